This design comes from an exercise in tuning for small area, a short achievable clock period and few clock cycles per item on the open sky130 flow, not from production work.
Function was checked by simulation only, so behaviour that the tests miss may differ from the original.
The runs stand in the order in which they began. Some may have run side by side, so a run need not build on the results above it, and the first need not be the original design.
Some runs may be left out. An edit can pass the tests and still lose a function that they never use.
No activity file was given, so power comes from the tool's default toggle rates.

==> flow/design.v <==
package ex_pkg;
  localparam int XLEN     = 32;
  localparam int DIV_ITER = 32;
  localparam logic [4:0] ALU_ADD    = 5'd0;
  localparam logic [4:0] ALU_SUB    = 5'd1;
  localparam logic [4:0] ALU_SLL    = 5'd2;
  localparam logic [4:0] ALU_SLT    = 5'd3;
  localparam logic [4:0] ALU_SLTU   = 5'd4;
  localparam logic [4:0] ALU_XOR    = 5'd5;
  localparam logic [4:0] ALU_SRL    = 5'd6;
  localparam logic [4:0] ALU_SRA    = 5'd7;
  localparam logic [4:0] ALU_OR     = 5'd8;
  localparam logic [4:0] ALU_AND    = 5'd9;
  localparam logic [4:0] ALU_PASSB  = 5'd10;
  localparam logic [4:0] ALU_MUL    = 5'd11;
  localparam logic [4:0] ALU_MULH   = 5'd12;
  localparam logic [4:0] ALU_MULHSU = 5'd13;
  localparam logic [4:0] ALU_MULHU  = 5'd14;
  localparam logic [4:0] ALU_DIV    = 5'd15;
  localparam logic [4:0] ALU_DIVU   = 5'd16;
  localparam logic [4:0] ALU_REM    = 5'd17;
  localparam logic [4:0] ALU_REMU   = 5'd18;
  typedef enum logic [1:0] {
    DIV_IDLE = 2'd0,
    DIV_RUN  = 2'd1,
    DIV_DONE = 2'd2
  } div_state_e;
  function automatic logic is_div_op(input logic [4:0] op);
    is_div_op = (op >= ALU_DIV) && (op <= ALU_REMU);
  endfunction
endpackage
module div_unit #(
  parameter int XLEN = 32
) (
  input  logic            clk,
  input  logic            rst_n,
  input  logic            start,
  input  logic            signed_op,
  input  logic            rem_op,
  input  logic [XLEN-1:0] a,
  input  logic [XLEN-1:0] b,
  input  logic            flush,
  output logic            busy,
  output logic            done,
  output logic [XLEN-1:0] result
);
  ex_pkg::div_state_e      state_q, state_d;
  logic [5:0]      cnt_q;
  logic [XLEN-1:0] quo_q, rem_q, dvs_q;
  logic            q_neg_q, r_neg_q, rem_op_q;
  logic            a_neg, b_neg, div0, ovf, special;
  logic [XLEN-1:0] a_abs, b_abs, spec_result, corrected;
  logic [XLEN:0]   shifted, diff;
  logic            ge;
  assign a_neg   = signed_op & a[XLEN-1];
  assign b_neg   = signed_op & b[XLEN-1];
  assign a_abs   = a_neg ? -a : a;
  assign b_abs   = b_neg ? -b : b;
  assign div0    = (b == '0);
  assign ovf     = signed_op && (a == {1'b1, {(XLEN-1){1'b0}}}) && (b == '1);
  assign special = div0 | ovf;
  assign spec_result = div0 ? (rem_op ? a : '1) : (rem_op ? '0 : a);
  assign shifted = {rem_q, quo_q[XLEN-1]};
  assign diff    = shifted - {1'b0, dvs_q};
  assign ge      = ~diff[XLEN];
  assign corrected = rem_op_q ? (r_neg_q ? -rem_q : rem_q)
                              : (q_neg_q ? -quo_q : quo_q);
  assign result    = (state_q == ex_pkg::DIV_IDLE) ? spec_result : corrected;
  always_comb begin
    state_d = state_q;
    busy    = 1'b0;
    done    = 1'b0;
    case (state_q)
      ex_pkg::DIV_IDLE: begin
        if (start) begin
          if (special) begin
            done = 1'b1;
          end else begin
            busy    = 1'b1;
            state_d = ex_pkg::DIV_RUN;
          end
        end
      end
      ex_pkg::DIV_RUN: begin
        busy = 1'b1;
        if (cnt_q == 6'd1) state_d = ex_pkg::DIV_DONE;
      end
      ex_pkg::DIV_DONE: begin
        done    = 1'b1;
        state_d = ex_pkg::DIV_IDLE;
      end
      default: state_d = ex_pkg::DIV_IDLE;
    endcase
    if (flush) begin
      state_d = ex_pkg::DIV_IDLE;
      busy    = 1'b0;
      done    = 1'b0;
    end
  end
  always_ff @(posedge clk or negedge rst_n) begin
    if (!rst_n) state_q <= ex_pkg::DIV_IDLE;
    else        state_q <= state_d;
  end
  always_ff @(posedge clk or negedge rst_n) begin
    if (!rst_n) begin
      cnt_q    <= '0;
      quo_q    <= '0;
      rem_q    <= '0;
      dvs_q    <= '0;
      q_neg_q  <= 1'b0;
      r_neg_q  <= 1'b0;
      rem_op_q <= 1'b0;
    end else if (state_q == ex_pkg::DIV_IDLE && state_d == ex_pkg::DIV_RUN) begin
      cnt_q    <= 6'(ex_pkg::DIV_ITER);
      quo_q    <= a_abs;
      rem_q    <= '0;
      dvs_q    <= b_abs;
      q_neg_q  <= a_neg ^ b_neg;
      r_neg_q  <= a_neg;
      rem_op_q <= rem_op;
    end else if (state_q == ex_pkg::DIV_RUN) begin
      cnt_q <= cnt_q - 6'd1;
      quo_q <= {quo_q[XLEN-2:0], ge};
      rem_q <= ge ? diff[XLEN-1:0] : shifted[XLEN-1:0];
    end
  end
endmodule
module ex_stage #(
  parameter int XLEN = 32
) (
  input  logic            clk,
  input  logic            rst_n,
  input  logic            id_valid,
  input  logic [XLEN-1:0] id_rs1_data,
  input  logic [XLEN-1:0] id_rs2_data,
  input  logic [XLEN-1:0] id_imm,
  input  logic            id_alu_src,
  input  logic [4:0]      id_alu_op,
  input  logic            id_mem_read,
  input  logic            id_mem_write,
  input  logic            id_reg_write,
  input  logic [4:0]      id_rd,
  input  logic            flush,
  output logic            ex_busy,
  output logic            exm_valid,
  output logic [XLEN-1:0] exm_alu_result,
  output logic [XLEN-1:0] exm_rs2_data,
  output logic            exm_mem_read,
  output logic            exm_mem_write,
  output logic            exm_reg_write,
  output logic [4:0]      exm_rd
);
  logic [XLEN-1:0] op_a, op_b, alu_res, div_res;
  logic [4:0]      op, shamt;
  logic            is_div, div_start, div_busy, div_done, accept;
  logic            div_signed, div_rem;
  logic            ma_sx, mb_sx;
  logic [63:0]     ma, mb, prod;
  logic            exm_valid_q, exm_mr_q, exm_mw_q, exm_rw_q;
  logic [XLEN-1:0] exm_res_q, exm_rs2_q;
  logic [4:0]      exm_rd_q;
  assign op    = id_alu_op;
  assign op_a  = id_rs1_data;
  assign op_b  = id_alu_src ? id_imm : id_rs2_data;
  assign shamt = op_b[4:0];
  assign ma_sx = (op != ex_pkg::ALU_MULHU) & op_a[XLEN-1];
  assign mb_sx = ((op == ex_pkg::ALU_MUL) || (op == ex_pkg::ALU_MULH)) & op_b[XLEN-1];
  assign ma    = {{(64-XLEN){ma_sx}}, op_a};
  assign mb    = {{(64-XLEN){mb_sx}}, op_b};
  assign prod  = ma * mb;
  assign is_div     = ex_pkg::is_div_op(op);
  assign div_start  = id_valid & is_div & ~flush;
  assign div_signed = (op == ex_pkg::ALU_DIV) || (op == ex_pkg::ALU_REM);
  assign div_rem    = (op == ex_pkg::ALU_REM) || (op == ex_pkg::ALU_REMU);
  div_unit #(.XLEN(XLEN)) u_div (
    .clk       (clk),
    .rst_n     (rst_n),
    .start     (div_start),
    .signed_op (div_signed),
    .rem_op    (div_rem),
    .a         (op_a),
    .b         (op_b),
    .flush     (flush),
    .busy      (div_busy),
    .done      (div_done),
    .result    (div_res)
  );
  always_comb begin
    alu_res = '0;
    case (op)
      ex_pkg::ALU_ADD:    alu_res = op_a + op_b;
      ex_pkg::ALU_SUB:    alu_res = op_a - op_b;
      ex_pkg::ALU_SLL:    alu_res = op_a << shamt;
      ex_pkg::ALU_SLT:    alu_res = XLEN'($signed(op_a) < $signed(op_b));
      ex_pkg::ALU_SLTU:   alu_res = XLEN'(op_a < op_b);
      ex_pkg::ALU_XOR:    alu_res = op_a ^ op_b;
      ex_pkg::ALU_SRL:    alu_res = op_a >> shamt;
      ex_pkg::ALU_SRA:    alu_res = $signed(op_a) >>> shamt;
      ex_pkg::ALU_OR:     alu_res = op_a | op_b;
      ex_pkg::ALU_AND:    alu_res = op_a & op_b;
      ex_pkg::ALU_PASSB:  alu_res = op_b;
      ex_pkg::ALU_MUL:    alu_res = prod[XLEN-1:0];
      ex_pkg::ALU_MULH,
      ex_pkg::ALU_MULHSU,
      ex_pkg::ALU_MULHU:  alu_res = prod[63:32];
      ex_pkg::ALU_DIV,
      ex_pkg::ALU_DIVU,
      ex_pkg::ALU_REM,
      ex_pkg::ALU_REMU:   alu_res = div_done ? div_res : '0;
      default:    alu_res = '0;
    endcase
  end
  assign accept = id_valid & ~flush & ~div_busy;
  always_ff @(posedge clk or negedge rst_n) begin
    if (!rst_n) begin
      exm_valid_q <= 1'b0;
      exm_mr_q    <= 1'b0;
      exm_mw_q    <= 1'b0;
      exm_rw_q    <= 1'b0;
      exm_rd_q    <= '0;
      exm_res_q   <= '0;
      exm_rs2_q   <= '0;
    end else begin
      exm_valid_q <= accept;
      exm_mr_q    <= accept & id_mem_read;
      exm_mw_q    <= accept & id_mem_write;
      exm_rw_q    <= accept & id_reg_write;
      if (accept) begin
        exm_rd_q  <= id_rd;
        exm_res_q <= alu_res;
        exm_rs2_q <= id_rs2_data;
      end
    end
  end
  assign ex_busy        = div_busy;
  assign exm_valid      = exm_valid_q;
  assign exm_alu_result = exm_res_q;
  assign exm_rs2_data   = exm_rs2_q;
  assign exm_mem_read   = exm_mr_q;
  assign exm_mem_write  = exm_mw_q;
  assign exm_reg_write  = exm_rw_q;
  assign exm_rd         = exm_rd_q;
endmodule
==> flow/run.sh <==
#!/bin/bash
# synth_recipe.tcl (not shown) runs the flow's synth.tcl, then flattens the netlist and writes it again
# the make line also repeats each setting of config.mk as NAME=value (left out here)
make -C /OpenROAD-flow-scripts/flow DESIGN_CONFIG=/design/flow/config.mk WORK_HOME=/design/flow/orfs CLKGATE_MAP_FILE= SYNTH_SCRIPT=/design/flow/synth_recipe.tcl finish
==> flow/config.mk <==
export PLATFORM = sky130hd
export DESIGN_NAME = ex_stage
export DESIGN_NICKNAME = ex_stage
export VERILOG_FILES = /design/flow/design.v
export SDC_FILE = /design/flow/constraint.sdc
export NUM_CORES = 4
export LEC_CHECK = 0
export CAP_MARGIN = 30
export CORE_MARGIN = 2
export CORE_UTILIZATION = 40
export SLEW_MARGIN = 20
==> flow/constraint.sdc <==
create_clock -name core_clock -period 12.0 [get_ports {clk}]
set_input_delay 2.4000 -clock core_clock [delete_from_list [all_inputs] [get_ports {clk}]]
set_output_delay 2.4000 -clock core_clock [all_outputs]
set_load 0.01 [all_outputs]
==> key figures, run 1 <==
Floorplanning
  • Floorplan die width: between 300 and 400 µm
  • Number of I/O pins: ~190
  • Total die area: 0.1489 mm²
  • Placeable core area: 0.1452 mm²
  • Site Rows: 140
  • Starting Density: between 40% and 50%
  • Die extent in y: around 390 µm

Setup path
  • Path type of the worst setup path: in2reg
  • Type of origin of the critical path: input pin
  • Largest fanout on the critical path: 35
  • Setup slack of the most critical reg-to-reg path: a little over 7 ns
  • Arrival time worst endpoint: 11.78 ns
  • Destination of the worst register-to-register timing path: exm_res_q[27]$_DFFE_PN0P_
  • Highest cell delay on the worst timing path: ~0.74 ns
  • Most numerous cell on the critical path: sky130_fd_sc_hd__fa_1
  • Startpoint of the worst setup timing path: id_alu_src
  • Critical path endpoint category: register
  • Worst reg2reg startpoint: u_div.rem_q[3]$_DFFE_PN0P_
  • Library cell contributing the largest single delay on the critical path: sky130_fd_sc_hd__a211oi_1
  • FF-to-FF path depth: 11
  • WP data required: between 10 and 15 ns

Global routing
  • Global-route wire length before repair: 394,500 µm
  • Number of global-route vias before repair: around 54,000
  • Aggregate global-route resource usage: 37.03%
  • Overflow after GRT: 0
  • Maximum number of pins on one net before global-route repair: between 90 and 100
  • Initial antenna violation count: 23

Clock network
  • Post-cts gate resize count: 0
  • H-tree levels: 4
  • Clock Root Buffer: sky130_fd_sc_hd__clkbuf_16
  • Clock tree from TritonCTS: done
  • Cts-stage hold buffer count: 0
  • Number of buffers on the longest clock path: 2
  • Worst skew pair latency: roughly 0.53 ns
  • Number of sinks driven by the clock tree: 180
  • # Post-CTS Setup Buffers: 0
  • Clock-pin slew reported for the worst setup and hold paths after clock tree synthesis: 0.08 ns
  • TritonCTS Buffers: 17

STA
  • Achievable frequency: 0.08760 GHz
  • Unrepaired setup endpoints after global routing: false
  • Ratio of final minimum period to clock period: around 95%
  • Total of endpoints with negative setup slack in the final report: 0
  • Clock tree skew after final layout: a little over 0.03 ns
  • Relative slew margins: about 18%
  • Least-Margin Pin Slew: between 1 and 1.5 ns
  • Period minus WS final: 11.42 ns
  • Fin. Hold Viols: 0
  • Final slew viol count: 0
  • Total negative setup slack: 0 ns

Worst hold path
  • Hold Path Sink: exm_res_q[5]$_DFFE_PN0P_
  • Type of the most critical hold path: reg2reg
  • Hold Crit Start: exm_res_q[5]$_DFFE_PN0P_
  • Number of instances on the worst hold path: 2

Cells and area
  • Fraction of layout cells with a size suffix above 1: between 6 and 7%
  • Post-route insts no fill: around 9,000
  • Number of filler instances in the final layout: around 14,000
  • Number of nets in the finished design: between 8,000 and 9,000
  • Area growth syn-to-layout: 10.04%
  • Final core utilization: approximately 44%

Detailed routing
  • Vias: approximately 54,000
  • Antenna violation net count after detailed routing: 0
  • DRC Markers: 0
  • First-iteration detailed-routing DRC count: a little under 6,000
  • Total wire length after detailed routing: around 270,000 µm
  • Number of vias per cell: ~5.9
  • Number of search-and-repair iterations in the first detailed-routing pass: 9
  • Wire length per cell after detailed routing: roughly 30 µm

Synthesis
  • Sequential fraction of the synthesis area: approximately 7.7%
  • Cell taking the most area after synthesis: sky130_fd_sc_hd__fa_1
  • Count of flip-flops with a built-in enable after synthesis: 0
  • Synthesized netlist net count: 8,575
  • Most used standard cell by instance count after synthesis: sky130_fd_sc_hd__inv_1
  • Post-synthesis instance area: between 0.05 and 0.06 mm²
  • Top cell types by occurrence after synthesis: sky130_fd_sc_hd__inv_1, sky130_fd_sc_hd__fa_1, sky130_fd_sc_hd__nand2_1
  • Most common flop cell mapped by yosys: sky130_fd_sc_hd__dfrtp_1
  • Area fraction of the dominant cell type after synthesis: between 30% and 40%
  • Most area-consuming cells after synthesis: sky130_fd_sc_hd__fa_1, sky130_fd_sc_hd__inv_1, sky130_fd_sc_hd__dfrtp_1
  • Fraction of synthesis flops using an asynchronous set or reset pin: 100.0%
  • Count of unique library cells instantiated by Yosys: between 80 and 90
  • Yosys warnings: 2
  • #FFs+latches synth: 180
  • Post-Syn Instances: 6,985
  • Post-synthesis area per instance: ~8.4 µm²

Placed design
  • Cell Count Post-Placement: between 8,000 and 9,000
  • Final weighted congestion in routability-driven placement: 1.056
  • HPWL reported at the end of detailed placement: 221,200 µm
  • Number of I/O port buffers: around 190

Run status
  • Result of the run: timing/DRC/antenna clean

Job
  • Max-cap viol count: 0
[layout make-up]
class	count	area [µm²]	area share, %
Tap cell	1917	2399	3.736
Clock buffer	18	439.2	0.6841
Timing Repair Buffer	498	4300	6.699
Inverter	1254	4707	7.332
Clock inverter	14	168.9	0.2631
Multi-Input combinational cell	5119	47630	74.20
Antenna cell	17	42.54	0.06627
Sequential cell	180	4506	7.019
[cell families after synthesis]
| logic type | Yosys count | synth area share (%) |
|---|---|---|
| adders and majority gates | 1476 | 46.17 |
| muxes | 219 | 4.008 |
| AOI/OAI and AO/OA | 1166 | 13.20 |
| buffers and inverters | 1686 | 10.94 |
| and+or+nand+nor | 2037 | 14.65 |
| DFF | 180 | 7.721 |
| xor gates and xnor gates | 221 | 3.318 |
[worst max path at each step]
stage,endpoint,cells past startpoint
after floorplan,exm_res_q[28]$_DFFE_PN0P_,35
after global placement,exm_res_q[26]$_DFFE_PN0P_,30
after detailed placement,exm_res_q[26]$_DFFE_PN0P_,30
after CTS,exm_res_q[26]$_DFFE_PN0P_,30
after global routing,exm_res_q[26]$_DFFE_PN0P_,30
final,exm_res_q[26]$_DFFE_PN0P_,30
[critical path: cells and delay by family]
family | cells | cell delay (ns)
xor gates and xnor gates | 1 | 0.11
and+or+nand+nor | 4 | 0.70
adders and majority gates | 9 | 4.47
AOI/OAI and AO/OA | 6 | 1.72
buffers and inverters | 9 | 1.58
muxes | 1 | 0.73
[registers in the layout, indices dropped and copies added, names as in the netlist]
register        count
u_div.r_neg_q       1
exm_rd_q            5
exm_mw_q            1
u_div.rem_q        32
exm_res_q          32
u_div.q_neg_q       1
u_div.quo_q        32
exm_mr_q            1
exm_rw_q            1
u_div.cnt_q         6
u_div.dvs_q        32
u_div.state_q       2
exm_valid_q         1
exm_rs2_q          32
u_div.rem_op_q      1
[cells in the final DEF, fill, tap and decap left out, drive strengths merged, types with 27 or more instances in the layout]
cell / instances
inv: 1245
fa: 1128
nand2: 1044
nor2: 599
ha: 348
buf: 339
o21ai: 293
a21oi: 268
dfrtp: 180
xnor2: 172
mux2i: 166
clkdlybuf4s50: 157
nand3: 85
nor3: 70
o211ai: 59
a21o: 57
a221o: 50
xor2: 49
mux2: 47
a31oi: 43
o31ai: 43
a221oi: 40
a211oi: 39
a22oi: 32
nand4: 30
nand2b: 29
o22ai: 29
o2bb2ai: 27
[metrics by stage]
stage / hold WS [ns] / setup WS [ns] / cell area [µm²]
2_1_floorplan: 0.4485 / 0.2733 / 58340
3_3_place_gp: 0.4586 / 0.1806 / 63450
3_5_place_dp: 0.4661 / 0.1597 / 63490
4_1_cts: 0.4839 / 0.6723 / 64100
5_1_grt: 0.5103 / 0.2749 / 64160
6_report: 0.4836 / 0.5846 / 64200
[metal layers]
layer  wire length [µm]  GRT usage, %  share of wire (%)  vias to the layer above
met2             118800         55.76                 43                     2897
met1             110000         49.63                 40                    27630
met3              26950         8.076                9.8                      583
met5                153             0              0.056                        -
li1                   -             -                  -                    22400
met4              17700         20.00                6.5                        8
Testbench counts, summed over its fixed seeds: cycles 49,047, items 24,000.
Power of run 1 is left out: the tool's default activity adds up to more than one toggle a clock period on the data nets, which glitch-free logic cannot reach.
==> inputs of run 2 (changes only) <==
==> flow/design.v (replaced) <==
package ex_pkg;
  localparam int XLEN     = 32;
  localparam logic [4:0] ALU_ADD    = 5'd0;
  localparam logic [4:0] ALU_SUB    = 5'd1;
  localparam logic [4:0] ALU_SLL    = 5'd2;
  localparam logic [4:0] ALU_SLT    = 5'd3;
  localparam logic [4:0] ALU_SLTU   = 5'd4;
  localparam logic [4:0] ALU_XOR    = 5'd5;
  localparam logic [4:0] ALU_SRL    = 5'd6;
  localparam logic [4:0] ALU_SRA    = 5'd7;
  localparam logic [4:0] ALU_OR     = 5'd8;
  localparam logic [4:0] ALU_AND    = 5'd9;
  localparam logic [4:0] ALU_PASSB  = 5'd10;
  localparam logic [4:0] ALU_MUL    = 5'd11;
  localparam logic [4:0] ALU_MULH   = 5'd12;
  localparam logic [4:0] ALU_MULHSU = 5'd13;
  localparam logic [4:0] ALU_MULHU  = 5'd14;
  localparam logic [4:0] ALU_DIV    = 5'd15;
  localparam logic [4:0] ALU_DIVU   = 5'd16;
  localparam logic [4:0] ALU_REM    = 5'd17;
  localparam logic [4:0] ALU_REMU   = 5'd18;
  function automatic logic is_div_op(input logic [4:0] op);
    is_div_op = (op >= ALU_DIV) && (op <= ALU_REMU);
  endfunction
  function automatic logic is_mul_op(input logic [4:0] op);
    is_mul_op = (op >= ALU_MUL) && (op <= ALU_MULHU);
  endfunction
  function automatic logic [5:0] clz32(input logic [31:0] x);
    logic [5:0] n;
    n = 6'd32;
    for (int i = 0; i < 32; i++) begin
      if (x[i]) n = 6'(31 - i);
    end
    clz32 = n;
  endfunction
endpackage
module div_unit #(
  parameter int XLEN = 32
) (
  input  logic            clk,
  input  logic            rst_n,
  input  logic            valid,
  input  logic [4:0]      op,
  input  logic [XLEN-1:0] a,
  input  logic [XLEN-1:0] b,
  output logic            busy,
  output logic [XLEN-1:0] result,
  output logic [XLEN-1:0] sh_in,
  output logic [4:0]      sh_amt,
  input  logic [XLEN-1:0] sh_out
);
  logic        active_q, iter_q;
  logic [4:0]  cnt_q;
  logic [1:0]  k_q;
  logic [34:0] s_q, c_q;    
  logic [31:0] q_q;         
  logic        is_mul, is_div, is_mulu;
  logic [2:0]  step;
  assign is_mul  = ex_pkg::is_mul_op(op);
  assign is_div  = ex_pkg::is_div_op(op);
  assign is_mulu = (op == ex_pkg::ALU_MUL);
  assign step    = active_q ? cnt_q[2:0] : 3'd0;
  logic        a_sx, b_sx, neg3;
  logic [32:0] a33;
  logic [8:0]  win;
  logic [42:0] row [6];
  logic [42:0] s1, c1, s2, c2, s3, c3, s4, c4;
  logic [9:0]  low;
  assign a_sx = (op != ex_pkg::ALU_MULHU);
  assign b_sx = (op == ex_pkg::ALU_MUL) || (op == ex_pkg::ALU_MULH);
  assign a33  = {a_sx & a[31], a};
  always_comb begin
    case (step[1:0])
      2'd0:    win = {b[7:0], 1'b0};
      2'd1:    win = b[15:7];
      2'd2:    win = b[23:15];
      default: win = b[31:23];
    endcase
  end
  always_comb begin
    logic [34:0] m;
    logic        neg, one, two;
    logic [3:0]  negs;
    if (active_q) begin
      row[0] = {8'b0, s_q};
      row[1] = {8'b0, c_q};
    end else begin
      row[0] = 43'(1) << 34;
      row[1] = '0;
    end
    for (int j = 0; j < 4; j++) begin
      neg = win[2*j+2];
      one = win[2*j+1] ^ win[2*j];
      two = (win[2*j+2] & ~win[2*j+1] & ~win[2*j]) | (~win[2*j+2] & win[2*j+1] & win[2*j]);
      m   = one ? {{2{a33[32]}}, a33} : (two ? {a33[32], a33, 1'b0} : 35'd0);
      if (neg) m = ~m;
      negs[j]  = neg;
      row[j+2] = 43'({~m[34], m[33:0]}) << (2*j);
    end
    row[2][35] = 1'b1;
    row[2][37] = 1'b1;
    row[2][39] = 1'b1;
    row[2][41] = 1'b1;
    row[3][0]  = negs[0];
    row[3][1]  = active_q & k_q[1];
    row[4][0]  = active_q & k_q[0];
    row[4][2]  = negs[1];
    row[5][4]  = negs[2];
    neg3       = negs[3];
  end
  function automatic logic [85:0] csa(input logic [42:0] p, input logic [42:0] q,
                                      input logic [42:0] r);
    logic [42:0] s, c;
    s = p ^ q ^ r;
    c = ((p & q) | (p & r) | (q & r)) << 1;
    csa = {s, c};
  endfunction
  assign {s1, c1} = csa(row[0], row[1], row[2]);
  assign {s2, c2} = csa(row[3], row[4], row[5]);
  assign {s3, c3} = csa(s1, c1, s2);
  assign {s4, c4} = csa(s3, c3, c2);
  assign low      = 10'(s4[7:0]) + 10'(c4[7:0]) + (10'(neg3) << 6);
  logic        ext;
  logic [31:0] fsum, mul_res;
  logic        mul_fin, mul_cut;
  assign ext  = ~b_sx & b[31];
  assign fsum = s_q[31:0] + c_q[31:0] + 32'(k_q) + (ext ? a : 32'd0);
  always_comb begin
    case (step)
      3'd1:    mul_cut = (b[31:7]  == '0) || (b[31:7]  == '1);
      3'd2:    mul_cut = (b[31:15] == '0) || (b[31:15] == '1);
      3'd3:    mul_cut = (b[31:23] == '0) || (b[31:23] == '1);
      default: mul_cut = 1'b0;
    endcase
    mul_fin = is_mulu ? mul_cut : (step == 3'd4);
  end
  always_comb begin
    if (!is_mulu) mul_res = fsum;
    else if (!mul_fin) mul_res = {low[7:0], q_q[23:0]};
    else begin
      case (step[1:0])
        2'd1:    mul_res = {fsum[23:0], q_q[7:0]};
        2'd2:    mul_res = {fsum[15:0], q_q[15:0]};
        default: mul_res = {fsum[7:0],  q_q[23:0]};
      endcase
    end
  end
  logic        d_signed, d_rem, a_neg, b_neg, div0, triv, ge, neg_res;
  logic [31:0] a_abs, b_abs, r_next, q_next, dsel, div_res;
  logic [32:0] diff;
  logic [5:0]  lz_a, lz_b;
  assign d_signed = (op == ex_pkg::ALU_DIV) || (op == ex_pkg::ALU_REM);
  assign d_rem    = (op == ex_pkg::ALU_REM) || (op == ex_pkg::ALU_REMU);
  assign a_neg    = d_signed & a[31];
  assign b_neg    = d_signed & b[31];
  assign a_abs    = a_neg ? -a : a;
  assign b_abs    = b_neg ? -b : b;
  assign lz_a     = ex_pkg::clz32(s_q[31:0]);
  assign lz_b     = ex_pkg::clz32(c_q[31:0]);
  assign div0     = (c_q[31:0] == '0);
  assign triv     = div0 | (lz_a > lz_b);
  assign sh_in  = c_q[31:0];
  assign sh_amt = 5'(lz_b - lz_a);
  assign diff    = {1'b0, s_q[31:0]} - {1'b0, c_q[31:0]};
  assign ge      = ~diff[32];
  assign r_next  = ge ? diff[31:0] : s_q[31:0];
  assign q_next  = {q_q[30:0], ge};
  assign neg_res = d_rem ? a_neg : (a_neg ^ b_neg);
  assign dsel    = d_rem ? r_next : q_next;
  assign div_res = iter_q ? ((dsel ^ {32{neg_res}}) + 32'(neg_res))
                          : (d_rem ? a : {32{div0}});
  always_comb begin
    busy = 1'b0;
    if (is_mul) busy = ~(mul_fin | (is_mulu & (step == 3'd3)));
    else if (is_div) busy = ~(active_q & (iter_q ? (cnt_q == 5'd0) : triv));
  end
  assign result = is_mul ? mul_res : div_res;
  always_ff @(posedge clk or negedge rst_n) begin
    if (!rst_n) active_q <= 1'b0;
    else        active_q <= valid & busy;
  end
  always_ff @(posedge clk) begin
    if (is_mul) begin
      iter_q <= 1'b0;
      cnt_q  <= 5'(step) + 5'd1;
      s_q    <= s4[42:8];
      c_q    <= c4[42:8];
      k_q    <= low[9:8];
      case (step[1:0])
        2'd0:    q_q[7:0]   <= low[7:0];
        2'd1:    q_q[15:8]  <= low[7:0];
        2'd2:    q_q[23:16] <= low[7:0];
        default: q_q[31:24] <= low[7:0];
      endcase
    end else if (!active_q) begin
      iter_q <= 1'b0;
      s_q    <= {3'b0, a_abs};
      c_q    <= {3'b0, b_abs};
    end else if (!iter_q) begin
      iter_q <= 1'b1;
      cnt_q  <= sh_amt;
      q_q    <= '0;
      c_q    <= {3'b0, sh_out};
    end else begin
      cnt_q <= cnt_q - 5'd1;
      s_q   <= {3'b0, r_next};
      q_q   <= q_next;
      c_q   <= {4'b0, c_q[31:1]};
    end
  end
endmodule
module ex_stage #(
  parameter int XLEN = 32
) (
  input  logic            clk,
  input  logic            rst_n,
  input  logic            id_valid,
  input  logic [XLEN-1:0] id_rs1_data,
  input  logic [XLEN-1:0] id_rs2_data,
  input  logic [XLEN-1:0] id_imm,
  input  logic            id_alu_src,
  input  logic [4:0]      id_alu_op,
  input  logic            id_mem_read,
  input  logic            id_mem_write,
  input  logic            id_reg_write,
  input  logic [4:0]      id_rd,
  input  logic            flush,
  output logic            ex_busy,
  output logic            exm_valid,
  output logic [XLEN-1:0] exm_alu_result,
  output logic [XLEN-1:0] exm_rs2_data,
  output logic            exm_mem_read,
  output logic            exm_mem_write,
  output logic            exm_reg_write,
  output logic [4:0]      exm_rd
);
  logic [XLEN-1:0] op_a, op_b, alu_res, md_res;
  logic [4:0]      op;
  logic            md_busy, accept, valid;
  logic            exm_valid_q, exm_mr_q, exm_mw_q, exm_rw_q;
  logic [XLEN-1:0] exm_res_q, exm_rs2_q;
  logic [4:0]      exm_rd_q;
  assign op    = id_alu_op;
  assign op_a  = id_rs1_data;
  assign op_b  = id_alu_src ? id_imm : id_rs2_data;
  assign valid = id_valid & ~flush;
  logic            sub;
  logic [XLEN+1:0] sum;
  logic            ltu, lts;
  assign sub = (op == ex_pkg::ALU_SUB) || (op == ex_pkg::ALU_SLT) || (op == ex_pkg::ALU_SLTU);
  assign sum = {1'b0, op_a, 1'b1} + {1'b0, op_b ^ {XLEN{sub}}, sub};
  assign ltu = ~sum[XLEN+1];
  assign lts = (op_a[XLEN-1] ^ op_b[XLEN-1]) ? op_a[XLEN-1] : sum[XLEN];
  logic            sll, md_sh;
  logic [XLEN-1:0] sh_x, sh_y, md_sh_in, a_rev, md_rev;
  logic [4:0]      sh_amt, md_sh_amt;
  logic            fill;
  assign sll   = (op == ex_pkg::ALU_SLL);
  assign md_sh = ex_pkg::is_div_op(op);
  always_comb begin
    for (int i = 0; i < XLEN; i++) begin
      a_rev[i]  = op_a[XLEN-1-i];
      md_rev[i] = md_sh_in[XLEN-1-i];
    end
  end
  assign sh_x   = md_sh ? md_rev : (sll ? a_rev : op_a);
  assign sh_amt = md_sh ? md_sh_amt : op_b[4:0];
  assign fill   = (op == ex_pkg::ALU_SRA) & op_a[XLEN-1];
  assign sh_y   = XLEN'($signed({fill, sh_x}) >>> sh_amt);
  logic [XLEN-1:0] sh_rev;
  always_comb begin
    for (int i = 0; i < XLEN; i++) sh_rev[i] = sh_y[XLEN-1-i];
  end
  div_unit #(.XLEN(XLEN)) u_md (
    .clk    (clk),
    .rst_n  (rst_n),
    .valid  (valid),
    .op     (op),
    .a      (op_a),
    .b      (op_b),
    .busy   (md_busy),
    .result (md_res),
    .sh_in  (md_sh_in),
    .sh_amt (md_sh_amt),
    .sh_out (sh_rev)
  );
  always_comb begin
    alu_res = '0;
    case (op)
      ex_pkg::ALU_ADD,
      ex_pkg::ALU_SUB:    alu_res = sum[XLEN:1];
      ex_pkg::ALU_SLL:    alu_res = sh_rev;
      ex_pkg::ALU_SLT:    alu_res = XLEN'(lts);
      ex_pkg::ALU_SLTU:   alu_res = XLEN'(ltu);
      ex_pkg::ALU_XOR:    alu_res = op_a ^ op_b;
      ex_pkg::ALU_SRL,
      ex_pkg::ALU_SRA:    alu_res = sh_y;
      ex_pkg::ALU_OR:     alu_res = op_a | op_b;
      ex_pkg::ALU_AND:    alu_res = op_a & op_b;
      ex_pkg::ALU_PASSB:  alu_res = op_b;
      ex_pkg::ALU_MUL,
      ex_pkg::ALU_MULH,
      ex_pkg::ALU_MULHSU,
      ex_pkg::ALU_MULHU,
      ex_pkg::ALU_DIV,
      ex_pkg::ALU_DIVU,
      ex_pkg::ALU_REM,
      ex_pkg::ALU_REMU:   alu_res = md_res;
      default:            alu_res = '0;
    endcase
  end
  assign accept = valid & ~md_busy;
  always_ff @(posedge clk or negedge rst_n) begin
    if (!rst_n) begin
      exm_valid_q <= 1'b0;
      exm_mr_q    <= 1'b0;
      exm_mw_q    <= 1'b0;
      exm_rw_q    <= 1'b0;
    end else begin
      exm_valid_q <= accept;
      exm_mr_q    <= accept & id_mem_read;
      exm_mw_q    <= accept & id_mem_write;
      exm_rw_q    <= accept & id_reg_write;
    end
  end
  always_ff @(posedge clk) begin
    exm_rd_q  <= id_rd;
    exm_res_q <= alu_res;
    exm_rs2_q <= id_rs2_data;
  end
  assign ex_busy        = md_busy;
  assign exm_valid      = exm_valid_q;
  assign exm_alu_result = exm_res_q;
  assign exm_rs2_data   = exm_rs2_q;
  assign exm_mem_read   = exm_mr_q;
  assign exm_mem_write  = exm_mw_q;
  assign exm_reg_write  = exm_rw_q;
  assign exm_rd         = exm_rd_q;
endmodule
==> run 2 against run 1 <==
  * Via count is 28% lower
  * Critical path depth shrank 7
  * Sequential cell count unchanged
  * Sequential share of layout area rose by 4.9 points
  * Count of clock-buffer cells in the layout decreased by 1
  * Non-clock buffer count decreased by 161
  * Critical endpoint is now exm_res_q[30]$_SDFF_PN0_
==> key figures, run 2 <==
Setup path
  • Type of origin of the critical path: input pin
  • Startpoint of the worst setup timing path: id_alu_src
  • Critical path endpoint category: register
  • Worst reg2reg startpoint: u_md.active_q$_DFF_PN0_
  • Largest fanout on the critical path: 61
  • WP data required: 12.49 ns
  • Arrival time worst endpoint: about 10 ns
  • Path type of the worst setup path: in2reg

Global routing
  • Initial antenna violation count: 18
  • Overflow after GRT: 0
  • Maximum number of pins on one net before global-route repair: 77
  • Number of global-route vias before repair: 34,980
  • Global-route wire length before repair: 272,700 µm
  • Aggregate global-route resource usage: 45.77%

Clock network
  • Clock-pin slew reported for the worst setup and hold paths after clock tree synthesis: ~0.080 ns
  • Number of sinks driven by the clock tree: 180
  • # Post-CTS Setup Buffers: 0
  • Worst skew pair latency: between 0.5 and 0.6 ns
  • Number of buffers on the longest clock path: 2
  • Cts-stage hold buffer count: 0
  • Clock Root Buffer: sky130_fd_sc_hd__clkbuf_16
  • TritonCTS Buffers: 17
  • H-tree levels: 4
  • Clock tree from TritonCTS: done
  • Post-cts gate resize count: 0

STA
  • Period minus WS final: 9.659 ns
  • Unrepaired setup endpoints after global routing: false
  • Fin. Hold Viols: 0
  • Achievable frequency: between 0.1 and 0.15 GHz
  • Clock tree skew after final layout: 0.03524 ns
  • Total of endpoints with negative setup slack in the final report: 0
  • Final slew viol count: 0
  • Ratio of final minimum period to clock period: roughly 80%
  • Total negative setup slack: 0 ns
  • Least-Margin Pin Slew: around 1.2 ns
  • Relative slew margins: around a fifth

Cells and area
  • Area used by multi-input combinational logic: ~0.026 mm²
  • Max reg flops: 34
  • Biggest registers after layout: u_md.s_q (34), u_md.c_q (33)
  • Register with the most flip-flops: u_md.s_q
  • Number of filler instances in the final layout: just over 8,000
  • Number of nets in the finished design: slightly below 5,000
  • Top library cells by usage in the layout, fill and taps aside: sky130_fd_sc_hd__nor2_1, sky130_fd_sc_hd__nand2_1, sky130_fd_sc_hd__a21oi_1
  • Most common cell after layout, fill and taps aside: sky130_fd_sc_hd__nor2_1
  • Area growth syn-to-layout: 11.47%
  • FF+latch area: about 0.0044 mm²
  • Final core utilization: between 40% and 50%
  • Fraction of layout cells with a size suffix above 1: under 10%

Placed design
  • Number of I/O port buffers: 187
  • HPWL reported at the end of detailed placement: 150,400 µm
  • Final weighted congestion in routability-driven placement: approximately 1.1

Floorplanning
  • Floorplan die width: between 200 and 300 µm
  • Placeable core area: 0.08068 mm²
  • Starting Density: between 40% and 50%
  • Number of I/O pins: 188
  • Total die area: ~0.084 mm²
  • Die extent in y: roughly 290 µm
  • Site Rows: approximately 100

Job
  • Max-cap viol count: 0

Synthesis
  • Yosys warnings: 3
  • #FFs+latches synth: 180
  • Post-synthesis instance area: 0.03267 mm²
  • Fraction of synthesis flops using an asynchronous set or reset pin: about 2.8%
  • Cell taking the most area after synthesis: sky130_fd_sc_hd__fa_1
  • Count of unique library cells instantiated by Yosys: between 100 and 150
  • Synthesized netlist net count: about 5,000
  • Post-Syn Instances: around 4,500
  • Most used standard cell by instance count after synthesis: sky130_fd_sc_hd__nor2_1
  • Sequential fraction of the synthesis area: 13.31%
  • Most area-consuming cells after synthesis: sky130_fd_sc_hd__fa_1, sky130_fd_sc_hd__ha_1, sky130_fd_sc_hd__edfxtp_1
  • Most common flop cell mapped by yosys: sky130_fd_sc_hd__dfxtp_1
  • Top cell types by occurrence after synthesis: sky130_fd_sc_hd__nor2_1, sky130_fd_sc_hd__nand2_1, sky130_fd_sc_hd__a21oi_1
  • Post-synthesis area per instance: 7.334 µm²
  • Area fraction of the dominant cell type after synthesis: between 10% and 20%
  • Count of flip-flops with a built-in enable after synthesis: just over 70

Power and ir drop
  • Pwr Density: approximately 170 mW/mm²
  • Overall power of the completed layout: 6.194 mW
  • VDD IR-drop max: approximately 0.14 mV
  • Leakage power total: between 10 and 15 nW

Detailed routing
  • Number of search-and-repair iterations in the first detailed-routing pass: 7
  • M1 WL: just over 70,000 µm
  • Wire length on met3: ~30,000 µm
  • Number of vias per cell: 6.963
  • Wire length per cell after detailed routing: between 30 and 40 µm
  • Total wire length after detailed routing: between 150,000 and 200,000 µm
  • Met2 wirelength from detailed routing: about 78,000 µm
  • First-iteration detailed-routing DRC count: ~6,800
  • DRC Markers: 0
  • Vias: about 39,000
  • Antenna violation net count after detailed routing: 0
  • Top sig layer: met5

Run status
  • Result of the run: timing/DRC/antenna clean

Worst hold path
  • Type of the most critical hold path: reg2reg
  • Hold Crit Start: u_md.q_q[25]$_DFFE_PP_
-- run 2: cell count changes after synthesis, moves of 116 or more --
cell,previous run,this run
sky130_fd_sc_hd__inv_1,1231,296
sky130_fd_sc_hd__a21oi_1,267,398
sky130_fd_sc_hd__nor2_1,599,452
sky130_fd_sc_hd__nand2_1,1044,401
sky130_fd_sc_hd__dfrtp_1,180,5
sky130_fd_sc_hd__fa_1,1128,170
sky130_fd_sc_hd__a211oi_1,38,159
sky130_fd_sc_hd__ha_1,348,232
-- run 2: area by class of cell --
cell class              instances  share of cell area, %
diodes                         21                 0.1443
repair buffers                337                  8.197
multi-input cells            3594                  71.10
clock inverters                15                 0.4397
clock buffers                  17                  1.168
flip-flops and latches        180                  11.96
inverters                     325                  3.356
well taps                    1060                  3.641
-- run 2: through the flow --
step / area [µm²] / cells / hold WS, ns / setup WS [ns]
final: 36420 / 5549 / 0.5623 / 2.341
after global routing: 36380 / 5531 / 0.5836 / 1.986
after CTS: 36330 / 5524 / 0.5597 / 2.550
after detailed placement: 35750 / 5492 / 0.5344 / 1.962
after global placement: 35710 / 5488 / 0.5401 / 2.072
after floorplan: 32670 / 4455 / 0.5175 / 3.294
-- run 2: logic make-up (layout without fill, tap and decap cells) --
family          after synthesis  in the layout  share of synthesized area [%]
buf+inv                     681            694                          7.961
fa+ha+maj                   403            403                          19.33
simple gates               1299           1299                          18.15
other cells                   0             21                              0
flops                       180            180                          13.31
xor+xnor                    230            230                          6.165
mux                         133            133                          4.312
compound gates             1529           1529                          30.77
-- run 2: worst max-delay path, stage by stage --
cell and delay (ns):
sky130_fd_sc_hd__buf_2 0.41, sky130_fd_sc_hd__buf_4 0.45, sky130_fd_sc_hd__mux2i_2 0.63, sky130_fd_sc_hd__nor2_1 0.15, sky130_fd_sc_hd__o41ai_4 0.24, sky130_fd_sc_hd__buf_4 0.46, sky130_fd_sc_hd__inv_1 0.22, sky130_fd_sc_hd__nor2_4 0.13
sky130_fd_sc_hd__buf_4 0.50, sky130_fd_sc_hd__a211oi_1 0.15, sky130_fd_sc_hd__nor2_1 0.13, sky130_fd_sc_hd__a221oi_1 0.07, sky130_fd_sc_hd__fa_1 0.54, sky130_fd_sc_hd__fa_1 0.58, sky130_fd_sc_hd__fa_1 0.44, sky130_fd_sc_hd__fa_1 0.57
sky130_fd_sc_hd__inv_1 0.04, sky130_fd_sc_hd__ha_1 0.31, sky130_fd_sc_hd__xnor2_1 0.68, sky130_fd_sc_hd__nor2_1 0.08, sky130_fd_sc_hd__a2111oi_0 0.58, sky130_fd_sc_hd__o21ai_0 0.18, sky130_fd_sc_hd__o21ai_1 0.16
-- run 2: final timing paths --
path | to | slack, ns | depth (start not counted)
min | u_md.q_q[26]$_DFFE_PP_ | 0.56 | 2
max | exm_res_q[30]$_SDFF_PN0_ | 2.34 | 23
min in group asynchronous | exm_mw_q$_DFF_PN0_ | 2.06 | 1
max reg2reg | exm_res_q[30]$_SDFF_PN0_ | 3.17 | 23
max in group asynchronous | u_md.active_q$_DFF_PN0_ | 9.71 | 1
min reg2reg | u_md.q_q[26]$_DFFE_PP_ | 0.56 | 2
-- run 2: where the power goes --
part	leakage (nW)	internal [mW]	switching (mW)
registers	1.65	0.736	0.226
logic	12.9	1.51	3.09
clock network	0.279	0.278	0.355
total	14.8	2.53	3.67
-- run 2: metal layers --
layer  vias up  track usage [%]
li1      16070                -
met1     18380            55.67
met2      3312            63.22
met3       861            19.07
met4         6            36.18
met5         -                0
Testbench counts for the RTL of run 2, summed over its fixed seeds: cycles 36,422, items 24,000.
==> inputs of run 3 (changes only) <==
--- a/flow/design.v
+++ b/flow/design.v
@@ -51,9 +51,10 @@
 );
   logic        active_q, iter_q;
   logic [4:0]  cnt_q;
-  logic [1:0]  k_q;
   logic [34:0] s_q, c_q;    
   logic [31:0] q_q;         
+  logic [7:0]  lo_s_q, lo_c_q;
+  logic        lo_n_q;
   logic        is_mul, is_div, is_mulu;
   logic [2:0]  step;
   assign is_mul  = ex_pkg::is_mul_op(op);
@@ -61,20 +62,23 @@
   assign is_mulu = (op == ex_pkg::ALU_MUL);
   assign step    = active_q ? cnt_q[2:0] : 3'd0;
   logic        a_sx, b_sx, neg3;
-  logic [32:0] a33;
+  logic [32:0] m33;
   logic [8:0]  win;
   logic [42:0] row [6];
   logic [42:0] s1, c1, s2, c2, s3, c3, s4, c4;
   logic [9:0]  low;
+  logic [1:0]  k;
   assign a_sx = (op != ex_pkg::ALU_MULHU);
   assign b_sx = (op == ex_pkg::ALU_MUL) || (op == ex_pkg::ALU_MULH);
-  assign a33  = {a_sx & a[31], a};
+  assign m33  = {b_sx & b[31], b};
+  assign low = 10'(lo_s_q) + 10'(lo_c_q) + (10'(lo_n_q) << 6);
+  assign k   = active_q ? low[9:8] : 2'd0;
   always_comb begin
     case (step[1:0])
-      2'd0:    win = {b[7:0], 1'b0};
-      2'd1:    win = b[15:7];
-      2'd2:    win = b[23:15];
-      default: win = b[31:23];
+      2'd0:    win = {a[7:0], 1'b0};
+      2'd1:    win = a[15:7];
+      2'd2:    win = a[23:15];
+      default: win = a[31:23];
     endcase
   end
   always_comb begin
@@ -92,7 +96,7 @@
       neg = win[2*j+2];
       one = win[2*j+1] ^ win[2*j];
       two = (win[2*j+2] & ~win[2*j+1] & ~win[2*j]) | (~win[2*j+2] & win[2*j+1] & win[2*j]);
-      m   = one ? {{2{a33[32]}}, a33} : (two ? {a33[32], a33, 1'b0} : 35'd0);
+      m   = one ? {{2{m33[32]}}, m33} : (two ? {m33[32], m33, 1'b0} : 35'd0);
       if (neg) m = ~m;
       negs[j]  = neg;
       row[j+2] = 43'({~m[34], m[33:0]}) << (2*j);
@@ -102,8 +106,8 @@
     row[2][39] = 1'b1;
     row[2][41] = 1'b1;
     row[3][0]  = negs[0];
-    row[3][1]  = active_q & k_q[1];
-    row[4][0]  = active_q & k_q[0];
+    row[3][1]  = k[1];
+    row[4][0]  = k[0];
     row[4][2]  = negs[1];
     row[5][4]  = negs[2];
     neg3       = negs[3];
@@ -119,31 +123,29 @@
   assign {s2, c2} = csa(row[3], row[4], row[5]);
   assign {s3, c3} = csa(s1, c1, s2);
   assign {s4, c4} = csa(s3, c3, c2);
-  assign low      = 10'(s4[7:0]) + 10'(c4[7:0]) + (10'(neg3) << 6);
   logic        ext;
   logic [31:0] fsum, mul_res;
   logic        mul_fin, mul_cut;
-  assign ext  = ~b_sx & b[31];
-  assign fsum = s_q[31:0] + c_q[31:0] + 32'(k_q) + (ext ? a : 32'd0);
+  assign ext  = ~a_sx & a[31];
+  assign fsum = s_q[31:0] + c_q[31:0] + 32'(low[9:8]) + (ext ? b : 32'd0);
   always_comb begin
     case (step)
-      3'd1:    mul_cut = (b[31:7]  == '0) || (b[31:7]  == '1);
-      3'd2:    mul_cut = (b[31:15] == '0) || (b[31:15] == '1);
-      3'd3:    mul_cut = (b[31:23] == '0) || (b[31:23] == '1);
+      3'd1:    mul_cut = (a[31:7]  == '0) || (a[31:7]  == '1);
+      3'd2:    mul_cut = (a[31:15] == '0) || (a[31:15] == '1);
+      3'd3:    mul_cut = (a[31:23] == '0) || (a[31:23] == '1);
+      3'd4:    mul_cut = 1'b1;
       default: mul_cut = 1'b0;
     endcase
     mul_fin = is_mulu ? mul_cut : (step == 3'd4);
   end
   always_comb begin
+    case (step)
+      3'd1:    mul_res = {fsum[23:0], low[7:0]};
+      3'd2:    mul_res = {fsum[15:0], low[7:0], q_q[7:0]};
+      3'd3:    mul_res = {fsum[7:0],  low[7:0], q_q[15:0]};
+      default: mul_res = {low[7:0], q_q[23:0]};
+    endcase
     if (!is_mulu) mul_res = fsum;
-    else if (!mul_fin) mul_res = {low[7:0], q_q[23:0]};
-    else begin
-      case (step[1:0])
-        2'd1:    mul_res = {fsum[23:0], q_q[7:0]};
-        2'd2:    mul_res = {fsum[15:0], q_q[15:0]};
-        default: mul_res = {fsum[7:0],  q_q[23:0]};
-      endcase
-    end
   end
   logic        d_signed, d_rem, a_neg, b_neg, div0, triv, ge, neg_res;
   logic [31:0] a_abs, b_abs, r_next, q_next, dsel, div_res;
@@ -171,7 +173,7 @@
                           : (d_rem ? a : {32{div0}});
   always_comb begin
     busy = 1'b0;
-    if (is_mul) busy = ~(mul_fin | (is_mulu & (step == 3'd3)));
+    if (is_mul) busy = ~mul_fin;
     else if (is_div) busy = ~(active_q & (iter_q ? (cnt_q == 5'd0) : triv));
   end
   assign result = is_mul ? mul_res : div_res;
@@ -185,12 +187,14 @@
       cnt_q  <= 5'(step) + 5'd1;
       s_q    <= s4[42:8];
       c_q    <= c4[42:8];
-      k_q    <= low[9:8];
+      lo_s_q <= s4[7:0];
+      lo_c_q <= c4[7:0];
+      lo_n_q <= neg3;
       case (step[1:0])
-        2'd0:    q_q[7:0]   <= low[7:0];
-        2'd1:    q_q[15:8]  <= low[7:0];
-        2'd2:    q_q[23:16] <= low[7:0];
-        default: q_q[31:24] <= low[7:0];
+        2'd1:    q_q[7:0]   <= low[7:0];
+        2'd2:    q_q[15:8]  <= low[7:0];
+        2'd3:    q_q[23:16] <= low[7:0];
+        default: ;
       endcase
     end else if (!active_q) begin
       iter_q <= 1'b0;
--- a/flow/config.mk
+++ b/flow/config.mk
@@ -8,4 +8,5 @@
 export CAP_MARGIN = 30
 export CORE_MARGIN = 2
 export CORE_UTILIZATION = 40
+export SETUP_SLACK_MARGIN = 5
 export SLEW_MARGIN = 20
==> run 3 against run 2 <==
  * Clock power grew 3%
  * Routed wire length up 8.2%
  * Sequential power grew 11%
  * Global-route usage up 2.3 points
  * Total power is 3.2% higher
  * Clock skew decreased by 0.0090 ns
  * Critical endpoint is now ex_busy
==> key figures, run 3 <==
Cells and area
  • Max reg flops: 34
  • Area growth syn-to-layout: 15.04%
  • Number of filler instances in the final layout: between 8,000 and 9,000
  • Area used by multi-input combinational logic: around 0.027 mm²
  • FF+latch area: 0.004780 mm²
  • Top library cells by usage in the layout, fill and taps aside: sky130_fd_sc_hd__o21ai_0, sky130_fd_sc_hd__nand2_1, sky130_fd_sc_hd__a21oi_1
  • Number of nets in the finished design: between 5,000 and 6,000
  • Register with the most flip-flops: u_md.s_q
  • Fraction of layout cells with a size suffix above 1: a little under an eighth
  • Most common cell after layout, fill and taps aside: sky130_fd_sc_hd__o21ai_0
  • Biggest registers after layout: u_md.s_q (34), u_md.c_q (33)
  • Post-route insts no fill: ~5,800

Power and ir drop
  • VDD IR-drop max: ~0.15 mV
  • Pwr Density: ~160 mW/mm²
  • Leakage power total: between 15 and 20 nW

Synthesis
  • Post-synthesis instance area: about 0.034 mm²
  • Yosys warnings: 3
  • Synthesized netlist net count: about 5,100
  • Sequential fraction of the synthesis area: between 10% and 20%
  • Count of unique library cells instantiated by Yosys: between 100 and 150
  • Most area-consuming cells after synthesis: sky130_fd_sc_hd__fa_1, sky130_fd_sc_hd__ha_1, sky130_fd_sc_hd__edfxtp_1
  • Most used standard cell by instance count after synthesis: sky130_fd_sc_hd__o21ai_0
  • Fraction of synthesis flops using an asynchronous set or reset pin: about 2.6%
  • Top cell types by occurrence after synthesis: sky130_fd_sc_hd__o21ai_0, sky130_fd_sc_hd__nand2_1, sky130_fd_sc_hd__a21oi_1
  • #FFs+latches synth: 193
  • Cell taking the most area after synthesis: sky130_fd_sc_hd__fa_1
  • Count of flip-flops with a built-in enable after synthesis: 85
  • Post-Syn Instances: 4,551
  • Most common flop cell mapped by yosys: sky130_fd_sc_hd__dfxtp_1
  • Post-synthesis area per instance: roughly 7.5 µm²
  • Area fraction of the dominant cell type after synthesis: 9.924%

STA
  • Unrepaired setup endpoints after global routing: true
  • Relative slew margins: about 16%
  • Period minus WS final: approximately 7 ns
  • Total negative setup slack: 0 ns
  • Clock tree skew after final layout: approximately 0.026 ns
  • Ratio of final minimum period to clock period: 58.46%
  • Total of endpoints with negative setup slack in the final report: 0
  • Fin. Hold Viols: 0
  • Least-Margin Pin Slew: about 1.2 ns
  • Final slew viol count: 0
  • Achievable frequency: 0.1425 GHz

Clock network
  • Number of buffers on the longest clock path: 2
  • Clock-pin slew reported for the worst setup and hold paths after clock tree synthesis: ~0.09 ns
  • TritonCTS Buffers: 17
  • Number of sinks driven by the clock tree: between 150 and 200
  • Clock tree from TritonCTS: done
  • Worst skew pair latency: 0.56 ns
  • H-tree levels: 4
  • Clock Root Buffer: sky130_fd_sc_hd__clkbuf_16

Placed design
  • Number of I/O port buffers: about 190
  • HPWL reported at the end of detailed placement: between 150,000 and 200,000 µm
  • Final weighted congestion in routability-driven placement: around 1.2
  • Cell Count Post-Placement: 5,659

Floorplanning
  • Floorplan die width: approximately 300 µm
  • Total die area: 0.08758 mm²
  • Number of I/O pins: 188
  • Placeable core area: 0.08475 mm²
  • Site Rows: 107
  • Starting Density: slightly above 40%
  • Die extent in y: 295.9 µm

Global routing
  • Initial antenna violation count: 26
  • Global-route wire length before repair: between 200,000 and 300,000 µm
  • Maximum number of pins on one net before global-route repair: 82
  • Overflow after GRT: 0
  • Aggregate global-route resource usage: approximately half
  • Number of global-route vias before repair: about 36,000

Setup path
  • Type of origin of the critical path: input pin
  • Largest fanout on the critical path: 9
  • Arrival time worst endpoint: ~4.6 ns
  • Startpoint of the worst setup timing path: id_rs1_data[15]
  • Worst reg2reg startpoint: u_md.s_q[8]$_DFFE_PP_
  • Path type of the worst setup path: in2out
  • Critical path endpoint category: output port
  • WP data required: about 9.6 ns

Detailed routing
  • Number of search-and-repair iterations in the first detailed-routing pass: 9
  • Vias: 40,250
  • Number of vias per cell: between 6 and 7
  • Wire length per cell after detailed routing: 37.37 µm
  • Antenna violation net count after detailed routing: 0
  • Total wire length after detailed routing: between 200,000 and 250,000 µm
  • DRC Markers: 0
  • First-iteration detailed-routing DRC count: roughly 7,300

Run status
  • Result of the run: timing/DRC/antenna clean

Job
  • Max-cap viol count: 0

Worst hold path
  • Hold Crit Start: u_md.q_q[26]$_SDFFCE_PN0P_
  • Type of the most critical hold path: reg2reg
-- run 3: cell types whose count changed after synthesis, moves of 22 or more --
| cell | previous run | this run |
|---|---|---|
| sky130_fd_sc_hd__mux2i_1 | 100 | 158 |
| sky130_fd_sc_hd__a222oi_1 | 5 | 36 |
| sky130_fd_sc_hd__nand2_1 | 401 | 430 |
| sky130_fd_sc_hd__clkinv_1 | 24 | 2 |
| sky130_fd_sc_hd__a211oi_1 | 159 | 58 |
| sky130_fd_sc_hd__a22oi_1 | 54 | 19 |
| sky130_fd_sc_hd__a31oi_1 | 39 | 61 |
| sky130_fd_sc_hd__o221ai_1 | 37 | 107 |
| sky130_fd_sc_hd__inv_1 | 296 | 318 |
| sky130_fd_sc_hd__o21ai_0 | 345 | 483 |
| sky130_fd_sc_hd__nor2_1 | 452 | 318 |
| sky130_fd_sc_hd__mux2_2 | 29 | 51 |
-- run 3: worst paths after layout --
path | to | slack, ns | cells after the start
worst min-delay path | u_md.q_q[27]$_SDFFCE_PN0P_ | 0.65 | 1
worst max-delay path | ex_busy | 4.98 | 9
max in group asynchronous | u_md.active_q$_DFF_PN0_ | 9.72 | 1
worst min register to register | u_md.q_q[27]$_SDFFCE_PN0P_ | 0.65 | 1
min in group asynchronous | exm_mw_q$_DFF_PN0_ | 2.06 | 1
worst max register to register | exm_res_q[12]$_SDFF_PN0_ | 5.01 | 24
-- run 3: kinds of logic after synthesis --
group | Yosys count | share of synthesized area, %
AOI/OAI and AO/OA | 1647 | 31.49
xor gates and xnor gates | 213 | 5.472
adders and majority gates | 398 | 18.33
buffers and inverters | 713 | 8.163
DFF | 193 | 13.90
muxes | 216 | 6.739
and+or+nand+nor | 1171 | 15.90
-- run 3: power breakdown --
group	total, mW	internal (mW)	switching, mW
combinational	4.68	1.54	3.14
clock	0.651	0.284	0.367
sequential	1.07	0.799	0.268
total	6.40	2.62	3.78
-- run 3: worst max-delay path, cell delays in order --
cell,delay [ns]
sky130_fd_sc_hd__clkdlybuf4s15_2,0.52
sky130_fd_sc_hd__inv_1,0.30
sky130_fd_sc_hd__nor3_1,0.32
sky130_fd_sc_hd__a41oi_1,0.18
sky130_fd_sc_hd__a21oi_2,0.19
sky130_fd_sc_hd__o221ai_4,0.15
sky130_fd_sc_hd__a21oi_4,0.34
sky130_fd_sc_hd__inv_2,0.07
sky130_fd_sc_hd__buf_6,0.13
-- run 3: final cells by class --
| class | instances | share of cell area (%) |
|---|---|---|
| flip-flops and latches | 193 | 12.19 |
| repair buffers | 431 | 9.967 |
| diodes | 6 | 0.03828 |
| well taps | 1144 | 3.650 |
| clock inverters | 15 | 0.4626 |
| clock buffers | 17 | 1.085 |
| multi-input cells | 3645 | 69.36 |
| inverters | 325 | 3.254 |
-- run 3: timing repair --
action	CTS	global route
resized for setup	125	111
setup endpoints to repair	90	60
pin swaps	18	31
setup buffers	33	44
endpoints found under the hold margin	0	0
hold buffers	0	0
-- run 3: metrics by stage --
stage | worst slack [ns] | power, mW | utilization (%) | area (µm²) | hold slack, ns
global route | 4.968 | 6.566 | 46.26 | 39200 | 0.6577
CTS | 4.955 | 6.039 | 45.41 | 38480 | 0.6395
global placement | 2.936 | 5.297 | 43.91 | 37210 | 0.6163
finish | 4.985 | 6.395 | 46.28 | 39220 | 0.6457
floorplan | 5.049 | 3.423 | - | 34100 | 0.5291
detailed placement | 2.836 | 5.295 | 44.01 | 37290 | 0.6188
-- run 3: per-layer routing --
layer | share of wire (%) | global-route usage, %
met1 | 37 | 61.54
met2 | 38 | 64.92
met3 | 15 | 18.00
met4 | 9.4 | 36.24
met5 | 0.067 | 0
Testbench counts for the RTL of run 3, summed over its fixed seeds: cycles 37,265, items 24,000.
==> inputs of run 4 (changes only) <==
--- a/flow/design.v
+++ b/flow/design.v
@@ -47,9 +47,13 @@
   output logic [XLEN-1:0] result,
   output logic [XLEN-1:0] sh_in,
   output logic [4:0]      sh_amt,
-  input  logic [XLEN-1:0] sh_out
+  input  logic [XLEN-1:0] sh_out,
+  output logic [XLEN:0]   add_x,
+  output logic [XLEN:0]   add_y,
+  output logic            add_cin,
+  input  logic [XLEN:0]   add_sum
 );
-  logic        active_q, iter_q;
+  logic        active_q, iter_q, fix_q;
   logic [4:0]  cnt_q;
   logic [34:0] s_q, c_q;    
   logic [31:0] q_q;         
@@ -127,7 +131,7 @@
   logic [31:0] fsum, mul_res;
   logic        mul_fin, mul_cut;
   assign ext  = ~a_sx & a[31];
-  assign fsum = s_q[31:0] + c_q[31:0] + 32'(low[9:8]) + (ext ? b : 32'd0);
+  assign fsum = add_sum[31:0];
   always_comb begin
     case (step)
       3'd1:    mul_cut = (a[31:7]  == '0) || (a[31:7]  == '1);
@@ -147,34 +151,57 @@
     endcase
     if (!is_mulu) mul_res = fsum;
   end
-  logic        d_signed, d_rem, a_neg, b_neg, div0, triv, ge, neg_res;
-  logic [31:0] a_abs, b_abs, r_next, q_next, dsel, div_res;
-  logic [32:0] diff;
+  logic        d_signed, d_rem, a_neg, b_neg, div0, triv, ge, neg_res, last;
+  logic [31:0] a_abs, r_next, q_next, dsel, div_res;
   logic [5:0]  lz_a, lz_b;
   assign d_signed = (op == ex_pkg::ALU_DIV) || (op == ex_pkg::ALU_REM);
   assign d_rem    = (op == ex_pkg::ALU_REM) || (op == ex_pkg::ALU_REMU);
   assign a_neg    = d_signed & a[31];
   assign b_neg    = d_signed & b[31];
-  assign a_abs    = a_neg ? -a : a;
-  assign b_abs    = b_neg ? -b : b;
+  assign a_abs    = (a ^ {32{a_neg}}) + 32'(a_neg);
   assign lz_a     = ex_pkg::clz32(s_q[31:0]);
   assign lz_b     = ex_pkg::clz32(c_q[31:0]);
   assign div0     = (c_q[31:0] == '0);
   assign triv     = div0 | (lz_a > lz_b);
   assign sh_in  = c_q[31:0];
   assign sh_amt = 5'(lz_b - lz_a);
-  assign diff    = {1'b0, s_q[31:0]} - {1'b0, c_q[31:0]};
-  assign ge      = ~diff[32];
-  assign r_next  = ge ? diff[31:0] : s_q[31:0];
+  assign ge      = add_sum[32];
+  assign r_next  = ge ? add_sum[31:0] : s_q[31:0];
   assign q_next  = {q_q[30:0], ge};
   assign neg_res = d_rem ? a_neg : (a_neg ^ b_neg);
   assign dsel    = d_rem ? r_next : q_next;
-  assign div_res = iter_q ? ((dsel ^ {32{neg_res}}) + 32'(neg_res))
-                          : (d_rem ? a : {32{div0}});
+  assign last    = iter_q & (cnt_q == 5'd0);
+  assign div_res = fix_q ? add_sum[31:0] : (iter_q ? dsel : (d_rem ? a : {32{div0}}));
+  logic [31:0] ap, aq, ar;
+  logic        ay0;
+  always_comb begin
+    ap      = s_q[31:0];
+    aq      = c_q[31:0];
+    ar      = '0;
+    ay0     = 1'b0;
+    add_cin = 1'b1;
+    if (is_mul) begin
+      ar      = ext ? b : '0;
+      ay0     = low[9] | low[8];
+      add_cin = low[9];
+    end else if (!active_q) begin
+      ap      = '0;
+      aq      = '0;
+      ar      = b ^ {32{b_neg}};
+      add_cin = b_neg;
+    end else if (fix_q) begin
+      ap      = ~s_q[31:0];
+      aq      = '0;
+    end else begin
+      aq      = ~c_q[31:0];
+    end
+  end
+  assign add_x = {1'b0, ap ^ aq ^ ar};
+  assign add_y = {(ap & aq) | (ap & ar) | (aq & ar), ay0};
   always_comb begin
     busy = 1'b0;
     if (is_mul) busy = ~mul_fin;
-    else if (is_div) busy = ~(active_q & (iter_q ? (cnt_q == 5'd0) : triv));
+    else if (is_div) busy = ~(active_q & (fix_q | (last & ~neg_res) | (~iter_q & triv)));
   end
   assign result = is_mul ? mul_res : div_res;
   always_ff @(posedge clk or negedge rst_n) begin
@@ -184,6 +211,7 @@
   always_ff @(posedge clk) begin
     if (is_mul) begin
       iter_q <= 1'b0;
+      fix_q  <= 1'b0;
       cnt_q  <= 5'(step) + 5'd1;
       s_q    <= s4[42:8];
       c_q    <= c4[42:8];
@@ -198,16 +226,18 @@
       endcase
     end else if (!active_q) begin
       iter_q <= 1'b0;
+      fix_q  <= 1'b0;
       s_q    <= {3'b0, a_abs};
-      c_q    <= {3'b0, b_abs};
+      c_q    <= {3'b0, add_sum[31:0]};
     end else if (!iter_q) begin
       iter_q <= 1'b1;
       cnt_q  <= sh_amt;
       q_q    <= '0;
       c_q    <= {3'b0, sh_out};
     end else begin
+      fix_q <= last;
       cnt_q <= cnt_q - 5'd1;
-      s_q   <= {3'b0, r_next};
+      s_q   <= {3'b0, last ? dsel : r_next};
       q_q   <= q_next;
       c_q   <= {4'b0, c_q[31:1]};
     end
@@ -252,7 +282,15 @@
   logic [XLEN+1:0] sum;
   logic            ltu, lts;
   assign sub = (op == ex_pkg::ALU_SUB) || (op == ex_pkg::ALU_SLT) || (op == ex_pkg::ALU_SLTU);
-  assign sum = {1'b0, op_a, 1'b1} + {1'b0, op_b ^ {XLEN{sub}}, sub};
+  logic            md_op, md_cin;
+  logic [XLEN:0]   md_x, md_y;
+  assign md_op = ex_pkg::is_mul_op(op) | ex_pkg::is_div_op(op);
+  logic [XLEN:0]   ax, ay;
+  logic            acin;
+  assign ax   = md_op ? md_x : {1'b0, op_a};
+  assign ay   = md_op ? md_y : {1'b0, op_b ^ {XLEN{sub}}};
+  assign acin = md_op ? md_cin : sub;
+  assign sum  = {ax, 1'b1} + {ay, acin};
   assign ltu = ~sum[XLEN+1];
   assign lts = (op_a[XLEN-1] ^ op_b[XLEN-1]) ? op_a[XLEN-1] : sum[XLEN];
   logic            sll, md_sh;
@@ -286,7 +324,11 @@
     .result (md_res),
     .sh_in  (md_sh_in),
     .sh_amt (md_sh_amt),
-    .sh_out (sh_rev)
+    .sh_out (sh_rev),
+    .add_x  (md_x),
+    .add_y  (md_y),
+    .add_cin(md_cin),
+    .add_sum(sum[XLEN+1:1])
   );
   always_comb begin
     alu_res = '0;
==> run 4 against run 3 <==
  * Utilization rose by 4.4 points
  * Critical path depth did not move
  * Total power fell by 1.5%
  * Largest power group unchanged
  * Worst setup slack got worse by 0.50 ns
  * Synthesized area fell by 10%
  * First-iteration DRC count fell by 6.8%
  * Final cell count fell by 6.7%
  * Sequential power rose by 6%
  * Non-clock buffer count rose by 147
  * Still clean on timing, DRC and antenna
  * Critical path type unchanged
  * Largest cell class unchanged
==> key figures, run 4 <==
Run status
  • Result of the run: timing/DRC/antenna clean

Placed design
  • Number of I/O port buffers: between 150 and 200
  • HPWL reported at the end of detailed placement: 147,900 µm
  • Final weighted congestion in routability-driven placement: about 1.1
  • Pre-CTS WS: about 1.7 ns

Global routing
  • Maximum number of pins on one net before global-route repair: 77
  • Global-route wire length before repair: 281,100 µm
  • Aggregate global-route resource usage: between 50% and 60%
  • Overflow after GRT: 0
  • Initial antenna violation count: 17
  • Number of global-route vias before repair: around 35,000

Cells and area
  • Biggest registers after layout: u_md.s_q (34), u_md.c_q (33)
  • Register with the most flip-flops: u_md.s_q
  • Top library cells by usage in the layout, fill and taps aside: sky130_fd_sc_hd__o21ai_0, sky130_fd_sc_hd__nand2_1, sky130_fd_sc_hd__a21oi_1
  • Number of nets in the finished design: roughly 4,800
  • Max reg flops: 34
  • Area growth syn-to-layout: 25.60%
  • Most common cell after layout, fill and taps aside: sky130_fd_sc_hd__o21ai_0
  • Fraction of layout cells with a size suffix above 1: between 10% and 20%

STA
  • Total negative setup slack: 0 ns
  • Clock tree skew after final layout: ~0.023 ns
  • Ratio of final minimum period to clock period: a little over three fifths
  • Relative slew margins: between 20% and 30%
  • Least-Margin Pin Slew: 1.133 ns
  • Total of endpoints with negative setup slack in the final report: 0
  • Fin. Hold Viols: 0
  • Period minus WS final: ~7.5 ns
  • Crit path setup slack, layout: about 4.5 ns
  • Achievable frequency: around 0.13 GHz
  • Unrepaired setup endpoints after global routing: true
  • Final slew viol count: 0

Worst hold path
  • Type of the most critical hold path: reg2reg

Power and ir drop
  • VDD IR-drop max: about 0.21 mV
  • Leakage power total: between 15 and 20 nW
  • Overall power of the completed layout: 6.302 mW
  • Pwr Density: approximately 160 mW/mm²

Detailed routing
  • DRC Markers: 0
  • Number of vias per cell: around 7
  • First-iteration detailed-routing DRC count: 6,806
  • Number of search-and-repair iterations in the first detailed-routing pass: 8
  • Total wire length after detailed routing: between 200,000 and 250,000 µm
  • Vias: between 30,000 and 40,000
  • Wire length per cell after detailed routing: 38.62 µm
  • Antenna violation net count after detailed routing: 0

Setup path
  • Type of origin of the critical path: input pin
  • Critical path endpoint category: output port
  • WP data required: roughly 9.6 ns
  • Arrival time worst endpoint: 5.12 ns
  • Largest fanout on the critical path: 7
  • Path type of the worst setup path: in2out

Floorplanning
  • Site Rows: between 100 and 150
  • Placeable core area: ~0.076 mm²
  • Total die area: just under 0.08 mm²
  • Floorplan die width: 280.4 µm
  • Starting Density: just over 40%
  • Die extent in y: between 200 and 300 µm
  • Number of I/O pins: around 190

Synthesis
  • Post-synthesis instance area: roughly 0.031 mm²
  • Post-Syn Instances: between 4,000 and 5,000
  • Sequential fraction of the synthesis area: 15.57%
  • #FFs+latches synth: 194
  • Most common flop cell mapped by yosys: sky130_fd_sc_hd__dfxtp_1
  • Cell taking the most area after synthesis: sky130_fd_sc_hd__fa_1
  • Most area-consuming cells after synthesis: sky130_fd_sc_hd__fa_1, sky130_fd_sc_hd__edfxtp_1, sky130_fd_sc_hd__o21ai_0
  • Area fraction of the dominant cell type after synthesis: roughly 11%
  • Most used standard cell by instance count after synthesis: sky130_fd_sc_hd__o21ai_0
  • Post-synthesis area per instance: between 7 and 8 µm²
  • Count of unique library cells instantiated by Yosys: 85
  • Top cell types by occurrence after synthesis: sky130_fd_sc_hd__o21ai_0, sky130_fd_sc_hd__a21oi_1, sky130_fd_sc_hd__nand2_1
  • Count of flip-flops with a built-in enable after synthesis: 85
  • Synthesized netlist net count: 4,623
  • Fraction of synthesis flops using an asynchronous set or reset pin: roughly 2.6%
  • Yosys warnings: 3

Clock network
  • Clock-pin slew reported for the worst setup and hold paths after clock tree synthesis: ~0.10 ns
  • Clock tree from TritonCTS: done
  • Clock Root Buffer: sky130_fd_sc_hd__clkbuf_16
  • H-tree levels: 4
  • Cts-stage hold buffer count: 0
  • Number of sinks driven by the clock tree: 194
  • TritonCTS Buffers: 17
  • Number of buffers on the longest clock path: 2
  • Worst skew pair latency: about 0.55 ns

Job
  • Max-cap viol count: 0
## run 4: cell count changes after synthesis, sizes merged, moves of 47 or more
cell,previous run,this run
a21oi,386,433
clkbuf,305,371
ha,229,134
nor2,321,373
o22ai,31,94
xnor2,177,110
## run 4: kinds of logic (layout without fill, tap and decap cells)
logic type | count (synthesis) | in the layout | synth area share [%]
simple gates | 1080 | 1082 | 15.55
flops | 194 | 194 | 15.57
buf+inv | 705 | 897 | 8.760
mux | 179 | 179 | 6.714
fa+ha+maj | 306 | 306 | 16.62
xor+xnor | 149 | 149 | 4.294
compound gates | 1594 | 1594 | 32.49
other cells | 0 | 11 | 0
## run 4: what timing repair did
action	4_1_cts	5_1_grt
setup buffers	130	45
cloned	13	3
endpoints found under the setup margin	106	84
resized for setup	369	127
pin swaps	101	72
## run 4: layout make-up
| class | instances | area [µm²] |
|---|---|---|
| fillers | 7562 | 37430 |
| clock inverters | 15 | 239.0 |
| inverters | 286 | 1132 |
| multi-input cells | 3310 | 24970 |
| repair inverters | 1 | 6.256 |
| well taps | 978 | 1224 |
| clock buffers | 17 | 425.4 |
| repair buffers | 578 | 5587 |
| diodes | 11 | 27.53 |
| flip-flops and latches | 194 | 4776 |
## run 4: stage by stage
stage | cell area [µm²] | hold WS, ns | instances | utilization [%]
after floorplan | 30780 | 0.5071 | 4207 | -
after global placement | 33880 | 0.5789 | 5148 | 44.68
after detailed placement | 33950 | 0.5730 | 5152 | 44.78
after CTS | 37400 | 0.5854 | 5327 | 49.32
after global routing | 38370 | 0.6155 | 5383 | 50.61
final | 38390 | 0.5916 | 5390 | 50.63
## run 4: final timing paths
path	startpoint	end	slack, ns	depth (start not counted)
worst max-delay path	id_rs1_data[30]	ex_busy	4.48	9
worst min-delay path	u_md.q_q[25]$_SDFFCE_PN0P_	u_md.q_q[26]$_SDFFCE_PN0P_	0.59	1
max in group asynchronous	rst_n	u_md.active_q$_DFF_PN0_	9.70	1
min in group asynchronous	rst_n	exm_valid_q$_DFF_PN0_	2.08	1
worst min register to register	u_md.q_q[25]$_SDFFCE_PN0P_	u_md.q_q[26]$_SDFFCE_PN0P_	0.59	1
worst max register to register	u_md.s_q[3]$_DFFE_PP_	exm_res_q[16]$_SDFF_PN0_	4.59	26
## run 4: report_power, final
group          internal (mW)  switching, mW  total (mW)
Clock                  0.302          0.426       0.728
Combinational           1.52           2.92        4.45
Sequential             0.828          0.299        1.13
Total                   2.65           3.65        6.30
## run 4: per-layer routing
metal / vias up / wire (µm) / track usage [%]
met5: - / 166 / 1.626
met4: 16 / 20740 / 41.00
met3: 951 / 32180 / 21.12
met2: 3547 / 80560 / 69.77
met1: 18320 / 74490 / 63.38
li1: 15500 / - / -
## run 4: worst max-delay path: stages
cell,delay [ns]
sky130_fd_sc_hd__clkdlybuf4s50_1,0.46
sky130_fd_sc_hd__buf_4,0.20
sky130_fd_sc_hd__clkinv_1,0.36
sky130_fd_sc_hd__nand4_1,0.22
sky130_fd_sc_hd__nor2_1,0.05
sky130_fd_sc_hd__a31oi_1,0.66
sky130_fd_sc_hd__o31ai_2,0.18
sky130_fd_sc_hd__a21oi_2,0.37
sky130_fd_sc_hd__buf_2,0.21
Testbench counts for the RTL of run 4, summed over its fixed seeds: cycles 37,365, items 24,000.
==> inputs of run 5 (changes only) <==
--- a/flow/design.v
+++ b/flow/design.v
@@ -51,9 +51,11 @@
   output logic [XLEN:0]   add_x,
   output logic [XLEN:0]   add_y,
   output logic            add_cin,
-  input  logic [XLEN:0]   add_sum
+  input  logic [XLEN:0]   add_sum,
+  output logic            add_own
 );
   logic        active_q, iter_q, fix_q;
+  logic        mul_q, mulu_q, ext_q;   
   logic [4:0]  cnt_q;
   logic [34:0] s_q, c_q;    
   logic [31:0] q_q;         
@@ -132,16 +134,17 @@
   logic        mul_fin, mul_cut;
   assign ext  = ~a_sx & a[31];
   assign fsum = add_sum[31:0];
+  logic fin_q;
   always_comb begin
     case (step)
-      3'd1:    mul_cut = (a[31:7]  == '0) || (a[31:7]  == '1);
-      3'd2:    mul_cut = (a[31:15] == '0) || (a[31:15] == '1);
-      3'd3:    mul_cut = (a[31:23] == '0) || (a[31:23] == '1);
-      3'd4:    mul_cut = 1'b1;
-      default: mul_cut = 1'b0;
+      3'd0:    mul_cut = (a[31:7]  == '0) || (a[31:7]  == '1);
+      3'd1:    mul_cut = (a[31:15] == '0) || (a[31:15] == '1);
+      3'd2:    mul_cut = (a[31:23] == '0) || (a[31:23] == '1);
+      default: mul_cut = 1'b1;
     endcase
-    mul_fin = is_mulu ? mul_cut : (step == 3'd4);
+    if (!is_mulu) mul_cut = (step == 3'd3);
   end
+  assign mul_fin = active_q & fin_q;
   always_comb begin
     case (step)
       3'd1:    mul_res = {fsum[23:0], low[7:0]};
@@ -149,16 +152,17 @@
       3'd3:    mul_res = {fsum[7:0],  low[7:0], q_q[15:0]};
       default: mul_res = {low[7:0], q_q[23:0]};
     endcase
-    if (!is_mulu) mul_res = fsum;
+    if (!mulu_q) mul_res = fsum;
   end
   logic        d_signed, d_rem, a_neg, b_neg, div0, triv, ge, neg_res, last;
-  logic [31:0] a_abs, r_next, q_next, dsel, div_res;
+  logic [31:0] a_abs, b_abs, r_next, q_next, dsel, div_res;
   logic [5:0]  lz_a, lz_b;
   assign d_signed = (op == ex_pkg::ALU_DIV) || (op == ex_pkg::ALU_REM);
   assign d_rem    = (op == ex_pkg::ALU_REM) || (op == ex_pkg::ALU_REMU);
   assign a_neg    = d_signed & a[31];
   assign b_neg    = d_signed & b[31];
   assign a_abs    = (a ^ {32{a_neg}}) + 32'(a_neg);
+  assign b_abs    = (b ^ {32{b_neg}}) + 32'(b_neg);
   assign lz_a     = ex_pkg::clz32(s_q[31:0]);
   assign lz_b     = ex_pkg::clz32(c_q[31:0]);
   assign div0     = (c_q[31:0] == '0);
@@ -180,15 +184,10 @@
     ar      = '0;
     ay0     = 1'b0;
     add_cin = 1'b1;
-    if (is_mul) begin
-      ar      = ext ? b : '0;
+    if (mul_q) begin
+      ar      = ext_q ? b : '0;
       ay0     = low[9] | low[8];
       add_cin = low[9];
-    end else if (!active_q) begin
-      ap      = '0;
-      aq      = '0;
-      ar      = b ^ {32{b_neg}};
-      add_cin = b_neg;
     end else if (fix_q) begin
       ap      = ~s_q[31:0];
       aq      = '0;
@@ -196,23 +195,30 @@
       aq      = ~c_q[31:0];
     end
   end
-  assign add_x = {1'b0, ap ^ aq ^ ar};
-  assign add_y = {(ap & aq) | (ap & ar) | (aq & ar), ay0};
+  assign add_x   = {1'b0, ap ^ aq ^ ar};
+  assign add_y   = {(ap & aq) | (ap & ar) | (aq & ar), ay0};
+  assign add_own = active_q;
   always_comb begin
     busy = 1'b0;
     if (is_mul) busy = ~mul_fin;
     else if (is_div) busy = ~(active_q & (fix_q | (last & ~neg_res) | (~iter_q & triv)));
   end
-  assign result = is_mul ? mul_res : div_res;
+  assign result = mul_q ? mul_res : div_res;
   always_ff @(posedge clk or negedge rst_n) begin
     if (!rst_n) active_q <= 1'b0;
     else        active_q <= valid & busy;
   end
   always_ff @(posedge clk) begin
+    if (!active_q) begin
+      mul_q  <= is_mul;
+      mulu_q <= is_mulu;
+      ext_q  <= ext;
+    end
     if (is_mul) begin
       iter_q <= 1'b0;
       fix_q  <= 1'b0;
       cnt_q  <= 5'(step) + 5'd1;
+      fin_q  <= mul_cut;
       s_q    <= s4[42:8];
       c_q    <= c4[42:8];
       lo_s_q <= s4[7:0];
@@ -228,7 +234,7 @@
       iter_q <= 1'b0;
       fix_q  <= 1'b0;
       s_q    <= {3'b0, a_abs};
-      c_q    <= {3'b0, add_sum[31:0]};
+      c_q    <= {3'b0, b_abs};
     end else if (!iter_q) begin
       iter_q <= 1'b1;
       cnt_q  <= sh_amt;
@@ -284,7 +290,6 @@
   assign sub = (op == ex_pkg::ALU_SUB) || (op == ex_pkg::ALU_SLT) || (op == ex_pkg::ALU_SLTU);
   logic            md_op, md_cin;
   logic [XLEN:0]   md_x, md_y;
-  assign md_op = ex_pkg::is_mul_op(op) | ex_pkg::is_div_op(op);
   logic [XLEN:0]   ax, ay;
   logic            acin;
   assign ax   = md_op ? md_x : {1'b0, op_a};
@@ -328,7 +333,8 @@
     .add_x  (md_x),
     .add_y  (md_y),
     .add_cin(md_cin),
-    .add_sum(sum[XLEN+1:1])
+    .add_sum(sum[XLEN+1:1]),
+    .add_own(md_op)
   );
   always_comb begin
     alu_res = '0;
==> run 5 against run 4 <==
  * Utilization shrank 2.6 points
  * Maximum frequency grew 3.4%
  * Via count grew 1.1%
  * Routed wire length grew 1.5%
  * Sequential power shrank 7%
  * First-iteration DRC count shrank 4.6%
  * Design area shrank 1.7%
  * Critical path depth grew 15
  * Critical endpoint is now exm_res_q[30]$_SDFF_PN0_
  * Largest cell class unchanged
  * Largest power group unchanged
==> key figures, run 5 <==
Run status
  • Result of the run: timing/DRC/antenna clean

Power and ir drop
  • Overall power of the completed layout: 5.981 mW
  • Power share of the combinational group: 70.9%
  • Relative contribution of sequential cells to total power: between 10% and 20%
  • Internal power: 2.560 mW
  • Switch Pwr: around 3.4 mW
  • Fraction of power spent switching nets: between 50% and 60%
  • Pwr Density: 158.5 mW/mm²
  • Leakage power total: ~15 nW
  • Clock group share of total power: ~12%
  • VDD IR-drop max: about 0.14 mV

Clock network
  • Clock tree from TritonCTS: done
  • Clock-pin slew reported for the worst setup and hold paths after clock tree synthesis: approximately 0.11 ns
  • Number of sinks driven by the clock tree: ~200
  • H-tree levels: 4
  • Clock Root Buffer: sky130_fd_sc_hd__clkbuf_16
  • TritonCTS Buffers: 17
  • Worst skew pair latency: 0.57 ns
  • Number of buffers on the longest clock path: 2
  • Cts-stage hold buffer count: 0

Detailed routing
  • Antenna violation net count after detailed routing: 0
  • First-iteration detailed-routing DRC count: approximately 6,500
  • Number of search-and-repair iterations in the first detailed-routing pass: 9
  • Total wire length after detailed routing: about 210,000 µm
  • Number of vias per cell: 7.085
  • Wire length per cell after detailed routing: 38.61 µm
  • DRC Markers: 0
  • Vias: 38,780

STA
  • Final slew viol count: 0
  • Ratio of final minimum period to clock period: 60.59%
  • Least-Margin Pin Slew: roughly 1.2 ns
  • Relative slew margins: around 17%
  • Period minus WS final: around 7.3 ns
  • Clock tree skew after final layout: approximately 0.023 ns
  • Total of endpoints with negative setup slack in the final report: 0
  • Achievable frequency: 0.1375 GHz
  • Unrepaired setup endpoints after global routing: true
  • Crit path setup slack, layout: roughly 4.7 ns
  • Total negative setup slack: 0 ns
  • Fin. Hold Viols: 0

Synthesis
  • Fraction of synthesis flops using an asynchronous set or reset pin: under 10%
  • Area fraction of the dominant cell type after synthesis: between 10% and 20%
  • Count of unique library cells instantiated by Yosys: 93
  • Post-Syn Instances: between 4,000 and 5,000
  • Most common flop cell mapped by yosys: sky130_fd_sc_hd__dfxtp_1
  • Most area-consuming cells after synthesis: sky130_fd_sc_hd__fa_1, sky130_fd_sc_hd__edfxtp_1, sky130_fd_sc_hd__o21ai_0
  • Post-synthesis area per instance: 7.289 µm²
  • Most used standard cell by instance count after synthesis: sky130_fd_sc_hd__nand2_1
  • Sequential fraction of the synthesis area: 15.43%
  • Cell taking the most area after synthesis: sky130_fd_sc_hd__fa_1
  • Top cell types by occurrence after synthesis: sky130_fd_sc_hd__nand2_1, sky130_fd_sc_hd__o21ai_0, sky130_fd_sc_hd__a21oi_1
  • Post-synthesis instance area: 0.03163 mm²
  • Synthesized netlist net count: around 4,800
  • #FFs+latches synth: 198
  • Yosys warnings: 3
  • Count of flip-flops with a built-in enable after synthesis: 89

Floorplanning
  • Total die area: slightly above 0.08 mm²
  • Placeable core area: ~0.079 mm²
  • Floorplan die width: between 200 and 300 µm
  • Starting Density: 40.23%
  • Site Rows: about 100
  • Die extent in y: about 290 µm
  • Number of I/O pins: approximately 190

Placed design
  • Pre-CTS WS: between 2 and 3 ns
  • Number of I/O port buffers: roughly 190
  • Final weighted congestion in routability-driven placement: 1.101
  • Placed cell area: approximately 0.035 mm²
  • HPWL reported at the end of detailed placement: 154,500 µm

Cells and area
  • Number of filler instances in the final layout: ~8,000
  • Biggest registers after layout: u_md.s_q (34), u_md.c_q (33)
  • Post-route cell area: about 0.038 mm²
  • Final core utilization: a little under half
  • Register with the most flip-flops: u_md.s_q
  • Area growth syn-to-layout: 19.28%
  • Number of nets in the finished design: around 4,800
  • Most common cell after layout, fill and taps aside: sky130_fd_sc_hd__nand2_1
  • Max reg flops: 34
  • Top library cells by usage in the layout, fill and taps aside: sky130_fd_sc_hd__nand2_1, sky130_fd_sc_hd__a21oi_1, sky130_fd_sc_hd__o21ai_0
  • Fraction of layout cells with a size suffix above 1: around 15%

Setup path
  • Arrival time worst endpoint: approximately 7.7 ns
  • Type of origin of the critical path: register
  • Largest fanout on the critical path: 27
  • Path type of the worst setup path: reg2reg
  • WP data required: ~12 ns
  • Critical path endpoint category: register

Job
  • Max-cap viol count: 0

Worst hold path
  • Type of the most critical hold path: reg2reg

Global routing
  • Aggregate global-route resource usage: between 40% and 50%
  • Global-route wire length before repair: approximately 280,000 µm
  • Overflow after GRT: 0
  • Number of global-route vias before repair: approximately 35,000
  • Maximum number of pins on one net before global-route repair: 160
  • Initial antenna violation count: 16
[run 5: changes by cell type after synthesis, sizes merged, moves of 18 or more]
| cell | change |
|---|---|
| a221oi | +75 |
| o221ai | -47 |
| o21ai | -65 |
| nand2 | +86 |
| buf | +18 |
| nand3 | +40 |
| mux2i | -30 |
| xnor2 | +58 |
| nor3 | +20 |
| o22ai | -47 |
| nor2 | -59 |
| a211oi | +24 |
| o211ai | +24 |
[run 5: what timing repair did]
item | 4_1_cts | 5_1_grt
endpoints found under the setup margin | 100 | 68
pin swaps | 30 | 43
resized for setup | 172 | 175
setup buffers | 56 | 33
gates cloned | 5 | 7
[run 5: critical path, cell delays in order (launching register included)]
cell and delay, ns:
sky130_fd_sc_hd__edfxtp_1 0.59, sky130_fd_sc_hd__buf_4 0.27, sky130_fd_sc_hd__o21bai_1 0.14, sky130_fd_sc_hd__a21oi_1 0.10, sky130_fd_sc_hd__o21bai_1 0.12, sky130_fd_sc_hd__a21oi_1 0.08, sky130_fd_sc_hd__o21bai_1 0.22, sky130_fd_sc_hd__a21oi_2 0.16
sky130_fd_sc_hd__o31ai_2 0.28, sky130_fd_sc_hd__o211ai_1 0.22, sky130_fd_sc_hd__a311oi_1 0.33, sky130_fd_sc_hd__ha_1 0.24, sky130_fd_sc_hd__inv_1 0.08, sky130_fd_sc_hd__fa_2 0.46, sky130_fd_sc_hd__a21o_1 0.21, sky130_fd_sc_hd__a21oi_1 0.17
sky130_fd_sc_hd__xnor2_1 0.33, sky130_fd_sc_hd__a21oi_4 0.10, sky130_fd_sc_hd__buf_4 0.33, sky130_fd_sc_hd__nand2_1 0.45, sky130_fd_sc_hd__nor3_1 0.10, sky130_fd_sc_hd__nor2_1 0.96, sky130_fd_sc_hd__o21ai_0 0.21, sky130_fd_sc_hd__a221oi_1 0.68
sky130_fd_sc_hd__nand3_1 0.22
[run 5: metrics by stage]
stage	std cells	hold slack, ns
2_1_floorplan	4339	0.4816
3_3_place_gp	5320	0.5332
3_5_place_dp	5330	0.5387
4_1_cts	5423	0.5748
5_1_grt	5469	0.6284
6_report	5473	0.5942
[run 5: cell type report]
type,instances,area [µm²],area share (%)
repair buffers,484,4559,12.09
clock buffers,17,425.4,1.128
multi-input cells,3416,25190,66.77
diodes,5,12.51,0.03317
well taps,1050,1314,3.482
flip-flops and latches,198,4900,12.99
clock inverters,15,205.2,0.5439
inverters,288,1121,2.972
[run 5: cell families after synthesis]
logic type / after synthesis / share of synthesized area, %
multiplexers: 147 / 5.531
AND/OR/NAND/NOR: 1191 / 16.73
XOR/XNOR: 191 / 5.349
flip-flops: 198 / 15.43
buffers and inverters: 731 / 8.779
adder cells (fa/ha/maj): 303 / 15.98
AO/OA/AOI/OAI: 1578 / 32.20
[run 5: power by group through the flow]
stage	combinational [mW]	sequential, mW	clock, mW
2_1_floorplan	1.99	0.907	0
5_1_grt	4.34	1.04	0.707
4_1_cts	3.76	1.03	0.690
3_5_place_dp	3.58	1.05	0
3_3_place_gp	3.57	1.06	0
6_report	4.24	1.05	0.690
[run 5: final timing paths]
kind                            cells past startpoint                  endpoint                     from  slack, ns
min in group asynchronous                           1     exm_valid_q$_DFF_PN0_                    rst_n       2.05
worst min-delay path                                2   u_md.fix_q$_SDFFE_PN0P_  u_md.fix_q$_SDFFE_PN0P_       0.59
worst max-delay path                               24  exm_res_q[30]$_SDFF_PN0_    u_md.s_q[3]$_DFFE_PP_       4.73
worst min register to register                      2   u_md.fix_q$_SDFFE_PN0P_  u_md.fix_q$_SDFFE_PN0P_       0.59
max in group asynchronous                           1   u_md.active_q$_DFF_PN0_                    rst_n       9.72
worst max register to register                     24  exm_res_q[30]$_SDFF_PN0_    u_md.s_q[3]$_DFFE_PP_       4.73
[run 5: per-layer routing]
layer / GRT usage, % / wire (µm)
met5: 1.279 / 206
met3: 19.86 / 32500
met1: 62.81 / 77350
met4: 35.21 / 19440
met2: 67.89 / 81830
Testbench counts for the RTL of run 5, summed over its fixed seeds: cycles 37,365, items 24,000.
==> inputs of run 6 (changes only) <==
==> flow/flow/run.sh (new file) <==
#!/bin/bash
set -euo pipefail
MARGIN=6
sed -E "s/SETUP_SLACK_MARGIN=[0-9.]+/SETUP_SLACK_MARGIN=${MARGIN}/" standard.sh > standard_margin.sh
grep -q "SETUP_SLACK_MARGIN=${MARGIN}" standard_margin.sh
bash standard_margin.sh > standard_margin.log 2>&1
test -f out/final.def
==> flow/standard.sh (new file) <==
#!/bin/bash
# synth_recipe.tcl (not shown) runs the flow's synth.tcl, then flattens the netlist and writes it again
# the make line also repeats each setting of config.mk as NAME=value (left out here)
make -C /OpenROAD-flow-scripts/flow DESIGN_CONFIG=/design/flow/config.mk WORK_HOME=/design/flow/orfs CLKGATE_MAP_FILE= SYNTH_SCRIPT=/design/flow/synth_recipe.tcl "${@:-finish}"
--- a/flow/config.mk
+++ b/flow/config.mk
@@ -7,6 +7,6 @@
 export LEC_CHECK = 0
 export CAP_MARGIN = 30
 export CORE_MARGIN = 2
-export CORE_UTILIZATION = 40
+export CORE_UTILIZATION = 60
 export SETUP_SLACK_MARGIN = 5
 export SLEW_MARGIN = 20
removed: flow/run.sh
==> run 6 against run 5 <==
  * The flow now stops in 5_1_grt
  * Synthesized cell count unchanged
  * Synthesized area unchanged
==> key figures, run 6 <==
Global routing
  • Overflow after GRT: 440
  • Aggregate global-route resource usage: roughly 89%
  • Maximum number of pins on one net before global-route repair: 84
  • Global-route wire length before repair: around 360,000 µm
  • Number of global-route vias before repair: around 49,000

Run status
  • Stage where the flow stopped: 5_1_grt
  • Result of the run: did not finish
  • Stop Error: [ERROR GRT-0116] Global routing finished with congestion. Check the congestion regions in the DRC Viewer.

Placed design
  • Final weighted congestion in routability-driven placement: approximately 1.3
  • Number of I/O port buffers: ~190
  • HPWL reported at the end of detailed placement: approximately 130,000 µm
  • Pre-CTS WS: about 3.2 ns

Synthesis
  • Sequential fraction of the synthesis area: between 15 and 20%
  • Yosys warnings: 3
  • Post-synthesis area per instance: 7.289 µm²
  • Count of flip-flops with a built-in enable after synthesis: 89
  • Post-synthesis instance area: approximately 0.032 mm²
  • Cell taking the most area after synthesis: sky130_fd_sc_hd__fa_1
  • Area fraction of the dominant cell type after synthesis: a little over a tenth
  • Count of unique library cells instantiated by Yosys: between 90 and 100
  • #FFs+latches synth: between 150 and 200
  • Post-Syn Instances: between 4,000 and 5,000
  • Most used standard cell by instance count after synthesis: sky130_fd_sc_hd__nand2_1
  • Most area-consuming cells after synthesis: sky130_fd_sc_hd__fa_1, sky130_fd_sc_hd__edfxtp_1, sky130_fd_sc_hd__o21ai_0
  • Most common flop cell mapped by yosys: sky130_fd_sc_hd__dfxtp_1
  • Top cell types by occurrence after synthesis: sky130_fd_sc_hd__nand2_1, sky130_fd_sc_hd__o21ai_0, sky130_fd_sc_hd__a21oi_1
  • Synthesized netlist net count: 4,756
  • Fraction of synthesis flops using an asynchronous set or reset pin: 2.525%

Clock network
  • Clock Root Buffer: sky130_fd_sc_hd__clkbuf_16
  • TritonCTS Buffers: 17
  • H-tree levels: 4
  • Number of buffers on the longest clock path: 2
  • Number of sinks driven by the clock tree: just under 200

Floorplanning
  • Site Rows: 84
  • Floorplan die width: about 230 µm
  • Number of I/O pins: around 190
  • Starting Density: 60.43%
  • Die extent in y: around 230 µm
## run 6: cell counts after synthesis
No cell type changed its count.
## run 6: kinds of logic after synthesis
family / share of synthesized area (%)
mux: 5.531
compound gates: 32.20
flops: 15.43
xor+xnor: 5.349
simple gates: 16.73
fa+ha+maj: 15.98
buf+inv: 8.779
## run 6: worst min path at each step
| stage | cells after the start | to | slack (ns) |
|---|---|---|---|
| floorplan | 2 | u_md.fix_q$_SDFFE_PN0P_ | 0.50 |
| global placement | 2 | u_md.fix_q$_SDFFE_PN0P_ | 0.55 |
| CTS | 2 | u_md.fix_q$_SDFFE_PN0P_ | 0.58 |
| detailed placement | 2 | u_md.fix_q$_SDFFE_PN0P_ | 0.57 |
## run 6: metal layers
metal,GRT usage [%],overflow
met2,97.04,182
met4,87.12,172
met1,88.53,24
met3,83.62,57
met5,69.67,5
## run 6: metrics by stage
stage | cell area (µm²) | hold slack (ns) | util [%] | cells
global placement | 34180 | 0.5513 | 65.29 | 4924
CTS | 41280 | 0.5811 | 78.87 | 5306
detailed placement | 34300 | 0.5668 | 65.53 | 4935
floorplan | 32060 | 0.5032 | - | 4339
## run 6: what timing repair did
action,in CTS
hold buffers,0
cloned,39
pin swaps,211
setup buffers,300
gates resized for setup,900
endpoints found under the setup margin,130
==> inputs of run 7 (changes only) <==
--- a/flow/design.v
+++ b/flow/design.v
@@ -169,9 +169,12 @@
   assign triv     = div0 | (lz_a > lz_b);
   assign sh_in  = c_q[31:0];
   assign sh_amt = 5'(lz_b - lz_a);
-  assign ge      = add_sum[32];
-  assign r_next  = ge ? add_sum[31:0] : s_q[31:0];
+  logic [32:0] diff;
+  assign diff    = {1'b0, s_q[31:0]} - {1'b0, c_q[31:0]};
+  assign ge      = ~diff[32];
+  assign r_next  = ge ? diff[31:0] : s_q[31:0];
   assign q_next  = {q_q[30:0], ge};
+  logic neg_q;
   assign neg_res = d_rem ? a_neg : (a_neg ^ b_neg);
   assign dsel    = d_rem ? r_next : q_next;
   assign last    = iter_q & (cnt_q == 5'd0);
@@ -188,11 +191,9 @@
       ar      = ext_q ? b : '0;
       ay0     = low[9] | low[8];
       add_cin = low[9];
-    end else if (fix_q) begin
+    end else begin
       ap      = ~s_q[31:0];
       aq      = '0;
-    end else begin
-      aq      = ~c_q[31:0];
     end
   end
   assign add_x   = {1'b0, ap ^ aq ^ ar};
@@ -201,7 +202,7 @@
   always_comb begin
     busy = 1'b0;
     if (is_mul) busy = ~mul_fin;
-    else if (is_div) busy = ~(active_q & (fix_q | (last & ~neg_res) | (~iter_q & triv)));
+    else if (is_div) busy = ~(active_q & (fix_q | (last & ~neg_q) | (~iter_q & triv)));
   end
   assign result = mul_q ? mul_res : div_res;
   always_ff @(posedge clk or negedge rst_n) begin
@@ -213,6 +214,7 @@
       mul_q  <= is_mul;
       mulu_q <= is_mulu;
       ext_q  <= ext;
+      neg_q  <= neg_res;
     end
     if (is_mul) begin
       iter_q <= 1'b0;
==> flow/flow/run.sh (replaced) <==
#!/bin/bash
# Own layout flow: the standard layout (standard.sh: unchanged synthesis,
# floorplan, placement, CTS and routing, constraint.sdc as given), with two
# changes to how the layout is made:
#  - the port buffers that buffer_ports inserts on every input and output
#    are plain buffers (buf_2) instead of the delay cell it picks by itself.
# The whole make output goes to standard_margin.log; ORFS also keeps each
# step's log under orfs/logs.
set -euo pipefail
MARGIN=5
sed -E "s/SETUP_SLACK_MARGIN=[0-9.]+/SETUP_SLACK_MARGIN=${MARGIN}/" standard.sh > standard_margin.sh
grep -q "SETUP_SLACK_MARGIN=${MARGIN}" standard_margin.sh
export BUFFER_PORTS_ARGS="-buffer_cell sky130_fd_sc_hd__buf_2"
bash standard_margin.sh > standard_margin.log 2>&1
test -f out/final.def
--- a/flow/config.mk
+++ b/flow/config.mk
@@ -7,6 +7,6 @@
 export LEC_CHECK = 0
 export CAP_MARGIN = 30
 export CORE_MARGIN = 2
-export CORE_UTILIZATION = 60
+export CORE_UTILIZATION = 55
 export SETUP_SLACK_MARGIN = 5
 export SLEW_MARGIN = 20
==> run 7 against run 6 <==
  * Now clean on timing, DRC and antenna
  * Synthesized cell count up 5.4%
  * Synthesized area up 6.3%
==> key figures, run 7 <==
Detailed routing
  • Vias: about 42,000
  • First-iteration detailed-routing DRC count: 8,496
  • Total wire length after detailed routing: between 150,000 and 200,000 µm
  • DRC Markers: 0
  • Antenna violation net count after detailed routing: 0
  • Number of search-and-repair iterations in the first detailed-routing pass: 13
  • Wire length per cell after detailed routing: roughly 36 µm
  • Number of vias per cell: roughly 7.8

Synthesis
  • Post-synthesis instance area: 0.03362 mm²
  • Most common flop cell mapped by yosys: sky130_fd_sc_hd__dfxtp_1
  • Fraction of synthesis flops using an asynchronous set or reset pin: about 2.5%
  • Count of flip-flops with a built-in enable after synthesis: 90
  • Count of unique library cells instantiated by Yosys: 102
  • Area fraction of the dominant cell type after synthesis: about a tenth
  • Synthesized netlist net count: ~5,000
  • Post-Syn Instances: ~4,600
  • Yosys warnings: 3
  • Cell taking the most area after synthesis: sky130_fd_sc_hd__fa_1
  • Most used standard cell by instance count after synthesis: sky130_fd_sc_hd__o21ai_0
  • Post-synthesis area per instance: 7.351 µm²
  • Most area-consuming cells after synthesis: sky130_fd_sc_hd__fa_1, sky130_fd_sc_hd__edfxtp_1, sky130_fd_sc_hd__o21ai_0
  • #FFs+latches synth: between 150 and 200
  • Sequential fraction of the synthesis area: 14.60%
  • Top cell types by occurrence after synthesis: sky130_fd_sc_hd__o21ai_0, sky130_fd_sc_hd__nand2_1, sky130_fd_sc_hd__nor2_1

Clock network
  • TritonCTS Buffers: 17
  • Clock-pin slew reported for the worst setup and hold paths after clock tree synthesis: around 0.09 ns
  • Worst skew pair latency: approximately 0.55 ns
  • Clock Root Buffer: sky130_fd_sc_hd__clkbuf_16
  • Number of buffers on the longest clock path: 2
  • Number of sinks driven by the clock tree: between 150 and 200
  • H-tree levels: 4
  • Clock tree from TritonCTS: done

Setup path
  • Startpoint of the worst setup timing path: id_rs1_data[20]
  • Type of origin of the critical path: input pin
  • WP data required: between 10 and 15 ns
  • Largest fanout on the critical path: 22
  • Path type of the worst setup path: in2reg
  • Worst reg2reg startpoint: u_md.s_q[0]$_DFFE_PP_
  • Critical path endpoint category: register
  • Arrival time worst endpoint: between 7 and 8 ns

Placed design
  • Pre-CTS WS: roughly 3.7 ns
  • HPWL reported at the end of detailed placement: roughly 140,000 µm
  • Placed cell area: between 0.03 and 0.04 mm²
  • Final weighted congestion in routability-driven placement: around 1.1
  • Number of I/O port buffers: 187
  • Cell Count Post-Placement: around 5,300

Global routing
  • Maximum number of pins on one net before global-route repair: 94
  • Number of global-route vias before repair: about 37,000
  • Aggregate global-route resource usage: between 50% and 60%
  • Global-route wire length before repair: about 270,000 µm
  • Initial antenna violation count: 20
  • Overflow after GRT: 0

Power and ir drop
  • VDD IR-drop max: 0.1209 mV
  • Fraction of power spent switching nets: 56.96%
  • Pwr Density: ~170 mW/mm²
  • Leakage power total: roughly 15 nW
  • Switch Pwr: roughly 3.5 mW
  • Clock group share of total power: about 11%
  • Overall power of the completed layout: between 6 and 7 mW
  • Internal power: between 2 and 3 mW
  • Relative contribution of sequential cells to total power: between 10% and 20%
  • Power share of the combinational group: between 70% and 80%

STA
  • Hold Worst Slack: ~0.62 ns
  • Final slew viol count: 0
  • Unrepaired setup endpoints after global routing: true
  • Clock tree skew after final layout: 0.02287 ns
  • Total of endpoints with negative setup slack in the final report: 0
  • Least-Margin Pin Slew: 1.166 ns
  • Period minus WS final: approximately 7.1 ns
  • Achievable frequency: roughly 0.14 GHz
  • Relative slew margins: between 20% and 30%
  • Total negative setup slack: 0 ns
  • Fin. Hold Viols: 0
  • Crit path setup slack, layout: a little under 5 ns
  • Ratio of final minimum period to clock period: roughly three fifths

Cells and area
  • Biggest registers after layout: u_md.s_q (34), u_md.c_q (33)
  • Post-route cell area: between 0.03 and 0.04 mm²
  • Register with the most flip-flops: u_md.s_q
  • Number of filler instances in the final layout: roughly 5,600
  • Top library cells by usage in the layout, fill and taps aside: sky130_fd_sc_hd__o21ai_0, sky130_fd_sc_hd__nand2_1, sky130_fd_sc_hd__nor2_1
  • Post-route insts no fill: around 5,300
  • Number of nets in the finished design: around 5,000
  • Fraction of layout cells with a size suffix above 1: between 10 and 15%
  • Area growth syn-to-layout: 9.245%
  • Most common cell after layout, fill and taps aside: sky130_fd_sc_hd__o21ai_0
  • Max reg flops: 34
  • Final core utilization: between 60% and 70%

Floorplanning
  • Placeable core area: roughly 0.060 mm²
  • Total die area: about 0.063 mm²
  • Die extent in y: 251.2 µm
  • Number of I/O pins: between 150 and 200
  • Starting Density: 55.70%
  • Site Rows: 90
  • Floorplan die width: roughly 250 µm

Worst hold path
  • Type of the most critical hold path: reg2reg
  • Hold Crit Start: u_md.q_q[29]$_SDFFCE_PN0P_

Job
  • Max-cap viol count: 0

Run status
  • Result of the run: timing/DRC/antenna clean
==> run 7: routing by layer <==
metal | part of all wire [%] | vias to the layer above | GRT usage, %
met1 | 33 | 19250 | 70.76
met2 | 37 | 4560 | 78.50
met3 | 19 | 1336 | 31.60
met4 | 10 | 30 | 40.83
li1 | - | 16490 | -
met5 | 0.22 | - | 4.093
==> run 7: power by group through the flow <==
stage               logic [mW]  registers, mW  clock network [mW]
floorplan                 2.48          0.943                   0
global placement          3.83           1.02                   0
detailed placement        3.89           1.02                   0
CTS                       3.96          0.996               0.667
global route              4.52           1.01               0.684
finish                    4.40           1.02               0.676
==> run 7: worst max-delay path, stage by stage <==
cell,delay [ns]
sky130_fd_sc_hd__buf_2,0.24
sky130_fd_sc_hd__a222oi_1,0.86
sky130_fd_sc_hd__nor2b_1,0.27
sky130_fd_sc_hd__a21o_1,0.65
sky130_fd_sc_hd__nor2_1,0.39
sky130_fd_sc_hd__buf_6,0.25
sky130_fd_sc_hd__nor2_1,0.09
sky130_fd_sc_hd__o21ai_0,0.09
sky130_fd_sc_hd__o221ai_1,0.13
sky130_fd_sc_hd__fa_1,0.48
sky130_fd_sc_hd__fa_1,0.54
sky130_fd_sc_hd__inv_1,0.05
sky130_fd_sc_hd__fa_1,0.43
sky130_fd_sc_hd__nor2_1,0.33
sky130_fd_sc_hd__a31oi_1,0.10
==> run 7: what timing repair did <==
item | CTS | global route
setup buffers | 10 | 25
gates resized for setup | 47 | 97
cloned | 0 | 3
endpoints found under the setup margin | 64 | 72
hold buffers | 0 | 0
pin swaps | 5 | 22
==> run 7: cells by family after synthesis <==
kind of cell / share of synthesized area, %
XOR/XNOR: 5.754
multiplexers: 6.796
AO/OA/AOI/OAI: 30.99
adder cells (fa/ha/maj): 16.28
buffers and inverters: 8.445
flip-flops: 14.60
AND/OR/NAND/NOR: 17.13
==> run 7: cell type report <==
class	instances	area (µm²)	area share (%)
well taps	782	978.4	2.664
diodes	9	22.52	0.06132
clock buffers	18	450.4	1.226
clock inverters	14	175.2	0.4770
inverters	322	1242	3.383
flip-flops and latches	199	4921	13.40
repair buffers	378	2491	6.783
multi-input cells	3627	26440	72.01
==> run 7: final timing paths <==
check,end,slack (ns),cells past startpoint
min reg2reg,u_md.q_q[30]$_SDFFCE_PN0P_,0.62,1
min in group asynchronous,exm_mr_q$_DFF_PN0_,1.65,1
max reg2reg,exm_res_q[15]$_SDFF_PN0_,4.94,24
max in group asynchronous,u_md.active_q$_DFF_PN0_,10.21,1
min,u_md.q_q[30]$_SDFFCE_PN0P_,0.62,1
max,u_md.s_q[0]$_DFFE_PP_,4.91,15
Testbench counts for the RTL of run 7, summed over its fixed seeds: cycles 37,365, items 24,000.
==> inputs of run 8 (changes only) <==
--- a/flow/design.v
+++ b/flow/design.v
@@ -79,14 +79,15 @@
   assign m33  = {b_sx & b[31], b};
   assign low = 10'(lo_s_q) + 10'(lo_c_q) + (10'(lo_n_q) << 6);
   assign k   = active_q ? low[9:8] : 2'd0;
+  logic [8:0] win_q, win_next;
   always_comb begin
     case (step[1:0])
-      2'd0:    win = {a[7:0], 1'b0};
-      2'd1:    win = a[15:7];
-      2'd2:    win = a[23:15];
-      default: win = a[31:23];
+      2'd0:    win_next = a[15:7];
+      2'd1:    win_next = a[23:15];
+      default: win_next = a[31:23];
     endcase
   end
+  assign win = active_q ? win_q : {a[7:0], 1'b0};
   always_comb begin
     logic [34:0] m;
     logic        neg, one, two;
@@ -221,6 +222,7 @@
       fix_q  <= 1'b0;
       cnt_q  <= 5'(step) + 5'd1;
       fin_q  <= mul_cut;
+      win_q  <= win_next;
       s_q    <= s4[42:8];
       c_q    <= c4[42:8];
       lo_s_q <= s4[7:0];
@@ -289,7 +291,7 @@
   logic            sub;
   logic [XLEN+1:0] sum;
   logic            ltu, lts;
-  assign sub = (op == ex_pkg::ALU_SUB) || (op == ex_pkg::ALU_SLT) || (op == ex_pkg::ALU_SLTU);
+  assign sub = op[0] | op[2];
   logic            md_op, md_cin;
   logic [XLEN:0]   md_x, md_y;
   logic [XLEN:0]   ax, ay;
--- a/flow/config.mk
+++ b/flow/config.mk
@@ -5,8 +5,9 @@
 export SDC_FILE = /design/flow/constraint.sdc
 export NUM_CORES = 4
 export LEC_CHECK = 0
+export ABC_AREA = 1
 export CAP_MARGIN = 30
 export CORE_MARGIN = 2
-export CORE_UTILIZATION = 55
+export CORE_UTILIZATION = 50
 export SETUP_SLACK_MARGIN = 5
 export SLEW_MARGIN = 20
==> run 8 against run 7 <==
  * Synthesized area fell by 5.1%
  * Combinational power down 23%
  * Via count decreased by 6.6%
  * Sequential share of layout area grew 1.2 points
  * Routed wire length is 5.6% lower
  * Clock skew rose by 0.0042 ns
  * Critical endpoint is now ex_busy
  * Highest routed layer unchanged
==> key figures, run 8 <==
Run status
  • Result of the run: timing/DRC/antenna clean

Detailed routing
  • Number of vias per cell: 6.606
  • Total wire length after detailed routing: 182,100 µm
  • Wire length per cell after detailed routing: 30.92 µm
  • Number of search-and-repair iterations in the first detailed-routing pass: 12
  • Vias: 38,910
  • First-iteration detailed-routing DRC count: 6,689
  • DRC Markers: 0
  • Antenna violation net count after detailed routing: 0

STA
  • Total negative setup slack: 0 ns
  • Final slew viol count: 0
  • Hold Worst Slack: 0.5366 ns
  • Ratio of final minimum period to clock period: between 50 and 60%
  • Period minus WS final: between 7 and 8 ns
  • Relative slew margins: 15.77%
  • Unrepaired setup endpoints after global routing: true
  • Fin. Hold Viols: 0
  • Total of endpoints with negative setup slack in the final report: 0
  • Clock tree skew after final layout: around 0.027 ns
  • Least-Margin Pin Slew: 1.263 ns
  • Achievable frequency: between 0.1 and 0.15 GHz

Global routing
  • Overflow after GRT: 0
  • Initial antenna violation count: 21
  • Maximum number of pins on one net before global-route repair: 69
  • Number of global-route vias before repair: ~35,000
  • Global-route wire length before repair: roughly 250,000 µm
  • Aggregate global-route resource usage: a little over half

Floorplanning
  • Number of I/O pins: between 150 and 200
  • Starting Density: 50.58%
  • Floorplan die width: around 260 µm
  • Site Rows: slightly above 90
  • Total die area: about 0.066 mm²
  • Die extent in y: roughly 260 µm
  • Placeable core area: roughly 0.063 mm²

Synthesis
  • Most common flop cell mapped by yosys: sky130_fd_sc_hd__dfxtp_1
  • Area fraction of the dominant cell type after synthesis: a little over an eighth
  • Cell taking the most area after synthesis: sky130_fd_sc_hd__nand2_1
  • Count of unique library cells instantiated by Yosys: 67
  • #FFs+latches synth: around 210
  • Most area-consuming cells after synthesis: sky130_fd_sc_hd__nand2_1, sky130_fd_sc_hd__fa_1, sky130_fd_sc_hd__o21ai_0
  • Post-synthesis area per instance: about 6.5 µm²
  • Sequential fraction of the synthesis area: roughly 16%
  • Most used standard cell by instance count after synthesis: sky130_fd_sc_hd__nand2_1
  • Post-Syn Instances: between 4,000 and 5,000
  • Post-synthesis instance area: around 0.032 mm²
  • Top cell types by occurrence after synthesis: sky130_fd_sc_hd__nand2_1, sky130_fd_sc_hd__inv_1, sky130_fd_sc_hd__o21ai_0
  • Synthesized netlist net count: 5,351
  • Count of flip-flops with a built-in enable after synthesis: just under 100
  • Fraction of synthesis flops using an asynchronous set or reset pin: 2.404%
  • Yosys warnings: 3

Worst hold path
  • Hold Crit Start: u_md.q_q[26]$_SDFFCE_PN0P_
  • Hold Path Sink: u_md.q_q[27]$_SDFFCE_PN0P_
  • Number of instances on the worst hold path: 2
  • Type of the most critical hold path: reg2reg

Clock network
  • H-tree levels: 1
  • TritonCTS Buffers: 29
  • Clock tree from TritonCTS: done
  • Number of sinks driven by the clock tree: about 210
  • Cts-stage hold buffer count: 0
  • Clock Root Buffer: sky130_fd_sc_hd__clkbuf_16
  • Number of buffers on the longest clock path: 3
  • Worst skew pair latency: between 0.6 and 0.7 ns
  • Clock-pin slew reported for the worst setup and hold paths after clock tree synthesis: around 0.060 ns

Setup path
  • FF-to-FF path depth: 22
  • Number of buffers and inverters on the critical path: 7
  • Setup slack of the most critical reg-to-reg path: 5.06 ns
  • Most numerous cell on the critical path: sky130_fd_sc_hd__nand3_1
  • Library cell contributing the largest single delay on the critical path: sky130_fd_sc_hd__dfxtp_4
  • Worst reg2reg startpoint: u_md.active_q$_DFF_PN0_
  • Highest cell delay on the worst timing path: 0.37 ns
  • Arrival time worst endpoint: roughly 4.8 ns
  • Largest fanout on the critical path: 3
  • Dominant delay contributor by cell family on the critical path: simple AND/OR/NAND/NOR gates
  • Critical path endpoint category: output port
  • WP data required: 9.60 ns
  • Path type of the worst setup path: reg2out
  • Type of origin of the critical path: register
  • Destination of the worst register-to-register timing path: u_md.s_q[27]$_DFFE_PP_

Cells and area
  • Post-route insts no fill: between 5,000 and 6,000
  • Top library cells by usage in the layout, fill and taps aside: sky130_fd_sc_hd__nand2_1, sky130_fd_sc_hd__inv_1, sky130_fd_sc_hd__o21ai_0
  • Fraction of layout cells with a size suffix above 1: a little under an eighth
  • Biggest registers after layout: u_md.s_q (34), u_md.c_q (33)
  • Post-route cell area: roughly 0.036 mm²
  • Max reg flops: 34
  • Register with the most flip-flops: u_md.s_q
  • Area growth syn-to-layout: 11.47%
  • Most common cell after layout, fill and taps aside: sky130_fd_sc_hd__nand2_1
  • Number of nets in the finished design: 5,454

Power and ir drop
  • Overall power of the completed layout: 5.428 mW
  • Leakage power total: roughly 17 nW
  • Pwr Density: between 150 and 200 mW/mm²
  • VDD IR-drop max: 0.1485 mV

Placed design
  • Number of I/O port buffers: ~190
  • HPWL reported at the end of detailed placement: between 100,000 and 150,000 µm
  • Placed cell area: between 0.03 and 0.04 mm²
  • Final weighted congestion in routability-driven placement: 1.172
  • Cell Count Post-Placement: between 5,000 and 6,000

Job
  • Max-cap viol count: 0
-- run 8: cell count changes after synthesis, sizes merged, moves of 51 or more --
cell / previous run / this run
a221oi: 97 / 31
and2: 55 / 1
mux2i: 80 / 4
a21oi: 380 / 295
nand2: 459 / 1121
xor2: 24 / 265
inv: 314 / 662
clkbuf: 361 / 208
xnor2: 196 / 59
nor2: 414 / 363
o21ai: 509 / 624
nand3: 66 / 205
o221ai: 99 / 44
nor3: 93 / 34
-- run 8: worst max-delay path by stage --
stage	from	to	cells after the start
3_5_place_dp	id_alu_src	exm_res_q[31]$_SDFF_PN0_	25
3_3_place_gp	id_alu_src	exm_res_q[31]$_SDFF_PN0_	25
2_1_floorplan	id_alu_src	exm_res_q[29]$_SDFF_PN0_	28
6_report	u_md.c_q[2]$_DFF_P_	ex_busy	31
4_1_cts	id_alu_src	exm_res_q[31]$_SDFF_PN0_	27
5_1_grt	u_md.c_q[1]$_DFF_P_	ex_busy	31
-- run 8: power breakdown --
group	leakage, nW	switching, mW	internal (mW)	total [mW]
combinational	14.5	2.32	1.05	3.37
sequential	1.92	0.191	0.862	1.05
clock	0.514	0.432	0.571	1.00
-- run 8: final cells by class --
class,instances,area [µm²]
fill,6295,27510
multi-input combinational,3737,23440
sequential,208,5202
inverter,695,2674
timing repair buffer,333,2091
tap,846,1059
clock buffer,30,739.5
clock inverter,24,321.6
antenna,16,40.04
-- run 8: worst register-to-register path, delay by kind of cell (launching register included) --
| kind | cells | cell delay, ns |
|---|---|---|
| XOR/XNOR | 1 | 0.59 |
| AO/OA/AOI/OAI | 2 | 0.40 |
| adder cells (fa/ha/maj) | 3 | 1.28 |
| flip-flops | 1 | 0.47 |
| AND/OR/NAND/NOR | 6 | 1.11 |
| buffers and inverters | 10 | 2.87 |
-- run 8: metrics by stage --
stage	util, %	setup WS (ns)
global route	56.32	4.636
finish	56.38	4.809
CTS	55.64	4.997
floorplan	-	5.736
global placement	53.36	3.272
detailed placement	53.46	3.330
-- run 8: logic make-up after synthesis --
| family | count (synthesis) | share of synthesized area (%) |
|---|---|---|
| flip-flops | 208 | 16.23 |
| AO/OA/AOI/OAI | 1257 | 22.47 |
| multiplexers | 4 | 0.1255 |
| adder cells (fa/ha/maj) | 336 | 17.15 |
| AND/OR/NAND/NOR | 1816 | 23.52 |
| buffers and inverters | 956 | 11.45 |
| XOR/XNOR | 324 | 9.058 |
-- run 8: timing repair --
item	in CTS	in global routing
setup endpoints to repair	61	73
setup buffers	20	14
gates resized for setup	56	66
pin swaps	9	17
-- run 8: per-layer routing --
metal,vias up,global-route usage (%),part of all wire (%)
met5,-,1.023,0.11
met4,20,35.77,9.1
met3,946,24.43,17
met2,3568,73.40,38
met1,18030,66.47,35
li1,16340,-,-
Testbench counts for the RTL of run 8, summed over its fixed seeds: cycles 37,365, items 24,000.
==> inputs of run 9 (changes only) <==
--- a/flow/design.v
+++ b/flow/design.v
@@ -149,21 +149,20 @@
   always_comb begin
     case (step)
       3'd1:    mul_res = {fsum[23:0], low[7:0]};
-      3'd2:    mul_res = {fsum[15:0], low[7:0], q_q[7:0]};
-      3'd3:    mul_res = {fsum[7:0],  low[7:0], q_q[15:0]};
+      3'd2:    mul_res = {fsum[15:0], low[7:0], q_q[23:16]};
+      3'd3:    mul_res = {fsum[7:0],  low[7:0], q_q[23:8]};
       default: mul_res = {low[7:0], q_q[23:0]};
     endcase
     if (!mulu_q) mul_res = fsum;
   end
   logic        d_signed, d_rem, a_neg, b_neg, div0, triv, ge, neg_res, last;
-  logic [31:0] a_abs, b_abs, r_next, q_next, dsel, div_res;
+  logic [31:0] a_abs, r_next, q_next, dsel, div_res;
   logic [5:0]  lz_a, lz_b;
   assign d_signed = (op == ex_pkg::ALU_DIV) || (op == ex_pkg::ALU_REM);
   assign d_rem    = (op == ex_pkg::ALU_REM) || (op == ex_pkg::ALU_REMU);
   assign a_neg    = d_signed & a[31];
   assign b_neg    = d_signed & b[31];
   assign a_abs    = (a ^ {32{a_neg}}) + 32'(a_neg);
-  assign b_abs    = (b ^ {32{b_neg}}) + 32'(b_neg);
   assign lz_a     = ex_pkg::clz32(s_q[31:0]);
   assign lz_b     = ex_pkg::clz32(c_q[31:0]);
   assign div0     = (c_q[31:0] == '0);
@@ -188,7 +187,11 @@
     ar      = '0;
     ay0     = 1'b0;
     add_cin = 1'b1;
-    if (mul_q) begin
+    if (!active_q) begin
+      ap      = b ^ {32{b_neg}};
+      aq      = '0;
+      add_cin = b_neg;
+    end else if (mul_q) begin
       ar      = ext_q ? b : '0;
       ay0     = low[9] | low[8];
       add_cin = low[9];
@@ -199,7 +202,7 @@
   end
   assign add_x   = {1'b0, ap ^ aq ^ ar};
   assign add_y   = {(ap & aq) | (ap & ar) | (aq & ar), ay0};
-  assign add_own = active_q;
+  assign add_own = active_q | is_div;
   always_comb begin
     busy = 1'b0;
     if (is_mul) busy = ~mul_fin;
@@ -211,45 +214,43 @@
     else        active_q <= valid & busy;
   end
   always_ff @(posedge clk) begin
-    if (!active_q) begin
-      mul_q  <= is_mul;
-      mulu_q <= is_mulu;
-      ext_q  <= ext;
-      neg_q  <= neg_res;
-    end
+    mul_q  <= is_mul;
+    mulu_q <= is_mulu;
+    ext_q  <= ext;
+    neg_q  <= neg_res;
+    fin_q  <= mul_cut;
+    win_q  <= win_next;
+    lo_s_q <= s4[7:0];
+    lo_c_q <= c4[7:0];
+    lo_n_q <= neg3;
     if (is_mul) begin
       iter_q <= 1'b0;
       fix_q  <= 1'b0;
       cnt_q  <= 5'(step) + 5'd1;
-      fin_q  <= mul_cut;
-      win_q  <= win_next;
       s_q    <= s4[42:8];
       c_q    <= c4[42:8];
-      lo_s_q <= s4[7:0];
-      lo_c_q <= c4[7:0];
-      lo_n_q <= neg3;
-      case (step[1:0])
-        2'd1:    q_q[7:0]   <= low[7:0];
-        2'd2:    q_q[15:8]  <= low[7:0];
-        2'd3:    q_q[23:16] <= low[7:0];
-        default: ;
-      endcase
+      q_q    <= {8'b0, low[7:0], q_q[23:8]};
     end else if (!active_q) begin
       iter_q <= 1'b0;
       fix_q  <= 1'b0;
+      cnt_q  <= sh_amt;
       s_q    <= {3'b0, a_abs};
-      c_q    <= {3'b0, b_abs};
+      c_q    <= {3'b0, add_sum[31:0]};
+      q_q    <= '0;
     end else if (!iter_q) begin
       iter_q <= 1'b1;
+      fix_q  <= 1'b0;
       cnt_q  <= sh_amt;
-      q_q    <= '0;
+      s_q    <= {3'b0, a_abs};
       c_q    <= {3'b0, sh_out};
+      q_q    <= '0;
     end else begin
-      fix_q <= last;
-      cnt_q <= cnt_q - 5'd1;
-      s_q   <= {3'b0, last ? dsel : r_next};
-      q_q   <= q_next;
-      c_q   <= {4'b0, c_q[31:1]};
+      iter_q <= 1'b1;
+      fix_q  <= last;
+      cnt_q  <= cnt_q - 5'd1;
+      s_q    <= {3'b0, last ? dsel : r_next};
+      c_q    <= {4'b0, c_q[31:1]};
+      q_q    <= q_next;
     end
   end
 endmodule
==> run 9 against run 8 <==
  * Die area shrank 4.0%
  * Maximum frequency shrank 1.9%
  * Global-route usage grew 6.8 points
  * Total power grew 41%
  * Design area shrank 5.3%
  * Synthesized area shrank 4.1%
  * Register-to-register slack gained 0.33 ns
  * Synthesized cell count grew 0.33%
  * Non-clock buffer count shrank 34
  * Via count grew 3.3%
  * Largest cell class unchanged
  * Clock power shrank 5%
==> key figures, run 9 <==
Run status
  • Result of the run: timing/DRC/antenna clean

Setup path
  • Library cell contributing the largest single delay on the critical path: sky130_fd_sc_hd__nor4_1
  • Arrival time worst endpoint: between 4 and 5 ns
  • Worst reg2reg startpoint: u_md.active_q$_DFF_PN0_
  • FF-to-FF path depth: 18
  • Critical path endpoint category: output port
  • Dominant delay contributor by cell family on the critical path: simple AND/OR/NAND/NOR gates
  • Destination of the worst register-to-register timing path: u_md.c_q[16]$_DFF_P_
  • Highest cell delay on the worst timing path: slightly below 0.8 ns
  • Type of origin of the critical path: register
  • Setup slack of the most critical reg-to-reg path: between 5 and 6 ns
  • Largest fanout on the critical path: 7
  • Path type of the worst setup path: reg2out
  • WP data required: approximately 9.6 ns
  • Number of buffers and inverters on the critical path: 3
  • Cell breakdown of the critical path: nor4_1 > inv_1 > nor2_1 > nand2_1 > nor4_1 > ha_1 > nand2_1 > nor2_1 > o21ai_1 > o211ai_1 > a21oi_2 > o221ai_4 > a21oi_4 > nor2_4 > inv_2 > buf_6

Floorplanning
  • Starting Density: between 50% and 60%
  • Die extent in y: 251.4 µm
  • Number of I/O pins: approximately 190
  • Total die area: 0.06320 mm²
  • Placeable core area: around 0.060 mm²
  • Floorplan die width: between 200 and 300 µm
  • Site Rows: 90

Synthesis
  • Fraction of synthesis flops using an asynchronous set or reset pin: 2.415%
  • Count of unique library cells instantiated by Yosys: 66
  • Cell taking the most area after synthesis: sky130_fd_sc_hd__nand2_1
  • Most area-consuming cells after synthesis: sky130_fd_sc_hd__nand2_1, sky130_fd_sc_hd__dfxtp_1, sky130_fd_sc_hd__fa_1
  • Most common flop cell mapped by yosys: sky130_fd_sc_hd__dfxtp_1
  • Post-synthesis instance area: 0.03060 mm²
  • Count of flip-flops with a built-in enable after synthesis: 0
  • Yosys warnings: 3
  • Sequential fraction of the synthesis area: between 10% and 20%
  • Synthesized netlist net count: 5,367
  • Post-Syn Instances: a little under 5,000
  • #FFs+latches synth: ~210
  • Most used standard cell by instance count after synthesis: sky130_fd_sc_hd__nand2_1
  • Top cell types by occurrence after synthesis: sky130_fd_sc_hd__nand2_1, sky130_fd_sc_hd__inv_1, sky130_fd_sc_hd__o21ai_0
  • Area fraction of the dominant cell type after synthesis: around 14%
  • Post-synthesis area per instance: between 6 and 7 µm²

Cells and area
  • Top library cells by usage in the layout, fill and taps aside: sky130_fd_sc_hd__nand2_1, sky130_fd_sc_hd__inv_1, sky130_fd_sc_hd__o21ai_0
  • Fraction of layout cells with a size suffix above 1: 9.486%
  • Post-route cell area: between 0.03 and 0.04 mm²
  • Biggest registers after layout: u_md.s_q (34), u_md.c_q (33)
  • Max reg flops: 34
  • Area growth syn-to-layout: 10.09%
  • Most common cell after layout, fill and taps aside: sky130_fd_sc_hd__nand2_1
  • Post-route insts no fill: 5,807
  • Register with the most flip-flops: u_md.s_q
  • Number of nets in the finished design: 5,425
  • Final core utilization: between 50 and 60%

Global routing
  • Global-route wire length before repair: approximately 270,000 µm
  • Maximum number of pins on one net before global-route repair: 75
  • Aggregate global-route resource usage: 60.27%
  • Number of global-route vias before repair: between 30,000 and 40,000
  • Overflow after GRT: 0
  • Initial antenna violation count: 26

Detailed routing
  • DRC Markers: 0
  • Total wire length after detailed routing: a little under 200,000 µm
  • First-iteration detailed-routing DRC count: between 7,000 and 8,000
  • M1 WL: ~65,000 µm
  • Antenna violation net count after detailed routing: 0
  • Wire length on met3: 35,170 µm
  • Met2 wirelength from detailed routing: between 70,000 and 80,000 µm
  • Number of vias per cell: between 6 and 7
  • Wire length per cell after detailed routing: between 30 and 40 µm
  • Vias: about 40,000
  • Number of search-and-repair iterations in the first detailed-routing pass: 13
  • Top sig layer: met5

Clock network
  • Clock tree from TritonCTS: done
  • Number of sinks driven by the clock tree: between 200 and 250
  • Clock-pin slew reported for the worst setup and hold paths after clock tree synthesis: 0.07 ns
  • Number of buffers on the longest clock path: 3
  • Cts-stage hold buffer count: 0
  • Clock Root Buffer: sky130_fd_sc_hd__clkbuf_16
  • Worst skew pair latency: between 0.6 and 0.7 ns
  • TritonCTS Buffers: 28
  • H-tree levels: 1

Placed design
  • Cell Count Post-Placement: roughly 5,700
  • Pre-CTS WS: between 3 and 4 ns
  • Final weighted congestion in routability-driven placement: around 1.2
  • Placed cell area: between 0.03 and 0.04 mm²
  • HPWL reported at the end of detailed placement: 148,800 µm
  • Number of I/O port buffers: about 190

Job
  • Max-cap viol count: 0

STA
  • Relative slew margins: about 20%
  • Clock tree skew after final layout: between 0.015 and 0.02 ns
  • Least-Margin Pin Slew: 1.182 ns
  • Final slew viol count: 0
  • Achievable frequency: roughly 0.14 GHz
  • Hold Worst Slack: ~0.44 ns
  • Fin. Hold Viols: 0
  • Total negative setup slack: 0 ns
  • Crit path setup slack, layout: roughly 4.7 ns
  • Period minus WS final: between 7 and 8 ns
  • Ratio of final minimum period to clock period: about three fifths
  • Total of endpoints with negative setup slack in the final report: 0
  • Unrepaired setup endpoints after global routing: true

Worst hold path
  • Number of instances on the worst hold path: 2
  • Hold Path Sink: u_md.q_q[28]$_SDFF_PP0_
  • Type of the most critical hold path: reg2reg
  • Hold Crit Start: u_md.q_q[27]$_SDFF_PP0_

Power and ir drop
  • Leakage power total: between 15 and 20 nW
  • Overall power of the completed layout: 7.646 mW
  • VDD IR-drop max: roughly 0.22 mV
  • Pwr Density: between 200 and 250 mW/mm²
run 9: metal layers:
layer / global-route usage [%] / vias up
li1: - / 16390
met1: 67.48 / 18380
met2: 79.72 / 4049
met3: 35.72 / 1343
met4: 52.36 / 26
met5: 3.475 / -
run 9: kinds of logic after synthesis:
kind of cell             Yosys count  synth area share [%]
multiplexers                       8                0.2617
buffers and inverters            952                 11.96
AO/OA/AOI/OAI                   1390                 25.91
flip-flops                       207                 13.62
AND/OR/NAND/NOR                 1792                 23.65
adder cells (fa/ha/maj)          336                 17.88
XOR/XNOR                         232                 6.713
run 9: worst max-delay path by stage:
| stage | from | to | cells after the start |
|---|---|---|---|
| CTS | u_md.s_q[31]$_DFF_P_ | ex_busy | 16 |
| finish | u_md.s_q[31]$_DFF_P_ | ex_busy | 16 |
| global placement | id_alu_src | exm_res_q[25]$_SDFF_PN0_ | 29 |
| global route | u_md.c_q[2]$_DFF_P_ | ex_busy | 40 |
| floorplan | id_alu_op[4] | exm_res_q[25]$_SDFF_PN0_ | 31 |
| detailed placement | id_alu_src | exm_res_q[25]$_SDFF_PN0_ | 29 |
run 9: layout make-up:
class,count,area [µm²]
antenna,28,70.07
clock buffer,33,760.7
sequential,207,4193
multi-input combinational,3760,23000
clock inverter,19,225.2
tap,782,978.4
inverter,679,2611
fill,6172,26780
timing repair buffer,299,1851
run 9: tightest hold or removal path: stages (launching register included):
cell                      delay, ns
sky130_fd_sc_hd__dfxtp_1       0.32
sky130_fd_sc_hd__inv_1         0.05
sky130_fd_sc_hd__nor2_1        0.03
run 9: power breakdown:
group          internal, mW  total [mW]  leakage (nW)  switching, mW
Clock                 0.540       0.954         0.468          0.414
Combinational          1.52        5.45          13.7           3.92
Sequential            0.856        1.24          1.75          0.388
Total                  2.92        7.65          15.9           4.73
run 9: what timing repair did:
action / 4_1_cts / 5_1_grt
setup buffers: 1 / 22
resized for setup: 20 / 63
setup endpoints to repair: 61 / 82
pin swaps: 3 / 5
gates cloned: 2 / 0
Testbench counts for the RTL of run 9, summed over its fixed seeds: cycles 37,365, items 24,000.
==> inputs of run 10 (changes only) <==
--- a/flow/design.v
+++ b/flow/design.v
@@ -54,8 +54,8 @@
   input  logic [XLEN:0]   add_sum,
   output logic            add_own
 );
-  logic        active_q, iter_q, fix_q;
-  logic        mul_q, mulu_q, ext_q;   
+  logic        mact_q, dact_q, own_q, iter_q, fix_q;
+  logic        mul_q, mulu_q;   
   logic [4:0]  cnt_q;
   logic [34:0] s_q, c_q;    
   logic [31:0] q_q;         
@@ -66,7 +66,7 @@
   assign is_mul  = ex_pkg::is_mul_op(op);
   assign is_div  = ex_pkg::is_div_op(op);
   assign is_mulu = (op == ex_pkg::ALU_MUL);
-  assign step    = active_q ? cnt_q[2:0] : 3'd0;
+  assign step    = mact_q ? cnt_q[2:0] : 3'd0;
   logic        a_sx, b_sx, neg3;
   logic [32:0] m33;
   logic [8:0]  win;
@@ -78,21 +78,22 @@
   assign b_sx = (op == ex_pkg::ALU_MUL) || (op == ex_pkg::ALU_MULH);
   assign m33  = {b_sx & b[31], b};
   assign low = 10'(lo_s_q) + 10'(lo_c_q) + (10'(lo_n_q) << 6);
-  assign k   = active_q ? low[9:8] : 2'd0;
+  assign k   = mact_q ? low[9:8] : 2'd0;
   logic [8:0] win_q, win_next;
   always_comb begin
     case (step[1:0])
       2'd0:    win_next = a[15:7];
       2'd1:    win_next = a[23:15];
-      default: win_next = a[31:23];
+      2'd2:    win_next = a[31:23];
+      default: win_next = {8'b0, a[31]};   
     endcase
   end
-  assign win = active_q ? win_q : {a[7:0], 1'b0};
+  assign win = mact_q ? win_q : {a[7:0], 1'b0};
   always_comb begin
     logic [34:0] m;
     logic        neg, one, two;
     logic [3:0]  negs;
-    if (active_q) begin
+    if (mact_q) begin
       row[0] = {8'b0, s_q};
       row[1] = {8'b0, c_q};
     end else begin
@@ -143,9 +144,9 @@
       3'd2:    mul_cut = (a[31:23] == '0) || (a[31:23] == '1);
       default: mul_cut = 1'b1;
     endcase
-    if (!is_mulu) mul_cut = (step == 3'd3);
+    if (!is_mulu) mul_cut = ((step == 3'd3) & ~ext) | (step == 3'd4);
   end
-  assign mul_fin = active_q & fin_q;
+  assign mul_fin = mact_q & fin_q;
   always_comb begin
     case (step)
       3'd1:    mul_res = {fsum[23:0], low[7:0]};
@@ -153,7 +154,7 @@
       3'd3:    mul_res = {fsum[7:0],  low[7:0], q_q[23:8]};
       default: mul_res = {low[7:0], q_q[23:0]};
     endcase
-    if (!mulu_q) mul_res = fsum;
+    if (!mulu_q) mul_res = (step == 3'd5) ? {fsum[23:0], low[7:0]} : fsum;
   end
   logic        d_signed, d_rem, a_neg, b_neg, div0, triv, ge, neg_res, last;
   logic [31:0] a_abs, r_next, q_next, dsel, div_res;
@@ -166,7 +167,12 @@
   assign lz_a     = ex_pkg::clz32(s_q[31:0]);
   assign lz_b     = ex_pkg::clz32(c_q[31:0]);
   assign div0     = (c_q[31:0] == '0);
-  assign triv     = div0 | (lz_a > lz_b);
+  logic [31:0] bmask;
+  always_comb begin
+    bmask = c_q[31:0];
+    for (int sh = 1; sh < 32; sh = sh * 2) bmask = bmask | (bmask >> sh);
+  end
+  assign triv     = div0 | ((s_q[31:0] & ~(bmask >> 1)) == '0);
   assign sh_in  = c_q[31:0];
   assign sh_amt = 5'(lz_b - lz_a);
   logic [32:0] diff;
@@ -179,20 +185,18 @@
   assign dsel    = d_rem ? r_next : q_next;
   assign last    = iter_q & (cnt_q == 5'd0);
   assign div_res = fix_q ? add_sum[31:0] : (iter_q ? dsel : (d_rem ? a : {32{div0}}));
-  logic [31:0] ap, aq, ar;
+  logic [31:0] ap, aq;
   logic        ay0;
   always_comb begin
     ap      = s_q[31:0];
     aq      = c_q[31:0];
-    ar      = '0;
     ay0     = 1'b0;
     add_cin = 1'b1;
-    if (!active_q) begin
+    if (!own_q) begin
       ap      = b ^ {32{b_neg}};
       aq      = '0;
       add_cin = b_neg;
     end else if (mul_q) begin
-      ar      = ext_q ? b : '0;
       ay0     = low[9] | low[8];
       add_cin = low[9];
     end else begin
@@ -200,23 +204,29 @@
       aq      = '0;
     end
   end
-  assign add_x   = {1'b0, ap ^ aq ^ ar};
-  assign add_y   = {(ap & aq) | (ap & ar) | (aq & ar), ay0};
-  assign add_own = active_q | is_div;
+  assign add_x   = {1'b0, ap ^ aq};
+  assign add_y   = {ap & aq, ay0};
+  assign add_own = own_q | is_div;
   always_comb begin
     busy = 1'b0;
     if (is_mul) busy = ~mul_fin;
-    else if (is_div) busy = ~(active_q & (fix_q | (last & ~neg_q) | (~iter_q & triv)));
+    else if (is_div) busy = ~(dact_q & (fix_q | (last & ~neg_q) | (~iter_q & triv)));
   end
   assign result = mul_q ? mul_res : div_res;
   always_ff @(posedge clk or negedge rst_n) begin
-    if (!rst_n) active_q <= 1'b0;
-    else        active_q <= valid & busy;
+    if (!rst_n) begin
+      mact_q <= 1'b0;
+      dact_q <= 1'b0;
+      own_q  <= 1'b0;
+    end else begin
+      mact_q <= valid & busy & is_mul;
+      dact_q <= valid & busy & is_div;
+      own_q  <= valid & busy & (is_div | mul_cut);
+    end
   end
   always_ff @(posedge clk) begin
     mul_q  <= is_mul;
     mulu_q <= is_mulu;
-    ext_q  <= ext;
     neg_q  <= neg_res;
     fin_q  <= mul_cut;
     win_q  <= win_next;
@@ -230,7 +240,7 @@
       s_q    <= s4[42:8];
       c_q    <= c4[42:8];
       q_q    <= {8'b0, low[7:0], q_q[23:8]};
-    end else if (!active_q) begin
+    end else if (!dact_q) begin
       iter_q <= 1'b0;
       fix_q  <= 1'b0;
       cnt_q  <= sh_amt;
==> run 10 against run 9 <==
  * Count of clock-buffer cells in the layout is 4 higher
  * Critical endpoint is now exm_res_q[0]$_SDFF_PN0_
  * Total power is 20% lower
  * Worst setup slack better by 0.42 ns
  * Register-to-register slack worse by 0.28 ns
  * Critical path type is now in2reg
  * Global-route usage is 0.23 points lower
  * Final cell count is 0.33% lower
  * Synthesized area is 1.1% higher
==> key figures, run 10 <==
Run status
  • Result of the run: timing/DRC/antenna clean

Clock network
  • H-tree levels: 1
  • Clock tree from TritonCTS: done
  • Cts-stage hold buffer count: 0
  • Clock-pin slew reported for the worst setup and hold paths after clock tree synthesis: ~0.060 ns
  • TritonCTS Buffers: 29
  • Worst skew pair latency: 0.67 ns
  • Number of sinks driven by the clock tree: ~210
  • Number of buffers on the longest clock path: 3
  • Clock Root Buffer: sky130_fd_sc_hd__clkbuf_16

Setup path
  • Largest fanout on the critical path: 64
  • Library cell contributing the largest single delay on the critical path: sky130_fd_sc_hd__ha_1
  • Type of origin of the critical path: input pin
  • Path type of the worst setup path: in2reg
  • Highest cell delay on the worst timing path: ~0.43 ns
  • WP data required: approximately 13 ns
  • Arrival time worst endpoint: roughly 7.4 ns
  • Critical path endpoint category: register

Synthesis
  • Post-Syn Instances: between 4,000 and 5,000
  • Count of flip-flops with a built-in enable after synthesis: 0
  • Yosys warnings: 3
  • Post-synthesis instance area: around 0.031 mm²
  • Cell taking the most area after synthesis: sky130_fd_sc_hd__dfxtp_1
  • Count of unique library cells instantiated by Yosys: a little under 70
  • Area fraction of the dominant cell type after synthesis: a little over an eighth
  • Synthesized netlist net count: 5,339
  • Most common flop cell mapped by yosys: sky130_fd_sc_hd__dfxtp_1
  • Most used standard cell by instance count after synthesis: sky130_fd_sc_hd__nand2_1
  • #FFs+latches synth: 208
  • Sequential fraction of the synthesis area: 13.57%
  • Post-synthesis area per instance: 6.322 µm²
  • Top cell types by occurrence after synthesis: sky130_fd_sc_hd__nand2_1, sky130_fd_sc_hd__inv_1, sky130_fd_sc_hd__o21ai_0
  • Fraction of synthesis flops using an asynchronous set or reset pin: ~3.4%
  • Most area-consuming cells after synthesis: sky130_fd_sc_hd__dfxtp_1, sky130_fd_sc_hd__nand2_1, sky130_fd_sc_hd__o21ai_0

STA
  • Final slew viol count: 0
  • Total of endpoints with negative setup slack in the final report: 0
  • Ratio of final minimum period to clock period: a little under three fifths
  • Relative slew margins: under 10%
  • Period minus WS final: about 6.9 ns
  • Clock tree skew after final layout: 0.01891 ns
  • Least-Margin Pin Slew: around 1.4 ns
  • Fin. Hold Viols: 0
  • Unrepaired setup endpoints after global routing: true
  • Total negative setup slack: 0 ns
  • Achievable frequency: roughly 0.14 GHz

Floorplanning
  • Site Rows: 91
  • Die extent in y: between 200 and 300 µm
  • Number of I/O pins: between 150 and 200
  • Placeable core area: around 0.061 mm²
  • Floorplan die width: around 250 µm
  • Starting Density: around half
  • Total die area: around 0.064 mm²

Placed design
  • Number of I/O port buffers: between 150 and 200
  • Final weighted congestion in routability-driven placement: about 1.2
  • HPWL reported at the end of detailed placement: around 150,000 µm

Global routing
  • Initial antenna violation count: 23
  • Number of global-route vias before repair: roughly 35,000
  • Maximum number of pins on one net before global-route repair: 65
  • Global-route wire length before repair: between 200,000 and 300,000 µm
  • Overflow after GRT: 0
  • Aggregate global-route resource usage: between 60 and 70%

Detailed routing
  • Vias: between 30,000 and 40,000
  • Number of vias per cell: around 6.8
  • Total wire length after detailed routing: ~200,000 µm
  • Number of search-and-repair iterations in the first detailed-routing pass: 10
  • Wire length per cell after detailed routing: around 34 µm
  • Antenna violation net count after detailed routing: 0
  • DRC Markers: 0
  • First-iteration detailed-routing DRC count: around 7,600

Power and ir drop
  • Switch Pwr: 3.630 mW
  • Leakage power total: 16.49 nW
  • VDD IR-drop max: between 0.1 and 0.15 mV
  • Relative contribution of sequential cells to total power: between 10% and 20%
  • Fraction of power spent switching nets: 59.44%
  • Power share of the combinational group: approximately two thirds
  • Overall power of the completed layout: 6.107 mW
  • Pwr Density: about 180 mW/mm²
  • Internal power: between 2 and 2.5 mW
  • Clock group share of total power: about 16%

Job
  • Max-cap viol count: 0

Cells and area
  • Number of nets in the finished design: about 5,400
  • Fraction of layout cells with a size suffix above 1: 10.69%
  • Area growth syn-to-layout: 10.06%
  • Most common cell after layout, fill and taps aside: sky130_fd_sc_hd__nand2_1
  • Biggest registers after layout: u_md.c_q (33), u_md.s_q (33)
  • Top library cells by usage in the layout, fill and taps aside: sky130_fd_sc_hd__nand2_1, sky130_fd_sc_hd__inv_1, sky130_fd_sc_hd__o21ai_0

Worst hold path
  • Type of the most critical hold path: reg2reg
[run 10: final timing paths]
kind | startpoint | depth (start not counted) | endpoint | slack, ns
setup / recovery | id_alu_src | 25 | exm_res_q[0]$_SDFF_PN0_ | 5.09
hold / removal | u_md.q_q[26]$_SDFF_PP0_ | 2 | u_md.q_q[27]$_SDFF_PP0_ | 0.43
setup reg to reg | u_md.c_q[3]$_DFF_P_ | 47 | exm_res_q[22]$_SDFF_PN0_ | 5.11
hold reg to reg | u_md.q_q[26]$_SDFF_PP0_ | 2 | u_md.q_q[27]$_SDFF_PP0_ | 0.43
max in group asynchronous | rst_n | 1 | u_md.mact_q$_DFF_PN0_ | 10.14
min in group asynchronous | rst_n | 1 | u_md.dact_q$_DFF_PN0_ | 1.62
[run 10: critical path, delay by kind of cell]
kind            cells  cell delay, ns
compound gates     11            2.15
buf+inv             6            1.30
fa+ha+maj           2            0.83
simple gates        5            0.49
xor+xnor            1            0.23
[run 10: timing repair]
item	4_1_cts	5_1_grt
setup endpoints to repair	68	83
gates resized for setup	11	57
setup buffers	0	9
gates cloned	0	1
pin swaps	0	3
[run 10: layout make-up]
cell class                      count  area, µm²
Fill cell                        6288      27430
Clock buffer                       37      795.8
Clock inverter                     11      178.9
Timing Repair inverter              1      7.507
Sequential cell                   208       4202
Multi-Input combinational cell   3692      23180
Tap cell                          790      988.4
Antenna cell                       14      35.03
Inverter                          719       2744
Timing Repair Buffer              316       1917
[run 10: stage by stage]
stage | setup WS [ns] | util (%) | std cells | hold WS (ns) | area, µm²
global placement | 3.763 | 53.17 | 5711 | 0.4149 | 32690
detailed placement | 3.725 | 53.18 | 5712 | 0.4236 | 32700
global route | 4.979 | 55.33 | 5776 | 0.4427 | 34020
floorplan | 5.645 | - | 4894 | 0.4051 | 30940
CTS | 5.020 | 54.83 | 5760 | 0.4320 | 33710
finish | 5.090 | 55.38 | 5788 | 0.4334 | 34050
[run 10: logic make-up after synthesis]
logic type | synth area share [%]
buf+inv | 12.39
xor+xnor | 8.638
mux | 1.258
flops | 13.57
fa+ha+maj | 16.71
simple gates | 21.61
compound gates | 25.82
[run 10: routing by layer]
layer	track usage, %	vias to the layer above	wire length [µm]
met5	1.776	-	287
met4	55.66	14	24330
met3	32.73	1163	36020
met2	76.23	3867	69530
met1	70.27	17760	66670
li1	-	16300	-
[run 10: power groups by stage]
stage / Sequential (mW) / Combinational [mW] / Clock (mW)
global placement: 1.10 / 3.58 / 0
detailed placement: 1.10 / 3.60 / 0
floorplan: 0.937 / 2.16 / 0
CTS: 1.08 / 3.63 / 0.951
finish: 1.12 / 4.01 / 0.972
global route: 1.09 / 4.16 / 0.976
Testbench counts for the RTL of run 10, summed over its fixed seeds: cycles 37,495, items 24,000.
==> inputs of run 11 (changes only) <==
--- a/flow/flow/run.sh
+++ b/flow/flow/run.sh
@@ -7,7 +7,7 @@
 # The whole make output goes to standard_margin.log; ORFS also keeps each
 # step's log under orfs/logs.
 set -euo pipefail
-MARGIN=5
+MARGIN=5.5
 sed -E "s/SETUP_SLACK_MARGIN=[0-9.]+/SETUP_SLACK_MARGIN=${MARGIN}/" standard.sh > standard_margin.sh
 grep -q "SETUP_SLACK_MARGIN=${MARGIN}" standard_margin.sh
 export BUFFER_PORTS_ARGS="-buffer_cell sky130_fd_sc_hd__buf_2"
==> run 11 against run 10 <==
  * Combinational power is 3% higher
  * Final cell count increased by 0.79%
  * Sequential cell count did not move
  * Count of clock-buffer cells in the layout is the same
  * Worst setup slack improved by 0.20 ns
  * Via count increased by 1.4%
  * Still clean
  * Largest cell class unchanged
  * Synthesized cell count unchanged
  * Critical endpoint is now u_md.c_q[18]$_DFF_P_
  * Sequential share of layout area fell by 0.34 points
==> key figures, run 11 <==
Run status
  • Result of the run: timing/DRC/antenna clean

Power and ir drop
  • Clock group share of total power: between 10% and 20%
  • Internal power: roughly 2.6 mW
  • Overall power of the completed layout: ~6.2 mW
  • Power share of the combinational group: roughly two thirds
  • Relative contribution of sequential cells to total power: 18.1%
  • VDD IR-drop max: roughly 0.12 mV
  • Leakage power total: around 17 nW
  • Pwr Density: approximately 180 mW/mm²
  • Switch Pwr: 3.679 mW
  • Fraction of power spent switching nets: a little under 60%

Placed design
  • Number of I/O port buffers: 187
  • Pre-CTS WS: 3.725 ns
  • Cell Count Post-Placement: approximately 5,700
  • Placed cell area: around 0.033 mm²
  • HPWL reported at the end of detailed placement: 150,100 µm
  • Final weighted congestion in routability-driven placement: 1.191

Global routing
  • Maximum number of pins on one net before global-route repair: 65
  • Global-route wire length before repair: between 200,000 and 300,000 µm
  • Initial antenna violation count: 23
  • Number of global-route vias before repair: roughly 35,000
  • Overflow after GRT: 0
  • Aggregate global-route resource usage: approximately three fifths

Cells and area
  • Post-route cell area: 0.03503 mm²
  • Area growth syn-to-layout: 13.24%
  • Fraction of layout cells with a size suffix above 1: 13.67%
  • Top library cells by usage in the layout, fill and taps aside: sky130_fd_sc_hd__nand2_1, sky130_fd_sc_hd__inv_1, sky130_fd_sc_hd__o21ai_0
  • Number of nets in the finished design: between 5,000 and 6,000
  • Most common cell after layout, fill and taps aside: sky130_fd_sc_hd__nand2_1
  • Biggest registers after layout: u_md.c_q (33), u_md.s_q (33)
  • Final core utilization: 56.98%
  • Post-route insts no fill: between 5,000 and 6,000

Job
  • Max-cap viol count: 0

Setup path
  • Largest fanout on the critical path: slightly below 60
  • Worst setup endpoint: u_md.c_q[18]$_DFF_P_
  • Startpoint of the worst setup timing path: id_alu_op[4]
  • Type of origin of the critical path: input pin
  • Critical path endpoint category: register
  • Setup slack of the most critical reg-to-reg path: between 5 and 6 ns
  • FF-to-FF path depth: 46
  • WP data required: approximately 13 ns
  • Path type of the worst setup path: in2reg
  • Destination of the worst register-to-register timing path: u_md.c_q[6]$_DFF_P_
  • Worst reg2reg startpoint: u_md.c_q[0]$_DFF_P_
  • Arrival time worst endpoint: between 7 and 8 ns

Synthesis
  • Most used standard cell by instance count after synthesis: sky130_fd_sc_hd__nand2_1
  • Cell taking the most area after synthesis: sky130_fd_sc_hd__dfxtp_1
  • Sequential fraction of the synthesis area: a little over an eighth
  • Most area-consuming cells after synthesis: sky130_fd_sc_hd__dfxtp_1, sky130_fd_sc_hd__nand2_1, sky130_fd_sc_hd__o21ai_0
  • Post-synthesis instance area: 0.03094 mm²
  • Count of flip-flops with a built-in enable after synthesis: 0
  • Post-synthesis area per instance: 6.322 µm²
  • Area fraction of the dominant cell type after synthesis: 13.01%
  • Post-Syn Instances: just under 5,000
  • Fraction of synthesis flops using an asynchronous set or reset pin: between 3 and 4%
  • Count of unique library cells instantiated by Yosys: 69
  • #FFs+latches synth: between 200 and 250
  • Yosys warnings: 3
  • Synthesized netlist net count: 5,339
  • Most common flop cell mapped by yosys: sky130_fd_sc_hd__dfxtp_1
  • Top cell types by occurrence after synthesis: sky130_fd_sc_hd__nand2_1, sky130_fd_sc_hd__inv_1, sky130_fd_sc_hd__o21ai_0

Floorplanning
  • Floorplan die width: ~250 µm
  • Number of I/O pins: ~190
  • Placeable core area: between 0.06 and 0.07 mm²
  • Total die area: 0.06388 mm²
  • Starting Density: 50.32%
  • Die extent in y: between 200 and 300 µm
  • Site Rows: just over 90

Detailed routing
  • Vias: between 30,000 and 40,000
  • DRC Markers: 0
  • Total wire length after detailed routing: a little under 200,000 µm
  • First-iteration detailed-routing DRC count: ~8,000
  • Antenna violation net count after detailed routing: 0
  • Wire length per cell after detailed routing: between 30 and 40 µm
  • Number of search-and-repair iterations in the first detailed-routing pass: 13
  • Number of vias per cell: between 6 and 7

Clock network
  • Clock Root Buffer: sky130_fd_sc_hd__clkbuf_16
  • Number of buffers on the longest clock path: 3
  • Cts-stage hold buffer count: 0
  • Number of sinks driven by the clock tree: 208
  • Clock-pin slew reported for the worst setup and hold paths after clock tree synthesis: approximately 0.070 ns
  • Clock tree from TritonCTS: done
  • TritonCTS Buffers: 29
  • H-tree levels: 1
  • Worst skew pair latency: ~0.67 ns

STA
  • Hold Worst Slack: 0.4319 ns
  • Relative slew margins: a little over a fifth
  • Period minus WS final: 6.708 ns
  • Clock tree skew after final layout: ~0.022 ns
  • Achievable frequency: between 0.1 and 0.15 GHz
  • Unrepaired setup endpoints after global routing: true
  • Crit path setup slack, layout: about 5.3 ns
  • Least-Margin Pin Slew: ~1.2 ns
  • Total of endpoints with negative setup slack in the final report: 0
  • Total negative setup slack: 0 ns
  • Ratio of final minimum period to clock period: 55.90%
  • Final slew viol count: 0
  • Fin. Hold Viols: 0

Worst hold path
  • Type of the most critical hold path: reg2reg
[run 11: routing by layer]
metal  GRT usage (%)  vias to the layer above  part of all wire [%]
li1                -                    16410                     -
met1           70.00                    18100                    34
met2           76.70                     3936                    36
met3           33.19                     1199                    18
met4           54.51                       16                    12
met5           3.938                        -                  0.15
[run 11: worst min path at each step]
stage / start / endpoint / slack, ns / cells after the start
2_1_floorplan: u_md.q_q[24]$_SDFF_PP0_ / u_md.q_q[25]$_SDFF_PP0_ / 0.41 / 2
3_3_place_gp: u_md.q_q[29]$_SDFF_PP0_ / u_md.q_q[30]$_SDFF_PP0_ / 0.41 / 2
3_5_place_dp: u_md.q_q[26]$_SDFF_PP0_ / u_md.q_q[27]$_SDFF_PP0_ / 0.42 / 2
4_1_cts: u_md.q_q[26]$_SDFF_PP0_ / u_md.q_q[27]$_SDFF_PP0_ / 0.43 / 2
5_1_grt: u_md.q_q[26]$_SDFF_PP0_ / u_md.q_q[27]$_SDFF_PP0_ / 0.44 / 2
6_report: u_md.q_q[25]$_SDFF_PP0_ / u_md.q_q[26]$_SDFF_PP0_ / 0.43 / 2
[run 11: cell families (layout without fill, tap and decap cells)]
group                    Yosys count  in the layout  synth area share [%]
AO/OA/AOI/OAI                   1405           1405                 25.82
other                              0             17                     0
buffers and inverters            994           1127                 12.39
adder cells (fa/ha/maj)          331            331                 16.71
multiplexers                      35             35                 1.258
AND/OR/NAND/NOR                 1627           1627                 21.61
XOR/XNOR                         294            294                 8.638
flip-flops                       208            208                 13.57
[run 11: final cells by class]
type / count / area (µm²)
tap: 790 / 988.4
clock inverter: 11 / 178.9
inverter: 719 / 2771
sequential: 208 / 4204
timing repair inverter: 3 / 25.02
multi-input combinational: 3692 / 23710
timing repair buffer: 357 / 2316
antenna: 17 / 42.54
clock buffer: 37 / 795.8
fill: 6209 / 26450
[run 11: power by group through the flow]
stage	sequential, mW	combinational (mW)	clock, mW
floorplan	0.937	2.16	0
global placement	1.10	3.58	0
detailed placement	1.10	3.60	0
CTS	1.08	3.66	0.951
global route	1.10	4.27	0.975
finish	1.13	4.14	0.969
[run 11: timing repair]
item | in CTS | in global routing
resized for setup | 59 | 180
pin swaps | 6 | 28
setup endpoints to repair | 99 | 88
setup buffers | 6 | 42
gates cloned | 2 | 2
[run 11: worst max-delay path, cell delays in order]
cell	delay (ns)
sky130_fd_sc_hd__buf_2	0.13
sky130_fd_sc_hd__inv_1	0.12
sky130_fd_sc_hd__nand2_2	0.12
sky130_fd_sc_hd__nor2_4	0.17
sky130_fd_sc_hd__nand2_4	0.11
sky130_fd_sc_hd__nand2_8	0.25
sky130_fd_sc_hd__nor2_2	0.07
sky130_fd_sc_hd__buf_8	0.21
sky130_fd_sc_hd__inv_1	0.25
sky130_fd_sc_hd__buf_12	0.27
sky130_fd_sc_hd__nand2_1	0.09
sky130_fd_sc_hd__o21ai_1	0.22
sky130_fd_sc_hd__ha_4	0.28
sky130_fd_sc_hd__a21oi_1	0.40
sky130_fd_sc_hd__nand2_1	0.31
sky130_fd_sc_hd__nand2_1	0.15
sky130_fd_sc_hd__nand2_1	0.08
sky130_fd_sc_hd__nand2_1	0.10
sky130_fd_sc_hd__nand2_1	0.08
sky130_fd_sc_hd__nand2_1	0.09
sky130_fd_sc_hd__nand2_1	0.26
sky130_fd_sc_hd__o2111ai_1	0.79
sky130_fd_sc_hd__o21ai_0	0.19
sky130_fd_sc_hd__inv_1	0.08

[port drivers added, routing unchanged]
Ports are ideal in the flow. The routed layouts listed here were re-timed in OpenROAD.
Step 1 (the two cells are an assumption about what drives the block):
set clk [get_ports {clk}]
set_driving_cell -lib_cell sky130_fd_sc_hd__clkbuf_16 $clk
set_driving_cell -lib_cell sky130_fd_sc_hd__buf_2 [delete_from_list [all_inputs] $clk]
Step 2 also shifts input and output timing later by t, the mid clock arrival at the registers, as if the neighbouring blocks saw the same clock.
a / b / c = ideal ports / drivers / drivers and shift; a / b = the first two.
| run | shift t [ns] | setup slack, ns | worst setup path after step 2 | worst slew at a driven data input, ns | pins driven straight from the clock port |
|---|---|---|---|---|---|
| run 1 | 0.576 | 0.585 / 0.627 / 0.051 | input to register | 0.09 | 1 |
| run 2 | 0.633 | 2.341 / 2.392 / 1.760 | input to register | 0.07 | 1 |
| run 3 | 0.615 | 4.985 / 4.919 / 4.447 | input to register | 0.06 | 1 |
| run 4 | 0.607 | 4.484 / 4.454 / 3.902 | input to register | 0.11 | 1 |
| run 5 | 0.632 | 4.729 / 4.729 / 4.317 | input to register | 0.06 | 1 |
| run 7 | 0.609 | 4.915 / 4.860 / 4.357 | input to register | 0.08 | 1 |
| run 8 | 0.698 | 4.809 / 4.741 / 4.276 | input to register | 0.05 | 1 |
| run 9 | 0.689 | 4.672 / 4.603 / 4.254 | input to register | 0.08 | 1 |
| run 10 | 0.724 | 5.090 / 5.106 / 4.395 | input to register | 0.06 | 1 |
| run 11 | 0.722 | 5.292 / 5.314 / 4.591 | input to register | 0.06 | 1 |
After both steps setup and hold are still met in every run listed. The setup slack of run 11, which loses most, moves by +0.022 ns with the drivers and by -0.701 ns with both steps.
